Context: an optimization exercise on an open-source flow, tuned for small area, a short achievable clock period and few clock cycles per item. The choices shown serve that exercise and are no tape-out recipe.
RTL that was checked went through simulation tests only; none was proved equivalent to the original.
Order is by start time. A run may have started before the one above it ended, and the first run may already hold edits.
The series may have gaps, and a smaller design here may also do less where the tests do not look.
The RTL of runs 6 and 7 was laid out without a check of its function.
No activity file was given, so power comes from the tool's default toggle rates.

==> flow/design.v <==
package wide_add_seq_pkg;
  localparam int DATA_W_DEF = 256;
endpackage
module wide_add_seq_adder #(
  parameter int W = 256
) (
  input  logic [W-1:0] x,
  input  logic [W-1:0] y,
  input  logic         cin,
  output logic [W-1:0] s,
  output logic         cout
);
  assign {cout, s} = {1'b0, x} + {1'b0, y} + {{W{1'b0}}, cin};
endmodule
module wide_add_seq #(
  parameter int DATA_W = wide_add_seq_pkg::DATA_W_DEF
) (
  input  logic              clk,
  input  logic              reset,
  input  logic              start,
  input  logic              sub,
  input  logic [DATA_W-1:0] a,
  input  logic [DATA_W-1:0] b,
  output logic              busy,
  output logic              done,
  output logic [DATA_W-1:0] s,
  output logic              c_out
);
  logic              done_q;
  logic [DATA_W-1:0] s_q;
  logic              c_q;
  logic [DATA_W-1:0] sum;
  logic              cout;
  wide_add_seq_adder #(
    .W (DATA_W)
  ) u_add (
    .x    (a),
    .y    (b ^ {DATA_W{sub}}),
    .cin  (sub),
    .s    (sum),
    .cout (cout)
  );
  always_ff @(posedge clk or negedge reset) begin
    if (!reset) done_q <= 1'b0;
    else        done_q <= start & ~done_q;
  end
  always_ff @(posedge clk) begin
    s_q <= sum;
    c_q <= cout;
  end
  assign busy  = done_q;
  assign done  = done_q;
  assign s     = s_q;
  assign c_out = c_q;
endmodule
==> flow/run.sh <==
#!/bin/bash
# synth_recipe.tcl (not shown) runs the flow's synth.tcl, then flattens the netlist and writes it again
# the make line also repeats each setting of config.mk as NAME=value (left out here)
make -C /OpenROAD-flow-scripts/flow DESIGN_CONFIG=/design/flow/config.mk WORK_HOME=/design/flow/orfs CLKGATE_MAP_FILE= SYNTH_SCRIPT=/design/flow/synth_recipe.tcl finish
==> flow/config.mk <==
export PLATFORM = sky130hd
export DESIGN_NAME = wide_add_seq
export DESIGN_NICKNAME = wide_add_seq
export VERILOG_FILES = /design/flow/design.v
export SDC_FILE = /design/flow/constraint.sdc
export NUM_CORES = 4
export LEC_CHECK = 0
export CAP_MARGIN = 20
export CORE_MARGIN = 2
export CORE_UTILIZATION = 40
export SLEW_MARGIN = 20
==> flow/constraint.sdc <==
create_clock -name core_clock -period 28.0 [get_ports {clk}]
set_input_delay 5.6000 -clock core_clock [delete_from_list [all_inputs] [get_ports {clk}]]
set_output_delay 5.6000 -clock core_clock [all_outputs]
set_load 0.01 [all_outputs]
==> results of run 1 <==
metrics by stage:
| stage | hold slack [ns] | area (um2) |
|---|---|---|
| 3_3_place_gp | 0.449 | 34600 |
| 4_1_cts | 0.472 | 35700 |
| 2_1_floorplan | 0.485 | 26400 |
| 3_5_place_dp | 0.462 | 34600 |
| 6_report | 0.482 | 35800 |
| 5_1_grt | 0.480 | 35700 |
report_power, final:
| part | internal [mW] | switching, mW | total (mW) |
|---|---|---|---|
| registers | 0.500 | 0.0571 | 0.557 |
| clock network | 0.270 | 0.203 | 0.473 |
| logic | 0.541 | 0.696 | 1.24 |
| total | 1.31 | 0.955 | 2.27 |
cells in the mapped netlist, drive strengths merged (42+ instances only):
library cell / number / share of area [%]
a21o: 114 / 3.2
nand4: 164 / 3.9
xnor2: 145 / 4.8
xor2: 364 / 12
nand2: 336 / 4.8
nand3: 42 / 0.80
nor3: 63 / 1.2
inv: 83 / 1.2
ha: 285 / 14
clkbuf: 146 / 2.1
o21ai: 276 / 5.3
dfxtp: 257 / 20
o21bai: 91 / 2.6
o21a: 44 / 1.3
a21oi: 464 / 8.8
nor2: 280 / 4.0
kinds of logic after synthesis:
family / synth area share [%]
compound gates: 27.5
xor+xnor: 16.9
fa+ha+maj: 13.6
buf+inv: 3.75
flops: 19.6
mux: 0.0380
simple gates: 18.6
worst max-delay path, delay by kind of cell:
kind,cells,cell delay (ns)
xor+xnor,1,0.14
buf+inv,2,1.11
fa+ha+maj,1,0.46
mux,1,0.25
compound gates,11,4.04
simple gates,2,0.42
sequential cells by signal, indices dropped and copies added (netlist names):
signal / flops
s_q: 256
done_q: 1
c_q: 1
worst min path at each step:
stage	startpoint	slack [ns]	to
6_report	done_q	0.48	done_q
5_1_grt	done_q	0.48	done_q
4_1_cts	done_q	0.47	done_q
3_5_place_dp	done_q	0.46	done_q
3_3_place_gp	done_q	0.45	done_q
2_1_floorplan	done_q	0.49	done_q
area by class of cell:
class                   count  area [um2]
fillers                  6421       29700
multi-input cells        3012       20200
clock inverters            20         186
inverters                  83         312
repair buffers            777        7790
well taps                 864        1080
clock buffers              44         982
diodes                     18        45.0
flip-flops and latches    258        5170
layer usage:
layer / up-vias / global-route usage [%]
met5: - / 0
met1: 14100 / 45.5
met4: 12 / 18.1
li1: 14000 / -
met2: 1585 / 60.2
met3: 296 / 6.38
==> flow_summary.json, run 1 <==
{
  "status": "no timing/DRC/antenna violations",
  "total_power_mw": 2.27,
  "finClkSkew_ns": 0,
  "drc": 0,
  "layout_common_cells": "773 x clkdlybuf4s50_1, 463 x a21oi_1, 364 x xor2_1, 335 x nand2_1, 285 x ha_1",
  "cap_violations": 0,
  "ctsHoldBuffers": 0,
  "post_cts_buffers": 0,
  "min_period_over_period_pct": 42.0,
  "worst_path_max_delay_cell": "o31ai_1",
  "syn_to_final_growth_pct": 35.7,
  "layout-drive-gt1-share_pct": 2.98,
  "vias": 30000,
  "avgSynthCellArea_um2": 7.47,
  "powerDensity_nw_per_um2": 63.4,
  "async_flop_share_pct": 0.388,
  "seq_area_frac_synth_pct": 19.6,
  "dpl.cell_count": 4994,
  "root_buffer": "clkbuf_16",
  "hold_viol": 0,
  "antenna_found_initial": 17,
  "ir_drop_mv": 0.0496,
  "die_h_um": 261,
  "ctsResizeCount": 0,
  "clkLatencyLatePin_ns": 0.56,
  "drt_pass1_iterations": 9,
  "synth_flop_cell": "dfxtp_1",
  "track_usage_pct": 36.4,
  "dieArea_um2": 68000,
  "worstPathRequired_ns": 28.46,
  "numCtsBuffers": 36,
  "synthDistinctLibCells": 86,
  "fin_tns_setup_ns": 0,
  "end_kind": "flip-flop",
  "final_common_cell": "clkdlybuf4s50_1",
  "gp_congestion": 1.05,
  "grt_start_max_net_pins": 124,
  "instances_no_fill": 5076,
  "die-width_um": 261,
  "crit_type": "input pin to flip-flop",
  "wirelength_um": 131000,
  "clk_pin_slew_ns": 0.06,
  "yosys_warnings": 1,
  "fmax_mhz": 85.0,
  "setup_viol": 0,
  "fin_nets": 4970,
  "period_minus_slack_ns": 11.76,
  "wl_met2_um": 59800,
  "via_per_inst": 5.91,
  "crit_path_start": "sub",
  "drtIter0Drc": 2918,
  "syn-instance-count": 3529,
  "cts.path.max_buffers": 3,
  "wl_met1_um": 52500,
  "start_util_pct": 40.2,
  "place_hpwl_um": 112000,
  "htree_levels": 2,
  "worstReg2RegEnd": "done_q",
  "ioPinCount": 775,
  "hold_path_depth": 1,
  "synth_seq_cells": 258,
  "r2r_slack_ns": 27.42,
  "rows": 94,
  "r2r_cells": 1,
  "rsz0062_at_grt": "false",
  "synth_edf_count": 0,
  "syn_nets": 4331,
  "critPathMaxStageDelay_ns": 0.88,
  "avgRoutedWirePerCell_um": 25.7,
  "top_layer_used": "met5",
  "hold_class": "flip-flop to flip-flop",
  "grt_pass1_vias": 28900,
  "relSlewSlack_pct": 24.0,
  "crit_chain": "buf_8, buf_12, mux2i_1, fa_1, and2b_1, o2111ai_1, a2111oi_4, o21ba_2, o21ai_1, a211oi_1, nor2_1, o31ai_1, a21oi_1, o31ai_1, a21oi_1, o21ai_1, a221oi_1, xnor2_1",
  "grt_overflow": 0,
  "cp_max_fo": 123,
  "utilization_pct": 54.6,
  "worstPathArrival_ns": 12.22,
  "grt_pass1_wl_um": 186000,
  "syn_area_um2": 26400,
  "worst_setup_path_start_kind": "input pin",
  "layout_setup_ws_ns": 16.24,
  "worst_slew_pin_slew_ns": 1.14,
  "port_buffers": 774,
  "dpl_worst_slack_ns": 15.86,
  "clock-sinks": 258,
  "rr_startpoint": "done_q",
  "core_area_um2": 65500,
  "power_leakage_nw": 14.3,
  "wl_met3_um": 11100,
  "cts_tree": "done",
  "critPathCapture": "s_q[212]",
  "ant_nets": 0,
  "drv_slew": 0
}
Testbench counts, summed over its fixed seeds: cycles 6,400, ops 3,200.
==> run 2, diff against run 1 <==
==> flow/design.v (replaced) <==
package wide_add_seq_pkg;
  localparam int DATA_W_DEF = 256;
endpackage
module wide_add_seq_pg (
  input  logic x,
  input  logic y,
  input  logic inv,
  output logic p,
  output logic g
);
  logic yy;
  assign yy = y ^ inv;
  assign p  = x ^ yy;
  assign g  = x & yy;
endmodule
module wide_add_seq_grp (
  input  logic [3:0] p,
  input  logic [3:0] g,
  output logic       gg,
  output logic       gp
);
  assign gg = g[3] | (p[3] & g[2]) | (p[3] & p[2] & g[1]) |
              (p[3] & p[2] & p[1] & g[0]);
  assign gp = &p;
endmodule
module wide_add_seq_sum (
  input  logic [3:0] p,
  input  logic [2:0] g,
  input  logic       ci,
  output logic [3:0] s
);
  logic [3:0] c;
  assign c[0] = ci;
  assign c[1] = g[0] | (p[0] & ci);
  assign c[2] = g[1] | (p[1] & g[0]) | (p[1] & p[0] & ci);
  assign c[3] = g[2] | (p[2] & g[1]) | (p[2] & p[1] & g[0]) |
                (p[2] & p[1] & p[0] & ci);
  assign s = p ^ c;
endmodule
module wide_add_seq_gp (
  input  logic gh,
  input  logic ph,
  input  logic gl,
  input  logic pl,
  output logic g,
  output logic p
);
  assign g = gh | (ph & gl);
  assign p = ph & pl;
endmodule
module wide_add_seq_gc (
  input  logic gh,
  input  logic ph,
  input  logic gl,
  output logic g
);
  assign g = gh | (ph & gl);
endmodule
module wide_add_seq #(
  parameter int DATA_W = wide_add_seq_pkg::DATA_W_DEF
) (
  input  logic              clk,
  input  logic              reset,
  input  logic              start,
  input  logic              sub,
  input  logic [DATA_W-1:0] a,
  input  logic [DATA_W-1:0] b,
  output logic              busy,
  output logic              done,
  output logic [DATA_W-1:0] s,
  output logic              c_out
);
  localparam int NG = DATA_W / 4;
  logic              done_q;
  logic [DATA_W-1:0] s_q;
  logic              c_q;
  logic [DATA_W-1:0] p, g, sum;
  logic [NG-1:0]     gg, gp;
  logic [NG:0]       c;
  for (genvar i = 0; i < DATA_W; i++) begin : g_bit
    wide_add_seq_pg u_pg (.x(a[i]), .y(b[i]), .inv(sub), .p(p[i]), .g(g[i]));
  end
  for (genvar j = 0; j < NG; j++) begin : g_grp
    wide_add_seq_grp u_grp (
      .p  (p[4*j +: 4]),
      .g  (g[4*j +: 4]),
      .gg (gg[j]),
      .gp (gp[j])
    );
    wide_add_seq_sum u_sum (
      .p  (p[4*j +: 4]),
      .g  (g[4*j +: 3]),
      .ci (c[j]),
      .s  (sum[4*j +: 4])
    );
  end
  logic t0_1_g;
  logic t0_3_g, t0_3_p;
  logic t0_5_g, t0_5_p;
  logic t0_7_g, t0_7_p;
  logic t0_9_g, t0_9_p;
  logic t0_11_g, t0_11_p;
  logic t0_13_g, t0_13_p;
  logic t0_15_g, t0_15_p;
  logic t0_17_g, t0_17_p;
  logic t0_19_g, t0_19_p;
  logic t0_21_g, t0_21_p;
  logic t0_23_g, t0_23_p;
  logic t0_25_g, t0_25_p;
  logic t0_27_g, t0_27_p;
  logic t0_29_g, t0_29_p;
  logic t0_31_g, t0_31_p;
  logic t0_33_g, t0_33_p;
  logic t0_35_g, t0_35_p;
  logic t0_37_g, t0_37_p;
  logic t0_39_g, t0_39_p;
  logic t0_41_g, t0_41_p;
  logic t0_43_g, t0_43_p;
  logic t0_45_g, t0_45_p;
  logic t0_47_g, t0_47_p;
  logic t0_49_g, t0_49_p;
  logic t0_51_g, t0_51_p;
  logic t0_53_g, t0_53_p;
  logic t0_55_g, t0_55_p;
  logic t0_57_g, t0_57_p;
  logic t0_59_g, t0_59_p;
  logic t0_61_g, t0_61_p;
  logic t0_63_g, t0_63_p;
  logic t1_3_g;
  logic t1_5_g, t1_5_p;
  logic t1_7_g, t1_7_p;
  logic t1_9_g, t1_9_p;
  logic t1_11_g, t1_11_p;
  logic t1_13_g, t1_13_p;
  logic t1_15_g, t1_15_p;
  logic t1_17_g, t1_17_p;
  logic t1_19_g, t1_19_p;
  logic t1_21_g, t1_21_p;
  logic t1_23_g, t1_23_p;
  logic t1_25_g, t1_25_p;
  logic t1_27_g, t1_27_p;
  logic t1_29_g, t1_29_p;
  logic t1_31_g, t1_31_p;
  logic t1_33_g, t1_33_p;
  logic t1_35_g, t1_35_p;
  logic t1_37_g, t1_37_p;
  logic t1_39_g, t1_39_p;
  logic t1_41_g, t1_41_p;
  logic t1_43_g, t1_43_p;
  logic t1_45_g, t1_45_p;
  logic t1_47_g, t1_47_p;
  logic t1_49_g, t1_49_p;
  logic t1_51_g, t1_51_p;
  logic t1_53_g, t1_53_p;
  logic t1_55_g, t1_55_p;
  logic t1_57_g, t1_57_p;
  logic t1_59_g, t1_59_p;
  logic t1_61_g, t1_61_p;
  logic t1_63_g, t1_63_p;
  logic t2_5_g;
  logic t2_7_g;
  logic t2_9_g, t2_9_p;
  logic t2_11_g, t2_11_p;
  logic t2_13_g, t2_13_p;
  logic t2_15_g, t2_15_p;
  logic t2_17_g, t2_17_p;
  logic t2_19_g, t2_19_p;
  logic t2_21_g, t2_21_p;
  logic t2_23_g, t2_23_p;
  logic t2_25_g, t2_25_p;
  logic t2_27_g, t2_27_p;
  logic t2_29_g, t2_29_p;
  logic t2_31_g, t2_31_p;
  logic t2_33_g, t2_33_p;
  logic t2_35_g, t2_35_p;
  logic t2_37_g, t2_37_p;
  logic t2_39_g, t2_39_p;
  logic t2_41_g, t2_41_p;
  logic t2_43_g, t2_43_p;
  logic t2_45_g, t2_45_p;
  logic t2_47_g, t2_47_p;
  logic t2_49_g, t2_49_p;
  logic t2_51_g, t2_51_p;
  logic t2_53_g, t2_53_p;
  logic t2_55_g, t2_55_p;
  logic t2_57_g, t2_57_p;
  logic t2_59_g, t2_59_p;
  logic t2_61_g, t2_61_p;
  logic t2_63_g, t2_63_p;
  logic t3_9_g;
  logic t3_11_g;
  logic t3_13_g;
  logic t3_15_g;
  logic t3_17_g, t3_17_p;
  logic t3_19_g, t3_19_p;
  logic t3_21_g, t3_21_p;
  logic t3_23_g, t3_23_p;
  logic t3_25_g, t3_25_p;
  logic t3_27_g, t3_27_p;
  logic t3_29_g, t3_29_p;
  logic t3_31_g, t3_31_p;
  logic t3_33_g, t3_33_p;
  logic t3_35_g, t3_35_p;
  logic t3_37_g, t3_37_p;
  logic t3_39_g, t3_39_p;
  logic t3_41_g, t3_41_p;
  logic t3_43_g, t3_43_p;
  logic t3_45_g, t3_45_p;
  logic t3_47_g, t3_47_p;
  logic t3_49_g, t3_49_p;
  logic t3_51_g, t3_51_p;
  logic t3_53_g, t3_53_p;
  logic t3_55_g, t3_55_p;
  logic t3_57_g, t3_57_p;
  logic t3_59_g, t3_59_p;
  logic t3_61_g, t3_61_p;
  logic t3_63_g, t3_63_p;
  logic t4_17_g;
  logic t4_19_g;
  logic t4_21_g;
  logic t4_23_g;
  logic t4_25_g;
  logic t4_27_g;
  logic t4_29_g;
  logic t4_31_g;
  logic t4_33_g, t4_33_p;
  logic t4_35_g, t4_35_p;
  logic t4_37_g, t4_37_p;
  logic t4_39_g, t4_39_p;
  logic t4_41_g, t4_41_p;
  logic t4_43_g, t4_43_p;
  logic t4_45_g, t4_45_p;
  logic t4_47_g, t4_47_p;
  logic t4_49_g, t4_49_p;
  logic t4_51_g, t4_51_p;
  logic t4_53_g, t4_53_p;
  logic t4_55_g, t4_55_p;
  logic t4_57_g, t4_57_p;
  logic t4_59_g, t4_59_p;
  logic t4_61_g, t4_61_p;
  logic t4_63_g, t4_63_p;
  logic t5_33_g;
  logic t5_35_g;
  logic t5_37_g;
  logic t5_39_g;
  logic t5_41_g;
  logic t5_43_g;
  logic t5_45_g;
  logic t5_47_g;
  logic t5_49_g;
  logic t5_51_g;
  logic t5_53_g;
  logic t5_55_g;
  logic t5_57_g;
  logic t5_59_g;
  logic t5_61_g;
  logic t5_63_g;
  logic t7_2_g;
  logic t7_4_g;
  logic t7_6_g;
  logic t7_8_g;
  logic t7_10_g;
  logic t7_12_g;
  logic t7_14_g;
  logic t7_16_g;
  logic t7_18_g;
  logic t7_20_g;
  logic t7_22_g;
  logic t7_24_g;
  logic t7_26_g;
  logic t7_28_g;
  logic t7_30_g;
  logic t7_32_g;
  logic t7_34_g;
  logic t7_36_g;
  logic t7_38_g;
  logic t7_40_g;
  logic t7_42_g;
  logic t7_44_g;
  logic t7_46_g;
  logic t7_48_g;
  logic t7_50_g;
  logic t7_52_g;
  logic t7_54_g;
  logic t7_56_g;
  logic t7_58_g;
  logic t7_60_g;
  logic t7_62_g;
  logic t7_64_g;
  wide_add_seq_gc u_t0_1 (.gh(gg[0]), .ph(gp[0]), .gl(sub), .g(t0_1_g));
  wide_add_seq_gp u_t0_3 (.gh(gg[2]), .ph(gp[2]), .gl(gg[1]), .pl(gp[1]), .g(t0_3_g), .p(t0_3_p));
  wide_add_seq_gp u_t0_5 (.gh(gg[4]), .ph(gp[4]), .gl(gg[3]), .pl(gp[3]), .g(t0_5_g), .p(t0_5_p));
  wide_add_seq_gp u_t0_7 (.gh(gg[6]), .ph(gp[6]), .gl(gg[5]), .pl(gp[5]), .g(t0_7_g), .p(t0_7_p));
  wide_add_seq_gp u_t0_9 (.gh(gg[8]), .ph(gp[8]), .gl(gg[7]), .pl(gp[7]), .g(t0_9_g), .p(t0_9_p));
  wide_add_seq_gp u_t0_11 (.gh(gg[10]), .ph(gp[10]), .gl(gg[9]), .pl(gp[9]), .g(t0_11_g), .p(t0_11_p));
  wide_add_seq_gp u_t0_13 (.gh(gg[12]), .ph(gp[12]), .gl(gg[11]), .pl(gp[11]), .g(t0_13_g), .p(t0_13_p));
  wide_add_seq_gp u_t0_15 (.gh(gg[14]), .ph(gp[14]), .gl(gg[13]), .pl(gp[13]), .g(t0_15_g), .p(t0_15_p));
  wide_add_seq_gp u_t0_17 (.gh(gg[16]), .ph(gp[16]), .gl(gg[15]), .pl(gp[15]), .g(t0_17_g), .p(t0_17_p));
  wide_add_seq_gp u_t0_19 (.gh(gg[18]), .ph(gp[18]), .gl(gg[17]), .pl(gp[17]), .g(t0_19_g), .p(t0_19_p));
  wide_add_seq_gp u_t0_21 (.gh(gg[20]), .ph(gp[20]), .gl(gg[19]), .pl(gp[19]), .g(t0_21_g), .p(t0_21_p));
  wide_add_seq_gp u_t0_23 (.gh(gg[22]), .ph(gp[22]), .gl(gg[21]), .pl(gp[21]), .g(t0_23_g), .p(t0_23_p));
  wide_add_seq_gp u_t0_25 (.gh(gg[24]), .ph(gp[24]), .gl(gg[23]), .pl(gp[23]), .g(t0_25_g), .p(t0_25_p));
  wide_add_seq_gp u_t0_27 (.gh(gg[26]), .ph(gp[26]), .gl(gg[25]), .pl(gp[25]), .g(t0_27_g), .p(t0_27_p));
  wide_add_seq_gp u_t0_29 (.gh(gg[28]), .ph(gp[28]), .gl(gg[27]), .pl(gp[27]), .g(t0_29_g), .p(t0_29_p));
  wide_add_seq_gp u_t0_31 (.gh(gg[30]), .ph(gp[30]), .gl(gg[29]), .pl(gp[29]), .g(t0_31_g), .p(t0_31_p));
  wide_add_seq_gp u_t0_33 (.gh(gg[32]), .ph(gp[32]), .gl(gg[31]), .pl(gp[31]), .g(t0_33_g), .p(t0_33_p));
  wide_add_seq_gp u_t0_35 (.gh(gg[34]), .ph(gp[34]), .gl(gg[33]), .pl(gp[33]), .g(t0_35_g), .p(t0_35_p));
  wide_add_seq_gp u_t0_37 (.gh(gg[36]), .ph(gp[36]), .gl(gg[35]), .pl(gp[35]), .g(t0_37_g), .p(t0_37_p));
  wide_add_seq_gp u_t0_39 (.gh(gg[38]), .ph(gp[38]), .gl(gg[37]), .pl(gp[37]), .g(t0_39_g), .p(t0_39_p));
  wide_add_seq_gp u_t0_41 (.gh(gg[40]), .ph(gp[40]), .gl(gg[39]), .pl(gp[39]), .g(t0_41_g), .p(t0_41_p));
  wide_add_seq_gp u_t0_43 (.gh(gg[42]), .ph(gp[42]), .gl(gg[41]), .pl(gp[41]), .g(t0_43_g), .p(t0_43_p));
  wide_add_seq_gp u_t0_45 (.gh(gg[44]), .ph(gp[44]), .gl(gg[43]), .pl(gp[43]), .g(t0_45_g), .p(t0_45_p));
  wide_add_seq_gp u_t0_47 (.gh(gg[46]), .ph(gp[46]), .gl(gg[45]), .pl(gp[45]), .g(t0_47_g), .p(t0_47_p));
  wide_add_seq_gp u_t0_49 (.gh(gg[48]), .ph(gp[48]), .gl(gg[47]), .pl(gp[47]), .g(t0_49_g), .p(t0_49_p));
  wide_add_seq_gp u_t0_51 (.gh(gg[50]), .ph(gp[50]), .gl(gg[49]), .pl(gp[49]), .g(t0_51_g), .p(t0_51_p));
  wide_add_seq_gp u_t0_53 (.gh(gg[52]), .ph(gp[52]), .gl(gg[51]), .pl(gp[51]), .g(t0_53_g), .p(t0_53_p));
  wide_add_seq_gp u_t0_55 (.gh(gg[54]), .ph(gp[54]), .gl(gg[53]), .pl(gp[53]), .g(t0_55_g), .p(t0_55_p));
  wide_add_seq_gp u_t0_57 (.gh(gg[56]), .ph(gp[56]), .gl(gg[55]), .pl(gp[55]), .g(t0_57_g), .p(t0_57_p));
  wide_add_seq_gp u_t0_59 (.gh(gg[58]), .ph(gp[58]), .gl(gg[57]), .pl(gp[57]), .g(t0_59_g), .p(t0_59_p));
  wide_add_seq_gp u_t0_61 (.gh(gg[60]), .ph(gp[60]), .gl(gg[59]), .pl(gp[59]), .g(t0_61_g), .p(t0_61_p));
  wide_add_seq_gp u_t0_63 (.gh(gg[62]), .ph(gp[62]), .gl(gg[61]), .pl(gp[61]), .g(t0_63_g), .p(t0_63_p));
  wide_add_seq_gc u_t1_3 (.gh(t0_3_g), .ph(t0_3_p), .gl(t0_1_g), .g(t1_3_g));
  wide_add_seq_gp u_t1_5 (.gh(t0_5_g), .ph(t0_5_p), .gl(t0_3_g), .pl(t0_3_p), .g(t1_5_g), .p(t1_5_p));
  wide_add_seq_gp u_t1_7 (.gh(t0_7_g), .ph(t0_7_p), .gl(t0_5_g), .pl(t0_5_p), .g(t1_7_g), .p(t1_7_p));
  wide_add_seq_gp u_t1_9 (.gh(t0_9_g), .ph(t0_9_p), .gl(t0_7_g), .pl(t0_7_p), .g(t1_9_g), .p(t1_9_p));
  wide_add_seq_gp u_t1_11 (.gh(t0_11_g), .ph(t0_11_p), .gl(t0_9_g), .pl(t0_9_p), .g(t1_11_g), .p(t1_11_p));
  wide_add_seq_gp u_t1_13 (.gh(t0_13_g), .ph(t0_13_p), .gl(t0_11_g), .pl(t0_11_p), .g(t1_13_g), .p(t1_13_p));
  wide_add_seq_gp u_t1_15 (.gh(t0_15_g), .ph(t0_15_p), .gl(t0_13_g), .pl(t0_13_p), .g(t1_15_g), .p(t1_15_p));
  wide_add_seq_gp u_t1_17 (.gh(t0_17_g), .ph(t0_17_p), .gl(t0_15_g), .pl(t0_15_p), .g(t1_17_g), .p(t1_17_p));
  wide_add_seq_gp u_t1_19 (.gh(t0_19_g), .ph(t0_19_p), .gl(t0_17_g), .pl(t0_17_p), .g(t1_19_g), .p(t1_19_p));
  wide_add_seq_gp u_t1_21 (.gh(t0_21_g), .ph(t0_21_p), .gl(t0_19_g), .pl(t0_19_p), .g(t1_21_g), .p(t1_21_p));
  wide_add_seq_gp u_t1_23 (.gh(t0_23_g), .ph(t0_23_p), .gl(t0_21_g), .pl(t0_21_p), .g(t1_23_g), .p(t1_23_p));
  wide_add_seq_gp u_t1_25 (.gh(t0_25_g), .ph(t0_25_p), .gl(t0_23_g), .pl(t0_23_p), .g(t1_25_g), .p(t1_25_p));
  wide_add_seq_gp u_t1_27 (.gh(t0_27_g), .ph(t0_27_p), .gl(t0_25_g), .pl(t0_25_p), .g(t1_27_g), .p(t1_27_p));
  wide_add_seq_gp u_t1_29 (.gh(t0_29_g), .ph(t0_29_p), .gl(t0_27_g), .pl(t0_27_p), .g(t1_29_g), .p(t1_29_p));
  wide_add_seq_gp u_t1_31 (.gh(t0_31_g), .ph(t0_31_p), .gl(t0_29_g), .pl(t0_29_p), .g(t1_31_g), .p(t1_31_p));
  wide_add_seq_gp u_t1_33 (.gh(t0_33_g), .ph(t0_33_p), .gl(t0_31_g), .pl(t0_31_p), .g(t1_33_g), .p(t1_33_p));
  wide_add_seq_gp u_t1_35 (.gh(t0_35_g), .ph(t0_35_p), .gl(t0_33_g), .pl(t0_33_p), .g(t1_35_g), .p(t1_35_p));
  wide_add_seq_gp u_t1_37 (.gh(t0_37_g), .ph(t0_37_p), .gl(t0_35_g), .pl(t0_35_p), .g(t1_37_g), .p(t1_37_p));
  wide_add_seq_gp u_t1_39 (.gh(t0_39_g), .ph(t0_39_p), .gl(t0_37_g), .pl(t0_37_p), .g(t1_39_g), .p(t1_39_p));
  wide_add_seq_gp u_t1_41 (.gh(t0_41_g), .ph(t0_41_p), .gl(t0_39_g), .pl(t0_39_p), .g(t1_41_g), .p(t1_41_p));
  wide_add_seq_gp u_t1_43 (.gh(t0_43_g), .ph(t0_43_p), .gl(t0_41_g), .pl(t0_41_p), .g(t1_43_g), .p(t1_43_p));
  wide_add_seq_gp u_t1_45 (.gh(t0_45_g), .ph(t0_45_p), .gl(t0_43_g), .pl(t0_43_p), .g(t1_45_g), .p(t1_45_p));
  wide_add_seq_gp u_t1_47 (.gh(t0_47_g), .ph(t0_47_p), .gl(t0_45_g), .pl(t0_45_p), .g(t1_47_g), .p(t1_47_p));
  wide_add_seq_gp u_t1_49 (.gh(t0_49_g), .ph(t0_49_p), .gl(t0_47_g), .pl(t0_47_p), .g(t1_49_g), .p(t1_49_p));
  wide_add_seq_gp u_t1_51 (.gh(t0_51_g), .ph(t0_51_p), .gl(t0_49_g), .pl(t0_49_p), .g(t1_51_g), .p(t1_51_p));
  wide_add_seq_gp u_t1_53 (.gh(t0_53_g), .ph(t0_53_p), .gl(t0_51_g), .pl(t0_51_p), .g(t1_53_g), .p(t1_53_p));
  wide_add_seq_gp u_t1_55 (.gh(t0_55_g), .ph(t0_55_p), .gl(t0_53_g), .pl(t0_53_p), .g(t1_55_g), .p(t1_55_p));
  wide_add_seq_gp u_t1_57 (.gh(t0_57_g), .ph(t0_57_p), .gl(t0_55_g), .pl(t0_55_p), .g(t1_57_g), .p(t1_57_p));
  wide_add_seq_gp u_t1_59 (.gh(t0_59_g), .ph(t0_59_p), .gl(t0_57_g), .pl(t0_57_p), .g(t1_59_g), .p(t1_59_p));
  wide_add_seq_gp u_t1_61 (.gh(t0_61_g), .ph(t0_61_p), .gl(t0_59_g), .pl(t0_59_p), .g(t1_61_g), .p(t1_61_p));
  wide_add_seq_gp u_t1_63 (.gh(t0_63_g), .ph(t0_63_p), .gl(t0_61_g), .pl(t0_61_p), .g(t1_63_g), .p(t1_63_p));
  wide_add_seq_gc u_t2_5 (.gh(t1_5_g), .ph(t1_5_p), .gl(t0_1_g), .g(t2_5_g));
  wide_add_seq_gc u_t2_7 (.gh(t1_7_g), .ph(t1_7_p), .gl(t1_3_g), .g(t2_7_g));
  wide_add_seq_gp u_t2_9 (.gh(t1_9_g), .ph(t1_9_p), .gl(t1_5_g), .pl(t1_5_p), .g(t2_9_g), .p(t2_9_p));
  wide_add_seq_gp u_t2_11 (.gh(t1_11_g), .ph(t1_11_p), .gl(t1_7_g), .pl(t1_7_p), .g(t2_11_g), .p(t2_11_p));
  wide_add_seq_gp u_t2_13 (.gh(t1_13_g), .ph(t1_13_p), .gl(t1_9_g), .pl(t1_9_p), .g(t2_13_g), .p(t2_13_p));
  wide_add_seq_gp u_t2_15 (.gh(t1_15_g), .ph(t1_15_p), .gl(t1_11_g), .pl(t1_11_p), .g(t2_15_g), .p(t2_15_p));
  wide_add_seq_gp u_t2_17 (.gh(t1_17_g), .ph(t1_17_p), .gl(t1_13_g), .pl(t1_13_p), .g(t2_17_g), .p(t2_17_p));
  wide_add_seq_gp u_t2_19 (.gh(t1_19_g), .ph(t1_19_p), .gl(t1_15_g), .pl(t1_15_p), .g(t2_19_g), .p(t2_19_p));
  wide_add_seq_gp u_t2_21 (.gh(t1_21_g), .ph(t1_21_p), .gl(t1_17_g), .pl(t1_17_p), .g(t2_21_g), .p(t2_21_p));
  wide_add_seq_gp u_t2_23 (.gh(t1_23_g), .ph(t1_23_p), .gl(t1_19_g), .pl(t1_19_p), .g(t2_23_g), .p(t2_23_p));
  wide_add_seq_gp u_t2_25 (.gh(t1_25_g), .ph(t1_25_p), .gl(t1_21_g), .pl(t1_21_p), .g(t2_25_g), .p(t2_25_p));
  wide_add_seq_gp u_t2_27 (.gh(t1_27_g), .ph(t1_27_p), .gl(t1_23_g), .pl(t1_23_p), .g(t2_27_g), .p(t2_27_p));
  wide_add_seq_gp u_t2_29 (.gh(t1_29_g), .ph(t1_29_p), .gl(t1_25_g), .pl(t1_25_p), .g(t2_29_g), .p(t2_29_p));
  wide_add_seq_gp u_t2_31 (.gh(t1_31_g), .ph(t1_31_p), .gl(t1_27_g), .pl(t1_27_p), .g(t2_31_g), .p(t2_31_p));
  wide_add_seq_gp u_t2_33 (.gh(t1_33_g), .ph(t1_33_p), .gl(t1_29_g), .pl(t1_29_p), .g(t2_33_g), .p(t2_33_p));
  wide_add_seq_gp u_t2_35 (.gh(t1_35_g), .ph(t1_35_p), .gl(t1_31_g), .pl(t1_31_p), .g(t2_35_g), .p(t2_35_p));
  wide_add_seq_gp u_t2_37 (.gh(t1_37_g), .ph(t1_37_p), .gl(t1_33_g), .pl(t1_33_p), .g(t2_37_g), .p(t2_37_p));
  wide_add_seq_gp u_t2_39 (.gh(t1_39_g), .ph(t1_39_p), .gl(t1_35_g), .pl(t1_35_p), .g(t2_39_g), .p(t2_39_p));
  wide_add_seq_gp u_t2_41 (.gh(t1_41_g), .ph(t1_41_p), .gl(t1_37_g), .pl(t1_37_p), .g(t2_41_g), .p(t2_41_p));
  wide_add_seq_gp u_t2_43 (.gh(t1_43_g), .ph(t1_43_p), .gl(t1_39_g), .pl(t1_39_p), .g(t2_43_g), .p(t2_43_p));
  wide_add_seq_gp u_t2_45 (.gh(t1_45_g), .ph(t1_45_p), .gl(t1_41_g), .pl(t1_41_p), .g(t2_45_g), .p(t2_45_p));
  wide_add_seq_gp u_t2_47 (.gh(t1_47_g), .ph(t1_47_p), .gl(t1_43_g), .pl(t1_43_p), .g(t2_47_g), .p(t2_47_p));
  wide_add_seq_gp u_t2_49 (.gh(t1_49_g), .ph(t1_49_p), .gl(t1_45_g), .pl(t1_45_p), .g(t2_49_g), .p(t2_49_p));
  wide_add_seq_gp u_t2_51 (.gh(t1_51_g), .ph(t1_51_p), .gl(t1_47_g), .pl(t1_47_p), .g(t2_51_g), .p(t2_51_p));
  wide_add_seq_gp u_t2_53 (.gh(t1_53_g), .ph(t1_53_p), .gl(t1_49_g), .pl(t1_49_p), .g(t2_53_g), .p(t2_53_p));
  wide_add_seq_gp u_t2_55 (.gh(t1_55_g), .ph(t1_55_p), .gl(t1_51_g), .pl(t1_51_p), .g(t2_55_g), .p(t2_55_p));
  wide_add_seq_gp u_t2_57 (.gh(t1_57_g), .ph(t1_57_p), .gl(t1_53_g), .pl(t1_53_p), .g(t2_57_g), .p(t2_57_p));
  wide_add_seq_gp u_t2_59 (.gh(t1_59_g), .ph(t1_59_p), .gl(t1_55_g), .pl(t1_55_p), .g(t2_59_g), .p(t2_59_p));
  wide_add_seq_gp u_t2_61 (.gh(t1_61_g), .ph(t1_61_p), .gl(t1_57_g), .pl(t1_57_p), .g(t2_61_g), .p(t2_61_p));
  wide_add_seq_gp u_t2_63 (.gh(t1_63_g), .ph(t1_63_p), .gl(t1_59_g), .pl(t1_59_p), .g(t2_63_g), .p(t2_63_p));
  wide_add_seq_gc u_t3_9 (.gh(t2_9_g), .ph(t2_9_p), .gl(t0_1_g), .g(t3_9_g));
  wide_add_seq_gc u_t3_11 (.gh(t2_11_g), .ph(t2_11_p), .gl(t1_3_g), .g(t3_11_g));
  wide_add_seq_gc u_t3_13 (.gh(t2_13_g), .ph(t2_13_p), .gl(t2_5_g), .g(t3_13_g));
  wide_add_seq_gc u_t3_15 (.gh(t2_15_g), .ph(t2_15_p), .gl(t2_7_g), .g(t3_15_g));
  wide_add_seq_gp u_t3_17 (.gh(t2_17_g), .ph(t2_17_p), .gl(t2_9_g), .pl(t2_9_p), .g(t3_17_g), .p(t3_17_p));
  wide_add_seq_gp u_t3_19 (.gh(t2_19_g), .ph(t2_19_p), .gl(t2_11_g), .pl(t2_11_p), .g(t3_19_g), .p(t3_19_p));
  wide_add_seq_gp u_t3_21 (.gh(t2_21_g), .ph(t2_21_p), .gl(t2_13_g), .pl(t2_13_p), .g(t3_21_g), .p(t3_21_p));
  wide_add_seq_gp u_t3_23 (.gh(t2_23_g), .ph(t2_23_p), .gl(t2_15_g), .pl(t2_15_p), .g(t3_23_g), .p(t3_23_p));
  wide_add_seq_gp u_t3_25 (.gh(t2_25_g), .ph(t2_25_p), .gl(t2_17_g), .pl(t2_17_p), .g(t3_25_g), .p(t3_25_p));
  wide_add_seq_gp u_t3_27 (.gh(t2_27_g), .ph(t2_27_p), .gl(t2_19_g), .pl(t2_19_p), .g(t3_27_g), .p(t3_27_p));
  wide_add_seq_gp u_t3_29 (.gh(t2_29_g), .ph(t2_29_p), .gl(t2_21_g), .pl(t2_21_p), .g(t3_29_g), .p(t3_29_p));
  wide_add_seq_gp u_t3_31 (.gh(t2_31_g), .ph(t2_31_p), .gl(t2_23_g), .pl(t2_23_p), .g(t3_31_g), .p(t3_31_p));
  wide_add_seq_gp u_t3_33 (.gh(t2_33_g), .ph(t2_33_p), .gl(t2_25_g), .pl(t2_25_p), .g(t3_33_g), .p(t3_33_p));
  wide_add_seq_gp u_t3_35 (.gh(t2_35_g), .ph(t2_35_p), .gl(t2_27_g), .pl(t2_27_p), .g(t3_35_g), .p(t3_35_p));
  wide_add_seq_gp u_t3_37 (.gh(t2_37_g), .ph(t2_37_p), .gl(t2_29_g), .pl(t2_29_p), .g(t3_37_g), .p(t3_37_p));
  wide_add_seq_gp u_t3_39 (.gh(t2_39_g), .ph(t2_39_p), .gl(t2_31_g), .pl(t2_31_p), .g(t3_39_g), .p(t3_39_p));
  wide_add_seq_gp u_t3_41 (.gh(t2_41_g), .ph(t2_41_p), .gl(t2_33_g), .pl(t2_33_p), .g(t3_41_g), .p(t3_41_p));
  wide_add_seq_gp u_t3_43 (.gh(t2_43_g), .ph(t2_43_p), .gl(t2_35_g), .pl(t2_35_p), .g(t3_43_g), .p(t3_43_p));
  wide_add_seq_gp u_t3_45 (.gh(t2_45_g), .ph(t2_45_p), .gl(t2_37_g), .pl(t2_37_p), .g(t3_45_g), .p(t3_45_p));
  wide_add_seq_gp u_t3_47 (.gh(t2_47_g), .ph(t2_47_p), .gl(t2_39_g), .pl(t2_39_p), .g(t3_47_g), .p(t3_47_p));
  wide_add_seq_gp u_t3_49 (.gh(t2_49_g), .ph(t2_49_p), .gl(t2_41_g), .pl(t2_41_p), .g(t3_49_g), .p(t3_49_p));
  wide_add_seq_gp u_t3_51 (.gh(t2_51_g), .ph(t2_51_p), .gl(t2_43_g), .pl(t2_43_p), .g(t3_51_g), .p(t3_51_p));
  wide_add_seq_gp u_t3_53 (.gh(t2_53_g), .ph(t2_53_p), .gl(t2_45_g), .pl(t2_45_p), .g(t3_53_g), .p(t3_53_p));
  wide_add_seq_gp u_t3_55 (.gh(t2_55_g), .ph(t2_55_p), .gl(t2_47_g), .pl(t2_47_p), .g(t3_55_g), .p(t3_55_p));
  wide_add_seq_gp u_t3_57 (.gh(t2_57_g), .ph(t2_57_p), .gl(t2_49_g), .pl(t2_49_p), .g(t3_57_g), .p(t3_57_p));
  wide_add_seq_gp u_t3_59 (.gh(t2_59_g), .ph(t2_59_p), .gl(t2_51_g), .pl(t2_51_p), .g(t3_59_g), .p(t3_59_p));
  wide_add_seq_gp u_t3_61 (.gh(t2_61_g), .ph(t2_61_p), .gl(t2_53_g), .pl(t2_53_p), .g(t3_61_g), .p(t3_61_p));
  wide_add_seq_gp u_t3_63 (.gh(t2_63_g), .ph(t2_63_p), .gl(t2_55_g), .pl(t2_55_p), .g(t3_63_g), .p(t3_63_p));
  wide_add_seq_gc u_t4_17 (.gh(t3_17_g), .ph(t3_17_p), .gl(t0_1_g), .g(t4_17_g));
  wide_add_seq_gc u_t4_19 (.gh(t3_19_g), .ph(t3_19_p), .gl(t1_3_g), .g(t4_19_g));
  wide_add_seq_gc u_t4_21 (.gh(t3_21_g), .ph(t3_21_p), .gl(t2_5_g), .g(t4_21_g));
  wide_add_seq_gc u_t4_23 (.gh(t3_23_g), .ph(t3_23_p), .gl(t2_7_g), .g(t4_23_g));
  wide_add_seq_gc u_t4_25 (.gh(t3_25_g), .ph(t3_25_p), .gl(t3_9_g), .g(t4_25_g));
  wide_add_seq_gc u_t4_27 (.gh(t3_27_g), .ph(t3_27_p), .gl(t3_11_g), .g(t4_27_g));
  wide_add_seq_gc u_t4_29 (.gh(t3_29_g), .ph(t3_29_p), .gl(t3_13_g), .g(t4_29_g));
  wide_add_seq_gc u_t4_31 (.gh(t3_31_g), .ph(t3_31_p), .gl(t3_15_g), .g(t4_31_g));
  wide_add_seq_gp u_t4_33 (.gh(t3_33_g), .ph(t3_33_p), .gl(t3_17_g), .pl(t3_17_p), .g(t4_33_g), .p(t4_33_p));
  wide_add_seq_gp u_t4_35 (.gh(t3_35_g), .ph(t3_35_p), .gl(t3_19_g), .pl(t3_19_p), .g(t4_35_g), .p(t4_35_p));
  wide_add_seq_gp u_t4_37 (.gh(t3_37_g), .ph(t3_37_p), .gl(t3_21_g), .pl(t3_21_p), .g(t4_37_g), .p(t4_37_p));
  wide_add_seq_gp u_t4_39 (.gh(t3_39_g), .ph(t3_39_p), .gl(t3_23_g), .pl(t3_23_p), .g(t4_39_g), .p(t4_39_p));
  wide_add_seq_gp u_t4_41 (.gh(t3_41_g), .ph(t3_41_p), .gl(t3_25_g), .pl(t3_25_p), .g(t4_41_g), .p(t4_41_p));
  wide_add_seq_gp u_t4_43 (.gh(t3_43_g), .ph(t3_43_p), .gl(t3_27_g), .pl(t3_27_p), .g(t4_43_g), .p(t4_43_p));
  wide_add_seq_gp u_t4_45 (.gh(t3_45_g), .ph(t3_45_p), .gl(t3_29_g), .pl(t3_29_p), .g(t4_45_g), .p(t4_45_p));
  wide_add_seq_gp u_t4_47 (.gh(t3_47_g), .ph(t3_47_p), .gl(t3_31_g), .pl(t3_31_p), .g(t4_47_g), .p(t4_47_p));
  wide_add_seq_gp u_t4_49 (.gh(t3_49_g), .ph(t3_49_p), .gl(t3_33_g), .pl(t3_33_p), .g(t4_49_g), .p(t4_49_p));
  wide_add_seq_gp u_t4_51 (.gh(t3_51_g), .ph(t3_51_p), .gl(t3_35_g), .pl(t3_35_p), .g(t4_51_g), .p(t4_51_p));
  wide_add_seq_gp u_t4_53 (.gh(t3_53_g), .ph(t3_53_p), .gl(t3_37_g), .pl(t3_37_p), .g(t4_53_g), .p(t4_53_p));
  wide_add_seq_gp u_t4_55 (.gh(t3_55_g), .ph(t3_55_p), .gl(t3_39_g), .pl(t3_39_p), .g(t4_55_g), .p(t4_55_p));
  wide_add_seq_gp u_t4_57 (.gh(t3_57_g), .ph(t3_57_p), .gl(t3_41_g), .pl(t3_41_p), .g(t4_57_g), .p(t4_57_p));
  wide_add_seq_gp u_t4_59 (.gh(t3_59_g), .ph(t3_59_p), .gl(t3_43_g), .pl(t3_43_p), .g(t4_59_g), .p(t4_59_p));
  wide_add_seq_gp u_t4_61 (.gh(t3_61_g), .ph(t3_61_p), .gl(t3_45_g), .pl(t3_45_p), .g(t4_61_g), .p(t4_61_p));
  wide_add_seq_gp u_t4_63 (.gh(t3_63_g), .ph(t3_63_p), .gl(t3_47_g), .pl(t3_47_p), .g(t4_63_g), .p(t4_63_p));
  wide_add_seq_gc u_t5_33 (.gh(t4_33_g), .ph(t4_33_p), .gl(t0_1_g), .g(t5_33_g));
  wide_add_seq_gc u_t5_35 (.gh(t4_35_g), .ph(t4_35_p), .gl(t1_3_g), .g(t5_35_g));
  wide_add_seq_gc u_t5_37 (.gh(t4_37_g), .ph(t4_37_p), .gl(t2_5_g), .g(t5_37_g));
  wide_add_seq_gc u_t5_39 (.gh(t4_39_g), .ph(t4_39_p), .gl(t2_7_g), .g(t5_39_g));
  wide_add_seq_gc u_t5_41 (.gh(t4_41_g), .ph(t4_41_p), .gl(t3_9_g), .g(t5_41_g));
  wide_add_seq_gc u_t5_43 (.gh(t4_43_g), .ph(t4_43_p), .gl(t3_11_g), .g(t5_43_g));
  wide_add_seq_gc u_t5_45 (.gh(t4_45_g), .ph(t4_45_p), .gl(t3_13_g), .g(t5_45_g));
  wide_add_seq_gc u_t5_47 (.gh(t4_47_g), .ph(t4_47_p), .gl(t3_15_g), .g(t5_47_g));
  wide_add_seq_gc u_t5_49 (.gh(t4_49_g), .ph(t4_49_p), .gl(t4_17_g), .g(t5_49_g));
  wide_add_seq_gc u_t5_51 (.gh(t4_51_g), .ph(t4_51_p), .gl(t4_19_g), .g(t5_51_g));
  wide_add_seq_gc u_t5_53 (.gh(t4_53_g), .ph(t4_53_p), .gl(t4_21_g), .g(t5_53_g));
  wide_add_seq_gc u_t5_55 (.gh(t4_55_g), .ph(t4_55_p), .gl(t4_23_g), .g(t5_55_g));
  wide_add_seq_gc u_t5_57 (.gh(t4_57_g), .ph(t4_57_p), .gl(t4_25_g), .g(t5_57_g));
  wide_add_seq_gc u_t5_59 (.gh(t4_59_g), .ph(t4_59_p), .gl(t4_27_g), .g(t5_59_g));
  wide_add_seq_gc u_t5_61 (.gh(t4_61_g), .ph(t4_61_p), .gl(t4_29_g), .g(t5_61_g));
  wide_add_seq_gc u_t5_63 (.gh(t4_63_g), .ph(t4_63_p), .gl(t4_31_g), .g(t5_63_g));
  wide_add_seq_gc u_t7_2 (.gh(gg[1]), .ph(gp[1]), .gl(t0_1_g), .g(t7_2_g));
  wide_add_seq_gc u_t7_4 (.gh(gg[3]), .ph(gp[3]), .gl(t1_3_g), .g(t7_4_g));
  wide_add_seq_gc u_t7_6 (.gh(gg[5]), .ph(gp[5]), .gl(t2_5_g), .g(t7_6_g));
  wide_add_seq_gc u_t7_8 (.gh(gg[7]), .ph(gp[7]), .gl(t2_7_g), .g(t7_8_g));
  wide_add_seq_gc u_t7_10 (.gh(gg[9]), .ph(gp[9]), .gl(t3_9_g), .g(t7_10_g));
  wide_add_seq_gc u_t7_12 (.gh(gg[11]), .ph(gp[11]), .gl(t3_11_g), .g(t7_12_g));
  wide_add_seq_gc u_t7_14 (.gh(gg[13]), .ph(gp[13]), .gl(t3_13_g), .g(t7_14_g));
  wide_add_seq_gc u_t7_16 (.gh(gg[15]), .ph(gp[15]), .gl(t3_15_g), .g(t7_16_g));
  wide_add_seq_gc u_t7_18 (.gh(gg[17]), .ph(gp[17]), .gl(t4_17_g), .g(t7_18_g));
  wide_add_seq_gc u_t7_20 (.gh(gg[19]), .ph(gp[19]), .gl(t4_19_g), .g(t7_20_g));
  wide_add_seq_gc u_t7_22 (.gh(gg[21]), .ph(gp[21]), .gl(t4_21_g), .g(t7_22_g));
  wide_add_seq_gc u_t7_24 (.gh(gg[23]), .ph(gp[23]), .gl(t4_23_g), .g(t7_24_g));
  wide_add_seq_gc u_t7_26 (.gh(gg[25]), .ph(gp[25]), .gl(t4_25_g), .g(t7_26_g));
  wide_add_seq_gc u_t7_28 (.gh(gg[27]), .ph(gp[27]), .gl(t4_27_g), .g(t7_28_g));
  wide_add_seq_gc u_t7_30 (.gh(gg[29]), .ph(gp[29]), .gl(t4_29_g), .g(t7_30_g));
  wide_add_seq_gc u_t7_32 (.gh(gg[31]), .ph(gp[31]), .gl(t4_31_g), .g(t7_32_g));
  wide_add_seq_gc u_t7_34 (.gh(gg[33]), .ph(gp[33]), .gl(t5_33_g), .g(t7_34_g));
  wide_add_seq_gc u_t7_36 (.gh(gg[35]), .ph(gp[35]), .gl(t5_35_g), .g(t7_36_g));
  wide_add_seq_gc u_t7_38 (.gh(gg[37]), .ph(gp[37]), .gl(t5_37_g), .g(t7_38_g));
  wide_add_seq_gc u_t7_40 (.gh(gg[39]), .ph(gp[39]), .gl(t5_39_g), .g(t7_40_g));
  wide_add_seq_gc u_t7_42 (.gh(gg[41]), .ph(gp[41]), .gl(t5_41_g), .g(t7_42_g));
  wide_add_seq_gc u_t7_44 (.gh(gg[43]), .ph(gp[43]), .gl(t5_43_g), .g(t7_44_g));
  wide_add_seq_gc u_t7_46 (.gh(gg[45]), .ph(gp[45]), .gl(t5_45_g), .g(t7_46_g));
  wide_add_seq_gc u_t7_48 (.gh(gg[47]), .ph(gp[47]), .gl(t5_47_g), .g(t7_48_g));
  wide_add_seq_gc u_t7_50 (.gh(gg[49]), .ph(gp[49]), .gl(t5_49_g), .g(t7_50_g));
  wide_add_seq_gc u_t7_52 (.gh(gg[51]), .ph(gp[51]), .gl(t5_51_g), .g(t7_52_g));
  wide_add_seq_gc u_t7_54 (.gh(gg[53]), .ph(gp[53]), .gl(t5_53_g), .g(t7_54_g));
  wide_add_seq_gc u_t7_56 (.gh(gg[55]), .ph(gp[55]), .gl(t5_55_g), .g(t7_56_g));
  wide_add_seq_gc u_t7_58 (.gh(gg[57]), .ph(gp[57]), .gl(t5_57_g), .g(t7_58_g));
  wide_add_seq_gc u_t7_60 (.gh(gg[59]), .ph(gp[59]), .gl(t5_59_g), .g(t7_60_g));
  wide_add_seq_gc u_t7_62 (.gh(gg[61]), .ph(gp[61]), .gl(t5_61_g), .g(t7_62_g));
  wide_add_seq_gc u_t7_64 (.gh(gg[63]), .ph(gp[63]), .gl(t5_63_g), .g(t7_64_g));
  assign c[0] = sub;
  assign c[1] = t0_1_g;
  assign c[2] = t7_2_g;
  assign c[3] = t1_3_g;
  assign c[4] = t7_4_g;
  assign c[5] = t2_5_g;
  assign c[6] = t7_6_g;
  assign c[7] = t2_7_g;
  assign c[8] = t7_8_g;
  assign c[9] = t3_9_g;
  assign c[10] = t7_10_g;
  assign c[11] = t3_11_g;
  assign c[12] = t7_12_g;
  assign c[13] = t3_13_g;
  assign c[14] = t7_14_g;
  assign c[15] = t3_15_g;
  assign c[16] = t7_16_g;
  assign c[17] = t4_17_g;
  assign c[18] = t7_18_g;
  assign c[19] = t4_19_g;
  assign c[20] = t7_20_g;
  assign c[21] = t4_21_g;
  assign c[22] = t7_22_g;
  assign c[23] = t4_23_g;
  assign c[24] = t7_24_g;
  assign c[25] = t4_25_g;
  assign c[26] = t7_26_g;
  assign c[27] = t4_27_g;
  assign c[28] = t7_28_g;
  assign c[29] = t4_29_g;
  assign c[30] = t7_30_g;
  assign c[31] = t4_31_g;
  assign c[32] = t7_32_g;
  assign c[33] = t5_33_g;
  assign c[34] = t7_34_g;
  assign c[35] = t5_35_g;
  assign c[36] = t7_36_g;
  assign c[37] = t5_37_g;
  assign c[38] = t7_38_g;
  assign c[39] = t5_39_g;
  assign c[40] = t7_40_g;
  assign c[41] = t5_41_g;
  assign c[42] = t7_42_g;
  assign c[43] = t5_43_g;
  assign c[44] = t7_44_g;
  assign c[45] = t5_45_g;
  assign c[46] = t7_46_g;
  assign c[47] = t5_47_g;
  assign c[48] = t7_48_g;
  assign c[49] = t5_49_g;
  assign c[50] = t7_50_g;
  assign c[51] = t5_51_g;
  assign c[52] = t7_52_g;
  assign c[53] = t5_53_g;
  assign c[54] = t7_54_g;
  assign c[55] = t5_55_g;
  assign c[56] = t7_56_g;
  assign c[57] = t5_57_g;
  assign c[58] = t7_58_g;
  assign c[59] = t5_59_g;
  assign c[60] = t7_60_g;
  assign c[61] = t5_61_g;
  assign c[62] = t7_62_g;
  assign c[63] = t5_63_g;
  assign c[64] = t7_64_g;
  always_ff @(posedge clk or negedge reset) begin
    if (!reset) done_q <= 1'b0;
    else        done_q <= start & ~done_q;
  end
  always_ff @(posedge clk) begin
    s_q <= sum;
    c_q <= c[NG];
  end
  assign busy  = done_q;
  assign done  = done_q;
  assign s     = s_q;
  assign c_out = c_q;
endmodule
--- a/flow/config.mk
+++ b/flow/config.mk
@@ -9,3 +9,4 @@
 export CORE_MARGIN = 2
 export CORE_UTILIZATION = 40
 export SLEW_MARGIN = 20
+export SYNTH_HIERARCHICAL = 1
==> run 2 against run 1 <==
Critical path type unchanged. Flip-flop and latch count unchanged. Utilization up 5.9 points. Still clean on timing, DRC and antenna. Sequential power down 2%. First-iteration DRC count down 69%.
==> flow_summary.json, run 2 <==
{
  "status": "no timing/DRC/antenna violations",
  "htree_levels": 2,
  "r2r_slack_ns": 27.41,
  "die-width_um": 226,
  "clk_pin_slew_ns": 0.06,
  "cp_max_fo": 97,
  "fin_nets": 3830,
  "end_kind": "flip-flop",
  "rsz0062_at_grt": "false",
  "syn-instance-count": 2182,
  "ctsResizeCount": 0,
  "critPathMaxStageDelay_ns": 0.66,
  "ant_nets": 0,
  "numCtsBuffers": 34,
  "drtIter0Drc": 908,
  "start_util_pct": 40.5,
  "core_area_um2": 48800,
  "placed_area_um2": 28400,
  "stdcell_area_um2": 29600,
  "hold_path_depth": 1,
  "worst_path_max_delay_cell": "buf_4",
  "drc": 0,
  "clkLatencyLatePin_ns": 0.53,
  "dieArea_um2": 51200,
  "place_hpwl_um": 70800,
  "ctsHoldBuffers": 0,
  "via_per_inst": 5.18,
  "die_h_um": 226,
  "setup_viol": 0,
  "wirelength_um": 82300,
  "worstPathRequired_ns": 28.42,
  "synth_seq_cells": 258,
  "crit_top_cell": "a21o_1",
  "fmax_mhz": 99.8,
  "synth_edf_count": 0,
  "syn_nets": 3018,
  "relSlewSlack_pct": 42.1,
  "cts.path.max_buffers": 3,
  "powerDensity_nw_per_um2": 65.9,
  "antenna_found_initial": 11,
  "root_buffer": "clkbuf_16",
  "synth_top_area_share_pct": 26.0,
  "netlist_top_cells_count": "320 x ha_1, 320 x xor2_1, 257 x a21o_1, 257 x dfxtp_1, 192 x a21oi_1",
  "cap_violations": 0,
  "hold_class": "flip-flop to flip-flop",
  "avgRoutedWirePerCell_um": 22.3,
  "drv_slew": 0,
  "min_period_over_period_pct": 35.8,
  "ys_top_cells_by_area": "dfxtp_1 26%, ha_1 20%, xor2_1 14%",
  "largest_register": "s_q",
  "syn_to_final_growth_pct": 49.5,
  "total_power_mw": 1.95,
  "worstReg2RegEnd": "done_q",
  "worstPathArrival_ns": 10.44,
  "layout_setup_ws_ns": 17.98,
  "grt_start_max_net_pins": 98,
  "ioPinCount": 775,
  "track_usage_pct": 30.8,
  "grt_overflow": 0,
  "drt_pass1_iterations": 5,
  "async_flop_share_pct": 0.388,
  "port_buffers": 774,
  "synth_largest_area_cell": "dfxtp_1",
  "seq_area_frac_synth_pct": 26.1,
  "instances_no_fill": 3691,
  "avgSynthCellArea_um2": 9.06,
  "worst_slew_pin_slew_ns": 0.869,
  "finClkSkew_ns": 0,
  "crit_chain": "buf_8, buf_4, buf_12, xor2_1, ha_1, a21oi_1, o21ai_1, a21o_1, a21o_1, a21o_1, a21o_1, a21o_1, a21o_1, a21o_1, a41oi_1, o21ai_1, xor2_1",
  "power_leakage_nw": 13.8,
  "holdPathEnd": "done_q",
  "dpl.cell_count": 3622,
  "post_cts_buffers": 0,
  "worst_setup_path_start_kind": "input pin",
  "worstHoldStart": "done_q",
  "r2r_cells": 1,
  "period_minus_slack_ns": 10.02,
  "cts_tree": "done",
  "vias": 19100,
  "gp_congestion": 0.958,
  "synth_flop_cell": "dfxtp_1",
  "ir_drop_mv": 0.0382,
  "crit_type": "input pin to flip-flop",
  "fin_tns_setup_ns": 0,
  "layout-drive-gt1-share_pct": 3.88,
  "rr_startpoint": "done_q",
  "syn_area_um2": 19800,
  "largest_reg_flops": 256,
  "largestRegisters": "s_q: 256 flops, c_q: 1 flops, done_q: 1 flops",
  "utilization_pct": 60.5,
  "final_common_cell": "clkdlybuf4s50_1",
  "yosys_warnings": 7,
  "synthDistinctLibCells": 16,
  "grt_pass1_wl_um": 118000,
  "layout_common_cells": "773 x clkdlybuf4s50_1, 320 x xor2_1, 320 x ha_1, 257 x a21o_1, 257 x dfxtp_1",
  "rows": 81,
  "clock-sinks": 258,
  "hold_ws_ns": 0.491,
  "hold_viol": 0,
  "grt_pass1_vias": 19400,
  "dpl_worst_slack_ns": 17.44
}
run 2: per-layer routing:
| metal | share of wire [%] | wire length (um) | vias up | global-route usage [%] |
|---|---|---|---|---|
| li1 | - | - | 9355 | - |
| met1 | 39 | 32300 | 8980 | 34.7 |
| met2 | 50 | 40900 | 647 | 55.3 |
| met3 | 6.8 | 5640 | 142 | 7.06 |
| met4 | 4.2 | 3500 | 0 | 13.3 |
| met5 | 0 | 0 | - | 0 |
run 2: cell families (layout without fill, tap and decap cells):
logic type	count (synthesis)	after routing	synth area share, %
adder cells (fa/ha/maj)	320	320	20.2
buffers and inverters	65	899	1.25
AND/OR/NAND/NOR	386	386	9.01
flip-flops	258	258	26.1
AO/OA/AOI/OAI	705	705	23.5
other	0	11	0
XOR/XNOR	448	448	19.8
run 2: worst max path at each step:
stage               from  endpoint  slack [ns]  cells past startpoint
floorplan            sub  s_q[251]       19.79                     14
global placement     sub  s_q[251]       17.54                     17
detailed placement   sub  s_q[251]       17.44                     17
CTS                  sub  s_q[251]       18.01                     17
global route         sub  s_q[251]       17.70                     17
finish               sub  s_q[251]       17.98                     17
run 2: final cells by class:
cell class	instances	area, um2
Multi-Input combinational cell	1859	14400
Antenna cell	11	27.5
Clock inverter	5	100
Inverter	64	240
Timing Repair Buffer	777	7790
Sequential cell	258	5170
Tap cell	664	831
Clock buffer	53	1050
Fill cell	4343	19300
run 2: power breakdown:
group | switching, mW | internal [mW]
logic | 0.462 | 0.484
clock network | 0.173 | 0.283
registers | 0.0483 | 0.498
run 2: worst max-delay path, delay by kind of cell:
kind / cells / cell delay [ns]
buffers and inverters: 3 / 1.68
adders and majority gates: 1 / 0.40
AOI/OAI and AO/OA: 11 / 2.24
xor gates and xnor gates: 2 / 0.30
run 2: Yosys stat by module, one instance, submodules excluded:
module,cells inside,flops+latches
wide_add_seq,260,258
wide_add_seq_sum,11,0
wide_add_seq_grp,6,0
wide_add_seq_pg,2,0
wide_add_seq_gp,2,0
wide_add_seq_gc,1,0
Testbench counts for the RTL of run 2, summed over its fixed seeds: cycles 6,400, ops 3,200.
==> run 3, diff against run 2 <==
==> flow/flow/run.sh (new file) <==
#!/bin/bash
# Own flow: the standard layout, with every port buffered by the
# smallest buffer (sky130_fd_sc_hd__buf_1) instead of the resizer's default.
set -euo pipefail
bash standard.sh BUFFER_PORTS_ARGS="-buffer_cell sky130_fd_sc_hd__buf_1" finish > standard_flow.log 2>&1
==> flow/standard.sh (new file) <==
#!/bin/bash
# synth_recipe.tcl (not shown) runs the flow's synth.tcl, then flattens the netlist and writes it again
# the make line also repeats each setting of config.mk as NAME=value (left out here)
make -C /OpenROAD-flow-scripts/flow DESIGN_CONFIG=/design/flow/config.mk WORK_HOME=/design/flow/orfs CLKGATE_MAP_FILE= SYNTH_SCRIPT=/design/flow/synth_recipe.tcl "${@:-finish}"
removed: flow/run.sh
==> run 3 against run 2 <==
Critical path type unchanged. Final area decreased by 16%. Power fell by 9.1%. Count of clock-buffer cells in the layout down 2. Flip-flop and latch count unchanged. Largest power group unchanged. Clock skew unchanged. Combinational power decreased by 23%. Die area unchanged. Register-to-register slack about the same. Final cell count barely moved. Critical path depth decreased by 1. Synthesized cell count unchanged. Utilization is 9.7 points lower.
==> flow_summary.json, run 3 <==
{
  "synth_top_area_share_pct": 26.0,
  "synthDistinctLibCells": 16,
  "largest_reg_flops": 256,
  "fin_nets": 3831,
  "powerDensity_nw_per_um2": 71.3,
  "cts.path.max_buffers": 3,
  "met1_usage_pct": 32.5,
  "grt_pass1_wl_um": 109000,
  "wirelength_um": 74900,
  "end_kind": "flip-flop",
  "antenna_found_initial": 4,
  "crit_top_cell": "a21o_1",
  "port_buffers": 774,
  "avgRoutedWirePerCell_um": 20.3,
  "use_met3_pct": 6.22,
  "synth_flop_cell": "dfxtp_1",
  "ir_drop_mv": 0.0440,
  "gp_congestion": 0.983,
  "largest_register": "s_q",
  "fin_tns_setup_ns": 0,
  "ant_nets": 0,
  "syn_to_final_growth_pct": 25.6,
  "p_int_mw": 1.10,
  "busiest_layer": "met2",
  "clkPwrFrac_pct": 28.3,
  "place_hpwl_um": 64200,
  "critPathTopFamily": "compound AO/OA/AOI/OAI gates",
  "hold_viol": 0,
  "via_per_inst": 5.17,
  "rsz0062_at_grt": "false",
  "instances_no_fill": 3688,
  "start_util_pct": 40.5,
  "grt_overflow": 0,
  "switching_share_pct": 38.2,
  "use_met2_pct": 50.4,
  "yosys_warnings": 7,
  "finClkSkew_ns": 0,
  "layout.filler_cells": 4829,
  "ctsResizeCount": 0,
  "rows": 81,
  "layout-drive-gt1-share_pct": 4.27,
  "ioPinCount": 775,
  "syn-instance-count": 2182,
  "worst_path_max_delay_cell": "buf_4",
  "synth_largest_area_cell": "dfxtp_1",
  "htree_levels": 2,
  "cp_max_fo": 48,
  "worstSetupPathDepth": 16,
  "die-width_um": 226,
  "combPwrFrac_pct": 40.9,
  "cts_tree": "done",
  "status": "no timing/DRC/antenna violations",
  "hold_ws_ns": 0.505,
  "dieArea_um2": 51200,
  "r2r_cells": 1,
  "drt_pass1_iterations": 7,
  "total_power_mw": 1.77,
  "hold_class": "flip-flop to flip-flop",
  "drc": 0,
  "worst_setup_path_start_kind": "input pin",
  "worstPathRequired_ns": 28.47,
  "synth_edf_count": 0,
  "largestRegisters": "s_q: 256 flops, c_q: 1 flops, done_q: 1 flops",
  "core_area_um2": 48800,
  "seq_area_frac_synth_pct": 26.1,
  "crit_type": "input pin to flip-flop",
  "final_common_cell": "buf_1",
  "multiInputGateArea_um2": 14400,
  "clkLatencyLatePin_ns": 0.54,
  "synth_seq_cells": 258,
  "syn_area_um2": 19800,
  "grt_start_max_net_pins": 120,
  "dpl.cell_count": 3622,
  "ctsHoldBuffers": 0,
  "worstPathArrival_ns": 11.08,
  "path_buf_inv": 3,
  "post_cts_buffers": 0,
  "seq_power_share_pct": 30.7,
  "root_buffer": "clkbuf_16",
  "min_period_over_period_pct": 37.9,
  "period_minus_slack_ns": 10.60,
  "netlist_top_cells_count": "320 x ha_1, 320 x xor2_1, 257 x a21o_1, 257 x dfxtp_1, 192 x a21oi_1",
  "avgSynthCellArea_um2": 9.06,
  "cap_violations": 0,
  "setup_viol": 0,
  "ys_top_cells_by_area": "dfxtp_1 26%, ha_1 20%, xor2_1 14%",
  "fmax_mhz": 94.3,
  "p_switching_uw": 676,
  "stdcell_area_um2": 24800,
  "grt_pass1_vias": 18900,
  "syn_nets": 3018,
  "vias": 19100,
  "layout_common_cells": "773 x buf_1, 320 x xor2_1, 320 x ha_1, 257 x a21o_1, 257 x dfxtp_1",
  "relSlewSlack_pct": 32.2,
  "die_h_um": 226,
  "numCtsBuffers": 35,
  "track_usage_pct": 27.9,
  "worst_slew_pin_slew_ns": 1.02,
  "seq_area_um2": 5170,
  "clock-sinks": 258,
  "critPathMaxStageDelay_ns": 0.75,
  "hold_path_depth": 1,
  "crit_chain": "clkbuf_4, buf_4, buf_4, xor2_1, ha_1, a21oi_1, o21ai_1, a21o_1, a21o_1, a21o_1, a21o_1, a21o_1, a21o_1, a41oi_1, o21ai_1, xor2_1",
  "power_leakage_nw": 11.7,
  "async_flop_share_pct": 0.388,
  "clk_pin_slew_ns": 0.06,
  "drv_slew": 0,
  "drtIter0Drc": 1024,
  "placed_area_um2": 23500
}
run 3: routing by layer:
layer	wire, um	share of wire [%]
met1	30300	40
met2	37300	50
met3	4980	6.6
met4	2320	3.1
met5	11	0.015
run 3: power groups by stage:
stage	sequential (mW)	combinational, mW	clock, mW
after floorplan	0.607	0.380	0
after global placement	0.550	0.714	0
after detailed placement	0.551	0.720	0
after CTS	0.545	0.726	0.513
after global routing	0.553	0.795	0.526
final	0.544	0.726	0.502
run 3: kinds of logic (layout without fill, tap and decap cells):
family,after synthesis,after routing,synth area share (%)
AO/OA/AOI/OAI,705,705,23.5
XOR/XNOR,448,448,19.8
adder cells (fa/ha/maj),320,320,20.2
buffers and inverters,65,903,1.25
flip-flops,258,258,26.1
other,0,4,0
AND/OR/NAND/NOR,386,386,9.01
run 3: per-module statistics from Yosys, one instance, submodules excluded:
module	copies in the design	flops+latches
wide_add_seq_sum	64	0
wide_add_seq_gp	129	0
wide_add_seq	1	258
wide_add_seq_pg	256	0
wide_add_seq_grp	64	0
wide_add_seq_gc	64	0
run 3: path summary, 6_finish.rpt:
check | start | end | slack (ns)
min in group asynchronous | reset | done_q | 4.81
hold reg to reg | done_q | done_q | 0.51
max in group asynchronous | reset | done_q | 23.09
hold / removal | done_q | done_q | 0.51
setup / recovery | sub | s_q[195] | 17.40
setup reg to reg | done_q | done_q | 27.40
run 3: area by class of cell:
class                           count  area share (%)
Antenna cell                        4          0.0403
Clock buffer                       51            4.42
Clock inverter                     11           0.755
Inverter                           64           0.967
Multi-Input combinational cell   1859            57.8
Sequential cell                   258            20.8
Tap cell                          664            3.34
Timing Repair Buffer              777            11.9
run 3: stage by stage:
stage	setup slack, ns	utilization (%)
after floorplan	19.79	-
after global placement	17.01	48.2
after detailed placement	16.92	48.2
after CTS	17.46	50.8
after global routing	17.08	50.9
final	17.40	50.9
==> run 4, diff against run 3 <==
--- a/flow/design.v
+++ b/flow/design.v
@@ -56,6 +56,51 @@
 );
   assign g = gh | (ph & gl);
 endmodule
+module wide_add_seq_slice (
+  input  logic [3:0] p,
+  input  logic [3:0] g,
+  input  logic       ci,
+  output logic       gg,
+  output logic       gp,
+  output logic [3:0] s
+);
+  logic [3:0] c;
+  assign gg = g[3] | (p[3] & g[2]) | (p[3] & p[2] & g[1]) |
+              (p[3] & p[2] & p[1] & g[0]);
+  assign gp = &p;
+  assign c[0] = ci;
+  assign c[1] = g[0] | (p[0] & ci);
+  assign c[2] = g[1] | (p[1] & g[0]) | (p[1] & p[0] & ci);
+  assign c[3] = g[2] | (p[2] & g[1]) | (p[2] & p[1] & g[0]) |
+                (p[2] & p[1] & p[0] & ci);
+  assign s = p ^ c;
+endmodule
+module wide_add_seq_pre (
+  input  logic [3:0] p,
+  input  logic [3:0] g,
+  output logic [3:1] cg,
+  output logic [3:1] cp,
+  output logic       gg,
+  output logic       gp
+);
+  assign cg[1] = g[0];
+  assign cp[1] = p[0];
+  assign cg[2] = g[1] | (p[1] & g[0]);
+  assign cp[2] = p[1] & p[0];
+  assign cg[3] = g[2] | (p[2] & cg[2]);
+  assign cp[3] = p[2] & cp[2];
+  assign gg = g[3] | (p[3] & cg[3]);
+  assign gp = p[3] & cp[3];
+endmodule
+module wide_add_seq_fin (
+  input  logic p,
+  input  logic cg,
+  input  logic cp,
+  input  logic ci,
+  output logic s
+);
+  assign s = p ^ (cg | (cp & ci));
+endmodule
 module wide_add_seq #(
   parameter int DATA_W = wide_add_seq_pkg::DATA_W_DEF
 ) (
@@ -81,16 +126,12 @@
     wide_add_seq_pg u_pg (.x(a[i]), .y(b[i]), .inv(sub), .p(p[i]), .g(g[i]));
   end
   for (genvar j = 0; j < NG; j++) begin : g_grp
-    wide_add_seq_grp u_grp (
+    wide_add_seq_slice u_sl (
       .p  (p[4*j +: 4]),
       .g  (g[4*j +: 4]),
-      .gg (gg[j]),
-      .gp (gp[j])
-    );
-    wide_add_seq_sum u_sum (
-      .p  (p[4*j +: 4]),
-      .g  (g[4*j +: 3]),
       .ci (c[j]),
+      .gg (gg[j]),
+      .gp (gp[j]),
       .s  (sum[4*j +: 4])
     );
   end
==> flow/flow/run.sh (replaced) <==
#!/bin/bash
# Own flow: the standard layout, with every port buffered by the
# smallest buffer (sky130_fd_sc_hd__buf_1) instead of the resizer's default,
# and timing repair asked to leave a large setup margin so that it shortens
# the adder's critical path (the clock and constraints are unchanged).
set -euo pipefail
bash standard.sh BUFFER_PORTS_ARGS="-buffer_cell sky130_fd_sc_hd__buf_1" \
  SETUP_SLACK_MARGIN=20 TNS_END_PERCENT=0 finish > standard_flow.log 2>&1
==> run 4 against run 3 <==
Die area fell by 2.0%. Critical endpoint is now s_q[218]. Flip-flop and latch count unchanged. Worst setup slack better by 2.1 ns. Sequential share of layout area is 1.0 points lower. Hold slack worse by 0.019 ns. Sequential power about the same. Power fell by 2.6%. Utilization increased by 3.9 points. Still clean. Final cell count fell by 2.6%. Critical path type unchanged. Global-route usage increased by 1.9 points. Non-clock buffer count is 145 higher.
==> flow_summary.json, run 4 <==
{
  "synth.most_common_cell": "a21o_1",
  "htree_levels": 1,
  "drv_slew": 0,
  "avgSynthCellArea_um2": 9.74,
  "seq_area_frac_synth_pct": 26.7,
  "grt_overflow": 0,
  "die-width_um": 224,
  "largest_reg_flops": 256,
  "hold_viol": 0,
  "avgRoutedWirePerCell_um": 21.7,
  "synth_edf_count": 0,
  "core_area_um2": 47700,
  "total_power_mw": 1.73,
  "fmax_mhz": 118,
  "synthDistinctLibCells": 16,
  "crit_type": "input pin to flip-flop",
  "track_usage_pct": 29.8,
  "hold_class": "flip-flop to flip-flop",
  "status": "no timing/DRC/antenna violations",
  "powerDensity_nw_per_um2": 66.1,
  "worstPathRequired_ns": 28.51,
  "syn-instance-count": 1990,
  "port_buffers": 774,
  "synth_flop_cell": "dfxtp_1",
  "grt_pass1_vias": 19600,
  "synth_largest_area_cell": "dfxtp_1",
  "start_util_pct": 40.6,
  "largestRegisters": "s_q: 256 flops, c_q: 1 flops, done_q: 1 flops",
  "hold_path_depth": 1,
  "cts_tree": "done",
  "wirelength_um": 77900,
  "rows": 80,
  "cp_max_fo": 8,
  "final_common_cell": "buf_1",
  "multiInputGateArea_um2": 14600,
  "clk_pin_slew_ns": 0.06,
  "numCtsBuffers": 31,
  "min_period_over_period_pct": 30.3,
  "fin_tns_setup_ns": 0,
  "yosys_warnings": 7,
  "ctsHoldBuffers": 0,
  "largest_register": "s_q",
  "clock-sinks": 258,
  "cap_violations": 0,
  "cts.path.max_buffers": 3,
  "drtIter0Drc": 815,
  "dpl.cell_count": 3382,
  "gp_congestion": 1.03,
  "async_flop_share_pct": 0.388,
  "layout_common_cells": "773 x buf_1, 317 x xor2_1, 313 x ha_1, 297 x a21o_1, 257 x dfxtp_1",
  "r2r_cells": 1,
  "ir_drop_mv": 0.0437,
  "setup_viol": 0,
  "place_hpwl_um": 61800,
  "power_leakage_nw": 12.8,
  "die_h_um": 224,
  "synth_seq_cells": 258,
  "drc": 0,
  "crit_path_start": "sub",
  "layout-drive-gt1-share_pct": 14.0,
  "antenna_found_initial": 11,
  "fin_nets": 3780,
  "syn_nets": 2826,
  "instances_no_fill": 3593,
  "period_minus_slack_ns": 8.47,
  "worst_setup_path_start_kind": "input pin",
  "drt_pass1_iterations": 5,
  "dieArea_um2": 50200,
  "finClkSkew_ns": 0,
  "synth_top_area_share_pct": 26.5,
  "rsz0062_at_grt": "true",
  "relSlewSlack_pct": 77.1,
  "ioPinCount": 775,
  "root_buffer": "clkbuf_16",
  "ant_nets": 0,
  "seq_area_um2": 5170,
  "netlist_top_cells_count": "321 x a21o_1, 320 x ha_1, 320 x xor2_1, 257 x dfxtp_1, 129 x and2_1",
  "grt_pass1_wl_um": 114000,
  "ys_top_cells_by_area": "dfxtp_1 27%, ha_1 21%, xor2_1 14%",
  "clkLatencyLatePin_ns": 0.56,
  "grt_start_max_net_pins": 34,
  "syn_to_final_growth_pct": 34.8,
  "rr_startpoint": "done_q",
  "vias": 19000,
  "worstPathArrival_ns": 8.98,
  "worstHoldStart": "done_q",
  "end_kind": "flip-flop",
  "worst_slew_pin_slew_ns": 0.342,
  "via_per_inst": 5.28,
  "syn_area_um2": 19400,
  "layout.filler_cells": 4499
}
## run 4: Yosys stat by module, one instance, submodules excluded
module              cell area, um2  flops+latches  cells  times used
wide_add_seq                  5190            258    260           1
wide_add_seq_slice             101              0     14          64
wide_add_seq_pg               21.3              0      2         256
wide_add_seq_gc               7.51              0      1          64
wide_add_seq_gp               13.8              0      2         129
## run 4: cell type report
| type | count | area share (%) |
|---|---|---|
| clock inverters | 9 | 0.412 |
| well taps | 615 | 2.95 |
| multi-input cells | 1731 | 56.0 |
| flip-flops and latches | 258 | 19.8 |
| repair buffers | 922 | 17.2 |
| diodes | 11 | 0.105 |
| clock buffers | 47 | 3.51 |
## run 4: repair_timing
item | in CTS | in global routing
setup buffers | 128 | 1
setup endpoints to repair | 251 | 209
gates resized for setup | 126 | 6
cloned | 15 | 0
pin swaps | 144 | 13
## run 4: logic make-up (layout without fill, tap and decap cells)
| family | count (synthesis) | count (layout) | synth area share [%] |
|---|---|---|---|
| DFF | 258 | 258 | 26.7 |
| adders and majority gates | 320 | 320 | 20.7 |
| buffers and inverters | 1 | 978 | 0.0388 |
| AOI/OAI and AO/OA | 449 | 449 | 17.0 |
| and+or+nand+nor | 514 | 514 | 15.4 |
| xor gates and xnor gates | 448 | 448 | 20.2 |
| other | 0 | 11 | 0 |
## run 4: layer usage
metal | track usage [%] | routed length (um) | up-vias
li1 | - | - | 9144
met1 | 33.2 | 30200 | 8953
met2 | 54.4 | 39200 | 704
met3 | 5.93 | 4930 | 180
met4 | 13.6 | 3650 | 2
met5 | 0 | 13 | -
## run 4: report_power, final
group          switching [mW]  internal [mW]
sequential             0.0457          0.497
clock                   0.171          0.243
combinational           0.444          0.324
## run 4: critical path, stage by stage
cell and delay (ns):
clkbuf_16 0.16, buf_16 0.16, buf_12 0.14, buf_16 0.15, xor2_1 0.17, ha_1 0.37, a21oi_2 0.18, nand2_1 0.07
a21o_1 0.18, a21o_1 0.19, a21o_1 0.19, a21o_1 0.18, a21o_1 0.17, a21o_1 0.17, a21o_4 0.21, a21o_1 0.20
a21o_1 0.19, a21oi_2 0.14, xnor2_1 0.12
## run 4: through the flow
stage	hold WS (ns)	setup WS, ns	util, %	instance area (um2)
after detailed placement	0.477	17.12	48.4	23100
after CTS	0.485	19.61	54.6	26100
after global routing	0.508	19.40	54.7	26100
after global placement	0.469	17.31	48.4	23100
after floorplan	0.515	19.69	-	19400
final	0.486	19.53	54.7	26100
## run 4: worst paths after layout
kind | to | slack (ns)
max | s_q[218] | 19.53
min | done_q | 0.49
max reg2reg | done_q | 27.42
min reg2reg | done_q | 0.49
max in group asynchronous | done_q | 23.11
min in group asynchronous | done_q | 4.79
==> run 5, diff against run 4 <==
==> flow/flow/run.sh (replaced) <==
#!/bin/bash
# Own flow: the standard layout, with every port buffered by the
# smallest buffer (sky130_fd_sc_hd__buf_1) instead of the resizer's default.
set -euo pipefail
bash standard.sh BUFFER_PORTS_ARGS="-buffer_cell sky130_fd_sc_hd__buf_1" finish > standard_flow.log 2>&1
==> run 5 against run 4 <==
Still clean on timing, DRC and antenna. Non-clock buffer count decreased by 144. Via count decreased by 6.2%. Sequential share of layout area increased by 1.6 points. Utilization decreased by 4.0 points. Final cell count decreased by 4.1%. Sequential power about the same. Worst setup slack got worse by 2.1 ns. Routed wire length decreased by 9.2%. Largest cell class unchanged.
==> flow_summary.json, run 5 <==
{
  "avgSynthCellArea_um2": 9.74,
  "setup_viol": 0,
  "drv_slew": 0,
  "powerDensity_nw_per_um2": 69.5,
  "numCtsBuffers": 34,
  "largest_reg_flops": 256,
  "place_hpwl_um": 60800,
  "wirelength_um": 70800,
  "synth_top_area_share_pct": 26.5,
  "syn-instance-count": 1990,
  "synth_largest_area_cell": "dfxtp_1",
  "avgRoutedWirePerCell_um": 20.5,
  "crit_top_cell": "a21o_1",
  "track_usage_pct": 27.0,
  "switching_share_pct": 38.1,
  "ioPinCount": 775,
  "dpl.cell_count": 3382,
  "min_period_over_period_pct": 37.7,
  "port_buffers": 774,
  "syn_area_um2": 19400,
  "dpl_worst_slack_ns": 16.92,
  "ctsHoldBuffers": 0,
  "status": "no timing/DRC/antenna violations",
  "layout_common_cells": "773 x buf_1, 321 x a21o_1, 320 x xor2_1, 320 x ha_1, 257 x dfxtp_1",
  "fmax_mhz": 94.8,
  "hold_class": "flip-flop to flip-flop",
  "drtIter0Drc": 793,
  "gp_congestion": 0.978,
  "start_util_pct": 40.6,
  "antenna_found_initial": 7,
  "instances_no_fill": 3447,
  "seq_area_frac_synth_pct": 26.7,
  "cp_max_fo": 54,
  "combPwrFrac_pct": 41.0,
  "clkLatencyLatePin_ns": 0.53,
  "clock-sinks": 258,
  "worst_setup_path_start_kind": "input pin",
  "drt_pass1_iterations": 5,
  "r2r_cells": 1,
  "post_cts_buffers": 0,
  "dieArea_um2": 50200,
  "clkPwrFrac_pct": 26.6,
  "synth_flop_cell": "dfxtp_1",
  "worstPathArrival_ns": 11.01,
  "clk_pin_slew_ns": 0.06,
  "layout-drive-gt1-share_pct": 6.55,
  "end_kind": "flip-flop",
  "crit_type": "input pin to flip-flop",
  "final_common_cell": "buf_1",
  "hold_viol": 0,
  "period_minus_slack_ns": 10.55,
  "rsz0062_at_grt": "false",
  "ctsResizeCount": 0,
  "via_per_inst": 5.16,
  "critPathMaxStageDelay_ns": 0.82,
  "yosys_warnings": 7,
  "cap_violations": 0,
  "grt_pass1_wl_um": 103000,
  "synthDistinctLibCells": 16,
  "relSlewSlack_pct": 38.8,
  "die-width_um": 224,
  "syn_nets": 2826,
  "largestRegisters": "s_q: 256 flops, c_q: 1 flops, done_q: 1 flops",
  "grt_start_max_net_pins": 58,
  "fin_nets": 3639,
  "cts.path.max_buffers": 3,
  "async_flop_share_pct": 0.388,
  "grt_pass1_vias": 17900,
  "fin_tns_setup_ns": 0,
  "hold_path_depth": 1,
  "largest_register": "s_q",
  "p_int_mw": 1.04,
  "synth.most_common_cell": "a21o_1",
  "die_h_um": 224,
  "vias": 17800,
  "p_switching_uw": 641,
  "root_buffer": "clkbuf_16",
  "ant_nets": 0,
  "rows": 80,
  "worstPathRequired_ns": 28.47,
  "critPathTopFamily": "compound AO/OA/AOI/OAI gates",
  "power_leakage_nw": 11.9,
  "drc": 0,
  "synth_seq_cells": 258,
  "finClkSkew_ns": 0,
  "ir_drop_mv": 0.0423,
  "netlist_top_cells_count": "321 x a21o_1, 320 x ha_1, 320 x xor2_1, 257 x dfxtp_1, 129 x and2_1",
  "worst_slew_pin_slew_ns": 0.917,
  "crit_chain": "clkbuf_4, buf_4, buf_4, xor2_1, ha_1, a21oi_1, nand2_1, a21o_1, a21o_1, a21o_1, a21o_1, a21o_1, a21o_1, a21o_1, a21o_1, a21o_1, a21oi_2, xnor2_1",
  "grt_overflow": 0,
  "worst_path_max_delay_cell": "buf_4",
  "htree_levels": 2,
  "worstSetupPathDepth": 18,
  "synth_edf_count": 0,
  "seq_power_share_pct": 32.4,
  "hold_ws_ns": 0.484,
  "path_buf_inv": 3,
  "ys_top_cells_by_area": "dfxtp_1 27%, ha_1 21%, xor2_1 14%",
  "layout_setup_ws_ns": 17.45,
  "core_area_um2": 47700,
  "cts_tree": "done",
  "syn_to_final_growth_pct": 25.0
}
## run 5: area by class of cell
class | count | area, um2
Fill cell | 4591 | 23500
Multi-Input combinational cell | 1731 | 14200
Sequential cell | 258 | 5170
Timing Repair Buffer | 778 | 2940
Clock buffer | 49 | 1020
Tap cell | 615 | 769
Clock inverter | 9 | 104
Antenna cell | 7 | 17.5
## run 5: power by group through the flow
stage | sequential (mW) | clock, mW | combinational (mW)
after floorplan | 0.606 | 0 | 0.356
after global placement | 0.552 | 0 | 0.682
after detailed placement | 0.551 | 0 | 0.687
after CTS | 0.545 | 0.459 | 0.693
after global routing | 0.554 | 0.473 | 0.754
final | 0.545 | 0.448 | 0.689
## run 5: kinds of logic after synthesis
group | after synthesis | share of synthesized area [%]
DFF | 258 | 26.7
adders and majority gates | 320 | 20.7
AOI/OAI and AO/OA | 449 | 17.0
buffers and inverters | 1 | 0.0388
and+or+nand+nor | 514 | 15.4
xor gates and xnor gates | 448 | 20.2
## run 5: per-stage QoR
step                power, mW  cell area, um2  util [%]
floorplan               0.962           19400         -
global placement         1.23           23100      48.3
detailed placement       1.24           23100      48.3
CTS                      1.70           24200      50.7
global route             1.78           24200      50.7
finish                   1.68           24200      50.7
## run 5: final timing paths
| kind | slack, ns | end | from |
|---|---|---|---|
| min in group asynchronous | 4.82 | done_q | reset |
| worst max-delay path | 17.45 | s_q[242] | sub |
| worst max register to register | 27.42 | done_q | done_q |
| max in group asynchronous | 23.09 | done_q | reset |
| worst min-delay path | 0.48 | done_q | done_q |
| worst min register to register | 0.48 | done_q | done_q |
## run 5: per-layer routing
metal  vias to the layer above  global-route usage (%)  wire length [um]
li1                       8849                       -                 -
met1                      8334                    30.7             28500
met2                       530                    50.2             36300
met3                        85                    6.13              4330
met4                         2                    7.61              1620
met5                         -                       0                13
## run 5: modules after synthesis (local to each module, per instance)
module,flip-flops and latches,cell area (um2)
wide_add_seq_pg,0,21.3
wide_add_seq,258,5190
wide_add_seq_slice,0,101
wide_add_seq_gp,0,13.8
wide_add_seq_gc,0,7.51
==> run 6, diff against run 5 <==
==> flow/design.v (replaced) <==
package wide_add_seq_pkg;
  localparam int DATA_W_DEF = 256;
  localparam int SLICE_W    = 4;
endpackage
module wide_add_seq_yx (
  input  logic y,
  input  logic inv,
  output logic yy
);
  assign yy = y ^ inv;
endmodule
module wide_add_seq_px (
  input  logic x,
  input  logic yy,
  output logic p
);
  assign p = x ^ yy;
endmodule
module wide_add_seq_gx (
  input  logic x,
  input  logic yy,
  output logic gn
);
  assign gn = ~(x & yy);
endmodule
module wide_add_seq_grp (
  input  logic [3:0] p,
  input  logic [3:0] gn,
  output logic       gg,
  output logic       gp
);
  logic [3:0] g;
  assign g  = ~gn;
  assign gg = g[3] | (p[3] & g[2]) | (p[3] & p[2] & g[1]) |
              (p[3] & p[2] & p[1] & g[0]);
  assign gp = &p;
endmodule
module wide_add_seq_cla #(
  parameter bit CI_INV = 1'b0
) (
  input  logic [2:0] p,
  input  logic [2:0] gn,
  input  logic       ci,
  output logic [3:1] c
);
  logic [2:0] g;
  logic       c0;
  assign g    = ~gn;
  assign c0   = ci ^ CI_INV;
  assign c[1] = g[0] | (p[0] & c0);
  assign c[2] = g[1] | (p[1] & g[0]) | (p[1] & p[0] & c0);
  assign c[3] = g[2] | (p[2] & g[1]) | (p[2] & p[1] & g[0]) |
                (p[2] & p[1] & p[0] & c0);
endmodule
module wide_add_seq_sx #(
  parameter bit CI_INV = 1'b0
) (
  input  logic p,
  input  logic c,
  output logic s
);
  assign s = p ^ c ^ CI_INV;
endmodule
module wide_add_seq_n00 (
  input  logic gh,
  input  logic ph,
  input  logic gl,
  output logic g
);
  assign g = ~(gh | (ph & gl));
endmodule
module wide_add_seq_n00p (
  input  logic gh,
  input  logic ph,
  input  logic gl,
  input  logic pl,
  output logic g,
  output logic p
);
  assign g = ~(gh | (ph & gl));
  assign p = ~(ph & pl);
endmodule
module wide_add_seq_n01 (
  input  logic gh,
  input  logic ph,
  input  logic gl,
  output logic g
);
  assign g = ~(gh | (ph & ~gl));
endmodule
module wide_add_seq_n10 (
  input  logic gh,
  input  logic ph,
  input  logic gl,
  output logic g
);
  assign g = (~gh | (~ph & gl));
endmodule
module wide_add_seq_n11 (
  input  logic gh,
  input  logic ph,
  input  logic gl,
  output logic g
);
  assign g = (~gh | (~ph & ~gl));
endmodule
module wide_add_seq_n11p (
  input  logic gh,
  input  logic ph,
  input  logic gl,
  input  logic pl,
  output logic g,
  output logic p
);
  assign g = (~gh | (~ph & ~gl));
  assign p = (~ph & ~pl);
endmodule
module wide_add_seq #(
  parameter int DATA_W = wide_add_seq_pkg::DATA_W_DEF,
  parameter int K      = wide_add_seq_pkg::SLICE_W
) (
  input  logic              clk,
  input  logic              reset,
  input  logic              start,
  input  logic              sub,
  input  logic [DATA_W-1:0] a,
  input  logic [DATA_W-1:0] b,
  output logic              busy,
  output logic              done,
  output logic [DATA_W-1:0] s,
  output logic              c_out
);
  localparam int NG = DATA_W / K;
  logic              done_q;
  logic [DATA_W-1:0] s_q;
  logic              c_q;
  logic [DATA_W-1:0] yy, p, gn, sum;
  logic [NG-1:0]     gg, gp;
  logic [3*NG-1:0]   cc;
  for (genvar i = 0; i < DATA_W; i++) begin : g_bit
    wide_add_seq_yx u_yx (.y(b[i]), .inv(sub), .yy(yy[i]));
    wide_add_seq_px u_px (.x(a[i]), .yy(yy[i]), .p(p[i]));
    wide_add_seq_gx u_gx (.x(a[i]), .yy(yy[i]), .gn(gn[i]));
  end
  for (genvar j = 0; j < NG; j++) begin : g_sum
    for (genvar i = 1; i < 4; i++) begin : g_b
      wide_add_seq_sx u_sx (.p(p[4*j+i]), .c(cc[3*j+i-1]), .s(sum[4*j+i]));
    end
  end
  logic t0_1_g;
  logic t0_3_g, t0_3_p;
  logic t0_5_g, t0_5_p;
  logic t0_7_g, t0_7_p;
  logic t0_9_g, t0_9_p;
  logic t0_11_g, t0_11_p;
  logic t0_13_g, t0_13_p;
  logic t0_15_g, t0_15_p;
  logic t0_17_g, t0_17_p;
  logic t0_19_g, t0_19_p;
  logic t0_21_g, t0_21_p;
  logic t0_23_g, t0_23_p;
  logic t0_25_g, t0_25_p;
  logic t0_27_g, t0_27_p;
  logic t0_29_g, t0_29_p;
  logic t0_31_g, t0_31_p;
  logic t0_33_g, t0_33_p;
  logic t0_35_g, t0_35_p;
  logic t0_37_g, t0_37_p;
  logic t0_39_g, t0_39_p;
  logic t0_41_g, t0_41_p;
  logic t0_43_g, t0_43_p;
  logic t0_45_g, t0_45_p;
  logic t0_47_g, t0_47_p;
  logic t0_49_g, t0_49_p;
  logic t0_51_g, t0_51_p;
  logic t0_53_g, t0_53_p;
  logic t0_55_g, t0_55_p;
  logic t0_57_g, t0_57_p;
  logic t0_59_g, t0_59_p;
  logic t0_61_g, t0_61_p;
  logic t0_63_g, t0_63_p;
  logic t1_3_g;
  logic t1_5_g, t1_5_p;
  logic t1_7_g, t1_7_p;
  logic t1_9_g, t1_9_p;
  logic t1_11_g, t1_11_p;
  logic t1_13_g, t1_13_p;
  logic t1_15_g, t1_15_p;
  logic t1_17_g, t1_17_p;
  logic t1_19_g, t1_19_p;
  logic t1_21_g, t1_21_p;
  logic t1_23_g, t1_23_p;
  logic t1_25_g, t1_25_p;
  logic t1_27_g, t1_27_p;
  logic t1_29_g, t1_29_p;
  logic t1_31_g, t1_31_p;
  logic t1_33_g, t1_33_p;
  logic t1_35_g, t1_35_p;
  logic t1_37_g, t1_37_p;
  logic t1_39_g, t1_39_p;
  logic t1_41_g, t1_41_p;
  logic t1_43_g, t1_43_p;
  logic t1_45_g, t1_45_p;
  logic t1_47_g, t1_47_p;
  logic t1_49_g, t1_49_p;
  logic t1_51_g, t1_51_p;
  logic t1_53_g, t1_53_p;
  logic t1_55_g, t1_55_p;
  logic t1_57_g, t1_57_p;
  logic t1_59_g, t1_59_p;
  logic t1_61_g, t1_61_p;
  logic t1_63_g, t1_63_p;
  logic t2_5_g;
  logic t2_7_g;
  logic t2_9_g, t2_9_p;
  logic t2_11_g, t2_11_p;
  logic t2_13_g, t2_13_p;
  logic t2_15_g, t2_15_p;
  logic t2_17_g, t2_17_p;
  logic t2_19_g, t2_19_p;
  logic t2_21_g, t2_21_p;
  logic t2_23_g, t2_23_p;
  logic t2_25_g, t2_25_p;
  logic t2_27_g, t2_27_p;
  logic t2_29_g, t2_29_p;
  logic t2_31_g, t2_31_p;
  logic t2_33_g, t2_33_p;
  logic t2_35_g, t2_35_p;
  logic t2_37_g, t2_37_p;
  logic t2_39_g, t2_39_p;
  logic t2_41_g, t2_41_p;
  logic t2_43_g, t2_43_p;
  logic t2_45_g, t2_45_p;
  logic t2_47_g, t2_47_p;
  logic t2_49_g, t2_49_p;
  logic t2_51_g, t2_51_p;
  logic t2_53_g, t2_53_p;
  logic t2_55_g, t2_55_p;
  logic t2_57_g, t2_57_p;
  logic t2_59_g, t2_59_p;
  logic t2_61_g, t2_61_p;
  logic t2_63_g, t2_63_p;
  logic t3_9_g;
  logic t3_11_g;
  logic t3_13_g;
  logic t3_15_g;
  logic t3_17_g, t3_17_p;
  logic t3_19_g, t3_19_p;
  logic t3_21_g, t3_21_p;
  logic t3_23_g, t3_23_p;
  logic t3_25_g, t3_25_p;
  logic t3_27_g, t3_27_p;
  logic t3_29_g, t3_29_p;
  logic t3_31_g, t3_31_p;
  logic t3_33_g, t3_33_p;
  logic t3_35_g, t3_35_p;
  logic t3_37_g, t3_37_p;
  logic t3_39_g, t3_39_p;
  logic t3_41_g, t3_41_p;
  logic t3_43_g, t3_43_p;
  logic t3_45_g, t3_45_p;
  logic t3_47_g, t3_47_p;
  logic t3_49_g, t3_49_p;
  logic t3_51_g, t3_51_p;
  logic t3_53_g, t3_53_p;
  logic t3_55_g, t3_55_p;
  logic t3_57_g, t3_57_p;
  logic t3_59_g, t3_59_p;
  logic t3_61_g, t3_61_p;
  logic t3_63_g, t3_63_p;
  logic t4_17_g;
  logic t4_19_g;
  logic t4_21_g;
  logic t4_23_g;
  logic t4_25_g;
  logic t4_27_g;
  logic t4_29_g;
  logic t4_31_g;
  logic t4_33_g, t4_33_p;
  logic t4_35_g, t4_35_p;
  logic t4_37_g, t4_37_p;
  logic t4_39_g, t4_39_p;
  logic t4_41_g, t4_41_p;
  logic t4_43_g, t4_43_p;
  logic t4_45_g, t4_45_p;
  logic t4_47_g, t4_47_p;
  logic t4_49_g, t4_49_p;
  logic t4_51_g, t4_51_p;
  logic t4_53_g, t4_53_p;
  logic t4_55_g, t4_55_p;
  logic t4_57_g, t4_57_p;
  logic t4_59_g, t4_59_p;
  logic t4_61_g, t4_61_p;
  logic t4_63_g, t4_63_p;
  logic t5_33_g;
  logic t5_35_g;
  logic t5_37_g;
  logic t5_39_g;
  logic t5_41_g;
  logic t5_43_g;
  logic t5_45_g;
  logic t5_47_g;
  logic t5_49_g;
  logic t5_51_g;
  logic t5_53_g;
  logic t5_55_g;
  logic t5_57_g;
  logic t5_59_g;
  logic t5_61_g;
  logic t5_63_g;
  logic t7_2_g;
  logic t7_4_g;
  logic t7_6_g;
  logic t7_8_g;
  logic t7_10_g;
  logic t7_12_g;
  logic t7_14_g;
  logic t7_16_g;
  logic t7_18_g;
  logic t7_20_g;
  logic t7_22_g;
  logic t7_24_g;
  logic t7_26_g;
  logic t7_28_g;
  logic t7_30_g;
  logic t7_32_g;
  logic t7_34_g;
  logic t7_36_g;
  logic t7_38_g;
  logic t7_40_g;
  logic t7_42_g;
  logic t7_44_g;
  logic t7_46_g;
  logic t7_48_g;
  logic t7_50_g;
  logic t7_52_g;
  logic t7_54_g;
  logic t7_56_g;
  logic t7_58_g;
  logic t7_60_g;
  logic t7_62_g;
  logic t7_64_g;
  wide_add_seq_n00 u_t0_1 (.gh(gg[0]), .ph(gp[0]), .gl(sub), .g(t0_1_g));
  wide_add_seq_n00p u_t0_3 (.gh(gg[2]), .ph(gp[2]), .gl(gg[1]), .pl(gp[1]), .g(t0_3_g), .p(t0_3_p));
  wide_add_seq_n00p u_t0_5 (.gh(gg[4]), .ph(gp[4]), .gl(gg[3]), .pl(gp[3]), .g(t0_5_g), .p(t0_5_p));
  wide_add_seq_n00p u_t0_7 (.gh(gg[6]), .ph(gp[6]), .gl(gg[5]), .pl(gp[5]), .g(t0_7_g), .p(t0_7_p));
  wide_add_seq_n00p u_t0_9 (.gh(gg[8]), .ph(gp[8]), .gl(gg[7]), .pl(gp[7]), .g(t0_9_g), .p(t0_9_p));
  wide_add_seq_n00p u_t0_11 (.gh(gg[10]), .ph(gp[10]), .gl(gg[9]), .pl(gp[9]), .g(t0_11_g), .p(t0_11_p));
  wide_add_seq_n00p u_t0_13 (.gh(gg[12]), .ph(gp[12]), .gl(gg[11]), .pl(gp[11]), .g(t0_13_g), .p(t0_13_p));
  wide_add_seq_n00p u_t0_15 (.gh(gg[14]), .ph(gp[14]), .gl(gg[13]), .pl(gp[13]), .g(t0_15_g), .p(t0_15_p));
  wide_add_seq_n00p u_t0_17 (.gh(gg[16]), .ph(gp[16]), .gl(gg[15]), .pl(gp[15]), .g(t0_17_g), .p(t0_17_p));
  wide_add_seq_n00p u_t0_19 (.gh(gg[18]), .ph(gp[18]), .gl(gg[17]), .pl(gp[17]), .g(t0_19_g), .p(t0_19_p));
  wide_add_seq_n00p u_t0_21 (.gh(gg[20]), .ph(gp[20]), .gl(gg[19]), .pl(gp[19]), .g(t0_21_g), .p(t0_21_p));
  wide_add_seq_n00p u_t0_23 (.gh(gg[22]), .ph(gp[22]), .gl(gg[21]), .pl(gp[21]), .g(t0_23_g), .p(t0_23_p));
  wide_add_seq_n00p u_t0_25 (.gh(gg[24]), .ph(gp[24]), .gl(gg[23]), .pl(gp[23]), .g(t0_25_g), .p(t0_25_p));
  wide_add_seq_n00p u_t0_27 (.gh(gg[26]), .ph(gp[26]), .gl(gg[25]), .pl(gp[25]), .g(t0_27_g), .p(t0_27_p));
  wide_add_seq_n00p u_t0_29 (.gh(gg[28]), .ph(gp[28]), .gl(gg[27]), .pl(gp[27]), .g(t0_29_g), .p(t0_29_p));
  wide_add_seq_n00p u_t0_31 (.gh(gg[30]), .ph(gp[30]), .gl(gg[29]), .pl(gp[29]), .g(t0_31_g), .p(t0_31_p));
  wide_add_seq_n00p u_t0_33 (.gh(gg[32]), .ph(gp[32]), .gl(gg[31]), .pl(gp[31]), .g(t0_33_g), .p(t0_33_p));
  wide_add_seq_n00p u_t0_35 (.gh(gg[34]), .ph(gp[34]), .gl(gg[33]), .pl(gp[33]), .g(t0_35_g), .p(t0_35_p));
  wide_add_seq_n00p u_t0_37 (.gh(gg[36]), .ph(gp[36]), .gl(gg[35]), .pl(gp[35]), .g(t0_37_g), .p(t0_37_p));
  wide_add_seq_n00p u_t0_39 (.gh(gg[38]), .ph(gp[38]), .gl(gg[37]), .pl(gp[37]), .g(t0_39_g), .p(t0_39_p));
  wide_add_seq_n00p u_t0_41 (.gh(gg[40]), .ph(gp[40]), .gl(gg[39]), .pl(gp[39]), .g(t0_41_g), .p(t0_41_p));
  wide_add_seq_n00p u_t0_43 (.gh(gg[42]), .ph(gp[42]), .gl(gg[41]), .pl(gp[41]), .g(t0_43_g), .p(t0_43_p));
  wide_add_seq_n00p u_t0_45 (.gh(gg[44]), .ph(gp[44]), .gl(gg[43]), .pl(gp[43]), .g(t0_45_g), .p(t0_45_p));
  wide_add_seq_n00p u_t0_47 (.gh(gg[46]), .ph(gp[46]), .gl(gg[45]), .pl(gp[45]), .g(t0_47_g), .p(t0_47_p));
  wide_add_seq_n00p u_t0_49 (.gh(gg[48]), .ph(gp[48]), .gl(gg[47]), .pl(gp[47]), .g(t0_49_g), .p(t0_49_p));
  wide_add_seq_n00p u_t0_51 (.gh(gg[50]), .ph(gp[50]), .gl(gg[49]), .pl(gp[49]), .g(t0_51_g), .p(t0_51_p));
  wide_add_seq_n00p u_t0_53 (.gh(gg[52]), .ph(gp[52]), .gl(gg[51]), .pl(gp[51]), .g(t0_53_g), .p(t0_53_p));
  wide_add_seq_n00p u_t0_55 (.gh(gg[54]), .ph(gp[54]), .gl(gg[53]), .pl(gp[53]), .g(t0_55_g), .p(t0_55_p));
  wide_add_seq_n00p u_t0_57 (.gh(gg[56]), .ph(gp[56]), .gl(gg[55]), .pl(gp[55]), .g(t0_57_g), .p(t0_57_p));
  wide_add_seq_n00p u_t0_59 (.gh(gg[58]), .ph(gp[58]), .gl(gg[57]), .pl(gp[57]), .g(t0_59_g), .p(t0_59_p));
  wide_add_seq_n00p u_t0_61 (.gh(gg[60]), .ph(gp[60]), .gl(gg[59]), .pl(gp[59]), .g(t0_61_g), .p(t0_61_p));
  wide_add_seq_n00p u_t0_63 (.gh(gg[62]), .ph(gp[62]), .gl(gg[61]), .pl(gp[61]), .g(t0_63_g), .p(t0_63_p));
  wide_add_seq_n11 u_t1_3 (.gh(t0_3_g), .ph(t0_3_p), .gl(t0_1_g), .g(t1_3_g));
  wide_add_seq_n11p u_t1_5 (.gh(t0_5_g), .ph(t0_5_p), .gl(t0_3_g), .pl(t0_3_p), .g(t1_5_g), .p(t1_5_p));
  wide_add_seq_n11p u_t1_7 (.gh(t0_7_g), .ph(t0_7_p), .gl(t0_5_g), .pl(t0_5_p), .g(t1_7_g), .p(t1_7_p));
  wide_add_seq_n11p u_t1_9 (.gh(t0_9_g), .ph(t0_9_p), .gl(t0_7_g), .pl(t0_7_p), .g(t1_9_g), .p(t1_9_p));
  wide_add_seq_n11p u_t1_11 (.gh(t0_11_g), .ph(t0_11_p), .gl(t0_9_g), .pl(t0_9_p), .g(t1_11_g), .p(t1_11_p));
  wide_add_seq_n11p u_t1_13 (.gh(t0_13_g), .ph(t0_13_p), .gl(t0_11_g), .pl(t0_11_p), .g(t1_13_g), .p(t1_13_p));
  wide_add_seq_n11p u_t1_15 (.gh(t0_15_g), .ph(t0_15_p), .gl(t0_13_g), .pl(t0_13_p), .g(t1_15_g), .p(t1_15_p));
  wide_add_seq_n11p u_t1_17 (.gh(t0_17_g), .ph(t0_17_p), .gl(t0_15_g), .pl(t0_15_p), .g(t1_17_g), .p(t1_17_p));
  wide_add_seq_n11p u_t1_19 (.gh(t0_19_g), .ph(t0_19_p), .gl(t0_17_g), .pl(t0_17_p), .g(t1_19_g), .p(t1_19_p));
  wide_add_seq_n11p u_t1_21 (.gh(t0_21_g), .ph(t0_21_p), .gl(t0_19_g), .pl(t0_19_p), .g(t1_21_g), .p(t1_21_p));
  wide_add_seq_n11p u_t1_23 (.gh(t0_23_g), .ph(t0_23_p), .gl(t0_21_g), .pl(t0_21_p), .g(t1_23_g), .p(t1_23_p));
  wide_add_seq_n11p u_t1_25 (.gh(t0_25_g), .ph(t0_25_p), .gl(t0_23_g), .pl(t0_23_p), .g(t1_25_g), .p(t1_25_p));
  wide_add_seq_n11p u_t1_27 (.gh(t0_27_g), .ph(t0_27_p), .gl(t0_25_g), .pl(t0_25_p), .g(t1_27_g), .p(t1_27_p));
  wide_add_seq_n11p u_t1_29 (.gh(t0_29_g), .ph(t0_29_p), .gl(t0_27_g), .pl(t0_27_p), .g(t1_29_g), .p(t1_29_p));
  wide_add_seq_n11p u_t1_31 (.gh(t0_31_g), .ph(t0_31_p), .gl(t0_29_g), .pl(t0_29_p), .g(t1_31_g), .p(t1_31_p));
  wide_add_seq_n11p u_t1_33 (.gh(t0_33_g), .ph(t0_33_p), .gl(t0_31_g), .pl(t0_31_p), .g(t1_33_g), .p(t1_33_p));
  wide_add_seq_n11p u_t1_35 (.gh(t0_35_g), .ph(t0_35_p), .gl(t0_33_g), .pl(t0_33_p), .g(t1_35_g), .p(t1_35_p));
  wide_add_seq_n11p u_t1_37 (.gh(t0_37_g), .ph(t0_37_p), .gl(t0_35_g), .pl(t0_35_p), .g(t1_37_g), .p(t1_37_p));
  wide_add_seq_n11p u_t1_39 (.gh(t0_39_g), .ph(t0_39_p), .gl(t0_37_g), .pl(t0_37_p), .g(t1_39_g), .p(t1_39_p));
  wide_add_seq_n11p u_t1_41 (.gh(t0_41_g), .ph(t0_41_p), .gl(t0_39_g), .pl(t0_39_p), .g(t1_41_g), .p(t1_41_p));
  wide_add_seq_n11p u_t1_43 (.gh(t0_43_g), .ph(t0_43_p), .gl(t0_41_g), .pl(t0_41_p), .g(t1_43_g), .p(t1_43_p));
  wide_add_seq_n11p u_t1_45 (.gh(t0_45_g), .ph(t0_45_p), .gl(t0_43_g), .pl(t0_43_p), .g(t1_45_g), .p(t1_45_p));
  wide_add_seq_n11p u_t1_47 (.gh(t0_47_g), .ph(t0_47_p), .gl(t0_45_g), .pl(t0_45_p), .g(t1_47_g), .p(t1_47_p));
  wide_add_seq_n11p u_t1_49 (.gh(t0_49_g), .ph(t0_49_p), .gl(t0_47_g), .pl(t0_47_p), .g(t1_49_g), .p(t1_49_p));
  wide_add_seq_n11p u_t1_51 (.gh(t0_51_g), .ph(t0_51_p), .gl(t0_49_g), .pl(t0_49_p), .g(t1_51_g), .p(t1_51_p));
  wide_add_seq_n11p u_t1_53 (.gh(t0_53_g), .ph(t0_53_p), .gl(t0_51_g), .pl(t0_51_p), .g(t1_53_g), .p(t1_53_p));
  wide_add_seq_n11p u_t1_55 (.gh(t0_55_g), .ph(t0_55_p), .gl(t0_53_g), .pl(t0_53_p), .g(t1_55_g), .p(t1_55_p));
  wide_add_seq_n11p u_t1_57 (.gh(t0_57_g), .ph(t0_57_p), .gl(t0_55_g), .pl(t0_55_p), .g(t1_57_g), .p(t1_57_p));
  wide_add_seq_n11p u_t1_59 (.gh(t0_59_g), .ph(t0_59_p), .gl(t0_57_g), .pl(t0_57_p), .g(t1_59_g), .p(t1_59_p));
  wide_add_seq_n11p u_t1_61 (.gh(t0_61_g), .ph(t0_61_p), .gl(t0_59_g), .pl(t0_59_p), .g(t1_61_g), .p(t1_61_p));
  wide_add_seq_n11p u_t1_63 (.gh(t0_63_g), .ph(t0_63_p), .gl(t0_61_g), .pl(t0_61_p), .g(t1_63_g), .p(t1_63_p));
  wide_add_seq_n01 u_t2_5 (.gh(t1_5_g), .ph(t1_5_p), .gl(t0_1_g), .g(t2_5_g));
  wide_add_seq_n00 u_t2_7 (.gh(t1_7_g), .ph(t1_7_p), .gl(t1_3_g), .g(t2_7_g));
  wide_add_seq_n00p u_t2_9 (.gh(t1_9_g), .ph(t1_9_p), .gl(t1_5_g), .pl(t1_5_p), .g(t2_9_g), .p(t2_9_p));
  wide_add_seq_n00p u_t2_11 (.gh(t1_11_g), .ph(t1_11_p), .gl(t1_7_g), .pl(t1_7_p), .g(t2_11_g), .p(t2_11_p));
  wide_add_seq_n00p u_t2_13 (.gh(t1_13_g), .ph(t1_13_p), .gl(t1_9_g), .pl(t1_9_p), .g(t2_13_g), .p(t2_13_p));
  wide_add_seq_n00p u_t2_15 (.gh(t1_15_g), .ph(t1_15_p), .gl(t1_11_g), .pl(t1_11_p), .g(t2_15_g), .p(t2_15_p));
  wide_add_seq_n00p u_t2_17 (.gh(t1_17_g), .ph(t1_17_p), .gl(t1_13_g), .pl(t1_13_p), .g(t2_17_g), .p(t2_17_p));
  wide_add_seq_n00p u_t2_19 (.gh(t1_19_g), .ph(t1_19_p), .gl(t1_15_g), .pl(t1_15_p), .g(t2_19_g), .p(t2_19_p));
  wide_add_seq_n00p u_t2_21 (.gh(t1_21_g), .ph(t1_21_p), .gl(t1_17_g), .pl(t1_17_p), .g(t2_21_g), .p(t2_21_p));
  wide_add_seq_n00p u_t2_23 (.gh(t1_23_g), .ph(t1_23_p), .gl(t1_19_g), .pl(t1_19_p), .g(t2_23_g), .p(t2_23_p));
  wide_add_seq_n00p u_t2_25 (.gh(t1_25_g), .ph(t1_25_p), .gl(t1_21_g), .pl(t1_21_p), .g(t2_25_g), .p(t2_25_p));
  wide_add_seq_n00p u_t2_27 (.gh(t1_27_g), .ph(t1_27_p), .gl(t1_23_g), .pl(t1_23_p), .g(t2_27_g), .p(t2_27_p));
  wide_add_seq_n00p u_t2_29 (.gh(t1_29_g), .ph(t1_29_p), .gl(t1_25_g), .pl(t1_25_p), .g(t2_29_g), .p(t2_29_p));
  wide_add_seq_n00p u_t2_31 (.gh(t1_31_g), .ph(t1_31_p), .gl(t1_27_g), .pl(t1_27_p), .g(t2_31_g), .p(t2_31_p));
  wide_add_seq_n00p u_t2_33 (.gh(t1_33_g), .ph(t1_33_p), .gl(t1_29_g), .pl(t1_29_p), .g(t2_33_g), .p(t2_33_p));
  wide_add_seq_n00p u_t2_35 (.gh(t1_35_g), .ph(t1_35_p), .gl(t1_31_g), .pl(t1_31_p), .g(t2_35_g), .p(t2_35_p));
  wide_add_seq_n00p u_t2_37 (.gh(t1_37_g), .ph(t1_37_p), .gl(t1_33_g), .pl(t1_33_p), .g(t2_37_g), .p(t2_37_p));
  wide_add_seq_n00p u_t2_39 (.gh(t1_39_g), .ph(t1_39_p), .gl(t1_35_g), .pl(t1_35_p), .g(t2_39_g), .p(t2_39_p));
  wide_add_seq_n00p u_t2_41 (.gh(t1_41_g), .ph(t1_41_p), .gl(t1_37_g), .pl(t1_37_p), .g(t2_41_g), .p(t2_41_p));
  wide_add_seq_n00p u_t2_43 (.gh(t1_43_g), .ph(t1_43_p), .gl(t1_39_g), .pl(t1_39_p), .g(t2_43_g), .p(t2_43_p));
  wide_add_seq_n00p u_t2_45 (.gh(t1_45_g), .ph(t1_45_p), .gl(t1_41_g), .pl(t1_41_p), .g(t2_45_g), .p(t2_45_p));
  wide_add_seq_n00p u_t2_47 (.gh(t1_47_g), .ph(t1_47_p), .gl(t1_43_g), .pl(t1_43_p), .g(t2_47_g), .p(t2_47_p));
  wide_add_seq_n00p u_t2_49 (.gh(t1_49_g), .ph(t1_49_p), .gl(t1_45_g), .pl(t1_45_p), .g(t2_49_g), .p(t2_49_p));
  wide_add_seq_n00p u_t2_51 (.gh(t1_51_g), .ph(t1_51_p), .gl(t1_47_g), .pl(t1_47_p), .g(t2_51_g), .p(t2_51_p));
  wide_add_seq_n00p u_t2_53 (.gh(t1_53_g), .ph(t1_53_p), .gl(t1_49_g), .pl(t1_49_p), .g(t2_53_g), .p(t2_53_p));
  wide_add_seq_n00p u_t2_55 (.gh(t1_55_g), .ph(t1_55_p), .gl(t1_51_g), .pl(t1_51_p), .g(t2_55_g), .p(t2_55_p));
  wide_add_seq_n00p u_t2_57 (.gh(t1_57_g), .ph(t1_57_p), .gl(t1_53_g), .pl(t1_53_p), .g(t2_57_g), .p(t2_57_p));
  wide_add_seq_n00p u_t2_59 (.gh(t1_59_g), .ph(t1_59_p), .gl(t1_55_g), .pl(t1_55_p), .g(t2_59_g), .p(t2_59_p));
  wide_add_seq_n00p u_t2_61 (.gh(t1_61_g), .ph(t1_61_p), .gl(t1_57_g), .pl(t1_57_p), .g(t2_61_g), .p(t2_61_p));
  wide_add_seq_n00p u_t2_63 (.gh(t1_63_g), .ph(t1_63_p), .gl(t1_59_g), .pl(t1_59_p), .g(t2_63_g), .p(t2_63_p));
  wide_add_seq_n11 u_t3_9 (.gh(t2_9_g), .ph(t2_9_p), .gl(t0_1_g), .g(t3_9_g));
  wide_add_seq_n10 u_t3_11 (.gh(t2_11_g), .ph(t2_11_p), .gl(t1_3_g), .g(t3_11_g));
  wide_add_seq_n11 u_t3_13 (.gh(t2_13_g), .ph(t2_13_p), .gl(t2_5_g), .g(t3_13_g));
  wide_add_seq_n11 u_t3_15 (.gh(t2_15_g), .ph(t2_15_p), .gl(t2_7_g), .g(t3_15_g));
  wide_add_seq_n11p u_t3_17 (.gh(t2_17_g), .ph(t2_17_p), .gl(t2_9_g), .pl(t2_9_p), .g(t3_17_g), .p(t3_17_p));
  wide_add_seq_n11p u_t3_19 (.gh(t2_19_g), .ph(t2_19_p), .gl(t2_11_g), .pl(t2_11_p), .g(t3_19_g), .p(t3_19_p));
  wide_add_seq_n11p u_t3_21 (.gh(t2_21_g), .ph(t2_21_p), .gl(t2_13_g), .pl(t2_13_p), .g(t3_21_g), .p(t3_21_p));
  wide_add_seq_n11p u_t3_23 (.gh(t2_23_g), .ph(t2_23_p), .gl(t2_15_g), .pl(t2_15_p), .g(t3_23_g), .p(t3_23_p));
  wide_add_seq_n11p u_t3_25 (.gh(t2_25_g), .ph(t2_25_p), .gl(t2_17_g), .pl(t2_17_p), .g(t3_25_g), .p(t3_25_p));
  wide_add_seq_n11p u_t3_27 (.gh(t2_27_g), .ph(t2_27_p), .gl(t2_19_g), .pl(t2_19_p), .g(t3_27_g), .p(t3_27_p));
  wide_add_seq_n11p u_t3_29 (.gh(t2_29_g), .ph(t2_29_p), .gl(t2_21_g), .pl(t2_21_p), .g(t3_29_g), .p(t3_29_p));
  wide_add_seq_n11p u_t3_31 (.gh(t2_31_g), .ph(t2_31_p), .gl(t2_23_g), .pl(t2_23_p), .g(t3_31_g), .p(t3_31_p));
  wide_add_seq_n11p u_t3_33 (.gh(t2_33_g), .ph(t2_33_p), .gl(t2_25_g), .pl(t2_25_p), .g(t3_33_g), .p(t3_33_p));
  wide_add_seq_n11p u_t3_35 (.gh(t2_35_g), .ph(t2_35_p), .gl(t2_27_g), .pl(t2_27_p), .g(t3_35_g), .p(t3_35_p));
  wide_add_seq_n11p u_t3_37 (.gh(t2_37_g), .ph(t2_37_p), .gl(t2_29_g), .pl(t2_29_p), .g(t3_37_g), .p(t3_37_p));
  wide_add_seq_n11p u_t3_39 (.gh(t2_39_g), .ph(t2_39_p), .gl(t2_31_g), .pl(t2_31_p), .g(t3_39_g), .p(t3_39_p));
  wide_add_seq_n11p u_t3_41 (.gh(t2_41_g), .ph(t2_41_p), .gl(t2_33_g), .pl(t2_33_p), .g(t3_41_g), .p(t3_41_p));
  wide_add_seq_n11p u_t3_43 (.gh(t2_43_g), .ph(t2_43_p), .gl(t2_35_g), .pl(t2_35_p), .g(t3_43_g), .p(t3_43_p));
  wide_add_seq_n11p u_t3_45 (.gh(t2_45_g), .ph(t2_45_p), .gl(t2_37_g), .pl(t2_37_p), .g(t3_45_g), .p(t3_45_p));
  wide_add_seq_n11p u_t3_47 (.gh(t2_47_g), .ph(t2_47_p), .gl(t2_39_g), .pl(t2_39_p), .g(t3_47_g), .p(t3_47_p));
  wide_add_seq_n11p u_t3_49 (.gh(t2_49_g), .ph(t2_49_p), .gl(t2_41_g), .pl(t2_41_p), .g(t3_49_g), .p(t3_49_p));
  wide_add_seq_n11p u_t3_51 (.gh(t2_51_g), .ph(t2_51_p), .gl(t2_43_g), .pl(t2_43_p), .g(t3_51_g), .p(t3_51_p));
  wide_add_seq_n11p u_t3_53 (.gh(t2_53_g), .ph(t2_53_p), .gl(t2_45_g), .pl(t2_45_p), .g(t3_53_g), .p(t3_53_p));
  wide_add_seq_n11p u_t3_55 (.gh(t2_55_g), .ph(t2_55_p), .gl(t2_47_g), .pl(t2_47_p), .g(t3_55_g), .p(t3_55_p));
  wide_add_seq_n11p u_t3_57 (.gh(t2_57_g), .ph(t2_57_p), .gl(t2_49_g), .pl(t2_49_p), .g(t3_57_g), .p(t3_57_p));
  wide_add_seq_n11p u_t3_59 (.gh(t2_59_g), .ph(t2_59_p), .gl(t2_51_g), .pl(t2_51_p), .g(t3_59_g), .p(t3_59_p));
  wide_add_seq_n11p u_t3_61 (.gh(t2_61_g), .ph(t2_61_p), .gl(t2_53_g), .pl(t2_53_p), .g(t3_61_g), .p(t3_61_p));
  wide_add_seq_n11p u_t3_63 (.gh(t2_63_g), .ph(t2_63_p), .gl(t2_55_g), .pl(t2_55_p), .g(t3_63_g), .p(t3_63_p));
  wide_add_seq_n01 u_t4_17 (.gh(t3_17_g), .ph(t3_17_p), .gl(t0_1_g), .g(t4_17_g));
  wide_add_seq_n00 u_t4_19 (.gh(t3_19_g), .ph(t3_19_p), .gl(t1_3_g), .g(t4_19_g));
  wide_add_seq_n01 u_t4_21 (.gh(t3_21_g), .ph(t3_21_p), .gl(t2_5_g), .g(t4_21_g));
  wide_add_seq_n01 u_t4_23 (.gh(t3_23_g), .ph(t3_23_p), .gl(t2_7_g), .g(t4_23_g));
  wide_add_seq_n00 u_t4_25 (.gh(t3_25_g), .ph(t3_25_p), .gl(t3_9_g), .g(t4_25_g));
  wide_add_seq_n00 u_t4_27 (.gh(t3_27_g), .ph(t3_27_p), .gl(t3_11_g), .g(t4_27_g));
  wide_add_seq_n00 u_t4_29 (.gh(t3_29_g), .ph(t3_29_p), .gl(t3_13_g), .g(t4_29_g));
  wide_add_seq_n00 u_t4_31 (.gh(t3_31_g), .ph(t3_31_p), .gl(t3_15_g), .g(t4_31_g));
  wide_add_seq_n00p u_t4_33 (.gh(t3_33_g), .ph(t3_33_p), .gl(t3_17_g), .pl(t3_17_p), .g(t4_33_g), .p(t4_33_p));
  wide_add_seq_n00p u_t4_35 (.gh(t3_35_g), .ph(t3_35_p), .gl(t3_19_g), .pl(t3_19_p), .g(t4_35_g), .p(t4_35_p));
  wide_add_seq_n00p u_t4_37 (.gh(t3_37_g), .ph(t3_37_p), .gl(t3_21_g), .pl(t3_21_p), .g(t4_37_g), .p(t4_37_p));
  wide_add_seq_n00p u_t4_39 (.gh(t3_39_g), .ph(t3_39_p), .gl(t3_23_g), .pl(t3_23_p), .g(t4_39_g), .p(t4_39_p));
  wide_add_seq_n00p u_t4_41 (.gh(t3_41_g), .ph(t3_41_p), .gl(t3_25_g), .pl(t3_25_p), .g(t4_41_g), .p(t4_41_p));
  wide_add_seq_n00p u_t4_43 (.gh(t3_43_g), .ph(t3_43_p), .gl(t3_27_g), .pl(t3_27_p), .g(t4_43_g), .p(t4_43_p));
  wide_add_seq_n00p u_t4_45 (.gh(t3_45_g), .ph(t3_45_p), .gl(t3_29_g), .pl(t3_29_p), .g(t4_45_g), .p(t4_45_p));
  wide_add_seq_n00p u_t4_47 (.gh(t3_47_g), .ph(t3_47_p), .gl(t3_31_g), .pl(t3_31_p), .g(t4_47_g), .p(t4_47_p));
  wide_add_seq_n00p u_t4_49 (.gh(t3_49_g), .ph(t3_49_p), .gl(t3_33_g), .pl(t3_33_p), .g(t4_49_g), .p(t4_49_p));
  wide_add_seq_n00p u_t4_51 (.gh(t3_51_g), .ph(t3_51_p), .gl(t3_35_g), .pl(t3_35_p), .g(t4_51_g), .p(t4_51_p));
  wide_add_seq_n00p u_t4_53 (.gh(t3_53_g), .ph(t3_53_p), .gl(t3_37_g), .pl(t3_37_p), .g(t4_53_g), .p(t4_53_p));
  wide_add_seq_n00p u_t4_55 (.gh(t3_55_g), .ph(t3_55_p), .gl(t3_39_g), .pl(t3_39_p), .g(t4_55_g), .p(t4_55_p));
  wide_add_seq_n00p u_t4_57 (.gh(t3_57_g), .ph(t3_57_p), .gl(t3_41_g), .pl(t3_41_p), .g(t4_57_g), .p(t4_57_p));
  wide_add_seq_n00p u_t4_59 (.gh(t3_59_g), .ph(t3_59_p), .gl(t3_43_g), .pl(t3_43_p), .g(t4_59_g), .p(t4_59_p));
  wide_add_seq_n00p u_t4_61 (.gh(t3_61_g), .ph(t3_61_p), .gl(t3_45_g), .pl(t3_45_p), .g(t4_61_g), .p(t4_61_p));
  wide_add_seq_n00p u_t4_63 (.gh(t3_63_g), .ph(t3_63_p), .gl(t3_47_g), .pl(t3_47_p), .g(t4_63_g), .p(t4_63_p));
  wide_add_seq_n11 u_t5_33 (.gh(t4_33_g), .ph(t4_33_p), .gl(t0_1_g), .g(t5_33_g));
  wide_add_seq_n10 u_t5_35 (.gh(t4_35_g), .ph(t4_35_p), .gl(t1_3_g), .g(t5_35_g));
  wide_add_seq_n11 u_t5_37 (.gh(t4_37_g), .ph(t4_37_p), .gl(t2_5_g), .g(t5_37_g));
  wide_add_seq_n11 u_t5_39 (.gh(t4_39_g), .ph(t4_39_p), .gl(t2_7_g), .g(t5_39_g));
  wide_add_seq_n10 u_t5_41 (.gh(t4_41_g), .ph(t4_41_p), .gl(t3_9_g), .g(t5_41_g));
  wide_add_seq_n10 u_t5_43 (.gh(t4_43_g), .ph(t4_43_p), .gl(t3_11_g), .g(t5_43_g));
  wide_add_seq_n10 u_t5_45 (.gh(t4_45_g), .ph(t4_45_p), .gl(t3_13_g), .g(t5_45_g));
  wide_add_seq_n10 u_t5_47 (.gh(t4_47_g), .ph(t4_47_p), .gl(t3_15_g), .g(t5_47_g));
  wide_add_seq_n11 u_t5_49 (.gh(t4_49_g), .ph(t4_49_p), .gl(t4_17_g), .g(t5_49_g));
  wide_add_seq_n11 u_t5_51 (.gh(t4_51_g), .ph(t4_51_p), .gl(t4_19_g), .g(t5_51_g));
  wide_add_seq_n11 u_t5_53 (.gh(t4_53_g), .ph(t4_53_p), .gl(t4_21_g), .g(t5_53_g));
  wide_add_seq_n11 u_t5_55 (.gh(t4_55_g), .ph(t4_55_p), .gl(t4_23_g), .g(t5_55_g));
  wide_add_seq_n11 u_t5_57 (.gh(t4_57_g), .ph(t4_57_p), .gl(t4_25_g), .g(t5_57_g));
  wide_add_seq_n11 u_t5_59 (.gh(t4_59_g), .ph(t4_59_p), .gl(t4_27_g), .g(t5_59_g));
  wide_add_seq_n11 u_t5_61 (.gh(t4_61_g), .ph(t4_61_p), .gl(t4_29_g), .g(t5_61_g));
  wide_add_seq_n11 u_t5_63 (.gh(t4_63_g), .ph(t4_63_p), .gl(t4_31_g), .g(t5_63_g));
  wide_add_seq_n01 u_t7_2 (.gh(gg[1]), .ph(gp[1]), .gl(t0_1_g), .g(t7_2_g));
  wide_add_seq_n00 u_t7_4 (.gh(gg[3]), .ph(gp[3]), .gl(t1_3_g), .g(t7_4_g));
  wide_add_seq_n01 u_t7_6 (.gh(gg[5]), .ph(gp[5]), .gl(t2_5_g), .g(t7_6_g));
  wide_add_seq_n01 u_t7_8 (.gh(gg[7]), .ph(gp[7]), .gl(t2_7_g), .g(t7_8_g));
  wide_add_seq_n00 u_t7_10 (.gh(gg[9]), .ph(gp[9]), .gl(t3_9_g), .g(t7_10_g));
  wide_add_seq_n00 u_t7_12 (.gh(gg[11]), .ph(gp[11]), .gl(t3_11_g), .g(t7_12_g));
  wide_add_seq_n00 u_t7_14 (.gh(gg[13]), .ph(gp[13]), .gl(t3_13_g), .g(t7_14_g));
  wide_add_seq_n00 u_t7_16 (.gh(gg[15]), .ph(gp[15]), .gl(t3_15_g), .g(t7_16_g));
  wide_add_seq_n01 u_t7_18 (.gh(gg[17]), .ph(gp[17]), .gl(t4_17_g), .g(t7_18_g));
  wide_add_seq_n01 u_t7_20 (.gh(gg[19]), .ph(gp[19]), .gl(t4_19_g), .g(t7_20_g));
  wide_add_seq_n01 u_t7_22 (.gh(gg[21]), .ph(gp[21]), .gl(t4_21_g), .g(t7_22_g));
  wide_add_seq_n01 u_t7_24 (.gh(gg[23]), .ph(gp[23]), .gl(t4_23_g), .g(t7_24_g));
  wide_add_seq_n01 u_t7_26 (.gh(gg[25]), .ph(gp[25]), .gl(t4_25_g), .g(t7_26_g));
  wide_add_seq_n01 u_t7_28 (.gh(gg[27]), .ph(gp[27]), .gl(t4_27_g), .g(t7_28_g));
  wide_add_seq_n01 u_t7_30 (.gh(gg[29]), .ph(gp[29]), .gl(t4_29_g), .g(t7_30_g));
  wide_add_seq_n01 u_t7_32 (.gh(gg[31]), .ph(gp[31]), .gl(t4_31_g), .g(t7_32_g));
  wide_add_seq_n00 u_t7_34 (.gh(gg[33]), .ph(gp[33]), .gl(t5_33_g), .g(t7_34_g));
  wide_add_seq_n00 u_t7_36 (.gh(gg[35]), .ph(gp[35]), .gl(t5_35_g), .g(t7_36_g));
  wide_add_seq_n00 u_t7_38 (.gh(gg[37]), .ph(gp[37]), .gl(t5_37_g), .g(t7_38_g));
  wide_add_seq_n00 u_t7_40 (.gh(gg[39]), .ph(gp[39]), .gl(t5_39_g), .g(t7_40_g));
  wide_add_seq_n00 u_t7_42 (.gh(gg[41]), .ph(gp[41]), .gl(t5_41_g), .g(t7_42_g));
  wide_add_seq_n00 u_t7_44 (.gh(gg[43]), .ph(gp[43]), .gl(t5_43_g), .g(t7_44_g));
  wide_add_seq_n00 u_t7_46 (.gh(gg[45]), .ph(gp[45]), .gl(t5_45_g), .g(t7_46_g));
  wide_add_seq_n00 u_t7_48 (.gh(gg[47]), .ph(gp[47]), .gl(t5_47_g), .g(t7_48_g));
  wide_add_seq_n00 u_t7_50 (.gh(gg[49]), .ph(gp[49]), .gl(t5_49_g), .g(t7_50_g));
  wide_add_seq_n00 u_t7_52 (.gh(gg[51]), .ph(gp[51]), .gl(t5_51_g), .g(t7_52_g));
  wide_add_seq_n00 u_t7_54 (.gh(gg[53]), .ph(gp[53]), .gl(t5_53_g), .g(t7_54_g));
  wide_add_seq_n00 u_t7_56 (.gh(gg[55]), .ph(gp[55]), .gl(t5_55_g), .g(t7_56_g));
  wide_add_seq_n00 u_t7_58 (.gh(gg[57]), .ph(gp[57]), .gl(t5_57_g), .g(t7_58_g));
  wide_add_seq_n00 u_t7_60 (.gh(gg[59]), .ph(gp[59]), .gl(t5_59_g), .g(t7_60_g));
  wide_add_seq_n00 u_t7_62 (.gh(gg[61]), .ph(gp[61]), .gl(t5_61_g), .g(t7_62_g));
  wide_add_seq_n00 u_t7_64 (.gh(gg[63]), .ph(gp[63]), .gl(t5_63_g), .g(t7_64_g));
  wide_add_seq_grp u_grp_0 (
    .p  (p[0 +: 4]),
    .gn (gn[0 +: 4]),
    .gg (gg[0]),
    .gp (gp[0])
  );
  wide_add_seq_cla #(
    .CI_INV (1'b0)
  ) u_cla_0 (
    .p  (p[0 +: 3]),
    .gn (gn[0 +: 3]),
    .ci (sub),
    .c  (cc[0 +: 3])
  );
  wide_add_seq_sx #(
    .CI_INV (1'b0)
  ) u_sx_0 (
    .p (p[0]),
    .c (sub),
    .s (sum[0])
  );
  wide_add_seq_grp u_grp_1 (
    .p  (p[4 +: 4]),
    .gn (gn[4 +: 4]),
    .gg (gg[1]),
    .gp (gp[1])
  );
  wide_add_seq_cla #(
    .CI_INV (1'b1)
  ) u_cla_1 (
    .p  (p[4 +: 3]),
    .gn (gn[4 +: 3]),
    .ci (t0_1_g),
    .c  (cc[3 +: 3])
  );
  wide_add_seq_sx #(
    .CI_INV (1'b1)
  ) u_sx_1 (
    .p (p[4]),
    .c (t0_1_g),
    .s (sum[4])
  );
  wide_add_seq_grp u_grp_2 (
    .p  (p[8 +: 4]),
    .gn (gn[8 +: 4]),
    .gg (gg[2]),
    .gp (gp[2])
  );
  wide_add_seq_cla #(
    .CI_INV (1'b1)
  ) u_cla_2 (
    .p  (p[8 +: 3]),
    .gn (gn[8 +: 3]),
    .ci (t7_2_g),
    .c  (cc[6 +: 3])
  );
  wide_add_seq_sx #(
    .CI_INV (1'b1)
  ) u_sx_2 (
    .p (p[8]),
    .c (t7_2_g),
    .s (sum[8])
  );
  wide_add_seq_grp u_grp_3 (
    .p  (p[12 +: 4]),
    .gn (gn[12 +: 4]),
    .gg (gg[3]),
    .gp (gp[3])
  );
  wide_add_seq_cla #(
    .CI_INV (1'b0)
  ) u_cla_3 (
    .p  (p[12 +: 3]),
    .gn (gn[12 +: 3]),
    .ci (t1_3_g),
    .c  (cc[9 +: 3])
  );
  wide_add_seq_sx #(
    .CI_INV (1'b0)
  ) u_sx_3 (
    .p (p[12]),
    .c (t1_3_g),
    .s (sum[12])
  );
  wide_add_seq_grp u_grp_4 (
    .p  (p[16 +: 4]),
    .gn (gn[16 +: 4]),
    .gg (gg[4]),
    .gp (gp[4])
  );
  wide_add_seq_cla #(
    .CI_INV (1'b1)
  ) u_cla_4 (
    .p  (p[16 +: 3]),
    .gn (gn[16 +: 3]),
    .ci (t7_4_g),
    .c  (cc[12 +: 3])
  );
  wide_add_seq_sx #(
    .CI_INV (1'b1)
  ) u_sx_4 (
    .p (p[16]),
    .c (t7_4_g),
    .s (sum[16])
  );
  wide_add_seq_grp u_grp_5 (
    .p  (p[20 +: 4]),
    .gn (gn[20 +: 4]),
    .gg (gg[5]),
    .gp (gp[5])
  );
  wide_add_seq_cla #(
    .CI_INV (1'b1)
  ) u_cla_5 (
    .p  (p[20 +: 3]),
    .gn (gn[20 +: 3]),
    .ci (t2_5_g),
    .c  (cc[15 +: 3])
  );
  wide_add_seq_sx #(
    .CI_INV (1'b1)
  ) u_sx_5 (
    .p (p[20]),
    .c (t2_5_g),
    .s (sum[20])
  );
  wide_add_seq_grp u_grp_6 (
    .p  (p[24 +: 4]),
    .gn (gn[24 +: 4]),
    .gg (gg[6]),
    .gp (gp[6])
  );
  wide_add_seq_cla #(
    .CI_INV (1'b1)
  ) u_cla_6 (
    .p  (p[24 +: 3]),
    .gn (gn[24 +: 3]),
    .ci (t7_6_g),
    .c  (cc[18 +: 3])
  );
  wide_add_seq_sx #(
    .CI_INV (1'b1)
  ) u_sx_6 (
    .p (p[24]),
    .c (t7_6_g),
    .s (sum[24])
  );
  wide_add_seq_grp u_grp_7 (
    .p  (p[28 +: 4]),
    .gn (gn[28 +: 4]),
    .gg (gg[7]),
    .gp (gp[7])
  );
  wide_add_seq_cla #(
    .CI_INV (1'b1)
  ) u_cla_7 (
    .p  (p[28 +: 3]),
    .gn (gn[28 +: 3]),
    .ci (t2_7_g),
    .c  (cc[21 +: 3])
  );
  wide_add_seq_sx #(
    .CI_INV (1'b1)
  ) u_sx_7 (
    .p (p[28]),
    .c (t2_7_g),
    .s (sum[28])
  );
  wide_add_seq_grp u_grp_8 (
    .p  (p[32 +: 4]),
    .gn (gn[32 +: 4]),
    .gg (gg[8]),
    .gp (gp[8])
  );
  wide_add_seq_cla #(
    .CI_INV (1'b1)
  ) u_cla_8 (
    .p  (p[32 +: 3]),
    .gn (gn[32 +: 3]),
    .ci (t7_8_g),
    .c  (cc[24 +: 3])
  );
  wide_add_seq_sx #(
    .CI_INV (1'b1)
  ) u_sx_8 (
    .p (p[32]),
    .c (t7_8_g),
    .s (sum[32])
  );
  wide_add_seq_grp u_grp_9 (
    .p  (p[36 +: 4]),
    .gn (gn[36 +: 4]),
    .gg (gg[9]),
    .gp (gp[9])
  );
  wide_add_seq_cla #(
    .CI_INV (1'b0)
  ) u_cla_9 (
    .p  (p[36 +: 3]),
    .gn (gn[36 +: 3]),
    .ci (t3_9_g),
    .c  (cc[27 +: 3])
  );
  wide_add_seq_sx #(
    .CI_INV (1'b0)
  ) u_sx_9 (
    .p (p[36]),
    .c (t3_9_g),
    .s (sum[36])
  );
  wide_add_seq_grp u_grp_10 (
    .p  (p[40 +: 4]),
    .gn (gn[40 +: 4]),
    .gg (gg[10]),
    .gp (gp[10])
  );
  wide_add_seq_cla #(
    .CI_INV (1'b1)
  ) u_cla_10 (
    .p  (p[40 +: 3]),
    .gn (gn[40 +: 3]),
    .ci (t7_10_g),
    .c  (cc[30 +: 3])
  );
  wide_add_seq_sx #(
    .CI_INV (1'b1)
  ) u_sx_10 (
    .p (p[40]),
    .c (t7_10_g),
    .s (sum[40])
  );
  wide_add_seq_grp u_grp_11 (
    .p  (p[44 +: 4]),
    .gn (gn[44 +: 4]),
    .gg (gg[11]),
    .gp (gp[11])
  );
  wide_add_seq_cla #(
    .CI_INV (1'b0)
  ) u_cla_11 (
    .p  (p[44 +: 3]),
    .gn (gn[44 +: 3]),
    .ci (t3_11_g),
    .c  (cc[33 +: 3])
  );
  wide_add_seq_sx #(
    .CI_INV (1'b0)
  ) u_sx_11 (
    .p (p[44]),
    .c (t3_11_g),
    .s (sum[44])
  );
  wide_add_seq_grp u_grp_12 (
    .p  (p[48 +: 4]),
    .gn (gn[48 +: 4]),
    .gg (gg[12]),
    .gp (gp[12])
  );
  wide_add_seq_cla #(
    .CI_INV (1'b1)
  ) u_cla_12 (
    .p  (p[48 +: 3]),
    .gn (gn[48 +: 3]),
    .ci (t7_12_g),
    .c  (cc[36 +: 3])
  );
  wide_add_seq_sx #(
    .CI_INV (1'b1)
  ) u_sx_12 (
    .p (p[48]),
    .c (t7_12_g),
    .s (sum[48])
  );
  wide_add_seq_grp u_grp_13 (
    .p  (p[52 +: 4]),
    .gn (gn[52 +: 4]),
    .gg (gg[13]),
    .gp (gp[13])
  );
  wide_add_seq_cla #(
    .CI_INV (1'b0)
  ) u_cla_13 (
    .p  (p[52 +: 3]),
    .gn (gn[52 +: 3]),
    .ci (t3_13_g),
    .c  (cc[39 +: 3])
  );
  wide_add_seq_sx #(
    .CI_INV (1'b0)
  ) u_sx_13 (
    .p (p[52]),
    .c (t3_13_g),
    .s (sum[52])
  );
  wide_add_seq_grp u_grp_14 (
    .p  (p[56 +: 4]),
    .gn (gn[56 +: 4]),
    .gg (gg[14]),
    .gp (gp[14])
  );
  wide_add_seq_cla #(
    .CI_INV (1'b1)
  ) u_cla_14 (
    .p  (p[56 +: 3]),
    .gn (gn[56 +: 3]),
    .ci (t7_14_g),
    .c  (cc[42 +: 3])
  );
  wide_add_seq_sx #(
    .CI_INV (1'b1)
  ) u_sx_14 (
    .p (p[56]),
    .c (t7_14_g),
    .s (sum[56])
  );
  wide_add_seq_grp u_grp_15 (
    .p  (p[60 +: 4]),
    .gn (gn[60 +: 4]),
    .gg (gg[15]),
    .gp (gp[15])
  );
  wide_add_seq_cla #(
    .CI_INV (1'b0)
  ) u_cla_15 (
    .p  (p[60 +: 3]),
    .gn (gn[60 +: 3]),
    .ci (t3_15_g),
    .c  (cc[45 +: 3])
  );
  wide_add_seq_sx #(
    .CI_INV (1'b0)
  ) u_sx_15 (
    .p (p[60]),
    .c (t3_15_g),
    .s (sum[60])
  );
  wide_add_seq_grp u_grp_16 (
    .p  (p[64 +: 4]),
    .gn (gn[64 +: 4]),
    .gg (gg[16]),
    .gp (gp[16])
  );
  wide_add_seq_cla #(
    .CI_INV (1'b1)
  ) u_cla_16 (
    .p  (p[64 +: 3]),
    .gn (gn[64 +: 3]),
    .ci (t7_16_g),
    .c  (cc[48 +: 3])
  );
  wide_add_seq_sx #(
    .CI_INV (1'b1)
  ) u_sx_16 (
    .p (p[64]),
    .c (t7_16_g),
    .s (sum[64])
  );
  wide_add_seq_grp u_grp_17 (
    .p  (p[68 +: 4]),
    .gn (gn[68 +: 4]),
    .gg (gg[17]),
    .gp (gp[17])
  );
  wide_add_seq_cla #(
    .CI_INV (1'b1)
  ) u_cla_17 (
    .p  (p[68 +: 3]),
    .gn (gn[68 +: 3]),
    .ci (t4_17_g),
    .c  (cc[51 +: 3])
  );
  wide_add_seq_sx #(
    .CI_INV (1'b1)
  ) u_sx_17 (
    .p (p[68]),
    .c (t4_17_g),
    .s (sum[68])
  );
  wide_add_seq_grp u_grp_18 (
    .p  (p[72 +: 4]),
    .gn (gn[72 +: 4]),
    .gg (gg[18]),
    .gp (gp[18])
  );
  wide_add_seq_cla #(
    .CI_INV (1'b1)
  ) u_cla_18 (
    .p  (p[72 +: 3]),
    .gn (gn[72 +: 3]),
    .ci (t7_18_g),
    .c  (cc[54 +: 3])
  );
  wide_add_seq_sx #(
    .CI_INV (1'b1)
  ) u_sx_18 (
    .p (p[72]),
    .c (t7_18_g),
    .s (sum[72])
  );
  wide_add_seq_grp u_grp_19 (
    .p  (p[76 +: 4]),
    .gn (gn[76 +: 4]),
    .gg (gg[19]),
    .gp (gp[19])
  );
  wide_add_seq_cla #(
    .CI_INV (1'b1)
  ) u_cla_19 (
    .p  (p[76 +: 3]),
    .gn (gn[76 +: 3]),
    .ci (t4_19_g),
    .c  (cc[57 +: 3])
  );
  wide_add_seq_sx #(
    .CI_INV (1'b1)
  ) u_sx_19 (
    .p (p[76]),
    .c (t4_19_g),
    .s (sum[76])
  );
  wide_add_seq_grp u_grp_20 (
    .p  (p[80 +: 4]),
    .gn (gn[80 +: 4]),
    .gg (gg[20]),
    .gp (gp[20])
  );
  wide_add_seq_cla #(
    .CI_INV (1'b1)
  ) u_cla_20 (
    .p  (p[80 +: 3]),
    .gn (gn[80 +: 3]),
    .ci (t7_20_g),
    .c  (cc[60 +: 3])
  );
  wide_add_seq_sx #(
    .CI_INV (1'b1)
  ) u_sx_20 (
    .p (p[80]),
    .c (t7_20_g),
    .s (sum[80])
  );
  wide_add_seq_grp u_grp_21 (
    .p  (p[84 +: 4]),
    .gn (gn[84 +: 4]),
    .gg (gg[21]),
    .gp (gp[21])
  );
  wide_add_seq_cla #(
    .CI_INV (1'b1)
  ) u_cla_21 (
    .p  (p[84 +: 3]),
    .gn (gn[84 +: 3]),
    .ci (t4_21_g),
    .c  (cc[63 +: 3])
  );
  wide_add_seq_sx #(
    .CI_INV (1'b1)
  ) u_sx_21 (
    .p (p[84]),
    .c (t4_21_g),
    .s (sum[84])
  );
  wide_add_seq_grp u_grp_22 (
    .p  (p[88 +: 4]),
    .gn (gn[88 +: 4]),
    .gg (gg[22]),
    .gp (gp[22])
  );
  wide_add_seq_cla #(
    .CI_INV (1'b1)
  ) u_cla_22 (
    .p  (p[88 +: 3]),
    .gn (gn[88 +: 3]),
    .ci (t7_22_g),
    .c  (cc[66 +: 3])
  );
  wide_add_seq_sx #(
    .CI_INV (1'b1)
  ) u_sx_22 (
    .p (p[88]),
    .c (t7_22_g),
    .s (sum[88])
  );
  wide_add_seq_grp u_grp_23 (
    .p  (p[92 +: 4]),
    .gn (gn[92 +: 4]),
    .gg (gg[23]),
    .gp (gp[23])
  );
  wide_add_seq_cla #(
    .CI_INV (1'b1)
  ) u_cla_23 (
    .p  (p[92 +: 3]),
    .gn (gn[92 +: 3]),
    .ci (t4_23_g),
    .c  (cc[69 +: 3])
  );
  wide_add_seq_sx #(
    .CI_INV (1'b1)
  ) u_sx_23 (
    .p (p[92]),
    .c (t4_23_g),
    .s (sum[92])
  );
  wide_add_seq_grp u_grp_24 (
    .p  (p[96 +: 4]),
    .gn (gn[96 +: 4]),
    .gg (gg[24]),
    .gp (gp[24])
  );
  wide_add_seq_cla #(
    .CI_INV (1'b1)
  ) u_cla_24 (
    .p  (p[96 +: 3]),
    .gn (gn[96 +: 3]),
    .ci (t7_24_g),
    .c  (cc[72 +: 3])
  );
  wide_add_seq_sx #(
    .CI_INV (1'b1)
  ) u_sx_24 (
    .p (p[96]),
    .c (t7_24_g),
    .s (sum[96])
  );
  wide_add_seq_grp u_grp_25 (
    .p  (p[100 +: 4]),
    .gn (gn[100 +: 4]),
    .gg (gg[25]),
    .gp (gp[25])
  );
  wide_add_seq_cla #(
    .CI_INV (1'b1)
  ) u_cla_25 (
    .p  (p[100 +: 3]),
    .gn (gn[100 +: 3]),
    .ci (t4_25_g),
    .c  (cc[75 +: 3])
  );
  wide_add_seq_sx #(
    .CI_INV (1'b1)
  ) u_sx_25 (
    .p (p[100]),
    .c (t4_25_g),
    .s (sum[100])
  );
  wide_add_seq_grp u_grp_26 (
    .p  (p[104 +: 4]),
    .gn (gn[104 +: 4]),
    .gg (gg[26]),
    .gp (gp[26])
  );
  wide_add_seq_cla #(
    .CI_INV (1'b1)
  ) u_cla_26 (
    .p  (p[104 +: 3]),
    .gn (gn[104 +: 3]),
    .ci (t7_26_g),
    .c  (cc[78 +: 3])
  );
  wide_add_seq_sx #(
    .CI_INV (1'b1)
  ) u_sx_26 (
    .p (p[104]),
    .c (t7_26_g),
    .s (sum[104])
  );
  wide_add_seq_grp u_grp_27 (
    .p  (p[108 +: 4]),
    .gn (gn[108 +: 4]),
    .gg (gg[27]),
    .gp (gp[27])
  );
  wide_add_seq_cla #(
    .CI_INV (1'b1)
  ) u_cla_27 (
    .p  (p[108 +: 3]),
    .gn (gn[108 +: 3]),
    .ci (t4_27_g),
    .c  (cc[81 +: 3])
  );
  wide_add_seq_sx #(
    .CI_INV (1'b1)
  ) u_sx_27 (
    .p (p[108]),
    .c (t4_27_g),
    .s (sum[108])
  );
  wide_add_seq_grp u_grp_28 (
    .p  (p[112 +: 4]),
    .gn (gn[112 +: 4]),
    .gg (gg[28]),
    .gp (gp[28])
  );
  wide_add_seq_cla #(
    .CI_INV (1'b1)
  ) u_cla_28 (
    .p  (p[112 +: 3]),
    .gn (gn[112 +: 3]),
    .ci (t7_28_g),
    .c  (cc[84 +: 3])
  );
  wide_add_seq_sx #(
    .CI_INV (1'b1)
  ) u_sx_28 (
    .p (p[112]),
    .c (t7_28_g),
    .s (sum[112])
  );
  wide_add_seq_grp u_grp_29 (
    .p  (p[116 +: 4]),
    .gn (gn[116 +: 4]),
    .gg (gg[29]),
    .gp (gp[29])
  );
  wide_add_seq_cla #(
    .CI_INV (1'b1)
  ) u_cla_29 (
    .p  (p[116 +: 3]),
    .gn (gn[116 +: 3]),
    .ci (t4_29_g),
    .c  (cc[87 +: 3])
  );
  wide_add_seq_sx #(
    .CI_INV (1'b1)
  ) u_sx_29 (
    .p (p[116]),
    .c (t4_29_g),
    .s (sum[116])
  );
  wide_add_seq_grp u_grp_30 (
    .p  (p[120 +: 4]),
    .gn (gn[120 +: 4]),
    .gg (gg[30]),
    .gp (gp[30])
  );
  wide_add_seq_cla #(
    .CI_INV (1'b1)
  ) u_cla_30 (
    .p  (p[120 +: 3]),
    .gn (gn[120 +: 3]),
    .ci (t7_30_g),
    .c  (cc[90 +: 3])
  );
  wide_add_seq_sx #(
    .CI_INV (1'b1)
  ) u_sx_30 (
    .p (p[120]),
    .c (t7_30_g),
    .s (sum[120])
  );
  wide_add_seq_grp u_grp_31 (
    .p  (p[124 +: 4]),
    .gn (gn[124 +: 4]),
    .gg (gg[31]),
    .gp (gp[31])
  );
  wide_add_seq_cla #(
    .CI_INV (1'b1)
  ) u_cla_31 (
    .p  (p[124 +: 3]),
    .gn (gn[124 +: 3]),
    .ci (t4_31_g),
    .c  (cc[93 +: 3])
  );
  wide_add_seq_sx #(
    .CI_INV (1'b1)
  ) u_sx_31 (
    .p (p[124]),
    .c (t4_31_g),
    .s (sum[124])
  );
  wide_add_seq_grp u_grp_32 (
    .p  (p[128 +: 4]),
    .gn (gn[128 +: 4]),
    .gg (gg[32]),
    .gp (gp[32])
  );
  wide_add_seq_cla #(
    .CI_INV (1'b1)
  ) u_cla_32 (
    .p  (p[128 +: 3]),
    .gn (gn[128 +: 3]),
    .ci (t7_32_g),
    .c  (cc[96 +: 3])
  );
  wide_add_seq_sx #(
    .CI_INV (1'b1)
  ) u_sx_32 (
    .p (p[128]),
    .c (t7_32_g),
    .s (sum[128])
  );
  wide_add_seq_grp u_grp_33 (
    .p  (p[132 +: 4]),
    .gn (gn[132 +: 4]),
    .gg (gg[33]),
    .gp (gp[33])
  );
  wide_add_seq_cla #(
    .CI_INV (1'b0)
  ) u_cla_33 (
    .p  (p[132 +: 3]),
    .gn (gn[132 +: 3]),
    .ci (t5_33_g),
    .c  (cc[99 +: 3])
  );
  wide_add_seq_sx #(
    .CI_INV (1'b0)
  ) u_sx_33 (
    .p (p[132]),
    .c (t5_33_g),
    .s (sum[132])
  );
  wide_add_seq_grp u_grp_34 (
    .p  (p[136 +: 4]),
    .gn (gn[136 +: 4]),
    .gg (gg[34]),
    .gp (gp[34])
  );
  wide_add_seq_cla #(
    .CI_INV (1'b1)
  ) u_cla_34 (
    .p  (p[136 +: 3]),
    .gn (gn[136 +: 3]),
    .ci (t7_34_g),
    .c  (cc[102 +: 3])
  );
  wide_add_seq_sx #(
    .CI_INV (1'b1)
  ) u_sx_34 (
    .p (p[136]),
    .c (t7_34_g),
    .s (sum[136])
  );
  wide_add_seq_grp u_grp_35 (
    .p  (p[140 +: 4]),
    .gn (gn[140 +: 4]),
    .gg (gg[35]),
    .gp (gp[35])
  );
  wide_add_seq_cla #(
    .CI_INV (1'b0)
  ) u_cla_35 (
    .p  (p[140 +: 3]),
    .gn (gn[140 +: 3]),
    .ci (t5_35_g),
    .c  (cc[105 +: 3])
  );
  wide_add_seq_sx #(
    .CI_INV (1'b0)
  ) u_sx_35 (
    .p (p[140]),
    .c (t5_35_g),
    .s (sum[140])
  );
  wide_add_seq_grp u_grp_36 (
    .p  (p[144 +: 4]),
    .gn (gn[144 +: 4]),
    .gg (gg[36]),
    .gp (gp[36])
  );
  wide_add_seq_cla #(
    .CI_INV (1'b1)
  ) u_cla_36 (
    .p  (p[144 +: 3]),
    .gn (gn[144 +: 3]),
    .ci (t7_36_g),
    .c  (cc[108 +: 3])
  );
  wide_add_seq_sx #(
    .CI_INV (1'b1)
  ) u_sx_36 (
    .p (p[144]),
    .c (t7_36_g),
    .s (sum[144])
  );
  wide_add_seq_grp u_grp_37 (
    .p  (p[148 +: 4]),
    .gn (gn[148 +: 4]),
    .gg (gg[37]),
    .gp (gp[37])
  );
  wide_add_seq_cla #(
    .CI_INV (1'b0)
  ) u_cla_37 (
    .p  (p[148 +: 3]),
    .gn (gn[148 +: 3]),
    .ci (t5_37_g),
    .c  (cc[111 +: 3])
  );
  wide_add_seq_sx #(
    .CI_INV (1'b0)
  ) u_sx_37 (
    .p (p[148]),
    .c (t5_37_g),
    .s (sum[148])
  );
  wide_add_seq_grp u_grp_38 (
    .p  (p[152 +: 4]),
    .gn (gn[152 +: 4]),
    .gg (gg[38]),
    .gp (gp[38])
  );
  wide_add_seq_cla #(
    .CI_INV (1'b1)
  ) u_cla_38 (
    .p  (p[152 +: 3]),
    .gn (gn[152 +: 3]),
    .ci (t7_38_g),
    .c  (cc[114 +: 3])
  );
  wide_add_seq_sx #(
    .CI_INV (1'b1)
  ) u_sx_38 (
    .p (p[152]),
    .c (t7_38_g),
    .s (sum[152])
  );
  wide_add_seq_grp u_grp_39 (
    .p  (p[156 +: 4]),
    .gn (gn[156 +: 4]),
    .gg (gg[39]),
    .gp (gp[39])
  );
  wide_add_seq_cla #(
    .CI_INV (1'b0)
  ) u_cla_39 (
    .p  (p[156 +: 3]),
    .gn (gn[156 +: 3]),
    .ci (t5_39_g),
    .c  (cc[117 +: 3])
  );
  wide_add_seq_sx #(
    .CI_INV (1'b0)
  ) u_sx_39 (
    .p (p[156]),
    .c (t5_39_g),
    .s (sum[156])
  );
  wide_add_seq_grp u_grp_40 (
    .p  (p[160 +: 4]),
    .gn (gn[160 +: 4]),
    .gg (gg[40]),
    .gp (gp[40])
  );
  wide_add_seq_cla #(
    .CI_INV (1'b1)
  ) u_cla_40 (
    .p  (p[160 +: 3]),
    .gn (gn[160 +: 3]),
    .ci (t7_40_g),
    .c  (cc[120 +: 3])
  );
  wide_add_seq_sx #(
    .CI_INV (1'b1)
  ) u_sx_40 (
    .p (p[160]),
    .c (t7_40_g),
    .s (sum[160])
  );
  wide_add_seq_grp u_grp_41 (
    .p  (p[164 +: 4]),
    .gn (gn[164 +: 4]),
    .gg (gg[41]),
    .gp (gp[41])
  );
  wide_add_seq_cla #(
    .CI_INV (1'b0)
  ) u_cla_41 (
    .p  (p[164 +: 3]),
    .gn (gn[164 +: 3]),
    .ci (t5_41_g),
    .c  (cc[123 +: 3])
  );
  wide_add_seq_sx #(
    .CI_INV (1'b0)
  ) u_sx_41 (
    .p (p[164]),
    .c (t5_41_g),
    .s (sum[164])
  );
  wide_add_seq_grp u_grp_42 (
    .p  (p[168 +: 4]),
    .gn (gn[168 +: 4]),
    .gg (gg[42]),
    .gp (gp[42])
  );
  wide_add_seq_cla #(
    .CI_INV (1'b1)
  ) u_cla_42 (
    .p  (p[168 +: 3]),
    .gn (gn[168 +: 3]),
    .ci (t7_42_g),
    .c  (cc[126 +: 3])
  );
  wide_add_seq_sx #(
    .CI_INV (1'b1)
  ) u_sx_42 (
    .p (p[168]),
    .c (t7_42_g),
    .s (sum[168])
  );
  wide_add_seq_grp u_grp_43 (
    .p  (p[172 +: 4]),
    .gn (gn[172 +: 4]),
    .gg (gg[43]),
    .gp (gp[43])
  );
  wide_add_seq_cla #(
    .CI_INV (1'b0)
  ) u_cla_43 (
    .p  (p[172 +: 3]),
    .gn (gn[172 +: 3]),
    .ci (t5_43_g),
    .c  (cc[129 +: 3])
  );
  wide_add_seq_sx #(
    .CI_INV (1'b0)
  ) u_sx_43 (
    .p (p[172]),
    .c (t5_43_g),
    .s (sum[172])
  );
  wide_add_seq_grp u_grp_44 (
    .p  (p[176 +: 4]),
    .gn (gn[176 +: 4]),
    .gg (gg[44]),
    .gp (gp[44])
  );
  wide_add_seq_cla #(
    .CI_INV (1'b1)
  ) u_cla_44 (
    .p  (p[176 +: 3]),
    .gn (gn[176 +: 3]),
    .ci (t7_44_g),
    .c  (cc[132 +: 3])
  );
  wide_add_seq_sx #(
    .CI_INV (1'b1)
  ) u_sx_44 (
    .p (p[176]),
    .c (t7_44_g),
    .s (sum[176])
  );
  wide_add_seq_grp u_grp_45 (
    .p  (p[180 +: 4]),
    .gn (gn[180 +: 4]),
    .gg (gg[45]),
    .gp (gp[45])
  );
  wide_add_seq_cla #(
    .CI_INV (1'b0)
  ) u_cla_45 (
    .p  (p[180 +: 3]),
    .gn (gn[180 +: 3]),
    .ci (t5_45_g),
    .c  (cc[135 +: 3])
  );
  wide_add_seq_sx #(
    .CI_INV (1'b0)
  ) u_sx_45 (
    .p (p[180]),
    .c (t5_45_g),
    .s (sum[180])
  );
  wide_add_seq_grp u_grp_46 (
    .p  (p[184 +: 4]),
    .gn (gn[184 +: 4]),
    .gg (gg[46]),
    .gp (gp[46])
  );
  wide_add_seq_cla #(
    .CI_INV (1'b1)
  ) u_cla_46 (
    .p  (p[184 +: 3]),
    .gn (gn[184 +: 3]),
    .ci (t7_46_g),
    .c  (cc[138 +: 3])
  );
  wide_add_seq_sx #(
    .CI_INV (1'b1)
  ) u_sx_46 (
    .p (p[184]),
    .c (t7_46_g),
    .s (sum[184])
  );
  wide_add_seq_grp u_grp_47 (
    .p  (p[188 +: 4]),
    .gn (gn[188 +: 4]),
    .gg (gg[47]),
    .gp (gp[47])
  );
  wide_add_seq_cla #(
    .CI_INV (1'b0)
  ) u_cla_47 (
    .p  (p[188 +: 3]),
    .gn (gn[188 +: 3]),
    .ci (t5_47_g),
    .c  (cc[141 +: 3])
  );
  wide_add_seq_sx #(
    .CI_INV (1'b0)
  ) u_sx_47 (
    .p (p[188]),
    .c (t5_47_g),
    .s (sum[188])
  );
  wide_add_seq_grp u_grp_48 (
    .p  (p[192 +: 4]),
    .gn (gn[192 +: 4]),
    .gg (gg[48]),
    .gp (gp[48])
  );
  wide_add_seq_cla #(
    .CI_INV (1'b1)
  ) u_cla_48 (
    .p  (p[192 +: 3]),
    .gn (gn[192 +: 3]),
    .ci (t7_48_g),
    .c  (cc[144 +: 3])
  );
  wide_add_seq_sx #(
    .CI_INV (1'b1)
  ) u_sx_48 (
    .p (p[192]),
    .c (t7_48_g),
    .s (sum[192])
  );
  wide_add_seq_grp u_grp_49 (
    .p  (p[196 +: 4]),
    .gn (gn[196 +: 4]),
    .gg (gg[49]),
    .gp (gp[49])
  );
  wide_add_seq_cla #(
    .CI_INV (1'b0)
  ) u_cla_49 (
    .p  (p[196 +: 3]),
    .gn (gn[196 +: 3]),
    .ci (t5_49_g),
    .c  (cc[147 +: 3])
  );
  wide_add_seq_sx #(
    .CI_INV (1'b0)
  ) u_sx_49 (
    .p (p[196]),
    .c (t5_49_g),
    .s (sum[196])
  );
  wide_add_seq_grp u_grp_50 (
    .p  (p[200 +: 4]),
    .gn (gn[200 +: 4]),
    .gg (gg[50]),
    .gp (gp[50])
  );
  wide_add_seq_cla #(
    .CI_INV (1'b1)
  ) u_cla_50 (
    .p  (p[200 +: 3]),
    .gn (gn[200 +: 3]),
    .ci (t7_50_g),
    .c  (cc[150 +: 3])
  );
  wide_add_seq_sx #(
    .CI_INV (1'b1)
  ) u_sx_50 (
    .p (p[200]),
    .c (t7_50_g),
    .s (sum[200])
  );
  wide_add_seq_grp u_grp_51 (
    .p  (p[204 +: 4]),
    .gn (gn[204 +: 4]),
    .gg (gg[51]),
    .gp (gp[51])
  );
  wide_add_seq_cla #(
    .CI_INV (1'b0)
  ) u_cla_51 (
    .p  (p[204 +: 3]),
    .gn (gn[204 +: 3]),
    .ci (t5_51_g),
    .c  (cc[153 +: 3])
  );
  wide_add_seq_sx #(
    .CI_INV (1'b0)
  ) u_sx_51 (
    .p (p[204]),
    .c (t5_51_g),
    .s (sum[204])
  );
  wide_add_seq_grp u_grp_52 (
    .p  (p[208 +: 4]),
    .gn (gn[208 +: 4]),
    .gg (gg[52]),
    .gp (gp[52])
  );
  wide_add_seq_cla #(
    .CI_INV (1'b1)
  ) u_cla_52 (
    .p  (p[208 +: 3]),
    .gn (gn[208 +: 3]),
    .ci (t7_52_g),
    .c  (cc[156 +: 3])
  );
  wide_add_seq_sx #(
    .CI_INV (1'b1)
  ) u_sx_52 (
    .p (p[208]),
    .c (t7_52_g),
    .s (sum[208])
  );
  wide_add_seq_grp u_grp_53 (
    .p  (p[212 +: 4]),
    .gn (gn[212 +: 4]),
    .gg (gg[53]),
    .gp (gp[53])
  );
  wide_add_seq_cla #(
    .CI_INV (1'b0)
  ) u_cla_53 (
    .p  (p[212 +: 3]),
    .gn (gn[212 +: 3]),
    .ci (t5_53_g),
    .c  (cc[159 +: 3])
  );
  wide_add_seq_sx #(
    .CI_INV (1'b0)
  ) u_sx_53 (
    .p (p[212]),
    .c (t5_53_g),
    .s (sum[212])
  );
  wide_add_seq_grp u_grp_54 (
    .p  (p[216 +: 4]),
    .gn (gn[216 +: 4]),
    .gg (gg[54]),
    .gp (gp[54])
  );
  wide_add_seq_cla #(
    .CI_INV (1'b1)
  ) u_cla_54 (
    .p  (p[216 +: 3]),
    .gn (gn[216 +: 3]),
    .ci (t7_54_g),
    .c  (cc[162 +: 3])
  );
  wide_add_seq_sx #(
    .CI_INV (1'b1)
  ) u_sx_54 (
    .p (p[216]),
    .c (t7_54_g),
    .s (sum[216])
  );
  wide_add_seq_grp u_grp_55 (
    .p  (p[220 +: 4]),
    .gn (gn[220 +: 4]),
    .gg (gg[55]),
    .gp (gp[55])
  );
  wide_add_seq_cla #(
    .CI_INV (1'b0)
  ) u_cla_55 (
    .p  (p[220 +: 3]),
    .gn (gn[220 +: 3]),
    .ci (t5_55_g),
    .c  (cc[165 +: 3])
  );
  wide_add_seq_sx #(
    .CI_INV (1'b0)
  ) u_sx_55 (
    .p (p[220]),
    .c (t5_55_g),
    .s (sum[220])
  );
  wide_add_seq_grp u_grp_56 (
    .p  (p[224 +: 4]),
    .gn (gn[224 +: 4]),
    .gg (gg[56]),
    .gp (gp[56])
  );
  wide_add_seq_cla #(
    .CI_INV (1'b1)
  ) u_cla_56 (
    .p  (p[224 +: 3]),
    .gn (gn[224 +: 3]),
    .ci (t7_56_g),
    .c  (cc[168 +: 3])
  );
  wide_add_seq_sx #(
    .CI_INV (1'b1)
  ) u_sx_56 (
    .p (p[224]),
    .c (t7_56_g),
    .s (sum[224])
  );
  wide_add_seq_grp u_grp_57 (
    .p  (p[228 +: 4]),
    .gn (gn[228 +: 4]),
    .gg (gg[57]),
    .gp (gp[57])
  );
  wide_add_seq_cla #(
    .CI_INV (1'b0)
  ) u_cla_57 (
    .p  (p[228 +: 3]),
    .gn (gn[228 +: 3]),
    .ci (t5_57_g),
    .c  (cc[171 +: 3])
  );
  wide_add_seq_sx #(
    .CI_INV (1'b0)
  ) u_sx_57 (
    .p (p[228]),
    .c (t5_57_g),
    .s (sum[228])
  );
  wide_add_seq_grp u_grp_58 (
    .p  (p[232 +: 4]),
    .gn (gn[232 +: 4]),
    .gg (gg[58]),
    .gp (gp[58])
  );
  wide_add_seq_cla #(
    .CI_INV (1'b1)
  ) u_cla_58 (
    .p  (p[232 +: 3]),
    .gn (gn[232 +: 3]),
    .ci (t7_58_g),
    .c  (cc[174 +: 3])
  );
  wide_add_seq_sx #(
    .CI_INV (1'b1)
  ) u_sx_58 (
    .p (p[232]),
    .c (t7_58_g),
    .s (sum[232])
  );
  wide_add_seq_grp u_grp_59 (
    .p  (p[236 +: 4]),
    .gn (gn[236 +: 4]),
    .gg (gg[59]),
    .gp (gp[59])
  );
  wide_add_seq_cla #(
    .CI_INV (1'b0)
  ) u_cla_59 (
    .p  (p[236 +: 3]),
    .gn (gn[236 +: 3]),
    .ci (t5_59_g),
    .c  (cc[177 +: 3])
  );
  wide_add_seq_sx #(
    .CI_INV (1'b0)
  ) u_sx_59 (
    .p (p[236]),
    .c (t5_59_g),
    .s (sum[236])
  );
  wide_add_seq_grp u_grp_60 (
    .p  (p[240 +: 4]),
    .gn (gn[240 +: 4]),
    .gg (gg[60]),
    .gp (gp[60])
  );
  wide_add_seq_cla #(
    .CI_INV (1'b1)
  ) u_cla_60 (
    .p  (p[240 +: 3]),
    .gn (gn[240 +: 3]),
    .ci (t7_60_g),
    .c  (cc[180 +: 3])
  );
  wide_add_seq_sx #(
    .CI_INV (1'b1)
  ) u_sx_60 (
    .p (p[240]),
    .c (t7_60_g),
    .s (sum[240])
  );
  wide_add_seq_grp u_grp_61 (
    .p  (p[244 +: 4]),
    .gn (gn[244 +: 4]),
    .gg (gg[61]),
    .gp (gp[61])
  );
  wide_add_seq_cla #(
    .CI_INV (1'b0)
  ) u_cla_61 (
    .p  (p[244 +: 3]),
    .gn (gn[244 +: 3]),
    .ci (t5_61_g),
    .c  (cc[183 +: 3])
  );
  wide_add_seq_sx #(
    .CI_INV (1'b0)
  ) u_sx_61 (
    .p (p[244]),
    .c (t5_61_g),
    .s (sum[244])
  );
  wide_add_seq_grp u_grp_62 (
    .p  (p[248 +: 4]),
    .gn (gn[248 +: 4]),
    .gg (gg[62]),
    .gp (gp[62])
  );
  wide_add_seq_cla #(
    .CI_INV (1'b1)
  ) u_cla_62 (
    .p  (p[248 +: 3]),
    .gn (gn[248 +: 3]),
    .ci (t7_62_g),
    .c  (cc[186 +: 3])
  );
  wide_add_seq_sx #(
    .CI_INV (1'b1)
  ) u_sx_62 (
    .p (p[248]),
    .c (t7_62_g),
    .s (sum[248])
  );
  wide_add_seq_grp u_grp_63 (
    .p  (p[252 +: 4]),
    .gn (gn[252 +: 4]),
    .gg (gg[63]),
    .gp (gp[63])
  );
  wide_add_seq_cla #(
    .CI_INV (1'b0)
  ) u_cla_63 (
    .p  (p[252 +: 3]),
    .gn (gn[252 +: 3]),
    .ci (t5_63_g),
    .c  (cc[189 +: 3])
  );
  wide_add_seq_sx #(
    .CI_INV (1'b0)
  ) u_sx_63 (
    .p (p[252]),
    .c (t5_63_g),
    .s (sum[252])
  );
  always_ff @(posedge clk or negedge reset) begin
    if (!reset) done_q <= 1'b0;
    else        done_q <= start & ~done_q;
  end
  always_ff @(posedge clk) begin
    s_q <= sum;
    c_q <= ~t7_64_g;
  end
  assign busy  = done_q;
  assign done  = done_q;
  assign s     = s_q;
  assign c_out = c_q;
endmodule
==> flow/flow/run.sh (replaced) <==
#!/bin/bash
# Own flow: the standard layout, with every port buffered by the
# smallest buffer (sky130_fd_sc_hd__buf_1) instead of the resizer's default,
# and timing repair asked to leave a large setup margin so that it shortens
# the adder's critical path (the clock and constraints are unchanged).
set -euo pipefail
bash standard.sh BUFFER_PORTS_ARGS="-buffer_cell sky130_fd_sc_hd__buf_1" \
  SETUP_SLACK_MARGIN=20 TNS_END_PERCENT=0 finish > standard_flow.log 2>&1
==> run 6 against run 5 <==
Highest routed layer unchanged. Flip-flop and latch count is the same. Synthesized cell count grew 22%. Global-route usage grew 4.8 points. Largest power group unchanged. Maximum frequency grew 27%. Area after synthesis grew 2.0%. Non-clock buffer count grew 261.
==> flow_summary.json, run 6 <==
{
  "drtIter0Drc": 1051,
  "hold_class": "flip-flop to flip-flop",
  "clk_pin_slew_ns": 0.05,
  "synth_flop_cell": "dfxtp_1",
  "ctsHoldBuffers": 0,
  "grt_start_max_net_pins": 24,
  "gp_congestion": 0.947,
  "syn_to_final_growth_pct": 58.5,
  "netlist_top_cells_count": "726 x xor2_1, 353 x nand2_1, 300 x inv_1, 257 x dfxtp_1, 197 x o21ai_1",
  "hold_viol": 0,
  "relSlewSlack_pct": 68.0,
  "yosys_warnings": 7,
  "dieArea_um2": 51200,
  "crit_type": "input pin to flip-flop",
  "synth_edf_count": 0,
  "powerDensity_nw_per_um2": 61.0,
  "avgSynthCellArea_um2": 8.17,
  "power_leakage_nw": 13.1,
  "antenna_found_initial": 10,
  "track_usage_pct": 31.8,
  "synthDistinctLibCells": 18,
  "cts.path.max_buffers": 3,
  "avgRoutedWirePerCell_um": 20.9,
  "cp_max_fo": 8,
  "rsz0062_at_grt": "true",
  "synth_top_area_share_pct": 32.2,
  "status": "no timing/DRC/antenna violations",
  "via_per_inst": 5.04,
  "fmax_mhz": 120,
  "r2r_slack_ns": 27.39,
  "largest_register": "s_q",
  "syn_area_um2": 19800,
  "htree_levels": 2,
  "wirelength_um": 87700,
  "syn_nets": 2934,
  "largest_reg_flops": 256,
  "synth_seq_cells": 258,
  "worst_setup_path_start_kind": "input pin",
  "stdcell_area_um2": 31300,
  "multiInputGateArea_um2": 17500,
  "ys_top_cells_by_area": "xor2_1 32%, dfxtp_1 26%, nand2_1 6.7%",
  "grt_pass1_wl_um": 123000,
  "ir_drop_mv": 0.0412,
  "grt_pass1_vias": 21200,
  "die-width_um": 226,
  "worstPathArrival_ns": 8.76,
  "worst_slew_pin_slew_ns": 0.478,
  "async_flop_share_pct": 0.388,
  "placed_area_um2": 23600,
  "place_hpwl_um": 65200,
  "period_minus_slack_ns": 8.31,
  "cts_tree": "done",
  "worstPathRequired_ns": 28.46,
  "ioPinCount": 775,
  "synth_largest_area_cell": "xor2_1",
  "grt_overflow": 0,
  "port_buffers": 774,
  "rows": 81,
  "layout_common_cells": "773 x buf_1, 388 x xor2_1, 320 x xor2_2, 314 x nand2_1, 295 x inv_1",
  "layout-drive-gt1-share_pct": 31.8,
  "drc": 0,
  "layout.filler_cells": 4031,
  "numCtsBuffers": 34,
  "core_area_um2": 48800,
  "seq_area_um2": 5170,
  "die_h_um": 226,
  "setup_viol": 0,
  "synth.most_common_cell": "xor2_1",
  "start_util_pct": 40.5,
  "final_common_cell": "buf_1",
  "syn-instance-count": 2418,
  "min_period_over_period_pct": 29.7,
  "ant_nets": 0,
  "fin_nets": 4008,
  "clkLatencyLatePin_ns": 0.53,
  "clock-sinks": 258,
  "drv_slew": 0,
  "fin_tns_setup_ns": 0,
  "cap_violations": 0,
  "seq_area_frac_synth_pct": 26.2,
  "vias": 21100,
  "total_power_mw": 1.91,
  "end_kind": "flip-flop",
  "root_buffer": "clkbuf_16",
  "drt_pass1_iterations": 5,
  "largestRegisters": "s_q: 256 flops, c_q: 1 flops, done_q: 1 flops",
  "finClkSkew_ns": 0
}
run 6: cell count changes in the layout (fill, tap and decap cells not counted), moves of 102 or more:
cell     previous run  this run
a21o_1            321         0
ha_1              320         0
a31o_1              0       102
nand2_1            64       314
o21ai_1             0       143
nand3_1           128         0
xor2_2              0       320
and2_1            129         0
inv_1               0       295
buf_4               4       231
run 6: layer usage:
| metal | global-route usage (%) | wire length (um) |
|---|---|---|
| met4 | 17.1 | 5230 |
| met2 | 56.4 | 43700 |
| met3 | 7.23 | 6120 |
| met1 | 35.3 | 32700 |
| met5 | 0 | 16 |
run 6: critical path: stages:
cell	delay (ns)
clkbuf_16	0.16
buf_16	0.18
buf_16	0.17
buf_4	0.15
xor2_2	0.22
xor2_2	0.27
and4_4	0.31
nand2_2	0.16
nor2_4	0.20
nand2_2	0.13
nor2_4	0.17
nand2_1	0.10
o21ai_4	0.26
a21oi_2	0.12
o21ai_2	0.19
a31o_1	0.18
xor2_1	0.17
run 6: modules after synthesis (local to each module, per instance), excerpt:
module	cells	cell area, um2	copies in the design
wide_add_seq	261	5190	1
wide_add_seq_grp	6	36.3	64
wide_add_seq_gx	1	3.75	256
wide_add_seq_n00	1	8.76	28
wide_add_seq_n00p	2	12.5	75
wide_add_seq_n01	2	12.5	15
wide_add_seq_n10	2	12.5	6
wide_add_seq_n11	1	5.00	15
wide_add_seq_n11p	2	8.76	54
wide_add_seq_px	1	8.76	256
wide_add_seq_sx	1	8.76	192
run 6: cell type report:
type	count	area share, %
repair buffers	1039	17.6
clock inverters	12	0.467
flip-flops and latches	258	16.5
diodes	12	0.0958
multi-input cells	1859	56.0
inverters	300	3.59
well taps	664	2.65
clock buffers	46	3.15
run 6: power by group:
part | switching (mW) | internal (mW)
logic | 0.557 | 0.356
clock network | 0.183 | 0.274
registers | 0.0441 | 0.498
total | 0.784 | 1.13
run 6: what timing repair did:
action / CTS / global route
setup buffers: 161 / 78
gates cloned: 19 / 3
pin swaps: 244 / 118
setup endpoints to repair: 252 / 203
gates resized for setup: 456 / 208
run 6: path summary, 6_finish.rpt:
check / startpoint / endpoint / cells after the start
setup / recovery: sub / s_q[227] / 17
hold / removal: done_q / done_q / 1
setup reg to reg: done_q / done_q / 1
hold reg to reg: done_q / done_q / 1
max in group asynchronous: reset / done_q / 1
min in group asynchronous: reset / done_q / 1
run 6: cells by family after synthesis:
group	share of synthesized area, %
AO/OA/AOI/OAI	23.0
XOR/XNOR	34.0
buffers and inverters	5.74
flip-flops	26.2
AND/OR/NAND/NOR	11.0
run 6: stage by stage:
step | setup WS (ns) | std cells | utilization [%] | hold WS [ns]
finish | 19.70 | 4190 | 64.1 | 0.515
global route | 19.57 | 4185 | 64.1 | 0.542
CTS | 19.76 | 4097 | 60.1 | 0.520
detailed placement | 16.78 | 3859 | 48.4 | 0.509
global placement | 16.94 | 3859 | 48.4 | 0.506
floorplan | 19.93 | 2418 | - | 0.515
==> run 7, diff against run 6 <==
--- a/flow/config.mk
+++ b/flow/config.mk
@@ -7,6 +7,6 @@
 export LEC_CHECK = 0
 export CAP_MARGIN = 20
 export CORE_MARGIN = 2
-export CORE_UTILIZATION = 40
+export CORE_UTILIZATION = 60
 export SLEW_MARGIN = 20
 export SYNTH_HIERARCHICAL = 1
==> run 7 against run 6 <==
The run now fails in 3_2_place_iop. Synthesized cell count did not move. Area after synthesis did not move.
==> flow_summary.json, run 7 <==
{
  "status": "did not finish",
  "stop_stage": "3_2_place_iop",
  "error": "[ERROR PPL-0024] Number of IO pins (775) exceeds maximum number of available positions (666). Increase the die perimeter from 741.92um to 1054.00um.",
  "synth_seq_cells": 258,
  "synth_simple_gate_area_share_pct": 11.0,
  "die_h_um": 185,
  "die-width_um": 185,
  "rows": 66,
  "avgSynthCellArea_um2": 8.17,
  "synth_edf_count": 0,
  "seq_area_frac_synth_pct": 26.2,
  "syn_nets": 2934,
  "synth_mux_area_share_pct": 0,
  "ys_top_cells_by_area": "xor2_1 32%, dfxtp_1 26%, nand2_1 6.7%",
  "synth_comb_area_leader": "XOR/XNOR gates",
  "yosys_warnings": 7,
  "synth_largest_area_cell": "xor2_1",
  "syn_area_um2": 19800,
  "synth-compound-area-share_pct": 23.0,
  "synthDistinctLibCells": 18,
  "syn-instance-count": 2418,
  "synth_top_area_share_pct": 32.2,
  "synth-adder-area-share_pct": 0,
  "synth.most_common_cell": "xor2_1",
  "synth-xor-area-share_pct": 34.0,
  "start_util_pct": 60.9,
  "async_flop_share_pct": 0.388,
  "netlist_top_cells_count": "726 x xor2_1, 353 x nand2_1, 300 x inv_1, 257 x dfxtp_1, 197 x o21ai_1",
  "synth_flop_cell": "dfxtp_1"
}
==> run 7: cell counts after synthesis <==
No cell type changed its count.
==> run 7: modules after synthesis, one instance, submodules excluded, a selection <==
| module | times used | flip-flops and latches | area (um2) |
|---|---|---|---|
| wide_add_seq | 1 | 258 | 5190 |
| wide_add_seq_n00p | 75 | 0 | 12.5 |
| wide_add_seq_n10 | 6 | 0 | 12.5 |
| wide_add_seq_n11 | 15 | 0 | 5.00 |
| wide_add_seq_n11p | 54 | 0 | 8.76 |
| wide_add_seq_yx | 256 | 0 | 8.76 |
==> run 7: cell families after synthesis <==
| family | Yosys count |
|---|---|
| xor+xnor | 768 |
| compound gates | 619 |
| simple gates | 472 |
| buf+inv | 301 |
| flops | 258 |

==> what the ideal ports hide <==
The flow's constraints put no driver on any port. The routed layouts listed below were extracted and timed again, unchanged, in two steps.
Step 1 (the two cells are an assumption about what drives the block):
set clk [get_ports {clk}]
set_driving_cell -lib_cell sky130_fd_sc_hd__clkbuf_16 $clk
set_driving_cell -lib_cell sky130_fd_sc_hd__buf_2 [delete_from_list [all_inputs] $clk]
Step 2 adds t to the input delays and takes it off the output delays; t is the mean of the earliest and latest rising clock arrival at the registers after step 1. Input paths then give back, and output paths get back, about the clock's delay inside the block.
Slacks: no drivers / after step 1 / after step 2; pairs: no drivers / after step 1.
run | t, ns | slack for setup (ns) | slew at the worst register clock pin (ns)
run 1 | 0.624 | 16.236 / 16.244 / 15.620 | 0.07 / 0.07
run 2 | 0.591 | 17.978 / 17.991 / 17.401 | 0.06 / 0.06
run 3 | 0.597 | 17.396 / 17.436 / 16.839 | 0.06 / 0.06
run 4 | 0.627 | 19.528 / 19.497 / 18.871 | 0.06 / 0.06
run 5 | 0.599 | 17.453 / 17.492 / 16.894 | 0.06 / 0.06
run 6 | 0.603 | 19.695 / 19.622 / 19.018 | 0.06 / 0.06
After both steps every run listed still meets setup and hold. The setup slack of run 6, which loses most, moves by -0.073 ns with the drivers and by -0.677 ns with both steps.
